From an optimization exercise on the open Yosys and OpenROAD flow, aimed at small area, a short achievable clock period and few clock cycles per item; shortcuts taken in it are not production practice.
RTL that was checked went through simulation tests only; none was proved equivalent to the original.
Order is by start time. A run may have started before the one above it ended, and the first run may already hold edits.
Some runs may be left out. An edit can pass the tests and still lose a function that they never use.
The RTL of runs 3, 6, 15 and 19 was laid out without a check of its function.

**flow/run.sh**
```bash
#!/bin/bash
# synth_recipe.tcl (not shown) runs the flow's synth.tcl, then flattens the netlist and writes it again
# the make line also repeats each setting of config.mk as NAME=value (left out here)
make -C /OpenROAD-flow-scripts/flow DESIGN_CONFIG=/design/flow/config.mk WORK_HOME=/design/flow/orfs CLKGATE_MAP_FILE= SYNTH_SCRIPT=/design/flow/synth_recipe.tcl finish
```
**flow/constraint.sdc**
```tcl
create_clock -name core_clock -period 12.0 [get_ports {clk}]
set_input_delay 2.4000 -clock core_clock [delete_from_list [all_inputs] [get_ports {clk}]]
set_output_delay 2.4000 -clock core_clock [all_outputs]
set_load 0.01 [all_outputs]
```
**flow/design.v**
```verilog
package hci_pkg;
  localparam int CB     = 12;           
  localparam int SLOTS  = 4;
  localparam int SLOT_W = 2;
  localparam int QDEPTH = 2;            
  localparam int PW     = 2 * CB + 1;   
  localparam int QW     = CB + 2;       
  localparam int DNW    = 2 * CB + 3;   
  localparam int DDW    = CB + 3;       
  localparam logic [CB-1:0] FULL = {CB{1'b1}};
  typedef enum logic {
    OP_LOAD = 1'b0,
    OP_EVAL = 1'b1
  } op_t;
  typedef struct packed {
    op_t             op;
    logic [SLOT_W-1:0] slot;
    logic [CB-1:0]   start_red;
    logic [CB-1:0]   start_green;
    logic [CB-1:0]   start_blue;
    logic [CB-1:0]   end_red;
    logic [CB-1:0]   end_green;
    logic [CB-1:0]   end_blue;
    logic [CB-1:0]   t_frac;
  } item_t;
  typedef struct packed {
    logic           start;
    logic [DNW-1:0] dividend;
    logic [DDW-1:0] divisor;
  } div_req_t;
  typedef struct packed {
    logic          done;
    logic [CB-1:0] quot;
  } div_rsp_t;
  typedef enum logic [3:0] {
    S_IDLE,
    S_LCLS,
    S_LSW,
    S_LHW,
    S_LNEXT,
    S_EH,
    S_EH2,
    S_ES,
    S_EL,
    S_EHI,
    S_EHI2,
    S_ECH,
    S_ECH2
  } state_t;
  function automatic logic [QW-1:0] div_full(input logic [PW-1:0] x);
    logic [PW+1:0] s;
    logic [QW-1:0] q;
    logic [PW:0]   qf;
    logic [PW-1:0] r;
    s  = (PW+2)'(x) + (PW+2)'(x >> CB);
    q  = QW'(s >> CB);
    qf = (PW+1)'({q, {CB{1'b0}}}) - (PW+1)'(q);
    r  = PW'((PW+1)'(x) - qf);
    if (r >= PW'(FULL)) q = q + 1'b1;
    div_full = q;
  endfunction
  function automatic logic [CB-1:0] clamp_full(input logic signed [CB+1:0] v);
    logic [CB-1:0] res;
    if (v < 0) res = '0;
    else if (v > $signed((CB+2)'(FULL))) res = FULL;
    else res = v[CB-1:0];
    clamp_full = res;
  endfunction
endpackage
module hci_front (
  input  logic                       clk,
  input  logic                       rst_n,
  input  logic                       start,
  input  logic                       in_op,
  input  logic [hci_pkg::SLOT_W-1:0] in_slot,
  input  logic [hci_pkg::CB-1:0]     in_start_red,
  input  logic [hci_pkg::CB-1:0]     in_start_green,
  input  logic [hci_pkg::CB-1:0]     in_start_blue,
  input  logic [hci_pkg::CB-1:0]     in_end_red,
  input  logic [hci_pkg::CB-1:0]     in_end_green,
  input  logic [hci_pkg::CB-1:0]     in_end_blue,
  input  logic [hci_pkg::CB-1:0]     in_t_frac,
  output logic                       busy,
  input  logic                       pop,
  output logic                       avail,
  output hci_pkg::item_t             item
);
  localparam int QAW = (hci_pkg::QDEPTH > 1) ? $clog2(hci_pkg::QDEPTH) : 1;
  localparam int QCW = $clog2(hci_pkg::QDEPTH + 1);
  localparam int IW  = 1 + hci_pkg::SLOT_W + 7 * hci_pkg::CB;   
  logic [IW-1:0]    mem_r [hci_pkg::QDEPTH];
  logic [QAW-1:0]   wr_r, rd_r;
  logic [QCW-1:0]   cnt_r;
  hci_pkg::item_t   word;
  logic             keep, push, do_pop;
  always_comb begin
    word.op          = hci_pkg::op_t'(in_op);
    word.slot        = in_slot;
    word.start_red   = in_start_red;
    word.start_green = in_start_green;
    word.start_blue  = in_start_blue;
    word.end_red     = in_end_red;
    word.end_green   = in_end_green;
    word.end_blue    = in_end_blue;
    word.t_frac      = in_t_frac;
    keep = (word.op == hci_pkg::OP_EVAL) ||
           ({1'b0, in_slot} < (hci_pkg::SLOT_W+1)'(hci_pkg::SLOTS));
  end
  assign busy   = (cnt_r == QCW'(hci_pkg::QDEPTH));
  assign avail  = (cnt_r != '0);
  assign item   = mem_r[rd_r];
  assign push   = start && !busy && keep;
  assign do_pop = pop && avail;
  always_ff @(posedge clk) begin
    if (push) mem_r[wr_r] <= word;
  end
  always_ff @(posedge clk) begin
    if (!rst_n) begin
      wr_r  <= '0;
      rd_r  <= '0;
      cnt_r <= '0;
    end else begin
      if (push)
        wr_r <= (wr_r == QAW'(hci_pkg::QDEPTH - 1)) ? '0 : wr_r + 1'b1;
      if (do_pop)
        rd_r <= (rd_r == QAW'(hci_pkg::QDEPTH - 1)) ? '0 : rd_r + 1'b1;
      if (push && !do_pop)      cnt_r <= cnt_r + 1'b1;
      else if (!push && do_pop) cnt_r <= cnt_r - 1'b1;
    end
  end
endmodule
module hci_div (
  input  logic              clk,
  input  logic              rst_n,
  input  hci_pkg::div_req_t req,
  output hci_pkg::div_rsp_t rsp
);
  localparam int CB  = hci_pkg::CB;
  localparam int DNW = hci_pkg::DNW;
  localparam int CW  = $clog2(CB);
  logic [DNW-1:0] rem_r, dsh_r;
  logic [CB-1:0]  q_r;
  logic [CW-1:0]  cnt_r;
  logic           run_r, done_r;
  logic           hit;
  assign hit = (rem_r >= dsh_r);
  assign rsp.done = done_r;
  assign rsp.quot = q_r;
  always_ff @(posedge clk) begin
    if (req.start) begin
      rem_r <= req.dividend;
      dsh_r <= DNW'(req.divisor) << (CB - 1);
      q_r   <= '0;
    end else if (run_r) begin
      if (hit) rem_r <= rem_r - dsh_r;
      dsh_r <= dsh_r >> 1;
      q_r   <= {q_r[CB-2:0], hit};
    end
  end
  always_ff @(posedge clk) begin
    if (!rst_n) begin
      run_r  <= 1'b0;
      done_r <= 1'b0;
      cnt_r  <= '0;
    end else begin
      done_r <= 1'b0;
      if (req.start) begin
        run_r <= 1'b1;
        cnt_r <= CW'(CB - 1);
      end else if (run_r) begin
        if (cnt_r == '0) begin
          run_r  <= 1'b0;
          done_r <= 1'b1;
        end else begin
          cnt_r <= cnt_r - 1'b1;
        end
      end
    end
  end
endmodule
module hci_back (
  input  logic                       clk,
  input  logic                       rst_n,
  input  logic                       q_avail,
  input  hci_pkg::item_t             q_item,
  output logic                       q_pop,
  output hci_pkg::div_req_t          div_req,
  input  hci_pkg::div_rsp_t          div_rsp,
  output logic                       out_valid,
  output logic [hci_pkg::SLOT_W-1:0] out_slot,
  output logic [hci_pkg::CB-1:0]     out_red,
  output logic [hci_pkg::CB-1:0]     out_green,
  output logic [hci_pkg::CB-1:0]     out_blue,
  output logic                       out_last
);
  localparam int CB  = hci_pkg::CB;
  localparam int SW  = hci_pkg::SLOT_W;
  localparam int NS  = hci_pkg::SLOTS;
  localparam int PW  = hci_pkg::PW;
  localparam int QW  = hci_pkg::QW;
  localparam int DNW = hci_pkg::DNW;
  localparam int DDW = hci_pkg::DDW;
  localparam int NW  = CB + 3;
  localparam int XW  = CB + 4;
  localparam logic [CB-1:0] F = hci_pkg::FULL;
  localparam logic signed [XW-1:0] X1 = XW'(hci_pkg::FULL);
  localparam logic signed [XW-1:0] X2 = XW'(2 * hci_pkg::FULL);
  localparam logic signed [XW-1:0] X3 = XW'(3 * hci_pkg::FULL);
  localparam logic signed [XW-1:0] X4 = XW'(4 * hci_pkg::FULL);
  localparam logic signed [XW-1:0] X6 = XW'(6 * hci_pkg::FULL);
  typedef enum logic [1:0] {SEL_R, SEL_G, SEL_B} sel_t;
  typedef enum logic [1:0] {P_RISE, P_HI, P_FALL, P_LO} piece_t;
  hci_pkg::state_t state_r, state_nxt;
  logic [CB-1:0] sh_r [NS];
  logic [CB-1:0] ss_r [NS];
  logic [CB-1:0] sl_r [NS];
  logic [CB-1:0] eh_r [NS];
  logic [CB:0]   sd_r [NS];
  logic [CB:0]   ld_r [NS];
  hci_pkg::item_t item_r;
  logic [SW-1:0]  idx_r;
  logic           col_r;
  logic [1:0]     ch_r;
  logic [PW-1:0]  prod_r;
  logic           neg_r, wrap_r, case_r;
  piece_t         piece_r;
  logic [CB-1:0]  hb_r, hue_r, s_r, l_r, hi_r, lo_r, red_r, grn_r;
  logic [NW-1:0]  num_r;
  logic [CB-1:0]  dl_r, ht_r, st_r, lt_r, h0_r, s0_r, l0_r;
  logic           out_valid_r, out_last_r;
  logic [SW-1:0]  out_slot_r;
  logic [CB-1:0]  out_red_r, out_green_r, out_blue_r;
  logic [CB-1:0] cr, cg, cbl, mx, mn, dlt, lgt;
  sel_t          sel;
  logic [CB:0]   sum, den;
  logic [NW-1:0] num;
  always_comb begin
    cr  = col_r ? item_r.end_red   : item_r.start_red;
    cg  = col_r ? item_r.end_green : item_r.start_green;
    cbl = col_r ? item_r.end_blue  : item_r.start_blue;
    if (cr >= cg) begin
      if (cr >= cbl) begin
        sel = SEL_R; mx = cr; mn = (cbl < cg) ? cbl : cg;
      end else begin
        sel = SEL_B; mx = cbl; mn = cg;
      end
    end else begin
      if (cg < cbl) begin
        sel = SEL_B; mx = cbl; mn = cr;
      end else begin
        sel = SEL_G; mx = cg; mn = (cbl < cr) ? cbl : cr;
      end
    end
    sum = {1'b0, mx} + {1'b0, mn};
    dlt = mx - mn;
    lgt = sum[CB:1];
    den = (sum < {1'b0, F}) ? sum : (CB+1)'(2 * hci_pkg::FULL) - sum;
    unique case (sel)
      SEL_R: num = (cg >= cbl) ? NW'(cg) - NW'(cbl)
                               : NW'(cg) + (NW'(dlt) << 2) + (NW'(dlt) << 1) - NW'(cbl);
      SEL_G: num = NW'(cbl) + (NW'(dlt) << 1) - NW'(cr);
      default: num = NW'(cr) + (NW'(dlt) << 2) - NW'(cg);
    endcase
  end
  logic [CB-1:0]   ha, hz, hl, hh, tt, dd, m2;
  logic            swp, wrap;
  logic [CB:0]     sdv, ldv;
  logic [CB-1:0]   sd_abs, ld_abs;
  logic [QW-1:0]   divq;
  logic [CB:0]     hv;
  logic [CB-1:0]   hue_new, hi_new, lo_new, chv;
  logic [CB+1:0]   t_hi;
  logic signed [CB+1:0] sv;
  logic [CB+2:0]   h6;
  logic signed [XW-1:0] xs;
  piece_t          piece;
  logic [CB-1:0]   frac;
  logic [CB-1:0]   mul_a;
  logic [CB:0]     mul_b;
  logic [PW-1:0]   mul_p;
  logic            last;
  always_comb begin
    ha   = sh_r[idx_r];
    hz   = eh_r[idx_r];
    swp  = ha > hz;
    hl   = swp ? hz : ha;
    hh   = swp ? ha : hz;
    tt   = swp ? F - item_r.t_frac : item_r.t_frac;
    dd   = hh - hl;
    wrap = {dd, 1'b0} > {1'b0, F};
    m2   = wrap ? F - dd : dd;
    sdv  = sd_r[idx_r];
    ldv  = ld_r[idx_r];
    sd_abs = sdv[CB] ? CB'(~sdv + 1'b1) : sdv[CB-1:0];
    ld_abs = ldv[CB] ? CB'(~ldv + 1'b1) : ldv[CB-1:0];
    divq = hci_pkg::div_full(prod_r);
    last = (idx_r == SW'(NS - 1));
    hv = (CB+1)'(hb_r) + (CB+1)'(F) - (CB+1)'(divq);
    if (wrap_r) hue_new = (hv >= (CB+1)'(F)) ? CB'(hv - (CB+1)'(F)) : hv[CB-1:0];
    else        hue_new = CB'((CB+1)'(hb_r) + (CB+1)'(divq));
    sv = neg_r ? $signed((CB+2)'({1'b0, (state_r == hci_pkg::S_ES) ? ss_r[idx_r] : sl_r[idx_r]}))
                 - $signed((CB+2)'(divq))
               : $signed((CB+2)'({1'b0, (state_r == hci_pkg::S_ES) ? ss_r[idx_r] : sl_r[idx_r]}))
                 + $signed((CB+2)'(divq));
    t_hi   = (CB+2)'(l_r) + (CB+2)'(s_r) - (CB+2)'(divq);
    hi_new = case_r ? t_hi[CB-1:0] : divq[CB-1:0];
    lo_new = CB'({l_r, 1'b0} - (CB+1)'(hi_new));
    h6 = (NW'(hue_r) << 2) + (NW'(hue_r) << 1);
    xs = $signed(XW'(h6));
    if (ch_r == 2'd0)      xs = xs + X2;
    else if (ch_r == 2'd2) xs = xs - X2;
    if (xs < 0)  xs = xs + X6;
    if (xs > X6) xs = xs - X6;
    frac = '0;
    if (xs < X1) begin
      piece = P_RISE; frac = xs[CB-1:0];
    end else if (xs < X3) begin
      piece = P_HI;
    end else if (xs < X4) begin
      piece = P_FALL; frac = CB'(X4 - xs);
    end else begin
      piece = P_LO;
    end
    unique case (piece_r)
      P_HI:    chv = hi_r;
      P_LO:    chv = lo_r;
      default: chv = CB'((CB+1)'(lo_r) + (CB+1)'(divq));
    endcase
    mul_a = '0;
    mul_b = '0;
    unique case (state_r)
      hci_pkg::S_EH:  begin mul_a = tt;             mul_b = {1'b0, m2};     end
      hci_pkg::S_EH2: begin mul_a = item_r.t_frac;  mul_b = {1'b0, sd_abs}; end
      hci_pkg::S_ES:  begin mul_a = item_r.t_frac;  mul_b = {1'b0, ld_abs}; end
      hci_pkg::S_EHI: begin
        mul_a = l_r;
        mul_b = ({l_r, 1'b0} <= {1'b0, F}) ? {1'b0, F} + {1'b0, s_r} : {1'b0, s_r};
      end
      hci_pkg::S_ECH: begin mul_a = hi_r - lo_r;    mul_b = {1'b0, frac};   end
      default: ;
    endcase
    mul_p = PW'(mul_a) * PW'(mul_b);
  end
  always_comb begin
    state_nxt        = state_r;
    q_pop            = 1'b0;
    div_req.start    = 1'b0;
    div_req.dividend = (DNW'(dlt) << CB) - DNW'(dlt);
    div_req.divisor  = DDW'(den);
    unique case (state_r)
      hci_pkg::S_IDLE: if (q_avail) begin
        q_pop     = 1'b1;
        state_nxt = (q_item.op == hci_pkg::OP_EVAL) ? hci_pkg::S_EH : hci_pkg::S_LCLS;
      end
      hci_pkg::S_LCLS: begin
        if (dlt == '0) state_nxt = hci_pkg::S_LNEXT;
        else begin
          div_req.start = 1'b1;
          state_nxt     = hci_pkg::S_LSW;
        end
      end
      hci_pkg::S_LSW: begin
        div_req.dividend = (DNW'(num_r) << CB) - DNW'(num_r);
        div_req.divisor  = (DDW'(dl_r) << 2) + (DDW'(dl_r) << 1);
        if (div_rsp.done) begin
          div_req.start = 1'b1;
          state_nxt     = hci_pkg::S_LHW;
        end
      end
      hci_pkg::S_LHW:   if (div_rsp.done) state_nxt = hci_pkg::S_LNEXT;
      hci_pkg::S_LNEXT: state_nxt = col_r ? hci_pkg::S_IDLE : hci_pkg::S_LCLS;
      hci_pkg::S_EH:    state_nxt = hci_pkg::S_EH2;
      hci_pkg::S_EH2:   state_nxt = hci_pkg::S_ES;
      hci_pkg::S_ES:    state_nxt = hci_pkg::S_EL;
      hci_pkg::S_EL:    state_nxt = hci_pkg::S_EHI;
      hci_pkg::S_EHI: begin
        if (s_r == '0) state_nxt = last ? hci_pkg::S_IDLE : hci_pkg::S_EH;
        else           state_nxt = hci_pkg::S_EHI2;
      end
      hci_pkg::S_EHI2:  state_nxt = hci_pkg::S_ECH;
      hci_pkg::S_ECH:   state_nxt = hci_pkg::S_ECH2;
      hci_pkg::S_ECH2: begin
        if (ch_r == 2'd2) state_nxt = last ? hci_pkg::S_IDLE : hci_pkg::S_EH;
        else              state_nxt = hci_pkg::S_ECH;
      end
      default: state_nxt = hci_pkg::S_IDLE;
    endcase
  end
  always_ff @(posedge clk) begin
    if (!rst_n) state_r <= hci_pkg::S_IDLE;
    else        state_r <= state_nxt;
  end
  always_ff @(posedge clk) begin
    if (!rst_n) begin
      for (int i = 0; i < NS; i++) begin
        sh_r[i] <= '0; ss_r[i] <= '0; sl_r[i] <= '0;
        eh_r[i] <= '0; sd_r[i] <= '0; ld_r[i] <= '0;
      end
    end else if (state_r == hci_pkg::S_LNEXT && col_r) begin
      sh_r[item_r.slot] <= h0_r;
      ss_r[item_r.slot] <= s0_r;
      sl_r[item_r.slot] <= l0_r;
      eh_r[item_r.slot] <= ht_r;
      sd_r[item_r.slot] <= {1'b0, st_r} - {1'b0, s0_r};
      ld_r[item_r.slot] <= {1'b0, lt_r} - {1'b0, l0_r};
    end
  end
  always_ff @(posedge clk) begin
    unique case (state_r)
      hci_pkg::S_IDLE: begin
        item_r <= q_item;
        idx_r  <= '0;
        col_r  <= 1'b0;
      end
      hci_pkg::S_LCLS: begin
        lt_r  <= lgt;
        num_r <= num;
        dl_r  <= dlt;
        if (dlt == '0) begin
          ht_r <= '0;
          st_r <= '0;
        end
      end
      hci_pkg::S_LSW: if (div_rsp.done) st_r <= div_rsp.quot;
      hci_pkg::S_LHW: if (div_rsp.done) ht_r <= div_rsp.quot;
      hci_pkg::S_LNEXT: begin
        h0_r  <= ht_r;
        s0_r  <= st_r;
        l0_r  <= lt_r;
        col_r <= 1'b1;
      end
      hci_pkg::S_EH: begin
        prod_r <= mul_p;
        wrap_r <= wrap;
        hb_r   <= hl;
      end
      hci_pkg::S_EH2: begin
        hue_r  <= hue_new;
        prod_r <= mul_p;
        neg_r  <= sdv[CB];
      end
      hci_pkg::S_ES: begin
        s_r    <= hci_pkg::clamp_full(sv);
        prod_r <= mul_p;
        neg_r  <= ldv[CB];
      end
      hci_pkg::S_EL: l_r <= hci_pkg::clamp_full(sv);
      hci_pkg::S_EHI: begin
        prod_r <= mul_p;
        case_r <= !({l_r, 1'b0} <= {1'b0, F});
        ch_r   <= 2'd0;
        if (s_r == '0) idx_r <= idx_r + 1'b1;
      end
      hci_pkg::S_EHI2: begin
        hi_r <= hi_new;
        lo_r <= lo_new;
      end
      hci_pkg::S_ECH: begin
        prod_r  <= mul_p;
        piece_r <= piece;
      end
      hci_pkg::S_ECH2: begin
        if (ch_r == 2'd0) red_r <= chv;
        if (ch_r == 2'd1) grn_r <= chv;
        ch_r <= ch_r + 1'b1;
        if (ch_r == 2'd2) idx_r <= idx_r + 1'b1;
      end
      default: ;
    endcase
  end
  always_ff @(posedge clk) begin
    if (!rst_n) begin
      out_valid_r <= 1'b0;
    end else begin
      out_valid_r <= (state_r == hci_pkg::S_EHI && s_r == '0) ||
                     (state_r == hci_pkg::S_ECH2 && ch_r == 2'd2);
    end
  end
  always_ff @(posedge clk) begin
    if (state_r == hci_pkg::S_EHI && s_r == '0) begin
      out_slot_r  <= idx_r;
      out_last_r  <= last;
      out_red_r   <= l_r;
      out_green_r <= l_r;
      out_blue_r  <= l_r;
    end else if (state_r == hci_pkg::S_ECH2 && ch_r == 2'd2) begin
      out_slot_r  <= idx_r;
      out_last_r  <= last;
      out_red_r   <= red_r;
      out_green_r <= grn_r;
      out_blue_r  <= chv;
    end
  end
  assign out_valid = out_valid_r;
  assign out_slot  = out_slot_r;
  assign out_red   = out_red_r;
  assign out_green = out_green_r;
  assign out_blue  = out_blue_r;
  assign out_last  = out_last_r;
endmodule
module hsl_color_interpolator (
  input  logic                       clk,
  input  logic                       rst_n,
  input  logic                       start,
  output logic                       busy,
  input  logic                       in_op,
  input  logic [hci_pkg::SLOT_W-1:0] in_slot,
  input  logic [hci_pkg::CB-1:0]     in_start_red,
  input  logic [hci_pkg::CB-1:0]     in_start_green,
  input  logic [hci_pkg::CB-1:0]     in_start_blue,
  input  logic [hci_pkg::CB-1:0]     in_end_red,
  input  logic [hci_pkg::CB-1:0]     in_end_green,
  input  logic [hci_pkg::CB-1:0]     in_end_blue,
  input  logic [hci_pkg::CB-1:0]     in_t_frac,
  output logic                       out_valid,
  output logic [hci_pkg::SLOT_W-1:0] out_slot,
  output logic [hci_pkg::CB-1:0]     out_red,
  output logic [hci_pkg::CB-1:0]     out_green,
  output logic [hci_pkg::CB-1:0]     out_blue,
  output logic                       out_last
);
  logic              q_avail, q_pop;
  hci_pkg::item_t    q_item;
  hci_pkg::div_req_t div_req;
  hci_pkg::div_rsp_t div_rsp;
  hci_front u_front (
    .clk            (clk),
    .rst_n          (rst_n),
    .start          (start),
    .in_op          (in_op),
    .in_slot        (in_slot),
    .in_start_red   (in_start_red),
    .in_start_green (in_start_green),
    .in_start_blue  (in_start_blue),
    .in_end_red     (in_end_red),
    .in_end_green   (in_end_green),
    .in_end_blue    (in_end_blue),
    .in_t_frac      (in_t_frac),
    .busy           (busy),
    .pop            (q_pop),
    .avail          (q_avail),
    .item           (q_item)
  );
  hci_back u_back (
    .clk       (clk),
    .rst_n     (rst_n),
    .q_avail   (q_avail),
    .q_item    (q_item),
    .q_pop     (q_pop),
    .div_req   (div_req),
    .div_rsp   (div_rsp),
    .out_valid (out_valid),
    .out_slot  (out_slot),
    .out_red   (out_red),
    .out_green (out_green),
    .out_blue  (out_blue),
    .out_last  (out_last)
  );
  hci_div u_div (
    .clk   (clk),
    .rst_n (rst_n),
    .req   (div_req),
    .rsp   (div_rsp)
  );
endmodule
```
**flow/config.mk**
```make
export PLATFORM = sky130hd
export DESIGN_NAME = hsl_color_interpolator
export DESIGN_NICKNAME = hsl_color_interpolator
export VERILOG_FILES = /design/flow/design.v
export SDC_FILE = /design/flow/constraint.sdc
export NUM_CORES = 4
export LEC_CHECK = 0
export CAP_MARGIN = 20
export CORE_MARGIN = 2
export CORE_UTILIZATION = 40
export SLEW_MARGIN = 20
```
==> results of run 1 <==
==> registers in the layout (all words and copies together) (netlist names), 15 cells and up, named ones only <==
signal	cells
u_div.rem_r	27
u_back.num_r	15
u_back.prod_r	25
u_back.ld_r	52
u_back.ss_r	48
u_back.eh_r	48
u_front.mem_r	174
u_back.item_r	86
u_back.sh_r	48
u_back.sl_r	48
u_div.dsh_r	26
u_back.sd_r	52
==> path summary, 6_finish.rpt <==
| check | slack [ns] | cells past startpoint | to | start |
|---|---|---|---|---|
| hold reg to reg | 0.46 | 0 | u_back.l0_r[6] | u_back.lt_r[6] |
| setup reg to reg | 0.65 | 43 | u_back.prod_r[23] | u_back.hue_r[1] |
| setup / recovery | 0.65 | 43 | u_back.prod_r[23] | u_back.hue_r[1] |
| hold / removal | 0.46 | 0 | u_back.l0_r[6] | u_back.lt_r[6] |
==> layer usage <==
metal,vias up,global-route usage,part of all wire
met5,-,0,0
met4,0,0.0982,0.049
met3,311,0.0279,0.045
met2,1169,0.389,0.49
met1,21600,0.288,0.42
li1,21100,-,-
==> cell type report <==
type                       instances  area (µm²)
sequential                       907       26800
fill                           14200       82000
inverter                         560        2100
clock buffer                     131        2680
timing repair buffer             391        3310
multi-input combinational       4070       32100
tap                             2030        2540
clock inverter                    51         649
==> metrics by stage <==
stage	instances	setup TNS (ns)	setup slack, ns	area [µm²]
after CTS	8126	0	0.0160	69800
after floorplan	5753	0	0.146	61400
after global routing	8140	-0.0506	-0.0355	70200
after detailed placement	7944	-0.0240	-0.0240	66500
after global placement	7944	0	0.0916	66500
final	8140	0	0.651	70200
==> synthesized netlist by cell type, types with 73 or more instances <==
master	instances	area (µm²)
mux4_2	73	1640
and2_1	175	1090
ha_1	423	5290
nand2_1	400	1500
nor2_1	487	1830
a21o_1	120	901
o21ai_0	283	1420
nand3_1	74	370
edfxtp_1	866	26000
mux2_2	126	1420
fa_1	171	3420
xnor2_1	267	2340
a21oi_1	297	1490
inv_1	557	2090
clkbuf_1	189	709
mux2i_1	85	851
xor2_1	118	1030
==> worst max-delay path, delay by kind of cell (launching register included) <==
family	cells	cell delay, ns
buf+inv	9	0.90
compound gates	15	3.22
fa+ha+maj	8	3.42
flops	1	0.39
simple gates	8	2.51
xor+xnor	3	0.71
==> what timing repair did <==
item                                    CTS  global route
gates resized for setup                   1            65
endpoints found under the setup margin    3            45
pin swaps                                 0            13
endpoints found under the hold margin     0             0
setup buffers                             0            13
==> cell families after synthesis <==
kind of cell	count (synthesis)
fa+ha+maj	594
compound gates	1221
xor+xnor	389
buf+inv	776
other cells	1
simple gates	1581
mux	284
flops	907
==> metrics.yaml, run 1 <==
status:
  outcome: "finished clean"
critical_path:
  crit_arrival_ns: 11.87
  critPathMaxFanout: 6
  crit_top_cell: "fa_1"
  cp-start-kind: "register"
  critPathCaptureType: "register"
  worstSetupPathType: "register to register"
  cp_slowest_stage_delay_ns: 0.60
  cp_data_required_time_ns: 12.52
  cpMaxStageDelayCell: "or4b_4"
global_routing:
  grt_max_degree: 60
  antenna_found_initial: 4
  grt_usage: 0.227
  gr-total-overflow: 0
  grt_pass1_vias: 43800
  grt_pass1_wl_um: 271000
floorplan:
  row_count: 143
  die_x_um: 396
  chipHeight_um: 396
  core_um2: 152000
  dieArea_um2: 157000
  initial_core_util: 0.403
  ios: 131
sta:
  relSlewSlack: 0.283
  report.final.slew_viol_count: 0
  period_needed_ns: 11.35
  skew_ns: 0.0516
  hold_viol_final: 0
  worst_pin_slew_ns: 1.07
  holdWs_ns: 0.460
  layout_worst_path_cycle_share: 0.946
  clock.fmax_mhz: 88.1
  finalSetupViolations: 0
synth:
  synth-simple-area-share: 0.125
  synth_cell_types: 117
  synth_edf_count: 866
  synth_compound_area_frac: 0.129
  synth.area.mux_share: 0.0637
  yosysWarnings: 3
  syn_avg_cell_area_um2: 10.7
  async_flop_share: 0
  syn-num-nets: 6437
  synthAdderAreaFrac: 0.142
  netlist_area_um2: 61400
  synth_xor_xnor_area_share: 0.0560
  netlist_instances: 5753
  synth_comb_area_leader: "adder cells"
  yosys_most_used_dff: "edfxtp_1"
  seq_area_frac_synth: 0.437
  ys_ff_latch: 907
cts:
  cts_tree: "done"
  ctsHoldBuffers: 0
  ctsHtreeMaxLevel: 3
  cts.clk_slew.worst_paths_ns: 0.07
  clk_latency_ns: 0.74
  cts_made_buffers: 99
  clk_path_buf_depth: 3
  cts_sinks: 907
  cts-root-buf: "clkbuf_16"
drt:
  first_iter_violations: 3295
  vias_per_cell: 5.43
  ant_nets: 0
  first_pass_iters: 5
  wirelength_um: 181000
  drc_errors: 0
  wl_per_cell_um: 22.2
  vias: 44200
placed_design:
  io_buffers: 130
  gp_congestion: 0.973
  hpwl_um: 139000
cells_and_area:
  areaGrowthSynthToFinish_pct: 14.4
  drive_above_1_share: 0.125
  final_common_cell: "edfxtp_1"
  utilization: 0.461
  antennaDiodeCount: 0
  num-nets-final: 6713
  final_cell_mix: "edfxtp_1 (866), inv_1 (556), nor2_1 (479)"
flow_run:
  maxCapViolCount: 0
worst_hold_path:
  min_path_type: "register to register"
Testbench counts, summed over its fixed seeds: cycles 50,608, items 2,976.
Power of run 1 is left out: the tool's default activity adds up to more than one toggle a clock period on the data nets, which glitch-free logic cannot reach.
==> inputs of run 2 (changes only) <==
==> flow/design.v (replaced) <==
module hsl_color_interpolator (
  input  logic        clk,
  input  logic        rst_n,
  input  logic        start,
  output logic        busy,
  input  logic        in_op,
  input  logic [1:0]  in_slot,
  input  logic [11:0] in_start_red,
  input  logic [11:0] in_start_green,
  input  logic [11:0] in_start_blue,
  input  logic [11:0] in_end_red,
  input  logic [11:0] in_end_green,
  input  logic [11:0] in_end_blue,
  input  logic [11:0] in_t_frac,
  output logic        out_valid,
  output logic [1:0]  out_slot,
  output logic [11:0] out_red,
  output logic [11:0] out_green,
  output logic [11:0] out_blue,
  output logic        out_last
);
  localparam int SPC  = 3;           
  localparam int NCYC = 12 / SPC;    
  localparam int QD   = 3;           
  function automatic logic [11:0] div_fs(input logic [23:0] p);
    logic [12:0] sum;
    sum = {1'b0, p[11:0]} + {1'b0, p[23:12]} + 13'd1;
    div_fs = p[23:12] + {11'd0, sum[12]};
  endfunction
  logic        cv;
  logic        c_op;
  logic [1:0]  c_slot;
  logic [11:0] c_col [6];
  logic [11:0] c_t;
  logic [12:0] q_mem [QD];
  logic [1:0]  q_wr, q_rd;
  logic [1:0]  q_cnt;
  logic        q_push, q_pop;
  logic        h_op;
  logic [11:0] h_t;
  assign h_op = q_mem[q_rd][12];
  assign h_t  = q_mem[q_rd][11:0];
  logic        cu_busy, cu_done;
  logic [1:0]  cu_cnt;
  logic [1:0]  cu_slot;
  logic [11:0] rs [2], qs [2], bs [2];
  logic [14:0] rh [2], bh [2];
  logic [11:0] qh [2];
  logic [11:0] cl [2];
  logic        cg [2], cn [2];
  logic [1:0]  cs [2];
  logic        act;
  logic [1:0]  ek;
  logic [11:0] et;
  logic        pop_e, pop_l, commit;
  logic [11:0] t_hl [4];
  logic [10:0] t_m2 [4];
  logic        t_swp [4], t_wrap [4];
  logic [11:0] t_s0 [4], t_sm [4], t_l0 [4], t_lm [4];
  logic        t_sn [4], t_ln [4];
  logic [3:0]  t_v;
  logic q_space, mv_e, mv_l, mv, cu_free;
  assign q_space = (q_cnt != 2'(QD)) || q_pop;
  assign cu_free = !cu_busy || commit;
  assign mv_e    = cv && c_op && q_space;
  assign mv_l    = cv && !c_op && q_space && cu_free;
  assign mv      = mv_e || mv_l;
  assign busy    = cv && !((q_cnt != 2'(QD)) && (c_op || !cu_busy));
  assign q_push  = mv;
  always_ff @(posedge clk) begin
    if (!rst_n) cv <= 1'b0;
    else        cv <= (start && !busy) || (cv && !mv);
  end
  always_ff @(posedge clk) begin
    if (rst_n && start && !busy) begin
      c_op     <= in_op;
      c_slot   <= in_slot;
      c_col[0] <= in_start_red;
      c_col[1] <= in_start_green;
      c_col[2] <= in_start_blue;
      c_col[3] <= in_end_red;
      c_col[4] <= in_end_green;
      c_col[5] <= in_end_blue;
      c_t      <= in_t_frac;
    end
  end
  always_ff @(posedge clk) begin
    if (q_push) q_mem[q_wr] <= {c_op, c_t};
  end
  always_ff @(posedge clk) begin
    if (!rst_n) begin
      q_wr  <= '0;
      q_rd  <= '0;
      q_cnt <= '0;
    end else begin
      if (q_push) q_wr <= (q_wr == 2'(QD - 1)) ? 2'd0 : q_wr + 2'd1;
      if (q_pop)  q_rd <= (q_rd == 2'(QD - 1)) ? 2'd0 : q_rd + 2'd1;
      q_cnt <= q_cnt + {1'b0, q_push} - {1'b0, q_pop};
    end
  end
  assign pop_e  = (q_cnt != '0) && h_op && (!act || ek == 2'd3);
  assign pop_l  = (q_cnt != '0) && !h_op && cu_done && (!act || ek >= cu_slot);
  assign q_pop  = pop_e || pop_l;
  assign commit = pop_l;
  always_ff @(posedge clk) begin
    if (!rst_n) begin
      act <= 1'b0;
      ek  <= '0;
    end else if (pop_e) begin
      act <= 1'b1;
      ek  <= '0;
    end else if (act) begin
      ek <= ek + 2'd1;
      if (ek == 2'd3) act <= 1'b0;
    end
  end
  always_ff @(posedge clk) begin
    if (pop_e) et <= h_t;
  end
  logic [11:0] i_rs [2], i_qs [2], i_bs [2], i_qh [2], i_l [2];
  logic [14:0] i_rh [2], i_bh [2];
  logic        i_g [2], i_n [2];
  logic [1:0]  i_s [2];
  for (genvar c = 0; c < 2; c++) begin : g_cls
    logic [11:0] r, g, b, mx, mn, d, a, x, y, am1, dm1;
    logic [12:0] sm;
    logic [1:0]  ch;
    always_comb begin
      r = c_col[3*c];
      g = c_col[3*c+1];
      b = c_col[3*c+2];
      if (r >= g) begin
        if (r >= b) begin ch = 2'd0; mx = r; mn = (b < g) ? b : g; end
        else        begin ch = 2'd2; mx = b; mn = g; end
      end else begin
        if (g < b)  begin ch = 2'd2; mx = b; mn = r; end
        else        begin ch = 2'd1; mx = g; mn = (b < r) ? b : r; end
      end
      sm = {1'b0, mx} + {1'b0, mn};
      d  = mx - mn;
      unique case (ch)
        2'd0:    begin x = g; y = b; end
        2'd1:    begin x = b; y = r; end
        default: begin x = r; y = g; end
      endcase
      i_n[c] = x < y;
      a      = i_n[c] ? y - x : x - y;
      am1    = a - 12'd1;
      dm1    = d - 12'd1;
      i_l[c] = sm[12:1];
      i_g[c] = (d == '0);
      i_s[c] = ch;
      i_rs[c] = dm1;
      i_qs[c] = ~dm1;
      i_bs[c] = (sm < 13'd4095) ? sm[11:0] : 12'(13'd8190 - sm);
      i_rh[c] = (a == '0) ? 15'd0 : {3'd0, am1};
      i_qh[c] = i_n[c] ? ~a : ~am1;
      i_bh[c] = {1'b0, d, 2'b00} + {2'b00, d, 1'b0};
    end
  end
  logic [11:0] n_rs [2], n_qs [2], n_qh [2];
  logic [14:0] n_rh [2];
  for (genvar c = 0; c < 2; c++) begin : g_div
    always_comb begin
      logic [12:0] r2s;
      logic [15:0] r2h;
      n_rs[c] = rs[c];
      n_qs[c] = qs[c];
      n_rh[c] = rh[c];
      n_qh[c] = qh[c];
      for (int i = 0; i < SPC; i++) begin
        r2s = {n_rs[c], n_qs[c][11]};
        if (r2s >= {1'b0, bs[c]}) begin
          n_rs[c] = 12'(r2s - {1'b0, bs[c]});
          n_qs[c] = {n_qs[c][10:0], 1'b1};
        end else begin
          n_rs[c] = r2s[11:0];
          n_qs[c] = {n_qs[c][10:0], 1'b0};
        end
        r2h = {n_rh[c], n_qh[c][11]};
        if (r2h >= {1'b0, bh[c]}) begin
          n_rh[c] = 15'(r2h - {1'b0, bh[c]});
          n_qh[c] = {n_qh[c][10:0], 1'b1};
        end else begin
          n_rh[c] = r2h[14:0];
          n_qh[c] = {n_qh[c][10:0], 1'b0};
        end
      end
    end
  end
  always_ff @(posedge clk) begin
    if (!rst_n) begin
      cu_busy <= 1'b0;
      cu_done <= 1'b0;
      cu_cnt  <= '0;
    end else if (mv_l) begin
      cu_busy <= 1'b1;
      cu_done <= 1'b0;
      cu_cnt  <= '0;
    end else if (commit) begin
      cu_busy <= 1'b0;
      cu_done <= 1'b0;
    end else if (cu_busy && !cu_done) begin
      cu_cnt <= cu_cnt + 2'd1;
      if (cu_cnt == 2'(NCYC - 1)) cu_done <= 1'b1;
    end
  end
  always_ff @(posedge clk) begin
    if (mv_l) begin
      cu_slot <= c_slot;
      for (int c = 0; c < 2; c++) begin
        rs[c] <= i_rs[c]; qs[c] <= i_qs[c]; bs[c] <= i_bs[c];
        rh[c] <= i_rh[c]; qh[c] <= i_qh[c]; bh[c] <= i_bh[c];
        cl[c] <= i_l[c];  cg[c] <= i_g[c];  cn[c] <= i_n[c]; cs[c] <= i_s[c];
      end
    end else if (cu_busy && !cu_done) begin
      for (int c = 0; c < 2; c++) begin
        rs[c] <= n_rs[c]; qs[c] <= n_qs[c];
        rh[c] <= n_rh[c]; qh[c] <= n_qh[c];
      end
    end
  end
  logic [11:0] f_h [2], f_s [2];
  always_comb begin
    for (int c = 0; c < 2; c++) begin
      logic [11:0] bp, bn;
      unique case (cs[c])
        2'd0:    begin bp = 12'd0;    bn = 12'd4094; end
        2'd1:    begin bp = 12'd1365; bn = 12'd1364; end
        default: begin bp = 12'd2730; bn = 12'd2729; end
      endcase
      f_h[c] = cg[c] ? 12'd0 : (cn[c] ? bn - qh[c] : bp + qh[c]);
      f_s[c] = cg[c] ? 12'd0 : qs[c];
    end
  end
  logic        w_swp, w_wrap, w_sn, w_ln;
  logic [11:0] w_hl, w_hd, w_sm, w_lm;
  logic [10:0] w_m2;
  logic [12:0] w_ds, w_dl;
  always_comb begin
    w_swp  = f_h[0] > f_h[1];
    w_hl   = w_swp ? f_h[1] : f_h[0];
    w_hd   = w_swp ? f_h[0] - f_h[1] : f_h[1] - f_h[0];
    w_wrap = w_hd[11];
    w_m2   = w_wrap ? ~w_hd[10:0] : w_hd[10:0];
    w_ds   = {1'b0, f_s[1]} - {1'b0, f_s[0]};
    w_dl   = {1'b0, cl[1]} - {1'b0, cl[0]};
    w_sn   = w_ds[12];
    w_ln   = w_dl[12];
    w_sm   = w_sn ? 12'(-w_ds) : w_ds[11:0];
    w_lm   = w_ln ? 12'(-w_dl) : w_dl[11:0];
  end
  always_ff @(posedge clk) begin
    if (commit) begin
      t_hl[cu_slot]   <= w_hl;
      t_m2[cu_slot]   <= w_m2;
      t_swp[cu_slot]  <= w_swp;
      t_wrap[cu_slot] <= w_wrap;
      t_s0[cu_slot]   <= f_s[0];
      t_sm[cu_slot]   <= w_sm;
      t_sn[cu_slot]   <= w_sn;
      t_l0[cu_slot]   <= cl[0];
      t_lm[cu_slot]   <= w_lm;
      t_ln[cu_slot]   <= w_ln;
    end
  end
  always_ff @(posedge clk) begin
    if (!rst_n)      t_v <= '0;
    else if (commit) t_v[cu_slot] <= 1'b1;
  end
  logic [11:0] e_tt;
  assign e_tt = t_swp[ek] ? ~et : et;
  logic        v1, tv1, wrap1, sn1, ln1;
  logic [1:0]  k1;
  logic [22:0] ph1;
  logic [23:0] ps1, pl1;
  logic [11:0] hl1, s01, l01;
  always_ff @(posedge clk) begin
    if (!rst_n) v1 <= 1'b0;
    else        v1 <= act;
  end
  always_ff @(posedge clk) begin
    k1    <= ek;
    tv1   <= t_v[ek];
    ph1   <= e_tt * t_m2[ek];
    ps1   <= et * t_sm[ek];
    pl1   <= et * t_lm[ek];
    hl1   <= t_hl[ek];
    wrap1 <= t_wrap[ek];
    s01   <= t_s0[ek];
    sn1   <= t_sn[ek];
    l01   <= t_l0[ek];
    ln1   <= t_ln[ek];
  end
  logic [11:0] qh1, qs1, ql1, hue1, s1n, l1n, f1;
  logic [12:0] hd1;
  logic [14:0] y1;
  logic [2:0]  sec1;
  always_comb begin
    qh1 = div_fs({1'b0, ph1});
    qs1 = div_fs(ps1);
    ql1 = div_fs(pl1);
    hd1 = {1'b0, hl1} - {1'b0, qh1};
    if (wrap1) begin
      hue1 = hd1[11:0] - {11'd0, hd1[12]};
    end else begin
      hue1 = hl1 + qh1;
    end
    s1n = sn1 ? s01 - qs1 : s01 + qs1;
    l1n = ln1 ? l01 - ql1 : l01 + ql1;
    y1  = {1'b0, hue1, 2'b00} + {2'b00, hue1, 1'b0};
    sec1 = 3'(hue1 >= 12'd683) + 3'(hue1 >= 12'd1365) + 3'(hue1 >= 12'd2048)
         + 3'(hue1 >= 12'd2730) + 3'(hue1 >= 12'd3413);
    unique case (sec1)
      3'd0:    f1 = y1[11:0];
      3'd1:    f1 = 12'(15'd8190 - y1);
      3'd2:    f1 = 12'(y1 - 15'd8190);
      3'd3:    f1 = 12'(15'd16380 - y1);
      3'd4:    f1 = 12'(y1 - 15'd16380);
      default: f1 = 12'(15'd24570 - y1);
    endcase
  end
  logic        v2, tv2;
  logic [1:0]  k2;
  logic [2:0]  sec2;
  logic [11:0] s2, l2, f2;
  always_ff @(posedge clk) begin
    if (!rst_n) v2 <= 1'b0;
    else        v2 <= v1;
  end
  always_ff @(posedge clk) begin
    k2   <= k1;
    tv2  <= tv1;
    s2   <= s1n;
    l2   <= l1n;
    f2   <= f1;
    sec2 <= sec1;
  end
  logic        v3, tv3;
  logic [1:0]  k3;
  logic [2:0]  sec3;
  logic [11:0] s3, l3, f3;
  logic [23:0] pp3;
  always_ff @(posedge clk) begin
    if (!rst_n) v3 <= 1'b0;
    else        v3 <= v2;
  end
  always_ff @(posedge clk) begin
    k3   <= k2;
    tv3  <= tv2;
    s3   <= s2;
    l3   <= l2;
    f3   <= f2;
    sec3 <= sec2;
    pp3  <= l2 * s2;
  end
  logic [11:0] p3, m3w;
  always_comb begin
    p3  = div_fs(pp3);
    m3w = l3[11] ? s3 - p3 : p3;
  end
  logic        v4, tv4;
  logic [1:0]  k4;
  logic [2:0]  sec4;
  logic [11:0] f4, hi4, lo4;
  logic [10:0] m4;
  always_ff @(posedge clk) begin
    if (!rst_n) v4 <= 1'b0;
    else        v4 <= v3;
  end
  always_ff @(posedge clk) begin
    k4   <= k3;
    tv4  <= tv3;
    f4   <= f3;
    sec4 <= sec3;
    m4   <= m3w[10:0];
    hi4  <= l3 + m3w;
    lo4  <= l3 - m3w;
  end
  logic        v5, tv5;
  logic [1:0]  k5;
  logic [2:0]  sec5;
  logic [11:0] hi5, lo5;
  logic [22:0] pc5;
  always_ff @(posedge clk) begin
    if (!rst_n) v5 <= 1'b0;
    else        v5 <= v4;
  end
  always_ff @(posedge clk) begin
    k5   <= k4;
    tv5  <= tv4;
    sec5 <= sec4;
    hi5  <= hi4;
    lo5  <= lo4;
    pc5  <= m4 * f4;
  end
  logic [11:0] sl5, r5, g5, b5;
  always_comb begin
    sl5 = lo5 + div_fs({pc5, 1'b0});
    unique case (sec5)
      3'd0:    begin r5 = hi5; g5 = sl5; b5 = lo5; end
      3'd1:    begin r5 = sl5; g5 = hi5; b5 = lo5; end
      3'd2:    begin r5 = lo5; g5 = hi5; b5 = sl5; end
      3'd3:    begin r5 = lo5; g5 = sl5; b5 = hi5; end
      3'd4:    begin r5 = sl5; g5 = lo5; b5 = hi5; end
      default: begin r5 = hi5; g5 = lo5; b5 = sl5; end
    endcase
    if (!tv5) begin
      r5 = '0; g5 = '0; b5 = '0;
    end
  end
  always_ff @(posedge clk) begin
    if (!rst_n) out_valid <= 1'b0;
    else        out_valid <= v5;
  end
  always_ff @(posedge clk) begin
    out_slot  <= k5;
    out_last  <= (k5 == 2'd3);
    out_red   <= r5;
    out_green <= g5;
    out_blue  <= b5;
  end
endmodule
==> metrics.yaml, run 2 <==
status:
  outcome: "finished clean"
synth:
  syn-num-nets: 10200  # +58%
  yosysWarnings: 28  # +25
  synth_top_area_share: 0.223  # -0.200
  netlist_instances: 8582  # +49%
  synth.most_common_cell: "inv_1"
  seq_area_frac_synth: 0.316  # -0.121
  synth.area.top_cells: "edfxtp_1 (22%), ha_1 (14%), fa_1 (12%)"
  synth_cell_types: 101  # -14%
  yosys-top-cells-count: "inv_1 (1081), ha_1 (968), nand2_1 (771), edfxtp_1 (626), nor2_1 (545)"
  netlist_area_um2: 84200  # +37%
  synth.largest_area_cell: "edfxtp_1"
  ys_ff_latch: 1014  # +12%
  yosys_most_used_dff: "edfxtp_1"
  syn_avg_cell_area_um2: 9.81  # -8.1%
  async_flop_share: 0  # unchanged
  synth_edf_count: 626  # -28%
floorplan:
  die_x_um: 463  # +17%
  initial_core_util: 0.402  # -0.00111
  chipHeight_um: 463  # +17%
  row_count: 168  # +17%
  dieArea_um2: 214000  # +37%
  ios: 131  # unchanged
  core_um2: 209000  # +38%
global_routing:
  gr-total-overflow: 0  # unchanged
  grt_max_degree: 80  # +33%
  grt_pass1_wl_um: 329000  # +21%
  antenna_found_initial: 1  # -3
  grt_usage: 0.187  # -0.0395
  grt_pass1_vias: 61400  # +40%
critical_path:
  cp_slowest_stage_delay_ns: 0.60  # about the same
  cp-start-kind: "register"
  critPathCaptureType: "register"
  worstSetupPathType: "register to register"
  cp_data_required_time_ns: 12.60  # +0.08 ns
  crit_arrival_ns: 11.40  # -0.47 ns
  crit_top_cell: "o21a_1"
  crit_buf_inv: 2  # -7
  critPathTopFamily: "compound AO/OA/AOI/OAI gates"
  critPathMaxFanout: 24  # +18
  cpMaxStageDelayCell: "ha_1"
worst_hold_path:
  min_path_type: "register to register"
sta:
  period_needed_ns: 10.81  # -0.544 ns
  report.final.slew_viol_count: 0  # unchanged
  layout_worst_path_cycle_share: 0.900  # -0.0453
  rsz0062_at_grt: "false"
  skew_ns: 0.0959  # +0.0443 ns
  final.setup.worst_slack_ns: 1.19  # +0.544 ns
  hold_viol_final: 0  # unchanged
  finalSetupViolations: 0  # unchanged
  worst_pin_slew_ns: 1.04  # -0.0273 ns
  clock.fmax_mhz: 92.5  # +5.0%
  relSlewSlack: 0.302  # +0.0197
  finalSetupTns_ns: 0  # unchanged
cts:
  cts_made_buffers: 116  # +17%
  clk_path_buf_depth: 3  # unchanged
  cts.clk_slew.worst_paths_ns: 0.07  # about the same
  cts_tree: "done"
  cts_setup_buffers: 0  # unchanged
  ctsHtreeMaxLevel: 3  # unchanged
  cts-root-buf: "clkbuf_16"
  clk_latency_ns: 0.83  # +0.09 ns
  cts_sinks: 1014  # +12%
  ctsHoldBuffers: 0  # unchanged
  ctsResizeCount: 0  # -1
placed_design:
  io_buffers: 130  # unchanged
  dpl_cell_area_um2: 88400  # +33%
  hpwl_um: 158000  # +13%
  gp_congestion: 0.903  # -7.2%
  post-place-ws_ns: 1.33  # +1.36 ns
cells_and_area:
  largest_reg_flops: 72  # -59%
  drive_above_1_share: 0.0580  # -0.0669
  final_common_cell: "inv_1"
  num-nets-final: 10200  # +51%
  nFillCells: 20000  # +41%
  areaGrowthSynthToFinish_pct: 9.84
  fin_area_um2: 92500  # +32%
  final_cell_mix: "inv_1 (1080), ha_1 (968), nand2_1 (770)"
  largest-register: "c_col"
drt:
  wl_per_cell_um: 17.7  # -21%
  first_iter_violations: 3700  # +12%
  ant_nets: 0  # unchanged
  wirelength_um: 203000  # +12%
  vias_per_cell: 5.26  # -3.2%
  first_pass_iters: 5  # unchanged
  vias: 60400  # +37%
  drc_errors: 0  # unchanged
flow_run:
  maxCapViolCount: 0  # unchanged
==> run 2: cell count changes in the layout (fill, tap and decap cells not counted), sizes merged, moves of 240 or more <==
cell    before   now
fa         171   511
nand2      400   771
inv        562  1107
edfxtp     866   626
ha         423   968
dfxtp       41   388
==> run 2: logic make-up (layout without fill, tap and decap cells) <==
logic type / count (synthesis) / count (layout) / share of synthesized area
compound gates: 1663 / 1663 / 0.128
xor+xnor: 602 / 602 / 0.0627
fa+ha+maj: 1479 / 1479 / 0.265
buf+inv: 1376 / 1489 / 0.0621
flops: 1014 / 1014 / 0.316
mux: 308 / 308 / 0.0484
other cells: 0 / 1 / 0
simple gates: 2140 / 2140 / 0.118
==> run 2: worst register-to-register path, delay by kind of cell (launching register included) <==
family                     cells  cell delay, ns
buffers and inverters          2            0.23
and+or+nand+nor               10            1.80
AOI/OAI and AO/OA             24            4.20
xor gates and xnor gates       4            0.75
DFF                            1            0.44
adders and majority gates      9            3.26
==> run 2: area by class of cell <==
| class | instances | area, µm² | share of cell area |
|---|---|---|---|
| tap | 2805 | 3510 | 0.0379 |
| inverter | 1085 | 4080 | 0.0441 |
| clock buffer | 144 | 3180 | 0.0344 |
| antenna | 1 | 2.50 | 0.0000271 |
| clock inverter | 74 | 898 | 0.00971 |
| multi-input combinational | 6192 | 52500 | 0.568 |
| timing repair buffer | 186 | 1720 | 0.0186 |
| sequential | 1014 | 26600 | 0.287 |
==> run 2: routing by layer <==
layer | up-vias | routed length, µm | global-route usage
li1 | 29300 | - | -
met2 | 1227 | 98400 | 0.325
met5 | - | 0 | 0
met1 | 29600 | 91700 | 0.246
met4 | 0 | 5000 | 0.0494
met3 | 297 | 8090 | 0.0221
==> run 2: per-stage QoR <==
stage | instances | util | hold slack [ns]
floorplan | 8582 | - | 0.310
global placement | 11300 | 0.422 | 0.310
detailed placement | 11300 | 0.422 | 0.312
CTS | 11500 | 0.442 | 0.311
global route | 11500 | 0.442 | 0.313
finish | 11500 | 0.442 | 0.315
==> run 2: worst paths after layout <==
check             cells after the start  startpoint     to  slack, ns
setup / recovery                     49     ph1[13]  f2[5]       1.19
hold / removal                        0       f2[8]  f3[8]       0.32
setup reg to reg                     49     ph1[13]  f2[5]       1.19
hold reg to reg                       0       f2[8]  f3[8]       0.32
Testbench counts for the RTL of run 2, summed over its fixed seeds: cycles 3,537, items 2,976.
Power of run 2 is left out for the same reason.
==> inputs of run 3 (changes only) <==
--- a/flow/design.v
+++ b/flow/design.v
@@ -20,5 +20,5 @@
   output logic        out_last
 );
-  localparam int SPC  = 3;           
+  localparam int SPC  = 2;           
   localparam int NCYC = 12 / SPC;    
   localparam int QD   = 3;           
@@ -32,4 +32,5 @@
   logic [1:0]  c_slot;
   logic [11:0] c_col [6];
+  logic [5:0]  c_gt [2];
   logic [11:0] c_t;
   logic [12:0] q_mem [QD];
@@ -42,5 +43,5 @@
   assign h_t  = q_mem[q_rd][11:0];
   logic        cu_busy, cu_done;
-  logic [1:0]  cu_cnt;
+  logic [2:0]  cu_cnt;
   logic [1:0]  cu_slot;
   logic [11:0] rs [2], qs [2], bs [2];
@@ -72,15 +73,25 @@
     else        cv <= (start && !busy) || (cv && !mv);
   end
+  logic [11:0] in_col [6];
+  assign in_col[0] = in_start_red;
+  assign in_col[1] = in_start_green;
+  assign in_col[2] = in_start_blue;
+  assign in_col[3] = in_end_red;
+  assign in_col[4] = in_end_green;
+  assign in_col[5] = in_end_blue;
   always_ff @(posedge clk) begin
     if (rst_n && start && !busy) begin
-      c_op     <= in_op;
-      c_slot   <= in_slot;
-      c_col[0] <= in_start_red;
-      c_col[1] <= in_start_green;
-      c_col[2] <= in_start_blue;
-      c_col[3] <= in_end_red;
-      c_col[4] <= in_end_green;
-      c_col[5] <= in_end_blue;
-      c_t      <= in_t_frac;
+      c_op   <= in_op;
+      c_slot <= in_slot;
+      for (int i = 0; i < 6; i++) c_col[i] <= in_col[i];
+      for (int c = 0; c < 2; c++) begin
+        c_gt[c][0] <= in_col[3*c]   > in_col[3*c+1];
+        c_gt[c][1] <= in_col[3*c+1] > in_col[3*c];
+        c_gt[c][2] <= in_col[3*c]   > in_col[3*c+2];
+        c_gt[c][3] <= in_col[3*c+2] > in_col[3*c];
+        c_gt[c][4] <= in_col[3*c+1] > in_col[3*c+2];
+        c_gt[c][5] <= in_col[3*c+2] > in_col[3*c+1];
+      end
+      c_t <= in_t_frac;
     end
   end
@@ -123,38 +134,47 @@
   logic [1:0]  i_s [2];
   for (genvar c = 0; c < 2; c++) begin : g_cls
-    logic [11:0] r, g, b, mx, mn, d, a, x, y, am1, dm1;
-    logic [12:0] sm;
+    logic [11:0] r, g, b, mx, mn, d, x, y, am1, na, dm1;
+    logic [12:0] sm, smc;
+    logic [14:0] d6;
     logic [1:0]  ch;
+    logic        rg, gr, rb, br, gb, bg, ze;
     always_comb begin
       r = c_col[3*c];
       g = c_col[3*c+1];
       b = c_col[3*c+2];
-      if (r >= g) begin
-        if (r >= b) begin ch = 2'd0; mx = r; mn = (b < g) ? b : g; end
-        else        begin ch = 2'd2; mx = b; mn = g; end
+      {bg, gb, br, rb, gr, rg} = c_gt[c];
+      if (!gr) begin
+        if (!br) begin ch = 2'd0; mx = r; mn = bg ? g : b; end
+        else     begin ch = 2'd2; mx = b; mn = g; end
       end else begin
-        if (g < b)  begin ch = 2'd2; mx = b; mn = r; end
-        else        begin ch = 2'd1; mx = g; mn = (b < r) ? b : r; end
+        if (bg)  begin ch = 2'd2; mx = b; mn = r; end
+        else     begin ch = 2'd1; mx = g; mn = rb ? b : r; end
       end
-      sm = {1'b0, mx} + {1'b0, mn};
-      d  = mx - mn;
       unique case (ch)
-        2'd0:    begin x = g; y = b; end
-        2'd1:    begin x = b; y = r; end
-        default: begin x = r; y = g; end
+        2'd0:    begin i_n[c] = bg; ze = !gb && !bg; end
+        2'd1:    begin i_n[c] = rb; ze = !rb && !br; end
+        default: begin i_n[c] = gr; ze = !rg && !gr; end
+      endcase
+      unique case (ch)
+        2'd0:    begin x = bg ? b : g; y = bg ? g : b; end
+        2'd1:    begin x = rb ? r : b; y = rb ? b : r; end
+        default: begin x = gr ? g : r; y = gr ? r : g; end
       endcase
-      i_n[c] = x < y;
-      a      = i_n[c] ? y - x : x - y;
-      am1    = a - 12'd1;
-      dm1    = d - 12'd1;
+      am1 = x + ~y;              
+      na  = y + ~x;              
+      dm1 = mx + ~mn;            
+      d   = mx - mn;
+      d6  = {1'b0, d, 2'b00} + {2'b00, d, 1'b0};
+      sm  = {1'b0, mx} + {1'b0, mn};
+      smc = 13'd8190 - sm;
       i_l[c] = sm[12:1];
-      i_g[c] = (d == '0);
+      i_g[c] = (mx == mn);
       i_s[c] = ch;
       i_rs[c] = dm1;
       i_qs[c] = ~dm1;
-      i_bs[c] = (sm < 13'd4095) ? sm[11:0] : 12'(13'd8190 - sm);
-      i_rh[c] = (a == '0) ? 15'd0 : {3'd0, am1};
-      i_qh[c] = i_n[c] ? ~a : ~am1;
-      i_bh[c] = {1'b0, d, 2'b00} + {2'b00, d, 1'b0};
+      i_bs[c] = (sm < 13'd4095) ? sm[11:0] : smc[11:0];
+      i_rh[c] = ze ? 15'd0 : {3'd0, am1};
+      i_qh[c] = i_n[c] ? na : ~am1;
+      i_bh[c] = d6;
     end
   end
@@ -165,4 +185,6 @@
       logic [12:0] r2s;
       logic [15:0] r2h;
+      logic [13:0] dfs;
+      logic [16:0] dfh;
       n_rs[c] = rs[c];
       n_qs[c] = qs[c];
@@ -171,19 +193,11 @@
       for (int i = 0; i < SPC; i++) begin
         r2s = {n_rs[c], n_qs[c][11]};
-        if (r2s >= {1'b0, bs[c]}) begin
-          n_rs[c] = 12'(r2s - {1'b0, bs[c]});
-          n_qs[c] = {n_qs[c][10:0], 1'b1};
-        end else begin
-          n_rs[c] = r2s[11:0];
-          n_qs[c] = {n_qs[c][10:0], 1'b0};
-        end
+        dfs = {1'b0, r2s} - {2'b00, bs[c]};
+        n_rs[c] = dfs[13] ? r2s[11:0] : dfs[11:0];
+        n_qs[c] = {n_qs[c][10:0], !dfs[13]};
         r2h = {n_rh[c], n_qh[c][11]};
-        if (r2h >= {1'b0, bh[c]}) begin
-          n_rh[c] = 15'(r2h - {1'b0, bh[c]});
-          n_qh[c] = {n_qh[c][10:0], 1'b1};
-        end else begin
-          n_rh[c] = r2h[14:0];
-          n_qh[c] = {n_qh[c][10:0], 1'b0};
-        end
+        dfh = {1'b0, r2h} - {2'b00, bh[c]};
+        n_rh[c] = dfh[16] ? r2h[14:0] : dfh[14:0];
+        n_qh[c] = {n_qh[c][10:0], !dfh[16]};
       end
     end
@@ -202,6 +216,6 @@
       cu_done <= 1'b0;
     end else if (cu_busy && !cu_done) begin
-      cu_cnt <= cu_cnt + 2'd1;
-      if (cu_cnt == 2'(NCYC - 1)) cu_done <= 1'b1;
+      cu_cnt <= cu_cnt + 3'd1;
+      if (cu_cnt == 3'(NCYC - 1)) cu_done <= 1'b1;
     end
   end
@@ -237,9 +251,11 @@
   logic [11:0] w_hl, w_hd, w_sm, w_lm;
   logic [10:0] w_m2;
-  logic [12:0] w_ds, w_dl;
+  logic [12:0] w_ds, w_dl, w_hd01, w_hd10;
   always_comb begin
-    w_swp  = f_h[0] > f_h[1];
+    w_hd01 = {1'b0, f_h[0]} - {1'b0, f_h[1]};
+    w_hd10 = {1'b0, f_h[1]} - {1'b0, f_h[0]};
+    w_swp  = w_hd10[12];
     w_hl   = w_swp ? f_h[1] : f_h[0];
-    w_hd   = w_swp ? f_h[0] - f_h[1] : f_h[1] - f_h[0];
+    w_hd   = w_swp ? w_hd01[11:0] : w_hd10[11:0];
     w_wrap = w_hd[11];
     w_m2   = w_wrap ? ~w_hd[10:0] : w_hd[10:0];
@@ -293,8 +309,6 @@
     ln1   <= t_ln[ek];
   end
-  logic [11:0] qh1, qs1, ql1, hue1, s1n, l1n, f1;
+  logic [11:0] qh1, qs1, ql1, hue1, s1n, l1n, hm0, hm1;
   logic [12:0] hd1;
-  logic [14:0] y1;
-  logic [2:0]  sec1;
   always_comb begin
     qh1 = div_fs({1'b0, ph1});
@@ -302,27 +316,14 @@
     ql1 = div_fs(pl1);
     hd1 = {1'b0, hl1} - {1'b0, qh1};
-    if (wrap1) begin
-      hue1 = hd1[11:0] - {11'd0, hd1[12]};
-    end else begin
-      hue1 = hl1 + qh1;
-    end
+    hm1 = hl1 + ~qh1;
+    hm0 = hl1 + qh1;
+    if (wrap1) hue1 = hd1[12] ? hm1 : hd1[11:0];
+    else       hue1 = hm0;
     s1n = sn1 ? s01 - qs1 : s01 + qs1;
     l1n = ln1 ? l01 - ql1 : l01 + ql1;
-    y1  = {1'b0, hue1, 2'b00} + {2'b00, hue1, 1'b0};
-    sec1 = 3'(hue1 >= 12'd683) + 3'(hue1 >= 12'd1365) + 3'(hue1 >= 12'd2048)
-         + 3'(hue1 >= 12'd2730) + 3'(hue1 >= 12'd3413);
-    unique case (sec1)
-      3'd0:    f1 = y1[11:0];
-      3'd1:    f1 = 12'(15'd8190 - y1);
-      3'd2:    f1 = 12'(y1 - 15'd8190);
-      3'd3:    f1 = 12'(15'd16380 - y1);
-      3'd4:    f1 = 12'(y1 - 15'd16380);
-      default: f1 = 12'(15'd24570 - y1);
-    endcase
   end
   logic        v2, tv2;
   logic [1:0]  k2;
-  logic [2:0]  sec2;
-  logic [11:0] s2, l2, f2;
+  logic [11:0] h2, s2, l2;
   always_ff @(posedge clk) begin
     if (!rst_n) v2 <= 1'b0;
@@ -330,10 +331,26 @@
   end
   always_ff @(posedge clk) begin
-    k2   <= k1;
-    tv2  <= tv1;
-    s2   <= s1n;
-    l2   <= l1n;
-    f2   <= f1;
-    sec2 <= sec1;
+    k2  <= k1;
+    tv2 <= tv1;
+    h2  <= hue1;
+    s2  <= s1n;
+    l2  <= l1n;
+  end
+  logic [14:0] y2, c2, zp2, zn2;
+  logic [2:0]  sec2;
+  logic [11:0] f2;
+  always_comb begin
+    y2   = {1'b0, h2, 2'b00} + {2'b00, h2, 1'b0};
+    sec2 = 3'(h2 >= 12'd683) + 3'(h2 >= 12'd1365) + 3'(h2 >= 12'd2048)
+         + 3'(h2 >= 12'd2730) + 3'(h2 >= 12'd3413);
+    unique case (sec2)
+      3'd0:         c2 = 15'd0;
+      3'd1, 3'd2:   c2 = 15'd8190;
+      3'd3, 3'd4:   c2 = 15'd16380;
+      default:      c2 = 15'd24570;
+    endcase
+    zp2 = y2 - c2;
+    zn2 = c2 - y2;
+    f2  = sec2[0] ? zn2[11:0] : zp2[11:0];
   end
   logic        v3, tv3;
@@ -363,5 +380,5 @@
   logic [1:0]  k4;
   logic [2:0]  sec4;
-  logic [11:0] f4, hi4, lo4;
+  logic [11:0] f4, l4;
   logic [10:0] m4;
   always_ff @(posedge clk) begin
@@ -375,6 +392,5 @@
     sec4 <= sec3;
     m4   <= m3w[10:0];
-    hi4  <= l3 + m3w;
-    lo4  <= l3 - m3w;
+    l4   <= l3;
   end
   logic        v5, tv5;
@@ -391,6 +407,6 @@
     tv5  <= tv4;
     sec5 <= sec4;
-    hi5  <= hi4;
-    lo5  <= lo4;
+    hi5  <= l4 + {1'b0, m4};
+    lo5  <= l4 - {1'b0, m4};
     pc5  <= m4 * f4;
   end
--- a/flow/config.mk
+++ b/flow/config.mk
@@ -9,3 +9,4 @@
 export CORE_MARGIN = 2
 export CORE_UTILIZATION = 40
+export SETUP_SLACK_MARGIN = 5
 export SLEW_MARGIN = 20
==> metrics.yaml, run 3 <==
cells_and_area:
  utilization: 0.440  # -0.00142
  largest-register: "c_col"
  largest_reg_flops: 72  # unchanged
  drive_above_1_share: 0.0626  # +0.00462
  final_common_cell: "inv_1"
  final_cell_mix: "inv_1 (1141), ha_1 (903), nand2_1 (765)"
  areaGrowthSynthToFinish_pct: 9.76  # about the same
  nFillCells: 20000  # -0.25%
  num-nets-final: 10000  # -1.3%
global_routing:
  grt_max_degree: 75  # -6.3%
  gr-total-overflow: 0  # unchanged
  antenna_found_initial: 2  # +1
  grt_pass1_wl_um: 325000  # -1.0%
  grt_usage: 0.188  # +0.000545
  grt_pass1_vias: 60600  # -1.2%
synth:
  synth.most_common_cell: "inv_1"
  synth_cell_types: 106  # +5.0%
  yosys_most_used_dff: "edfxtp_1"
  synth.area.mux_share: 0.0579  # +0.00952
  syn-num-nets: 10000  # -1.0%
  synth_compound_area_frac: 0.122  # -0.00596
  synth-simple-area-share: 0.125  # +0.00666
  syn_avg_cell_area_um2: 9.82  # about the same
  synth.area.top_cells: "edfxtp_1 (23%), ha_1 (13%), fa_1 (12%)"
  async_flop_share: 0  # unchanged
  synth.largest_area_cell: "edfxtp_1"
  synth_xor_xnor_area_share: 0.0551  # -0.00764
  ys_ff_latch: 1011  # -0.30%
  synth_edf_count: 636  # +1.6%
  synth_top_area_share: 0.228  # +0.00435
  yosysWarnings: 30  # +7.1%
  netlist_instances: 8544  # -0.44%
  netlist_area_um2: 83900  # -0.34%
  yosys-top-cells-count: "inv_1 (1141), ha_1 (903), nand2_1 (765), edfxtp_1 (636), fa_1 (512)"
  seq_area_frac_synth: 0.317  # +0.00157
  synthAdderAreaFrac: 0.257  # -0.00854
  synth_comb_area_leader: "adder cells"
drt:
  vias_per_cell: 5.27  # +0.23%
  wl_per_cell_um: 17.6  # -0.36%
  ant_nets: 0  # unchanged
  first_iter_violations: 3891  # +5.2%
  vias: 60200  # -0.34%
  first_pass_iters: 5  # unchanged
  wirelength_um: 201000  # -0.93%
  drc_errors: 0  # unchanged
floorplan:
  ios: 131  # unchanged
  initial_core_util: 0.401  # -0.000984
  dieArea_um2: 213000  # -0.34%
  chipHeight_um: 462  # -0.17%
  die_x_um: 462  # -0.17%
  core_um2: 209000  # -0.10%
  row_count: 168  # unchanged
status:
  outcome: "finished clean"
critical_path:
  cpMaxStageDelayCell: "mux4_2"
  worstPathCellList: "buf_8, buf_12, mux4_2, xnor2_1, nor2_1, fa_1, fa_1, fa_1, fa_1, fa_1, ha_1, and3_1, and3_1, a21oi_1, a211o_1, o211a_1, o21bai_1, a21oi_1, xnor2_1"
  cp-start-kind: "register"
  cp_slowest_stage_delay_ns: 0.78  # +0.18 ns
  critPathTopFamily: "adder cells"
  crit_top_cell: "fa_1"
  crit_arrival_ns: 7.25  # -4.15 ns
  cp_data_required_time_ns: 12.63  # +0.03 ns
  worstSetupPathType: "register to register"
  critPathCaptureType: "register"
  crit_buf_inv: 2  # unchanged
  critPathMaxFanout: 33  # +38%
cts:
  cts_tree: "done"
  clk_path_buf_depth: 3  # unchanged
  cts_sinks: 1011  # -0.30%
  cts_made_buffers: 110  # -5.2%
  ctsHoldBuffers: 0  # unchanged
  cts-root-buf: "clkbuf_16"
  cts.clk_slew.worst_paths_ns: 0.06  # about the same
  ctsHtreeMaxLevel: 3  # unchanged
  clk_latency_ns: 0.79  # -0.04 ns
sta:
  worst_pin_slew_ns: 1.14  # +0.101 ns
  clock.fmax_mhz: 151  # +63%
  finalSetupTns_ns: 0  # unchanged
  rsz0062_at_grt: "true"
  relSlewSlack: 0.234  # -0.0686
  hold_viol_final: 0  # unchanged
  skew_ns: 0.0745  # -0.0214 ns
  period_needed_ns: 6.62  # -4.19 ns
  report.final.slew_viol_count: 0  # unchanged
  layout_worst_path_cycle_share: 0.552  # -0.349
  final.setup.worst_slack_ns: 5.38  # +4.19 ns
  finalSetupViolations: 0  # unchanged
flow_run:
  maxCapViolCount: 0  # unchanged
placed_design:
  post-place-ws_ns: 4.60  # +3.26 ns
  gp_congestion: 0.887  # -1.8%
  hpwl_um: 157000  # -0.74%
  io_buffers: 130  # unchanged
worst_hold_path:
  min_path_type: "register to register"
run 3: cell count changes after synthesis, sizes merged, moves of 47 or more:
| cell | delta |
|---|---|
| a21o | -60 |
| o21ai | -47 |
| inv | +62 |
| o21bai | -49 |
| a21oi | -64 |
| nor3 | +56 |
| xnor2 | -53 |
| ha | -65 |
| mux2i | +49 |
run 3: path summary, 6_finish.rpt:
path / from / end / slack [ns] / cells past startpoint
setup / recovery: register / ph1[22] / 5.38 / 19
hold / removal: l3[1] / l4[1] / 0.31 / 0
setup reg to reg: register / ph1[22] / 5.38 / 19
hold reg to reg: l3[1] / l4[1] / 0.31 / 0
run 3: area by class of cell:
type / count / area (µm²) / area share
Clock inverter: 79 / 948 / 0.0103
Clock buffer: 131 / 2910 / 0.0316
Tap cell: 2805 / 3510 / 0.0381
Inverter: 1151 / 4330 / 0.0470
Sequential cell: 1011 / 26600 / 0.289
Antenna cell: 1 / 2.50 / 0.0000272
Multi-Input combinational cell: 6072 / 52000 / 0.565
Timing Repair Buffer: 185 / 1750 / 0.0190
run 3: cell families (layout without fill, tap and decap cells):
group                      Yosys count  in the layout
xor gates and xnor gates           525            525
DFF                               1011           1011
buffers and inverters             1462           1546
adders and majority gates         1415           1415
and+or+nand+nor                   2209           2209
AOI/OAI and AO/OA                 1537           1537
other                                0              1
muxes                              385            386
run 3: what timing repair did:
action,CTS,global route
setup buffers,1,0
resized for setup,10,26
cloned,1,0
setup endpoints to repair,8,53
pin swaps,0,0
run 3: metrics by stage:
step	hold WS (ns)	cells	cell area, µm²
after global placement	0.311	11200	87900
final	0.310	11400	92100
after CTS	0.313	11400	91900
after floorplan	0.310	8544	83900
after global routing	0.320	11400	92100
after detailed placement	0.312	11200	87900
run 3: routing by layer:
metal  routed length, µm  GRT usage
met1               91700      0.249
met2               97800      0.328
met3                7250     0.0184
met4                4660     0.0478
met5                   0          0
Power of run 3 is left out for the same reason.
==> inputs of run 4 (changes only) <==
--- a/flow/design.v
+++ b/flow/design.v
@@ -244,5 +244,5 @@
         default: begin bp = 12'd2730; bn = 12'd2729; end
       endcase
-      f_h[c] = cg[c] ? 12'd0 : (cn[c] ? bn - qh[c] : bp + qh[c]);
+      f_h[c] = cg[c] ? 12'd0 : (cn[c] ? bn : bp) + (qh[c] ^ {12{cn[c]}}) + {11'd0, cn[c]};
       f_s[c] = cg[c] ? 12'd0 : qs[c];
     end
@@ -315,11 +315,9 @@
     qs1 = div_fs(ps1);
     ql1 = div_fs(pl1);
-    hd1 = {1'b0, hl1} - {1'b0, qh1};
+    hd1 = {1'b0, hl1} + {1'b0, qh1 ^ {12{wrap1}}} + {12'd0, wrap1};
     hm1 = hl1 + ~qh1;
-    hm0 = hl1 + qh1;
-    if (wrap1) hue1 = hd1[12] ? hm1 : hd1[11:0];
-    else       hue1 = hm0;
-    s1n = sn1 ? s01 - qs1 : s01 + qs1;
-    l1n = ln1 ? l01 - ql1 : l01 + ql1;
+    hue1 = (wrap1 && !hd1[12]) ? hm1 : hd1[11:0];
+    s1n = s01 + (qs1 ^ {12{sn1}}) + {11'd0, sn1};
+    l1n = l01 + (ql1 ^ {12{ln1}}) + {11'd0, ln1};
   end
   logic        v2, tv2;
@@ -337,5 +335,5 @@
     l2  <= l1n;
   end
-  logic [14:0] y2, c2, zp2, zn2;
+  logic [14:0] y2, c2, zp2;
   logic [2:0]  sec2;
   logic [11:0] f2;
@@ -350,7 +348,6 @@
       default:      c2 = 15'd24570;
     endcase
-    zp2 = y2 - c2;
-    zn2 = c2 - y2;
-    f2  = sec2[0] ? zn2[11:0] : zp2[11:0];
+    zp2 = (sec2[0] ? c2 : y2) + ~(sec2[0] ? y2 : c2) + 15'd1;
+    f2  = zp2[11:0];
   end
   logic        v3, tv3;
==> metrics.yaml, run 4 <==
synth:
  yosysWarnings: 30  # unchanged
  yosys-top-cells-count: "inv_1 (1080), ha_1 (863), nand2_1 (693), edfxtp_1 (636), fa_1 (508)"
  seq_area_frac_synth: 0.329  # +0.0118
  syn_avg_cell_area_um2: 10.0  # +2.1%
  async_flop_share: 0  # unchanged
  synth_cell_types: 95  # -10%
  synth.largest_area_cell: "edfxtp_1"
  synth.most_common_cell: "inv_1"
  synth_edf_count: 636  # unchanged
  synth.area.top_cells: "edfxtp_1 (24%), ha_1 (13%), fa_1 (13%)"
  netlist_area_um2: 80900  # -3.6%
  ys_ff_latch: 1011  # unchanged
  syn-num-nets: 9529  # -5.2%
  yosys_most_used_dff: "edfxtp_1"
  synth_top_area_share: 0.236  # +0.00844
  netlist_instances: 8068  # -5.6%
worst_hold_path:
  holdCritStartpoint: "l3[2]"
  min_to: "l4[2]"
  min_path_type: "register to register"
  worstHoldPathCells: 0  # unchanged
cells_and_area:
  final_cell_mix: "inv_1 (1080), ha_1 (863), nand2_1 (693)"
  largest-register: "c_col"
  largest_reg_flops: 72  # unchanged
  drive_above_1_share: 0.0621  # -0.000431
  final_common_cell: "inv_1"
  nFillCells: 19100  # -4.3%
  utilization: 0.442  # +0.00128
  areaGrowthSynthToFinish_pct: 10.1
  num-nets-final: 9534  # -5.0%
drt:
  routed.top_layer: "met4"
  first_pass_iters: 6  # +1
  drc_errors: 0  # unchanged
  vias: 55800  # -7.4%
  wirelength_um: 188000  # -6.4%
  ant_nets: 0  # unchanged
  m1WireLength_um: 85700  # -6.6%
  wl_per_cell_um: 17.4  # -1.3%
  wl_met2_um: 91500  # -6.4%
  route.met3.wl_um: 6640  # -8.4%
  vias_per_cell: 5.14  # -2.4%
  first_iter_violations: 2829  # -27%
global_routing:
  gr-total-overflow: 0  # unchanged
  grt_usage: 0.183  # -0.00530
  antenna_found_initial: 3  # +1
  grt_max_degree: 79  # +5.3%
  grt_pass1_vias: 57000  # -6.1%
  grt_pass1_wl_um: 305000  # -6.3%
floorplan:
  chipHeight_um: 454  # -1.8%
  die_x_um: 454  # -1.8%
  initial_core_util: 0.401  # about the same
  core_um2: 202000  # -3.6%
  dieArea_um2: 206000  # -3.5%
  ios: 131  # unchanged
  row_count: 165  # -1.8%
critical_path:
  critPathCaptureType: "register"
  cp_slowest_stage_delay_ns: 0.68  # -0.10 ns
  cpMaxStageDelayCell: "xnor2_1"
  worstPathCellList: "buf_6, mux4_2, xnor2_1, nor2_1, fa_1, fa_1, fa_1, fa_1, ha_1, ha_1, a21o_1, a21o_1, a21oi_1, o221ai_1, o41ai_2, o21ai_0, a21oi_1, xnor2_1"
  cp_data_required_time_ns: 12.68  # +0.05 ns
  crit_arrival_ns: 7.44  # +0.19 ns
  reg2reg_setup_slack_ns: 5.24  # -0.15 ns
  rr_endpoint: "ph1[22]"
  worstSetupPathType: "register to register"
  cp-start-kind: "register"
  critPathMaxFanout: 28  # -15%
  worstRegToRegCells: 18  # -1
  crit_top_cell: "fa_1"
sta:
  layout_worst_path_cycle_share: 0.564  # +0.0122
  relSlewSlack: 0.267  # +0.0336
  worst_pin_slew_ns: 1.10  # -0.0484 ns
  hold_viol_final: 0  # unchanged
  skew_ns: 0.0898  # +0.0153 ns
  clock.fmax_mhz: 148  # -2.2%
  finalSetupTns_ns: 0  # unchanged
  report.final.slew_viol_count: 0  # unchanged
  rsz0062_at_grt: "true"
  finalSetupViolations: 0  # unchanged
  period_needed_ns: 6.76  # +0.146 ns
cts:
  cts_sinks: 1011  # unchanged
  clk_path_buf_depth: 3  # unchanged
  cts.clk_slew.worst_paths_ns: 0.06  # about the same
  cts-root-buf: "clkbuf_16"
  clk_latency_ns: 0.76  # -0.03 ns
  cts_made_buffers: 113  # +2.7%
  cts_tree: "done"
  ctsHtreeMaxLevel: 3  # unchanged
placed_design:
  gp_congestion: 0.878  # -1.0%
  io_buffers: 130  # unchanged
  hpwl_um: 147000  # -6.4%
status:
  outcome: "finished clean"
flow_run:
  maxCapViolCount: 0  # unchanged
==> run 4: cell count changes in the layout (fill, tap and decap cells not counted), moves of 37 or more <==
cell,delta
nor3_1,-37
nand2_1,-72
nand4_1,-46
nor2_1,-62
inv_1,-61
ha_1,-40
xnor2_1,+37
==> run 4: worst max-delay path by stage <==
stage,depth (start not counted),startpoint,end
finish,18,register,ph1[22]
global placement,21,register,ph1[22]
floorplan,10,ek[0],t_hl[0][0]
CTS,20,register,ph1[22]
global route,20,register,ph1[22]
detailed placement,21,register,ph1[22]
==> run 4: layer usage <==
metal  GRT usage  up-vias
li1            -    27400
met1       0.242    27100
met2       0.316     1050
met3      0.0208      259
met4      0.0491        0
met5           0        -
==> run 4: layout make-up <==
cell class                 count  area [µm²]  area share
multi-input combinational   5683       49300       0.554
sequential                  1011       26600       0.299
inverter                    1083        4070      0.0457
tap                         2672        3340      0.0375
clock buffer                 145        3140      0.0353
timing repair buffer         181        1710      0.0192
clock inverter                71         843     0.00947
antenna                        2        5.00   0.0000562
==> run 4: repair_timing <==
action	in CTS	in global routing
hold buffers	0	0
gates cloned	1	0
endpoints found under the setup margin	8	49
setup buffers	0	5
resized for setup	9	16
pin swaps	0	0
hold endpoints to repair	0	0
==> run 4: per-stage QoR <==
step / worst slack [ns] / instance area (µm²) / std cells / hold WS (ns)
2_1_floorplan: 4.30 / 80900 / 8068 / 0.310
3_3_place_gp: 4.33 / 84800 / 10600 / 0.311
3_5_place_dp: 4.30 / 84800 / 10600 / 0.312
4_1_cts: 5.03 / 88900 / 10800 / 0.285
5_1_grt: 4.93 / 89100 / 10800 / 0.289
6_report: 5.24 / 89100 / 10800 / 0.283
==> run 4: cell families after synthesis <==
| group | count (synthesis) | share of synthesized area |
|---|---|---|
| compound gates | 1359 | 0.107 |
| buf+inv | 1375 | 0.0642 |
| flops | 1011 | 0.329 |
| fa+ha+maj | 1371 | 0.259 |
| mux | 393 | 0.0608 |
| simple gates | 1971 | 0.115 |
| xor+xnor | 588 | 0.0641 |
==> run 4: worst max-delay path, delay by kind of cell (launching register included) <==
family / cells / cell delay, ns
adders and majority gates: 6 / 2.62
buffers and inverters: 1 / 0.34
muxes: 1 / 0.61
xor gates and xnor gates: 2 / 0.81
and+or+nand+nor: 1 / 0.14
AOI/OAI and AO/OA: 7 / 1.58
DFF: 1 / 0.54
Testbench counts for the RTL of run 4, summed over its fixed seeds: cycles 3,782, items 2,976.
Power of run 4 is left out for the same reason.
==> inputs of run 5 (changes only) <==
==> flow/flow/run.sh (new file) <==
#!/bin/bash
set -euo pipefail
bash standard.sh SETUP_SLACK_MARGIN=${MARGIN:-7} finish > standard_flow.log 2>&1
==> flow/standard.sh (new file) <==
#!/bin/bash
# synth_recipe.tcl (not shown) runs the flow's synth.tcl, then flattens the netlist and writes it again
# the make line also repeats each setting of config.mk as NAME=value (left out here)
make -C /OpenROAD-flow-scripts/flow DESIGN_CONFIG=/design/flow/config.mk WORK_HOME=/design/flow/orfs CLKGATE_MAP_FILE= SYNTH_SCRIPT=/design/flow/synth_recipe.tcl "${@:-finish}"
removed: flow/run.sh
==> metrics.yaml, run 5 <==
synth:
  ys_ff_latch: 1011  # unchanged
  synth.largest_area_cell: "edfxtp_1"
  synth_cell_types: 95  # unchanged
  syn-num-nets: 9529  # unchanged
  async_flop_share: 0  # unchanged
  yosys_most_used_dff: "edfxtp_1"
  synth_edf_count: 636  # unchanged
  synth_top_area_share: 0.236  # unchanged
  yosysWarnings: 30  # unchanged
  netlist_area_um2: 80900  # unchanged
  seq_area_frac_synth: 0.329  # unchanged
  netlist_instances: 8068  # unchanged
  syn_avg_cell_area_um2: 10.0  # unchanged
  synth.most_common_cell: "inv_1"
  yosys-top-cells-count: "inv_1 (1080), ha_1 (863), nand2_1 (693), edfxtp_1 (636), fa_1 (508)"
  synth.area.top_cells: "edfxtp_1 (24%), ha_1 (13%), fa_1 (13%)"
drt:
  drc_errors: 0  # unchanged
  vias: 58100  # +4.1%
  wirelength_um: 200000  # +6.1%
  first_pass_iters: 7  # +1
  first_iter_violations: 3274  # +16%
  vias_per_cell: 5.19  # +0.93%
  ant_nets: 0  # unchanged
  wl_per_cell_um: 17.9  # +2.9%
critical_path:
  worstRegToRegCells: 22  # +4
  cp-start-kind: "register"
  cp_data_required_time_ns: 12.63  # -0.05 ns
  crit_arrival_ns: 6.73  # -0.71 ns
  critPathCaptureType: "register"
  critPathMaxFanout: 4  # -86%
  worstSetupPathType: "register to register"
global_routing:
  grt_pass1_vias: 58500  # +2.7%
  gr-total-overflow: 0  # unchanged
  antenna_found_initial: 4  # +1
  use_met1: 0.247  # +0.00547
  grt_pass1_wl_um: 316000  # +3.8%
  gr-max-usage-layer: "met2"
  gr-usage-met2: 0.333  # +0.0172
  met3_usage: 0.0225  # +0.00169
  grt_max_degree: 89  # +13%
  grt_usage: 0.190  # +0.00746
floorplan:
  row_count: 165  # unchanged
  ios: 131  # unchanged
  die_x_um: 454  # unchanged
  dieArea_um2: 206000  # unchanged
  initial_core_util: 0.401  # unchanged
  core_um2: 202000  # unchanged
  chipHeight_um: 454  # unchanged
cts:
  cts.clk_slew.worst_paths_ns: 0.06  # about the same
  cts_made_buffers: 111  # -1.8%
  clk_latency_ns: 0.79  # +0.03 ns
  cts_sinks: 1011  # unchanged
  cts-root-buf: "clkbuf_16"
  ctsHtreeMaxLevel: 3  # unchanged
  cts_tree: "done"
  clk_path_buf_depth: 3  # unchanged
  ctsHoldBuffers: 0  # unchanged
status:
  outcome: "finished clean"
cells_and_area:
  num-nets-final: 9879  # +3.6%
  final_cell_mix: "inv_1 (1027), ha_1 (781), nand2_1 (656)"
  fin_area_um2: 95400  # +7.1%
  drive_above_1_share: 0.160  # +0.0980
  largest_reg_flops: 72  # unchanged
  areaGrowthSynthToFinish_pct: 17.9
  largest-register: "c_col"
  nFillCells: 18400  # -3.5%
  final_common_cell: "inv_1"
placed_design:
  io_buffers: 130  # unchanged
  post-place-ws_ns: 5.08  # +0.784 ns
  hpwl_um: 147000  # +0.42%
  dpl_cell_area_um2: 85300  # +0.58%
  gp_congestion: 0.890  # +1.4%
sta:
  period_needed_ns: 6.10  # -0.665 ns
  worst_pin_slew_ns: 1.01  # -0.0902 ns
  finalSetupViolations: 0  # unchanged
  layout_worst_path_cycle_share: 0.508  # -0.0554
  relSlewSlack: 0.329  # +0.0618
  hold_viol_final: 0  # unchanged
  final.setup.worst_slack_ns: 5.90  # +0.665 ns
  report.final.slew_viol_count: 0  # unchanged
  clock.fmax_mhz: 164  # +11%
  skew_ns: 0.0666  # -0.0232 ns
  finalSetupTns_ns: 0  # unchanged
  rsz0062_at_grt: "true"
worst_hold_path:
  min_path_type: "register to register"
  worstHoldPathCells: 0  # unchanged
flow_run:
  maxCapViolCount: 0  # unchanged
## run 5: cell counts after synthesis
Identical to the previous run, type by type.
## run 5: cell families (layout without fill, tap and decap cells)
| family | after synthesis | after routing | synth area share |
|---|---|---|---|
| compound gates | 1359 | 1359 | 0.107 |
| xor+xnor | 588 | 588 | 0.0641 |
| fa+ha+maj | 1371 | 1371 | 0.259 |
| buf+inv | 1375 | 1818 | 0.0642 |
| flops | 1011 | 1011 | 0.329 |
| mux | 393 | 395 | 0.0608 |
| other cells | 0 | 3 | 0 |
| simple gates | 1971 | 1973 | 0.115 |
## run 5: repair_timing
| action | CTS | global route |
|---|---|---|
| setup buffers | 206 | 127 |
| endpoints found under the hold margin | 0 | 0 |
| pin swaps | 146 | 216 |
| gates resized for setup | 416 | 388 |
| endpoints found under the setup margin | 299 | 287 |
| cloned | 11 | 4 |
## run 5: final cells by class
type,instances,area (µm²),share of cell area
clock buffers,143,3050,0.0320
repair buffers,525,4930,0.0517
multi-input cells,5686,52400,0.550
diodes,3,7.51,0.0000787
inverters,1083,4090,0.0429
well taps,2672,3340,0.0351
clock inverters,67,724,0.00760
flip-flops and latches,1011,26800,0.281
## run 5: worst paths after layout
kind | start | endpoint | slack (ns)
worst max-delay path | register | pl1[23] | 5.90
worst min-delay path | f3[8] | f4[8] | 0.32
worst max register to register | register | pl1[23] | 5.90
worst min register to register | f3[8] | f4[8] | 0.32
## run 5: per-stage QoR
step | hold WS [ns] | instances | utilization
global placement | 0.310 | 10600 | 0.423
detailed placement | 0.312 | 10600 | 0.423
global route | 0.319 | 11200 | 0.473
finish | 0.319 | 11200 | 0.473
CTS | 0.313 | 11100 | 0.459
floorplan | 0.310 | 8068 | -
## run 5: per-layer routing
metal	up-vias	part of all wire	wire, µm
li1	28100	-	-
met1	28600	0.44	87800
met2	1130	0.49	98600
met3	303	0.038	7580
met4	2	0.030	5960
met5	-	0.000065	13
## run 5: worst max-delay path: stages, from the launching register on
cell	delay (ns)
dfxtp_4	0.36
buf_12	0.12
buf_12	0.10
buf_12	0.12
buf_16	0.12
mux4_2	0.57
and2_4	0.20
fa_1	0.51
fa_1	0.58
fa_1	0.44
fa_1	0.54
inv_2	0.04
fa_1	0.51
inv_2	0.05
ha_4	0.24
a21o_1	0.17
a22o_1	0.27
a41oi_4	0.22
a2111oi_4	0.12
o31ai_2	0.32
o21bai_1	0.09
a21oi_1	0.18
xnor2_1	0.09
Power of run 5 is left out for the same reason.
==> inputs of run 6 (changes only) <==
--- a/flow/design.v
+++ b/flow/design.v
@@ -285,6 +285,16 @@
     else if (commit) t_v[cu_slot] <= 1'b1;
   end
-  logic [11:0] e_tt;
-  assign e_tt = t_swp[ek] ? ~et : et;
+  logic [1:0]  nk;
+  logic [11:0] nt;
+  logic [10:0] r_m2;
+  logic [11:0] r_sm, r_lm, r_tt;
+  assign nk = pop_e ? 2'd0 : ek + 2'd1;
+  assign nt = pop_e ? h_t : et;
+  always_ff @(posedge clk) begin
+    r_m2 <= t_m2[nk];
+    r_sm <= t_sm[nk];
+    r_lm <= t_lm[nk];
+    r_tt <= t_swp[nk] ? ~nt : nt;
+  end
   logic        v1, tv1, wrap1, sn1, ln1;
   logic [1:0]  k1;
@@ -299,7 +309,7 @@
     k1    <= ek;
     tv1   <= t_v[ek];
-    ph1   <= e_tt * t_m2[ek];
-    ps1   <= et * t_sm[ek];
-    pl1   <= et * t_lm[ek];
+    ph1   <= r_tt * r_m2;
+    ps1   <= et * r_sm;
+    pl1   <= et * r_lm;
     hl1   <= t_hl[ek];
     wrap1 <= t_wrap[ek];
==> flow/flow/run.sh (replaced) <==
#!/bin/bash
set -euo pipefail
bash standard.sh SETUP_SLACK_MARGIN=${MARGIN:-6.5} finish > standard_flow.log 2>&1
==> metrics.yaml, run 6 <==
status:
  outcome: "finished clean"
critical_path:
  cp-start-kind: "register"
  worstSetupPathType: "register to register"
  critPathCaptureType: "register"
  critPathMaxFanout: 12  # +8
  crit_arrival_ns: 6.13  # -0.60 ns
  worstRegToRegCells: 21  # -4.5%
  cp_data_required_time_ns: 12.72  # +0.09 ns
cts:
  ctsHtreeMaxLevel: 3  # unchanged
  cts_sinks: 1056  # +4.5%
  cts_tree: "done"
  ctsHoldBuffers: 0  # unchanged
  cts-root-buf: "clkbuf_16"
  cts_made_buffers: 120  # +8.1%
  clk_path_buf_depth: 3  # unchanged
  clk_latency_ns: 0.80  # about the same
  cts.clk_slew.worst_paths_ns: 0.07  # about the same
synth:
  netlist_area_um2: 82200  # +1.6%
  synth.area.top_cells: "edfxtp_1 (23%), ha_1 (13%), fa_1 (12%)"
  synth_top_area_share: 0.228  # -0.00815
  seq_area_frac_synth: 0.333  # +0.00425
  ys_ff_latch: 1056  # +4.5%
  syn-num-nets: 9694  # +1.7%
  synth.largest_area_cell: "edfxtp_1"
  synth_cell_types: 112  # +18%
  yosys_most_used_dff: "edfxtp_1"
  yosys-top-cells-count: "inv_1 (1010), ha_1 (863), nand2_1 (727), edfxtp_1 (624), fa_1 (508)"
  yosysWarnings: 30  # unchanged
  async_flop_share: 0  # unchanged
  syn_avg_cell_area_um2: 9.99  # -0.41%
  synth.most_common_cell: "inv_1"
  synth_edf_count: 624  # -1.9%
  netlist_instances: 8233  # +2.0%
sta:
  hold_viol_final: 0  # unchanged
  skew_ns: 0.0715  # +0.00494 ns
  worst_pin_slew_ns: 1.02  # +0.0143 ns
  rsz0062_at_grt: "true"
  layout_worst_path_cycle_share: 0.450  # -0.0578
  report.final.slew_viol_count: 0  # unchanged
  period_needed_ns: 5.41  # -0.694 ns
  finalSetupTns_ns: 0  # unchanged
  clock.fmax_mhz: 185  # +13%
  relSlewSlack: 0.320  # -0.00899
  finalSetupViolations: 0  # unchanged
drt:
  ant_nets: 0  # unchanged
  first_iter_violations: 3328  # +1.6%
  first_pass_iters: 5  # -2
  wl_per_cell_um: 18.0  # +0.57%
  wirelength_um: 199000  # -0.62%
  drc_errors: 0  # unchanged
  vias: 58300  # +0.30%
  vias_per_cell: 5.27  # +1.5%
global_routing:
  grt_usage: 0.187  # -0.00296
  antenna_found_initial: 3  # -1
  grt_max_degree: 88  # -1.1%
  grt_pass1_wl_um: 317000  # +0.25%
  gr-total-overflow: 0  # unchanged
  grt_pass1_vias: 59100  # +1.1%
floorplan:
  ios: 131  # unchanged
  dieArea_um2: 209000  # +1.6%
  chipHeight_um: 457  # +0.80%
  core_um2: 204000  # +1.3%
  row_count: 166  # +0.61%
  die_x_um: 457  # +0.80%
  initial_core_util: 0.402  # +0.00117
worst_hold_path:
  worstHoldPathCells: 0  # unchanged
  min_path_type: "register to register"
flow_run:
  maxCapViolCount: 0  # unchanged
cells_and_area:
  final_cell_mix: "inv_1 (1008), ha_1 (853), nand2_1 (725)"
  areaGrowthSynthToFinish_pct: 10.8
  num-nets-final: 9728  # -1.5%
  drive_above_1_share: 0.0763  # -0.0838
  final_common_cell: "inv_1"
  largest-register: "c_col"
  antennaDiodeCount: 0  # -3
  largest_reg_flops: 72  # unchanged
  nFillCells: 19400  # +5.2%
  seqCellArea_um2: 27500  # +2.7%
  multiInputGateArea_um2: 50200  # -4.4%
placed_design:
  gp_congestion: 0.888  # -0.17%
  hpwl_um: 151000  # +2.7%
  io_buffers: 130  # unchanged
## run 6: cell type report
class                   count  area share
repair buffers            228      0.0240
clock inverters            60     0.00821
inverters                1019      0.0421
flip-flops and latches   1056       0.302
well taps                2688      0.0369
clock buffers             165      0.0366
multi-input cells        5842       0.550
## run 6: cells by family after synthesis
family | after synthesis | share of synthesized area
and+or+nand+nor | 2078 | 0.123
AOI/OAI and AO/OA | 1514 | 0.120
adders and majority gates | 1371 | 0.255
buffers and inverters | 1336 | 0.0622
DFF | 1056 | 0.333
xor gates and xnor gates | 553 | 0.0601
muxes | 325 | 0.0471
## run 6: per-stage QoR
step | cell area [µm²] | setup slack, ns | cells | util | hold WS, ns
floorplan | 82200 | 4.88 | 8233 | - | 0.310
global placement | 86000 | 5.32 | 10800 | 0.421 | 0.312
detailed placement | 86100 | 5.60 | 10800 | 0.421 | 0.312
CTS | 90400 | 6.50 | 11000 | 0.442 | 0.274
global route | 91100 | 6.35 | 11100 | 0.446 | 0.272
finish | 91100 | 6.59 | 11100 | 0.446 | 0.268
## run 6: path summary, 6_finish.rpt
path	from	slack [ns]	endpoint
setup / recovery	et[5]	6.59	pl1[23]
hold / removal	f3[5]	0.27	f4[5]
setup reg to reg	et[5]	6.59	pl1[23]
hold reg to reg	f3[5]	0.27	f4[5]
## run 6: metal layers
layer	track usage	wire length [µm]	vias to the layer above
li1	-	-	28100
met1	0.242	88200	28800
met2	0.327	97700	1126
met3	0.0204	7230	273
met4	0.0569	5660	0
met5	0	0	-
## run 6: critical path, stage by stage (launching register included)
cell and delay [ns]:
dfxtp_4 0.38, buf_12 0.15, and2_1 0.15, fa_1 0.50
inv_1 0.05, fa_1 0.52, inv_1 0.05, fa_1 0.48
inv_1 0.05, fa_1 0.47, inv_1 0.05, fa_1 0.52
ha_4 0.23, a2111oi_1 0.53, a211oi_1 0.11, o21ai_0 0.25
a21oi_2 0.13, a41oi_2 0.18, a31oi_1 0.14, o21ai_1 0.18
a21oi_1 0.09, a31oi_1 0.13
## run 6: what timing repair did
action / 4_1_cts / 5_1_grt
pin swaps: 3 / 17
setup buffers: 16 / 31
resized for setup: 49 / 145
hold endpoints to repair: 0 / 0
gates cloned: 0 / 3
endpoints found under the setup margin: 115 / 162
Power of run 6 is left out for the same reason.
==> inputs of run 7 (changes only) <==
--- a/flow/design.v
+++ b/flow/design.v
@@ -28,4 +28,18 @@
     div_fs = p[23:12] + {11'd0, sum[12]};
   endfunction
+  function automatic logic [23:0] mul_r4(input logic [11:0] a, input logic [13:0] a3,
+                                         input logic [11:0] b);
+    logic [13:0] m;
+    mul_r4 = '0;
+    for (int i = 0; i < 6; i++) begin
+      unique case (b[2*i +: 2])
+        2'd0:    m = 14'd0;
+        2'd1:    m = {2'b00, a};
+        2'd2:    m = {1'b0, a, 1'b0};
+        default: m = a3;
+      endcase
+      mul_r4 = mul_r4 + (24'(m) << (2*i));
+    end
+  endfunction
   logic        cv;
   logic        c_op;
@@ -51,11 +65,9 @@
   logic        cg [2], cn [2];
   logic [1:0]  cs [2];
-  logic        act;
-  logic [1:0]  ek;
+  logic        ev, iss, pend;
+  logic [1:0]  nx, isk;
   logic [11:0] et;
   logic        pop_e, pop_l, commit;
-  logic [11:0] t_hl [4];
-  logic [10:0] t_m2 [4];
-  logic        t_swp [4], t_wrap [4];
+  logic [11:0] t_h0 [4], t_h1 [4];
   logic [11:0] t_s0 [4], t_sm [4], t_l0 [4], t_lm [4];
   logic        t_sn [4], t_ln [4];
@@ -110,22 +122,37 @@
     end
   end
-  assign pop_e  = (q_cnt != '0) && h_op && (!act || ek == 2'd3);
-  assign pop_l  = (q_cnt != '0) && !h_op && cu_done && (!act || ek >= cu_slot);
+  logic       cand_v, stall, adv;
+  logic [1:0] cand;
+  assign cand_v = ev || ((q_cnt != '0) && h_op);
+  assign cand   = ev ? nx : 2'd0;
+  assign stall  = pend && (cand == cu_slot);
+  assign adv    = cand_v && !stall;
+  assign pop_e  = !ev && (q_cnt != '0) && h_op && !stall;
+  assign pop_l  = (q_cnt != '0) && !h_op && !pend && (!ev || nx > cu_slot);
   assign q_pop  = pop_e || pop_l;
-  assign commit = pop_l;
+  assign commit = (pend || pop_l) && cu_done;
   always_ff @(posedge clk) begin
     if (!rst_n) begin
-      act <= 1'b0;
-      ek  <= '0;
-    end else if (pop_e) begin
-      act <= 1'b1;
-      ek  <= '0;
-    end else if (act) begin
-      ek <= ek + 2'd1;
-      if (ek == 2'd3) act <= 1'b0;
+      ev   <= 1'b0;
+      iss  <= 1'b0;
+      pend <= 1'b0;
+    end else begin
+      iss  <= adv;
+      pend <= (pend || pop_l) && !commit;
+      if (adv) ev <= (cand != 2'd3);
+    end
+  end
+  always_ff @(posedge clk) begin
+    if (adv) begin
+      nx  <= cand + 2'd1;
+      isk <= cand;
     end
   end
+  logic [13:0] et3, n_t3, n_t3n;
   always_ff @(posedge clk) begin
-    if (pop_e) et <= h_t;
+    if (pop_e) begin
+      et  <= h_t;
+      et3 <= n_t3;
+    end
   end
   logic [11:0] i_rs [2], i_qs [2], i_bs [2], i_qh [2], i_l [2];
@@ -248,29 +275,21 @@
     end
   end
-  logic        w_swp, w_wrap, w_sn, w_ln;
-  logic [11:0] w_hl, w_hd, w_sm, w_lm;
-  logic [10:0] w_m2;
-  logic [12:0] w_ds, w_dl, w_hd01, w_hd10;
+  logic        w_sn, w_ln;
+  logic [11:0] w_sm, w_lm;
+  logic [12:0] w_ds, w_dl, w_ds_n, w_dl_n;
   always_comb begin
-    w_hd01 = {1'b0, f_h[0]} - {1'b0, f_h[1]};
-    w_hd10 = {1'b0, f_h[1]} - {1'b0, f_h[0]};
-    w_swp  = w_hd10[12];
-    w_hl   = w_swp ? f_h[1] : f_h[0];
-    w_hd   = w_swp ? w_hd01[11:0] : w_hd10[11:0];
-    w_wrap = w_hd[11];
-    w_m2   = w_wrap ? ~w_hd[10:0] : w_hd[10:0];
     w_ds   = {1'b0, f_s[1]} - {1'b0, f_s[0]};
+    w_ds_n = {1'b0, f_s[0]} - {1'b0, f_s[1]};
     w_dl   = {1'b0, cl[1]} - {1'b0, cl[0]};
+    w_dl_n = {1'b0, cl[0]} - {1'b0, cl[1]};
     w_sn   = w_ds[12];
     w_ln   = w_dl[12];
-    w_sm   = w_sn ? 12'(-w_ds) : w_ds[11:0];
-    w_lm   = w_ln ? 12'(-w_dl) : w_dl[11:0];
+    w_sm   = w_sn ? w_ds_n[11:0] : w_ds[11:0];
+    w_lm   = w_ln ? w_dl_n[11:0] : w_dl[11:0];
   end
   always_ff @(posedge clk) begin
     if (commit) begin
-      t_hl[cu_slot]   <= w_hl;
-      t_m2[cu_slot]   <= w_m2;
-      t_swp[cu_slot]  <= w_swp;
-      t_wrap[cu_slot] <= w_wrap;
+      t_h0[cu_slot]   <= f_h[0];
+      t_h1[cu_slot]   <= f_h[1];
       t_s0[cu_slot]   <= f_s[0];
       t_sm[cu_slot]   <= w_sm;
@@ -288,12 +307,30 @@
   logic [11:0] nt;
   logic [10:0] r_m2;
-  logic [11:0] r_sm, r_lm, r_tt;
-  assign nk = pop_e ? 2'd0 : ek + 2'd1;
+  logic [11:0] r_sm, r_lm, r_tt, r_hl;
+  logic        r_wrap;
+  logic [11:0] n_h0, n_h1, n_hd;
+  logic [12:0] n_hd01, n_hd10;
+  logic        n_swp;
+  assign nk = cand;
   assign nt = pop_e ? h_t : et;
+  assign n_t3  = {2'b00, nt} + {1'b0, nt, 1'b0};
+  assign n_t3n = {2'b00, ~nt} + {1'b0, ~nt, 1'b0};
+  logic [13:0] r_tt3;
+  always_comb begin
+    n_h0   = t_h0[nk];
+    n_h1   = t_h1[nk];
+    n_hd01 = {1'b0, n_h0} - {1'b0, n_h1};
+    n_hd10 = {1'b0, n_h1} - {1'b0, n_h0};
+    n_swp  = n_hd10[12];
+    n_hd   = n_swp ? n_hd01[11:0] : n_hd10[11:0];
+  end
   always_ff @(posedge clk) begin
-    r_m2 <= t_m2[nk];
-    r_sm <= t_sm[nk];
-    r_lm <= t_lm[nk];
-    r_tt <= t_swp[nk] ? ~nt : nt;
+    r_m2   <= n_hd[11] ? ~n_hd[10:0] : n_hd[10:0];
+    r_wrap <= n_hd[11];
+    r_hl   <= n_swp ? n_h1 : n_h0;
+    r_sm   <= t_sm[nk];
+    r_lm   <= t_lm[nk];
+    r_tt   <= n_swp ? ~nt : nt;
+    r_tt3  <= n_swp ? n_t3n : n_t3;
   end
   logic        v1, tv1, wrap1, sn1, ln1;
@@ -304,18 +341,18 @@
   always_ff @(posedge clk) begin
     if (!rst_n) v1 <= 1'b0;
-    else        v1 <= act;
+    else        v1 <= iss;
   end
   always_ff @(posedge clk) begin
-    k1    <= ek;
-    tv1   <= t_v[ek];
-    ph1   <= r_tt * r_m2;
-    ps1   <= et * r_sm;
-    pl1   <= et * r_lm;
-    hl1   <= t_hl[ek];
-    wrap1 <= t_wrap[ek];
-    s01   <= t_s0[ek];
-    sn1   <= t_sn[ek];
-    l01   <= t_l0[ek];
-    ln1   <= t_ln[ek];
+    k1    <= isk;
+    tv1   <= t_v[isk];
+    ph1   <= 23'(mul_r4(r_tt, r_tt3, {1'b0, r_m2}));
+    ps1   <= mul_r4(et, et3, r_sm);
+    pl1   <= mul_r4(et, et3, r_lm);
+    hl1   <= r_hl;
+    wrap1 <= r_wrap;
+    s01   <= t_s0[isk];
+    sn1   <= t_sn[isk];
+    l01   <= t_l0[isk];
+    ln1   <= t_ln[isk];
   end
   logic [11:0] qh1, qs1, ql1, hue1, s1n, l1n, hm0, hm1;
==> metrics.yaml, run 7 <==
status:
  outcome: "finished clean"
critical_path:
  cp-start-kind: "register"
  worstPathCellList: "inv_2, ha_1, nor2b_4, o31a_1, or4b_4, a2111oi_4, o21ai_2, a21boi_4, mux2i_2, ha_1, nor2b_1, o31a_1, o21ai_2, a21oi_4, o2111ai_2, a21oi_2, or3_4, buf_12, and3_4, a221o_1"
  crit_arrival_ns: 6.00  # -0.13 ns
  critPathMaxFanout: 7  # -5
  cp_data_required_time_ns: 12.55  # -0.17 ns
  critPathCaptureType: "register"
  cpMaxStageDelayCell: "or4b_4"
  cp_slowest_stage_delay_ns: 0.55  # +0.02 ns
  worstSetupPathType: "register to register"
placed_design:
  io_buffers: 130  # unchanged
  hpwl_um: 152000  # +0.63%
  gp_congestion: 0.882  # -0.74%
cells_and_area:
  num-nets-final: 9498  # -2.4%
  largest_reg_flops: 72  # unchanged
  nFillCells: 19300  # -0.45%
  final_cell_mix: "inv_1 (855), ha_1 (851), edfxtp_1 (638)"
  areaGrowthSynthToFinish_pct: 11.2
  largest-register: "c_col"
  final_common_cell: "inv_1"
  drive_above_1_share: 0.101  # +0.0250
drt:
  vias_per_cell: 5.38  # +2.1%
  first_pass_iters: 6  # +1
  first_iter_violations: 3542  # +6.4%
  ant_nets: 0  # unchanged
  drc_errors: 0  # unchanged
  vias: 59200  # +1.5%
  wl_per_cell_um: 18.3  # +1.7%
  wirelength_um: 201000  # +1.2%
sta:
  skew_ns: 0.0318  # -0.0397 ns
  rsz0062_at_grt: "true"
  layout_worst_path_cycle_share: 0.454  # +0.00356
  relSlewSlack: 0.275  # -0.0455
  finalSetupTns_ns: 0  # unchanged
  clock.fmax_mhz: 184  # -0.78%
  finalSetupViolations: 0  # unchanged
  report.final.slew_viol_count: 0  # unchanged
  hold_viol_final: 0  # unchanged
  period_needed_ns: 5.45  # +0.0427 ns
  worst_pin_slew_ns: 1.08  # +0.0642 ns
cts:
  cts_sinks: 1096  # +3.8%
  clk_latency_ns: 0.80  # about the same
  ctsHoldBuffers: 0  # unchanged
  ctsHtreeMaxLevel: 4  # +1
  cts_made_buffers: 130  # +8.3%
  clk_path_buf_depth: 3  # unchanged
  cts-root-buf: "clkbuf_16"
  cts_tree: "done"
  cts.clk_slew.worst_paths_ns: 0.06  # about the same
global_routing:
  antenna_found_initial: 8  # +5
  gr-total-overflow: 0  # unchanged
  grt_usage: 0.188  # +0.000574
  grt_pass1_wl_um: 319000  # +0.59%
  grt_pass1_vias: 59300  # +0.32%
  grt_max_degree: 98  # +11%
worst_hold_path:
  min_path_type: "register to register"
synth:
  synth_edf_count: 638  # +2.2%
  syn-num-nets: 9482  # -2.2%
  synth_top_area_share: 0.233  # +0.00512
  synth.area.top_cells: "edfxtp_1 (23%), ha_1 (13%), dfxtp_1 (11%)"
  synth_cell_types: 101  # -9.8%
  syn_avg_cell_area_um2: 10.0  # +0.51%
  netlist_instances: 8191  # -0.51%
  seq_area_frac_synth: 0.345  # +0.0115
  synth.most_common_cell: "inv_1"
  synth.largest_area_cell: "edfxtp_1"
  yosys_most_used_dff: "edfxtp_1"
  ys_ff_latch: 1096  # +3.8%
  netlist_area_um2: 82200  # about the same
  yosys-top-cells-count: "inv_1 (857), ha_1 (854), edfxtp_1 (638), nand2_1 (567), dfxtp_1 (458)"
  async_flop_share: 0  # unchanged
  yosysWarnings: 30  # unchanged
floorplan:
  chipHeight_um: 457  # about the same
  ios: 131  # unchanged
  row_count: 166  # unchanged
  initial_core_util: 0.402  # about the same
  die_x_um: 457  # about the same
  core_um2: 204000  # unchanged
  dieArea_um2: 209000  # about the same
flow_run:
  maxCapViolCount: 0  # unchanged
run 7: cell types whose count changed in the layout (fill, tap and decap cells not counted), sizes merged, moves of 34 or more:
cell,before,now
mux2,85,321
fa,508,347
nand2,728,567
inv,1026,878
and2,278,145
a22o,1,104
a22oi,8,93
mux2i,200,258
a221oi,56,21
nand3,68,103
a31oi,44,78
run 7: worst paths after layout:
check,from,endpoint,slack [ns],depth (start not counted)
worst min register to register,k3[1],k4[1],0.32,0
worst max register to register,bh[0][2],rh[0][6],6.55,20
worst min-delay path,k3[1],k4[1],0.32,0
worst max-delay path,bh[0][2],rh[0][6],6.55,20
run 7: critical path: cells and delay by family, from the launching register on:
family / cells / cell delay, ns
mux: 1 / 0.31
buf+inv: 2 / 0.26
compound gates: 10 / 2.34
flops: 1 / 0.41
simple gates: 5 / 1.38
fa+ha+maj: 2 / 0.51
run 7: metal layers:
metal	GRT usage	wire length, µm	vias up
li1	-	-	28600
met1	0.238	87200	28800
met2	0.324	97900	1386
met3	0.0255	8500	355
met4	0.0719	7510	0
met5	0	0	-
run 7: per-stage QoR:
stage / std cells / setup slack [ns] / cell area [µm²] / utilization / hold slack (ns)
finish: 11000 / 6.55 / 91400 / 0.447 / 0.321
global route: 11000 / 6.38 / 91400 / 0.447 / 0.320
CTS: 11000 / 6.48 / 90800 / 0.444 / 0.311
detailed placement: 10700 / 5.67 / 86000 / 0.421 / 0.312
global placement: 10700 / 5.70 / 86000 / 0.421 / 0.313
floorplan: 8191 / 6.24 / 82200 / - / 0.310
run 7: logic make-up after synthesis:
family,count (synthesis),share of synthesized area
simple gates,1817,0.106
compound gates,1680,0.136
buf+inv,1236,0.0571
fa+ha+maj,1201,0.214
flops,1096,0.345
mux,606,0.0828
xor+xnor,555,0.0591
run 7: area by class of cell:
type / instances / area, µm² / area share
timing repair buffer: 246 / 2240 / 0.0245
clock buffer: 166 / 3540 / 0.0387
antenna: 3 / 7.51 / 0.0000821
multi-input combinational: 5859 / 49600 / 0.542
sequential: 1096 / 28400 / 0.311
inverter: 874 / 3290 / 0.0360
clock inverter: 70 / 952 / 0.0104
tap: 2688 / 3360 / 0.0368
run 7: repair_timing:
action | 4_1_cts | 5_1_grt
pin swaps | 4 | 18
resized for setup | 42 | 123
setup endpoints to repair | 45 | 105
setup buffers | 15 | 42
Testbench counts for the RTL of run 7, summed over its fixed seeds: cycles 3,703, items 2,976.
Power of run 7 is left out for the same reason.
==> inputs of run 8 (changes only) <==
==> flow/flow/run.sh (replaced) <==
#!/bin/bash
set -euo pipefail
bash standard.sh SETUP_SLACK_MARGIN=${MARGIN:-7.5} finish > standard_flow.log 2>&1
==> metrics.yaml, run 8 <==
drt:
  drc_errors: 0  # unchanged
  vias: 61200  # +3.5%
  ant_nets: 0  # unchanged
  wl_per_cell_um: 18.9  # +3.2%
  first_iter_violations: 3625  # +2.3%
  wirelength_um: 216000  # +7.3%
  vias_per_cell: 5.35  # -0.54%
  first_pass_iters: 5  # -1
global_routing:
  grt_pass1_vias: 62100  # +4.6%
  grt_usage: 0.199  # +0.0113
  gr-total-overflow: 0  # unchanged
  grt_max_degree: 79  # -19%
  antenna_found_initial: 9  # +1
  grt_pass1_wl_um: 336000  # +5.2%
synth:
  seq_area_frac_synth: 0.345  # unchanged
  ys_ff_latch: 1096  # unchanged
  netlist_instances: 8191  # unchanged
  syn-num-nets: 9482  # unchanged
  async_flop_share: 0  # unchanged
  syn_avg_cell_area_um2: 10.0  # unchanged
  yosys_most_used_dff: "edfxtp_1"
  synth_edf_count: 638  # unchanged
  netlist_area_um2: 82200  # unchanged
  synth.area.top_cells: "edfxtp_1 (23%), ha_1 (13%), dfxtp_1 (11%)"
  yosys-top-cells-count: "inv_1 (857), ha_1 (854), edfxtp_1 (638), nand2_1 (567), dfxtp_1 (458)"
  yosysWarnings: 30  # unchanged
  synth.largest_area_cell: "edfxtp_1"
  synth_cell_types: 101  # unchanged
  synth.most_common_cell: "inv_1"
  synth_top_area_share: 0.233  # unchanged
critical_path:
  cp_data_required_time_ns: 12.54  # about the same
  cp_slowest_stage_delay_ns: 0.52  # -0.03 ns
  critPathTopFamily: "compound AO/OA/AOI/OAI gates"
  rr_endpoint: "rh[0][6]"
  cp-startpoint: "bh[0][2]"
  cpMaxStageDelayCell: "or4b_4"
  worstPathCellList: "inv_2, ha_4, nor2b_4, o31a_1, or4b_4, a2111oi_4, o21ai_2, a21boi_4, buf_12, mux2i_4, ha_4, nor2b_4, o31a_1, o21ai_2, a21oi_4, o2111ai_2, a21oi_2, or3_4, and3_4, a221o_1"
  crit_end: "rh[0][6]"
  worstReg2RegStart: "bh[0][2]"
  crit_arrival_ns: 5.73  # -0.27 ns
  worstRegToRegCells: 20  # unchanged
  critPathMaxFanout: 7  # unchanged
  cp-start-kind: "register"
  cp.depth: 20  # unchanged
  worstSetupPathType: "register to register"
  crit_buf_inv: 2  # unchanged
  reg2reg_setup_slack_ns: 6.81  # +0.26 ns
  critPathCaptureType: "register"
sta:
  clock.fmax_mhz: 193  # +5.0%
  relSlewSlack: 0.270  # -0.00440
  skew_ns: 0.0366  # +0.00479 ns
  finalSetupViolations: 0  # unchanged
  layout_worst_path_cycle_share: 0.432  # -0.0216
  hold_viol_final: 0  # unchanged
  rsz0062_at_grt: "true"
  final.setup.worst_slack_ns: 6.81  # +0.259 ns
  worst_pin_slew_ns: 1.09  # +0.00658 ns
  report.final.slew_viol_count: 0  # unchanged
  finalSetupTns_ns: 0  # unchanged
  period_needed_ns: 5.19  # -0.259 ns
cells_and_area:
  final_cell_mix: "inv_1 (805), ha_1 (750), edfxtp_1 (638)"
  drive_above_1_share: 0.213  # +0.112
  antennaDiodeCount: 0  # -3
  final_common_cell: "inv_1"
  largest-register: "c_col"
  areaGrowthSynthToFinish_pct: 20.7
  num-nets-final: 9944  # +4.7%
  largest_reg_flops: 72  # unchanged
floorplan:
  chipHeight_um: 457  # unchanged
  dieArea_um2: 209000  # unchanged
  core_um2: 204000  # unchanged
  row_count: 166  # unchanged
  initial_core_util: 0.402  # unchanged
  die_x_um: 457  # unchanged
  ios: 131  # unchanged
cts:
  clk_path_buf_depth: 3  # unchanged
  clk_latency_ns: 0.79  # about the same
  cts-root-buf: "clkbuf_16"
  cts_made_buffers: 130  # unchanged
  cts_tree: "done"
  ctsHtreeMaxLevel: 4  # unchanged
  cts.clk_slew.worst_paths_ns: 0.06  # about the same
  cts_sinks: 1096  # unchanged
  ctsHoldBuffers: 0  # unchanged
placed_design:
  hpwl_um: 153000  # +0.28%
  gp_congestion: 0.897  # +1.7%
  post-place-ws_ns: 5.76  # +0.0841 ns
  io_buffers: 130  # unchanged
worst_hold_path:
  holdCritStartpoint: "f3[2]"
  min_path_type: "register to register"
flow_run:
  maxCapViolCount: 0  # unchanged
status:
  outcome: "finished clean"
[run 8: cell counts after synthesis]
No cell type changed its count.
[run 8: cells by family after synthesis]
| group | count (synthesis) | share of synthesized area |
|---|---|---|
| adder cells (fa/ha/maj) | 1201 | 0.214 |
| multiplexers | 606 | 0.0828 |
| buffers and inverters | 1236 | 0.0571 |
| AO/OA/AOI/OAI | 1680 | 0.136 |
| XOR/XNOR | 555 | 0.0591 |
| AND/OR/NAND/NOR | 1817 | 0.106 |
| flip-flops | 1096 | 0.345 |
[run 8: worst min-delay path by stage]
stage               endpoint  cells past startpoint
finish                 f4[2]                      0
global route           f4[2]                      0
CTS                    f4[2]                      0
detailed placement     f4[3]                      0
global placement       l4[6]                      0
floorplan             f4[10]                      0
[run 8: timing repair]
item | in CTS | in global routing
pin swaps | 210 | 291
setup buffers | 346 | 151
setup endpoints to repair | 506 | 299
gates cloned | 12 | 2
resized for setup | 585 | 450
[run 8: metrics by stage]
| stage | instances | utilization | cell area (µm²) | hold WS, ns |
|---|---|---|---|---|
| global placement | 10700 | 0.423 | 86400 | 0.311 |
| global route | 11400 | 0.485 | 99200 | 0.324 |
| CTS | 11300 | 0.469 | 95900 | 0.318 |
| detailed placement | 10700 | 0.423 | 86400 | 0.312 |
| finish | 11400 | 0.485 | 99200 | 0.315 |
| floorplan | 8191 | - | 83200 | 0.310 |
[run 8: cell type report]
cell class,instances,area (µm²)
clock buffers,170,3550
clock inverters,68,786
fillers,18500,105000
inverters,874,3310
multi-input cells,5862,53000
flip-flops and latches,1096,28600
well taps,2688,3360
repair buffers,689,6560
[run 8: worst reg2reg max path: cells and delay by family (launching register included)]
kind | cells | cell delay [ns]
flip-flops | 1 | 0.42
AND/OR/NAND/NOR | 5 | 1.45
buffers and inverters | 2 | 0.25
adder cells (fa/ha/maj) | 2 | 0.42
multiplexers | 1 | 0.27
AO/OA/AOI/OAI | 10 | 2.10
[run 8: per-layer routing]
| metal | global-route usage | share of wire | wire [µm] | up-vias |
|---|---|---|---|---|
| li1 | - | - | - | 29600 |
| met1 | 0.243 | 0.42 | 91000 | 29900 |
| met2 | 0.354 | 0.50 | 108000 | 1331 |
| met3 | 0.0268 | 0.038 | 8180 | 397 |
| met4 | 0.0770 | 0.038 | 8200 | 8 |
| met5 | 0 | 0.00028 | 60 | - |
Power of run 8 is left out for the same reason.
==> inputs of run 9 (changes only) <==
==> flow/flow/run.sh (replaced) <==
#!/bin/bash
set -euo pipefail
bash standard.sh SETUP_SLACK_MARGIN=${MARGIN:-6.5} finish > standard_flow.log 2>&1
--- a/flow/config.mk
+++ b/flow/config.mk
@@ -8,5 +8,5 @@
 export CAP_MARGIN = 20
 export CORE_MARGIN = 2
-export CORE_UTILIZATION = 40
+export CORE_UTILIZATION = 55
 export SETUP_SLACK_MARGIN = 5
 export SLEW_MARGIN = 20
==> metrics.yaml, run 9 <==
cells_and_area:
  fin_area_um2: 90200  # -9.1%
  areaGrowthSynthToFinish_pct: 9.66
  final_cell_mix: "inv_1 (854), ha_1 (847), edfxtp_1 (638)"
  drive_above_1_share: 0.103  # -0.111
  final_common_cell: "inv_1"
  largest-register: "c_col"
  antennaDiodeCount: 0  # unchanged
  num-nets-final: 9498  # -4.5%
  utilization: 0.609  # +0.124
  largest_reg_flops: 72  # unchanged
sta:
  clock.fmax_mhz: 184  # -4.6%
  rsz0062_at_grt: "true"
  hold_viol_final: 0  # unchanged
  skew_ns: 0.0626  # +0.0260 ns
  report.final.slew_viol_count: 0  # unchanged
  finalSetupViolations: 0  # unchanged
  layout_worst_path_cycle_share: 0.453  # +0.0210
  worst_pin_slew_ns: 1.04  # -0.0497 ns
  relSlewSlack: 0.306  # +0.0358
  period_needed_ns: 5.44  # +0.251 ns
  final.setup.worst_slack_ns: 6.56  # -0.251 ns
  finalSetupTns_ns: 0  # unchanged
drt:
  wl_per_cell_um: 19.8  # +4.9%
  first_pass_iters: 5  # unchanged
  wl_met2_um: 98300  # -9.3%
  ant_nets: 0  # unchanged
  routed.top_layer: "met5"
  vias_per_cell: 5.75  # +7.6%
  wirelength_um: 203000  # -6.2%
  m1WireLength_um: 91900  # +0.96%
  route.met3.wl_um: 7550  # -7.7%
  vias: 58900  # -3.8%
  drc_errors: 0  # unchanged
  first_iter_violations: 3616  # -0.25%
synth:
  yosys-top-cells-count: "inv_1 (857), ha_1 (854), edfxtp_1 (638), nand2_1 (567), dfxtp_1 (458)"
  syn-num-nets: 9482  # unchanged
  synth_top_area_share: 0.233  # unchanged
  netlist_instances: 8191  # unchanged
  synth_edf_count: 638  # unchanged
  synth.area.top_cells: "edfxtp_1 (23%), ha_1 (13%), dfxtp_1 (11%)"
  async_flop_share: 0  # unchanged
  syn_avg_cell_area_um2: 10.0  # unchanged
  synth_cell_types: 101  # unchanged
  yosysWarnings: 30  # unchanged
  synth.most_common_cell: "inv_1"
  seq_area_frac_synth: 0.345  # unchanged
  synth.largest_area_cell: "edfxtp_1"
  yosys_most_used_dff: "edfxtp_1"
  netlist_area_um2: 82200  # unchanged
  ys_ff_latch: 1096  # unchanged
critical_path:
  critPathMaxFanout: 6  # -1
  rr_endpoint: "rh[0][3]"
  worstReg2RegStart: "bh[0][2]"
  crit_arrival_ns: 5.93  # +0.20 ns
  worstSetupPathType: "register to register"
  critPathCaptureType: "register"
  worstRegToRegCells: 21  # +5.0%
  cp-startpoint: "bh[0][2]"
  reg2reg_setup_slack_ns: 6.56  # -0.25 ns
  cp-start-kind: "register"
  cp_data_required_time_ns: 12.49  # -0.05 ns
cts:
  cts-root-buf: "clkbuf_16"
  clk_latency_ns: 0.77  # -0.02 ns
  cts_tree: "done"
  clk_path_buf_depth: 3  # unchanged
  cts_made_buffers: 120  # -7.7%
  ctsHtreeMaxLevel: 3  # -1
  ctsHoldBuffers: 0  # unchanged
  cts.clk_slew.worst_paths_ns: 0.06  # about the same
  cts_sinks: 1096  # unchanged
global_routing:
  grt_usage: 0.262  # +0.0627
  grt_pass1_wl_um: 319000  # -4.9%
  gr-total-overflow: 0  # unchanged
  grt_max_degree: 89  # +13%
  antenna_found_initial: 6  # -3
  grt_pass1_vias: 58100  # -6.5%
placed_design:
  io_buffers: 130  # unchanged
  hpwl_um: 152000  # -0.36%
  post-place-ws_ns: 5.70  # -0.0530 ns
  dpl_cell_area_um2: 85100  # -1.5%
  gp_congestion: 0.888  # -1.0%
floorplan:
  core_um2: 148000  # -28%
  row_count: 141  # -15%
  dieArea_um2: 153000  # -27%
  chipHeight_um: 391  # -15%
  die_x_um: 391  # -15%
  initial_core_util: 0.555  # +0.153
  ios: 131  # unchanged
status:
  outcome: "finished clean"
flow_run:
  maxCapViolCount: 0  # unchanged
worst_hold_path:
  min_to: "hl1[8]"
  min_path_type: "register to register"
  worstHoldPathCells: 0  # unchanged
  holdCritStartpoint: "r_hl[8]"
-- run 9: cell counts after synthesis --
Identical to the previous run, type by type.
-- run 9: kinds of logic (layout without fill, tap and decap cells) --
family | count (synthesis) | in the layout | synth area share
XOR/XNOR | 555 | 555 | 0.0591
buffers and inverters | 1236 | 1354 | 0.0571
AND/OR/NAND/NOR | 1817 | 1817 | 0.106
multiplexers | 606 | 606 | 0.0828
AO/OA/AOI/OAI | 1680 | 1680 | 0.136
flip-flops | 1096 | 1096 | 0.345
adder cells (fa/ha/maj) | 1201 | 1201 | 0.214
-- run 9: area by class of cell --
cell class	instances	area, µm²
repair buffers	255	2320
well taps	1930	2410
inverters	874	3290
repair inverters	1	7.51
fillers	12700	57900
flip-flops and latches	1096	28400
multi-input cells	5859	49700
clock buffers	151	3270
clock inverters	73	747
-- run 9: how the worst max path moves through the flow --
| stage | end | slack (ns) |
|---|---|---|
| 2_1_floorplan | t_h0[1][0] | 6.24 |
| 3_3_place_gp | rh[0][6] | 5.74 |
| 3_5_place_dp | rh[0][6] | 5.70 |
| 4_1_cts | rs[0][0] | 6.51 |
| 5_1_grt | f3[11] | 6.32 |
| 6_report | rh[0][3] | 6.56 |
-- run 9: what timing repair did --
item	CTS	global route
cloned	1	0
setup endpoints to repair	62	120
gates resized for setup	48	134
pin swaps	6	19
setup buffers	9	50
-- run 9: per-stage QoR --
stage	instances	hold WS, ns
6_report	10200	0.324
3_3_place_gp	9954	0.310
5_1_grt	10200	0.330
2_1_floorplan	8191	0.310
3_5_place_dp	9954	0.312
4_1_cts	10200	0.325
-- run 9: critical path: stages (launching register included) --
cell and delay, ns:
edfxtp_1 0.41, inv_2 0.12, ha_4 0.20, nor2b_4 0.12, o31a_1 0.34, or4b_4 0.55
a2111oi_4 0.37, o21ai_2 0.13, a21boi_4 0.29, buf_6 0.15, mux2_4 0.31, ha_4 0.25
o21a_1 0.19, o31a_1 0.14, o21ai_4 0.21, a21oi_4 0.09, o2111ai_2 0.26, a21oi_2 0.10
or3_4 0.44, buf_12 0.16, mux2i_1 0.19, o22ai_1 0.12
-- run 9: per-layer routing --
metal / track usage / vias to the layer above
li1: - / 28600
met2: 0.445 / 1162
met3: 0.0265 / 292
met1: 0.358 / 28800
met4: 0.0644 / 2
met5: 0 / -
Power of run 9 is left out for the same reason.
==> inputs of run 10 (changes only) <==
--- a/flow/design.v
+++ b/flow/design.v
@@ -28,4 +28,14 @@
     div_fs = p[23:12] + {11'd0, sum[12]};
   endfunction
+  function automatic logic [11:0] add_ci(input logic [11:0] a, input logic [11:0] b, input logic ci);
+    logic [12:0] t;
+    t = {a, 1'b1} + {b, ci};
+    add_ci = t[12:1];
+  endfunction
+  function automatic logic fs_c(input logic [23:0] p);
+    logic [12:0] sum;
+    sum  = {1'b0, p[11:0]} + {1'b0, p[23:12]} + 13'd1;
+    fs_c = sum[12];
+  endfunction
   function automatic logic [23:0] mul_r4(input logic [11:0] a, input logic [13:0] a3,
                                          input logic [11:0] b);
@@ -271,5 +281,5 @@
         default: begin bp = 12'd2730; bn = 12'd2729; end
       endcase
-      f_h[c] = cg[c] ? 12'd0 : (cn[c] ? bn : bp) + (qh[c] ^ {12{cn[c]}}) + {11'd0, cn[c]};
+      f_h[c] = cg[c] ? 12'd0 : add_ci(cn[c] ? bn : bp, qh[c] ^ {12{cn[c]}}, cn[c]);
       f_s[c] = cg[c] ? 12'd0 : qs[c];
     end
@@ -356,15 +366,13 @@
     ln1   <= t_ln[isk];
   end
-  logic [11:0] qh1, qs1, ql1, hue1, s1n, l1n, hm0, hm1;
+  logic [11:0] qh1, hue1, s1n, l1n, hm0, hm1;
   logic [12:0] hd1;
   always_comb begin
     qh1 = div_fs({1'b0, ph1});
-    qs1 = div_fs(ps1);
-    ql1 = div_fs(pl1);
-    hd1 = {1'b0, hl1} + {1'b0, qh1 ^ {12{wrap1}}} + {12'd0, wrap1};
+    hd1 = 13'(({1'b0, hl1, 1'b1} + {1'b0, {1'b0, ph1[22:12]} ^ {12{wrap1}}, fs_c({1'b0, ph1}) ^ wrap1}) >> 1);
     hm1 = hl1 + ~qh1;
     hue1 = (wrap1 && !hd1[12]) ? hm1 : hd1[11:0];
-    s1n = s01 + (qs1 ^ {12{sn1}}) + {11'd0, sn1};
-    l1n = l01 + (ql1 ^ {12{ln1}}) + {11'd0, ln1};
+    s1n = add_ci(s01, ps1[23:12] ^ {12{sn1}}, fs_c(ps1) ^ sn1);
+    l1n = add_ci(l01, pl1[23:12] ^ {12{ln1}}, fs_c(pl1) ^ ln1);
   end
   logic        v2, tv2;
@@ -395,5 +403,5 @@
       default:      c2 = 15'd24570;
     endcase
-    zp2 = (sec2[0] ? c2 : y2) + ~(sec2[0] ? y2 : c2) + 15'd1;
+    zp2 = (sec2[0] ? c2 : y2) - (sec2[0] ? y2 : c2);
     f2  = zp2[11:0];
   end
@@ -416,8 +424,7 @@
     pp3  <= l2 * s2;
   end
-  logic [11:0] p3, m3w;
+  logic [11:0] m3w;
   always_comb begin
-    p3  = div_fs(pp3);
-    m3w = l3[11] ? s3 - p3 : p3;
+    m3w = add_ci(l3[11] ? s3 : 12'd0, pp3[23:12] ^ {12{l3[11]}}, fs_c(pp3) ^ l3[11]);
   end
   logic        v4, tv4;
@@ -457,5 +464,5 @@
   logic [11:0] sl5, r5, g5, b5;
   always_comb begin
-    sl5 = lo5 + div_fs({pc5, 1'b0});
+    sl5 = add_ci(lo5, pc5[22:11], fs_c({pc5, 1'b0}));
     unique case (sec5)
       3'd0:    begin r5 = hi5; g5 = sl5; b5 = lo5; end
==> metrics.yaml, run 10 <==
cts:
  cts-root-buf: "clkbuf_16"
  cts_sinks: 1096  # unchanged
  clk_path_buf_depth: 3  # unchanged
  clk_latency_ns: 0.77  # about the same
  cts.clk_slew.worst_paths_ns: 0.06  # about the same
  cts_made_buffers: 120  # unchanged
  cts_tree: "done"
  ctsHtreeMaxLevel: 3  # unchanged
global_routing:
  met3_usage: 0.0301  # +0.00361
  gr-max-usage-layer: "met2"
  grt_pass1_vias: 59100  # +1.9%
  grt_usage: 0.270  # +0.00795
  gr-usage-met2: 0.463  # +0.0180
  gr-total-overflow: 0  # unchanged
  grt_pass1_wl_um: 328000  # +2.6%
  use_met1: 0.363  # +0.00459
  antenna_found_initial: 7  # +1
  grt_max_degree: 130  # +46%
critical_path:
  critPathMaxFanout: 13  # +7
  crit_buf_inv: 4  # +1
  rr_endpoint: "pp3[21]"
  critPathCaptureType: "register"
  crit_top_cell: "fa_1"
  cp_slowest_stage_delay_ns: 0.55  # about the same
  worstSetupPathType: "register to register"
  critPathTopFamily: "adder cells"
  worstPathCellList: "and2_1, fa_1, inv_1, fa_1, inv_1, fa_1, inv_1, fa_1, inv_1, fa_1, ha_4, a21o_1, a21o_1, a21oi_2, o31ai_2, a221o_1, a41oi_2, nor2b_2, xnor2_1"
  cp-start-kind: "register"
  worstRegToRegCells: 19  # -9.5%
  reg2reg_setup_slack_ns: 6.77  # +0.21 ns
  crit_arrival_ns: 5.91  # -0.02 ns
  cpMaxStageDelayCell: "fa_1"
  worstReg2RegStart: "s2[6]"
  cp_data_required_time_ns: 12.68  # +0.19 ns
cells_and_area:
  largest-register: "c_col"
  areaGrowthSynthToFinish_pct: 9.62  # about the same
  drive_above_1_share: 0.0968  # -0.00610
  largest_reg_flops: 72  # unchanged
  final_cell_mix: "inv_1 (908), ha_1 (851), nand2_1 (647)"
  num-nets-final: 9548  # +0.53%
  final_common_cell: "inv_1"
synth:
  yosys-top-cells-count: "inv_1 (910), ha_1 (854), nand2_1 (651), edfxtp_1 (638), dfxtp_1 (458)"
  netlist_instances: 8277  # +1.0%
  synth.largest_area_cell: "edfxtp_1"
  synth_cell_types: 95  # -5.9%
  async_flop_share: 0  # unchanged
  synth_edf_count: 638  # unchanged
  ys_ff_latch: 1096  # unchanged
  syn-num-nets: 9565  # +0.88%
  netlist_area_um2: 82400  # +0.21%
  synth.area.top_cells: "edfxtp_1 (23%), ha_1 (13%), dfxtp_1 (11%)"
  synth.most_common_cell: "inv_1"
  synth_top_area_share: 0.233  # -0.000478
  yosysWarnings: 30  # unchanged
  seq_area_frac_synth: 0.344  # -0.000706
  syn_avg_cell_area_um2: 9.95  # -0.84%
  yosys_most_used_dff: "edfxtp_1"
floorplan:
  die_x_um: 391  # +0.10%
  initial_core_util: 0.552  # -0.00344
  dieArea_um2: 153000  # +0.20%
  row_count: 142  # +0.71%
  chipHeight_um: 391  # +0.10%
  ios: 131  # unchanged
  core_um2: 149000  # +0.83%
placed_design:
  gp_congestion: 0.894  # +0.62%
  io_buffers: 130  # unchanged
  hpwl_um: 157000  # +2.8%
drt:
  first_pass_iters: 6  # +1
  vias: 59400  # +0.80%
  wirelength_um: 208000  # +2.5%
  wl_per_cell_um: 20.1  # +1.7%
  drc_errors: 0  # unchanged
  ant_nets: 0  # unchanged
  first_iter_violations: 3499  # -3.2%
  vias_per_cell: 5.76  # about the same
sta:
  skew_ns: 0.0359  # -0.0266 ns
  clock.fmax_mhz: 191  # +4.0%
  hold_viol_final: 0  # unchanged
  finalSetupTns_ns: 0  # unchanged
  layout_worst_path_cycle_share: 0.436  # -0.0174
  holdWs_ns: 0.308  # -0.0162 ns
  worst_pin_slew_ns: 1.11  # +0.0688 ns
  period_needed_ns: 5.23  # -0.209 ns
  rsz0062_at_grt: "true"
  finalSetupViolations: 0  # unchanged
  relSlewSlack: 0.258  # -0.0482
  report.final.slew_viol_count: 0  # unchanged
status:
  outcome: "finished clean"
worst_hold_path:
  min_to: "l4[2]"
  holdCritStartpoint: "l3[2]"
  min_path_type: "register to register"
  worstHoldPathCells: 0  # unchanged
flow_run:
  maxCapViolCount: 0  # unchanged
==> run 10: cell types whose count changed in the layout (fill, tap and decap cells not counted), moves of 13 or more <==
cell / previous run / this run
a211oi_1: 92 / 63
a21boi_0: 27 / 52
a31oi_1: 78 / 62
and3_1: 69 / 56
buf_4: 111 / 89
bufinv_16: 7 / 21
inv_1: 854 / 908
nand2_1: 562 / 647
nor2_1: 408 / 386
nor2b_1: 159 / 131
o211ai_1: 23 / 43
o21ai_0: 299 / 327
xnor2_1: 386 / 343
xor2_1: 168 / 188
==> run 10: repair_timing <==
item	CTS	global route
setup endpoints to repair	108	124
resized for setup	57	93
pin swaps	2	11
gates cloned	1	0
setup buffers	4	27
hold buffers	0	0
==> run 10: worst max-delay path by stage <==
stage	start	end	slack, ns	depth (start not counted)
6_report	s2[6]	pp3[21]	6.77	19
3_5_place_dp	nx[0]	r_m2[9]	5.84	20
4_1_cts	c_gt[0][3]	qh[0][11]	6.49	13
2_1_floorplan	nx[0]	t_h0[0][0]	6.00	11
3_3_place_gp	nx[0]	r_m2[9]	5.87	20
5_1_grt	h2[1]	f3[10]	6.44	24
==> run 10: final cells by class <==
type,instances,area (µm²)
sequential,1096,28400
tap,1944,2430
clock buffer,143,3190
timing repair buffer,227,2090
fill,12700,58900
inverter,915,3450
antenna,2,5.00
multi-input combinational,5900,49600
clock inverter,87,1150
==> run 10: layer usage <==
| layer | part of all wire | vias to the layer above | wire (µm) |
|---|---|---|---|
| met1 | 0.45 | 28900 | 94300 |
| li1 | - | 28900 | - |
| met5 | 0.000039 | - | 8 |
| met4 | 0.023 | 2 | 4810 |
| met3 | 0.039 | 279 | 8180 |
| met2 | 0.48 | 1284 | 100000 |
==> run 10: cell families (layout without fill, tap and decap cells) <==
| logic type | Yosys count | after routing | share of synthesized area |
|---|---|---|---|
| AO/OA/AOI/OAI | 1730 | 1731 | 0.139 |
| XOR/XNOR | 537 | 537 | 0.0575 |
| adder cells (fa/ha/maj) | 1198 | 1198 | 0.213 |
| buffers and inverters | 1282 | 1372 | 0.0588 |
| flip-flops | 1096 | 1096 | 0.344 |
| multiplexers | 599 | 599 | 0.0817 |
| other | 0 | 2 | 0 |
| AND/OR/NAND/NOR | 1835 | 1835 | 0.106 |
==> run 10: metrics by stage <==
step	instance area (µm²)	utilization	instances	setup WS, ns
6_report	90300	0.605	10300	6.77
5_1_grt	90300	0.605	10300	6.44
4_1_cts	89800	0.602	10300	6.49
3_5_place_dp	85300	0.572	10100	5.84
3_3_place_gp	85300	0.572	10100	5.87
2_1_floorplan	82400	-	8277	6.00
Testbench counts for the RTL of run 10, summed over its fixed seeds: cycles 3,703, items 2,976.
Power of run 10 is left out for the same reason.
==> inputs of run 11 (changes only) <==
==> flow/flow/run.sh (replaced) <==
#!/bin/bash
set -euo pipefail
bash standard.sh SETUP_SLACK_MARGIN=${MARGIN:-6} finish > standard_flow.log 2>&1
--- a/flow/config.mk
+++ b/flow/config.mk
@@ -8,5 +8,5 @@
 export CAP_MARGIN = 20
 export CORE_MARGIN = 2
-export CORE_UTILIZATION = 55
+export CORE_UTILIZATION = 65
 export SETUP_SLACK_MARGIN = 5
 export SLEW_MARGIN = 20
==> metrics.yaml, run 11 <==
status:
  outcome: "finished clean"
cells_and_area:
  areaGrowthSynthToFinish_pct: 7.96
  stdcell_count: 9974  # -3.3%
  utilization: 0.707  # +0.102
  final_cell_mix: "inv_1 (909), ha_1 (854), nand2_1 (649)"
  final_common_cell: "inv_1"
  largest-register: "c_col"
  drive_above_1_share: 0.0816  # -0.0152
  nFillCells: 9487  # -26%
  largest_reg_flops: 72  # unchanged
  num-nets-final: 9508  # -0.42%
cts:
  cts.clk_slew.worst_paths_ns: 0.07  # about the same
  clk_path_buf_depth: 3  # unchanged
  cts-root-buf: "clkbuf_16"
  cts_made_buffers: 115  # -4.2%
  ctsHtreeMaxLevel: 3  # unchanged
  cts_sinks: 1096  # unchanged
  ctsHoldBuffers: 0  # unchanged
  cts_tree: "done"
  clk_latency_ns: 0.76  # about the same
sta:
  skew_ns: 0.0480  # +0.0121 ns
  clock.fmax_mhz: 176  # -7.8%
  rsz0062_at_grt: "false"
  period_needed_ns: 5.67  # +0.441 ns
  finalSetupTns_ns: 0  # unchanged
  finalSetupViolations: 0  # unchanged
  final.setup.worst_slack_ns: 6.33  # -0.441 ns
  layout_worst_path_cycle_share: 0.473  # +0.0368
  hold_viol_final: 0  # unchanged
  worst_pin_slew_ns: 1.08  # -0.0285 ns
  report.final.slew_viol_count: 0  # unchanged
  relSlewSlack: 0.278  # +0.0204
synth:
  ys_ff_latch: 1096  # unchanged
  synth.largest_area_cell: "edfxtp_1"
  synth_xor_xnor_area_share: 0.0575  # unchanged
  synth.most_common_cell: "inv_1"
  synth.area.mux_share: 0.0817  # unchanged
  syn-num-nets: 9565  # unchanged
  synth_comb_area_leader: "adder cells"
  synth.area.top_cells: "edfxtp_1 (23%), ha_1 (13%), dfxtp_1 (11%)"
  netlist_instances: 8277  # unchanged
  synth_edf_count: 638  # unchanged
  yosysWarnings: 30  # unchanged
  synth_top_area_share: 0.233  # unchanged
  seq_area_frac_synth: 0.344  # unchanged
  synth_compound_area_frac: 0.139  # unchanged
  netlist_area_um2: 82400  # unchanged
  synthAdderAreaFrac: 0.213  # unchanged
  yosys_most_used_dff: "edfxtp_1"
  async_flop_share: 0  # unchanged
  yosys-top-cells-count: "inv_1 (910), ha_1 (854), nand2_1 (651), edfxtp_1 (638), dfxtp_1 (458)"
  synth_cell_types: 95  # unchanged
  syn_avg_cell_area_um2: 9.95  # unchanged
  synth-simple-area-share: 0.106  # unchanged
floorplan:
  core_um2: 126000  # -16%
  initial_core_util: 0.655  # +0.103
  chipHeight_um: 360  # -7.9%
  row_count: 130  # -8.5%
  dieArea_um2: 130000  # -15%
  ios: 131  # unchanged
  die_x_um: 360  # -7.9%
drt:
  wirelength_um: 200000  # -3.6%
  vias: 60000  # +1.1%
  first_iter_violations: 4567  # +31%
  ant_nets: 0  # unchanged
  first_pass_iters: 6  # unchanged
  vias_per_cell: 6.02  # +4.6%
  drc_errors: 0  # unchanged
  m1WireLength_um: 88400  # -6.3%
  wl_per_cell_um: 20.1  # -0.30%
  route.met3.wl_um: 10200  # +25%
  routed.top_layer: "met4"
  wl_met2_um: 95000  # -5.3%
placed_design:
  dp_cells: 9750  # -3.0%
  hpwl_um: 151000  # -3.4%
  gp_congestion: 0.946  # +5.9%
  post-place-ws_ns: 6.20  # +0.365 ns
  io_buffers: 130  # unchanged
critical_path:
  critPathMaxFanout: 13  # unchanged
  cp-start-kind: "register"
  cp_data_required_time_ns: 12.64  # -0.04 ns
  worstSetupPathType: "register to register"
  worstRegToRegCells: 20  # +1
  crit_arrival_ns: 6.31  # +0.40 ns
  critPathCaptureType: "register"
global_routing:
  grt_max_degree: 98  # -25%
  gr-total-overflow: 0  # unchanged
  grt_usage: 0.308  # +0.0387
  grt_pass1_vias: 59600  # +0.71%
  antenna_found_initial: 5  # -2
  grt_pass1_wl_um: 322000  # -1.7%
worst_hold_path:
  worstHoldPathCells: 0  # unchanged
  min_path_type: "register to register"
flow_run:
  maxCapViolCount: 0  # unchanged
[run 11: changes by cell type in the layout (fill, tap and decap cells not counted), moves of 11 or more]
cell and change:
dfxtp_2 -29, buf_4 -27, dfxtp_1 +45, dfxtp_4 -16, nor2b_1 +11, bufinv_16 -11
[run 11: critical path, stage by stage, from the launching register on]
cell and delay, ns:
dfxtp_1 0.66, nand2_1 0.17, fa_1 0.57, inv_1 0.05
fa_1 0.49, inv_1 0.05, fa_1 0.52, inv_1 0.05
fa_1 0.48, inv_1 0.05, fa_1 0.47, inv_1 0.04
ha_1 0.31, a21o_1 0.17, a21o_1 0.17, a21oi_1 0.26
nor2_1 0.09, a221oi_1 0.34, a21oi_1 0.18, a211o_1 0.31
xnor2_1 0.13
[run 11: kinds of logic (layout without fill, tap and decap cells)]
logic type,Yosys count,after routing
other cells,0,1
flops,1096,1096
simple gates,1835,1835
fa+ha+maj,1198,1198
compound gates,1730,1730
mux,599,599
xor+xnor,537,537
buf+inv,1282,1328
[run 11: area by class of cell]
type	count	area [µm²]	area share
antenna	1	2.50	0.0000281
sequential	1096	28300	0.319
clock inverter	74	862	0.00969
multi-input combinational	5899	49300	0.554
clock buffer	146	3150	0.0354
inverter	915	3440	0.0387
timing repair buffer	193	1780	0.0200
tap	1650	2060	0.0232
[run 11: worst paths after layout]
kind                              start      end  slack [ns]
worst max-delay path              m4[2]  pc5[22]        6.33
worst min-delay path            r_hl[4]   hl1[4]        0.32
worst max register to register    m4[2]  pc5[22]        6.33
worst min register to register  r_hl[4]   hl1[4]        0.32
[run 11: stage by stage]
step	area [µm²]	hold WS, ns
after floorplan	82400	0.310
after global placement	84900	0.311
after detailed placement	84900	0.312
after CTS	88900	0.323
after global routing	88900	0.331
final	88900	0.321
[run 11: metal layers]
| layer | vias to the layer above | track usage |
|---|---|---|
| li1 | 28800 | - |
| met1 | 29100 | 0.418 |
| met2 | 1849 | 0.519 |
| met3 | 362 | 0.0350 |
| met4 | 0 | 0.0984 |
| met5 | - | 0 |
[run 11: repair_timing]
| action | in CTS | in global routing |
|---|---|---|
| resized for setup | 0 | 13 |
| endpoints found under the setup margin | 0 | 39 |
| setup buffers | 0 | 3 |
Power of run 11 is left out for the same reason.
==> inputs of run 12 (changes only) <==
--- a/flow/design.v
+++ b/flow/design.v
@@ -136,5 +136,5 @@
   assign cand_v = ev || ((q_cnt != '0) && h_op);
   assign cand   = ev ? nx : 2'd0;
-  assign stall  = pend && (cand == cu_slot);
+  assign stall  = pend && !cu_done && (cand == cu_slot);
   assign adv    = cand_v && !stall;
   assign pop_e  = !ev && (q_cnt != '0) && h_op && !stall;
@@ -323,4 +323,6 @@
   logic        n_swp;
   assign nk = cand;
+  logic byp;
+  assign byp = commit && (nk == cu_slot);
   assign nt = pop_e ? h_t : et;
   assign n_t3  = {2'b00, nt} + {1'b0, nt, 1'b0};
@@ -328,6 +330,6 @@
   logic [13:0] r_tt3;
   always_comb begin
-    n_h0   = t_h0[nk];
-    n_h1   = t_h1[nk];
+    n_h0   = byp ? f_h[0] : t_h0[nk];
+    n_h1   = byp ? f_h[1] : t_h1[nk];
     n_hd01 = {1'b0, n_h0} - {1'b0, n_h1};
     n_hd10 = {1'b0, n_h1} - {1'b0, n_h0};
@@ -339,6 +341,6 @@
     r_wrap <= n_hd[11];
     r_hl   <= n_swp ? n_h1 : n_h0;
-    r_sm   <= t_sm[nk];
-    r_lm   <= t_lm[nk];
+    r_sm   <= byp ? w_sm : t_sm[nk];
+    r_lm   <= byp ? w_lm : t_lm[nk];
     r_tt   <= n_swp ? ~nt : nt;
     r_tt3  <= n_swp ? n_t3n : n_t3;
@@ -432,4 +434,5 @@
   logic [2:0]  sec4;
   logic [11:0] f4, l4;
+  logic [13:0] f34;
   logic [10:0] m4;
   always_ff @(posedge clk) begin
@@ -441,4 +444,5 @@
     tv4  <= tv3;
     f4   <= f3;
+    f34  <= {2'b00, f3} + {1'b0, f3, 1'b0};
     sec4 <= sec3;
     m4   <= m3w[10:0];
@@ -460,5 +464,5 @@
     hi5  <= l4 + {1'b0, m4};
     lo5  <= l4 - {1'b0, m4};
-    pc5  <= m4 * f4;
+    pc5  <= 23'(mul_r4(f4, f34, {1'b0, m4}));
   end
   logic [11:0] sl5, r5, g5, b5;
==> flow/flow/run.sh (replaced) <==
#!/bin/bash
set -euo pipefail
bash standard.sh SETUP_SLACK_MARGIN=${MARGIN:-6.5} finish > standard_flow.log 2>&1
--- a/flow/config.mk
+++ b/flow/config.mk
@@ -8,5 +8,6 @@
 export CAP_MARGIN = 20
 export CORE_MARGIN = 2
-export CORE_UTILIZATION = 65
+export CORE_UTILIZATION = 55
+export CTS_BUF_LIST = sky130_fd_sc_hd__clkbuf_4 sky130_fd_sc_hd__clkbuf_8
 export SETUP_SLACK_MARGIN = 5
 export SLEW_MARGIN = 20
==> metrics.yaml, run 12 <==
drt:
  wirelength_um: 214000  # +7.2%
  vias_per_cell: 5.72  # -4.9%
  ant_nets: 0  # unchanged
  wl_per_cell_um: 20.3  # +1.3%
  first_pass_iters: 6  # unchanged
  vias: 60400  # +0.63%
  first_iter_violations: 3820  # -16%
  drc_errors: 0  # unchanged
synth:
  synth.most_common_cell: "inv_1"
  yosysWarnings: 30  # unchanged
  syn-num-nets: 9564  # -0.010%
  ys_ff_latch: 1086  # -0.91%
  synth.area.top_cells: "edfxtp_1 (23%), ha_1 (13%), dfxtp_1 (11%)"
  netlist_instances: 8326  # +0.59%
  yosys-top-cells-count: "inv_1 (852), ha_1 (845), edfxtp_1 (638), nand2_1 (630), a21oi_1 (520)"
  synth_edf_count: 638  # unchanged
  synth.largest_area_cell: "edfxtp_1"
  syn_avg_cell_area_um2: 9.81  # -1.4%
  synth_top_area_share: 0.234  # +0.00189
  seq_area_frac_synth: 0.344  # +0.000351
  netlist_area_um2: 81700  # -0.81%
  synth_cell_types: 98  # +3.2%
  yosys_most_used_dff: "edfxtp_1"
  async_flop_share: 0  # unchanged
cells_and_area:
  final_common_cell: "inv_1"
  num-nets-final: 9708  # +2.1%
  largest_reg_flops: 72  # unchanged
  drive_above_1_share: 0.112  # +0.0301
  largest-register: "c_col"
  fin_area_um2: 90500  # +1.8%
  final_cell_mix: "inv_1 (845), ha_1 (836), edfxtp_1 (638)"
  areaGrowthSynthToFinish_pct: 10.8
cts:
  cts.clk_slew.worst_paths_ns: 0.06  # about the same
  cts_made_buffers: 186  # +62%
  ctsHtreeMaxLevel: 4  # +1
  cts_tree: "done"
  ctsHoldBuffers: 0  # unchanged
  clk_path_buf_depth: 3  # unchanged
  clk_latency_ns: 0.95  # +0.19 ns
  cts-root-buf: "clkbuf_8"
  cts_sinks: 1086  # -0.91%
sta:
  rsz0062_at_grt: "true"
  holdWs_ns: 0.324  # +0.00224 ns
  finalSetupTns_ns: 0  # unchanged
  skew_ns: 0.0574  # +0.00936 ns
  worst_pin_slew_ns: 1.06  # -0.0222 ns
  report.final.slew_viol_count: 0  # unchanged
  layout_worst_path_cycle_share: 0.442  # -0.0307
  finalSetupViolations: 0  # unchanged
  relSlewSlack: 0.292  # +0.0132
  final.setup.worst_slack_ns: 6.70  # +0.369 ns
  hold_viol_final: 0  # unchanged
  clock.fmax_mhz: 189  # +7.0%
  period_needed_ns: 5.30  # -0.369 ns
floorplan:
  core_um2: 148000  # +17%
  die_x_um: 389  # +8.2%
  ios: 131  # unchanged
  dieArea_um2: 152000  # +17%
  chipHeight_um: 389  # +8.2%
  row_count: 141  # +8.5%
  initial_core_util: 0.553  # -0.102
critical_path:
  cpMaxStageDelayCell: "mux4_2"
  critPathMaxFanout: 9  # -4
  worstRegToRegCells: 21  # +5.0%
  cp_slowest_stage_delay_ns: 0.63  # -0.03 ns
  crit_arrival_ns: 6.15  # -0.16 ns
  cp-start-kind: "register"
  worstSetupPathType: "register to register"
  critPathCaptureType: "register"
  crit_top_cell: "fa_1"
  worstPathCellList: "buf_12, buf_4, buf_4, mux4_2, buf_12, mux2i_1, o21ai_0, fa_1, fa_1, inv_1, fa_1, inv_1, ha_1, a21o_1, a21oi_1, nor2b_1, a31oi_1, a31oi_1, a21o_1, a21oi_1, xnor2_1"
  reg2reg_setup_slack_ns: 6.70  # +0.37 ns
  cp_data_required_time_ns: 12.84  # +0.20 ns
global_routing:
  grt_pass1_vias: 60100  # +0.82%
  grt_max_degree: 73  # -26%
  grt_pass1_wl_um: 334000  # +3.8%
  gr-total-overflow: 0  # unchanged
  antenna_found_initial: 6  # +1
  grt_usage: 0.278  # -0.0301
worst_hold_path:
  worstHoldPathCells: 0  # unchanged
  min_path_type: "register to register"
  holdCritStartpoint: "l3[7]"
flow_run:
  maxCapViolCount: 0  # unchanged
placed_design:
  post-place-ws_ns: 5.66  # -0.544 ns
  io_buffers: 130  # unchanged
  dpl_cell_area_um2: 84500  # -0.39%
  hpwl_um: 160000  # +5.7%
  gp_congestion: 0.915  # -3.2%
status:
  outcome: "finished clean"
## run 12: cell types whose count changed after synthesis, moves of 32 or more
cell / previous run / this run
mux2_2: 319 / 171
o21a_1: 88 / 49
buf_2: 18 / 50
inv_1: 910 / 852
mux2i_1: 252 / 460
a22o_1: 98 / 44
fa_1: 344 / 303
a21oi_1: 412 / 520
a22oi_1: 96 / 29
o21ai_0: 337 / 443
nor2_1: 389 / 472
## run 12: critical path: cells and delay by family (launching register included)
kind / cells / cell delay, ns
adders and majority gates: 4 / 1.74
muxes: 2 / 0.76
DFF: 1 / 0.36
xor gates and xnor gates: 1 / 0.13
AOI/OAI and AO/OA: 7 / 1.46
and+or+nand+nor: 1 / 0.08
buffers and inverters: 6 / 0.72
## run 12: repair_timing
action,in CTS,in global routing
endpoints found under the setup margin,113,120
pin swaps,2,31
gates resized for setup,61,184
gates cloned,3,5
setup buffers,32,95
## run 12: worst paths after layout
check	endpoint
max	pl1[22]
min	l4[7]
max reg2reg	pl1[22]
min reg2reg	l4[7]
## run 12: area by class of cell
class,instances,area (µm²)
Sequential cell,1086,28200
Clock buffer,269,3290
Multi-Input combinational cell,5992,49400
Antenna cell,4,10.0
Tap cell,1930,2410
Timing Repair inverter,1,5.00
Clock inverter,72,757
Inverter,858,3240
Fill cell,12700,57100
Timing Repair Buffer,345,3240
## run 12: logic make-up after synthesis
kind of cell / Yosys count / synth area share
multiplexers: 672 / 0.0911
AO/OA/AOI/OAI: 1762 / 0.136
flip-flops: 1086 / 0.344
AND/OR/NAND/NOR: 1852 / 0.106
buffers and inverters: 1249 / 0.0591
adder cells (fa/ha/maj): 1148 / 0.204
XOR/XNOR: 557 / 0.0599
## run 12: metal layers
metal	GRT usage	share of wire	wire length, µm	vias up
li1	-	-	-	29300
met1	0.363	0.44	93800	29300
met4	0.0800	0.029	6260	0
met2	0.483	0.49	105000	1471
met5	0	0	0	-
met3	0.0363	0.044	9440	344
## run 12: per-stage QoR
step            util  instances
2_1_floorplan      -       8326
3_3_place_gp   0.572      10100
3_5_place_dp   0.572      10100
4_1_cts        0.603      10500
5_1_grt        0.613      10600
6_report       0.613      10600
Testbench counts for the RTL of run 12, summed over its fixed seeds: cycles 3,659, items 2,976.
Power of run 12 is left out for the same reason.
==> inputs of run 13 (changes only) <==
--- a/flow/config.mk
+++ b/flow/config.mk
@@ -9,5 +9,4 @@
 export CORE_MARGIN = 2
 export CORE_UTILIZATION = 55
-export CTS_BUF_LIST = sky130_fd_sc_hd__clkbuf_4 sky130_fd_sc_hd__clkbuf_8
 export SETUP_SLACK_MARGIN = 5
 export SLEW_MARGIN = 20
==> metrics.yaml, run 13 <==
status:
  outcome: "finished clean"
sta:
  skew_ns: 0.0396  # -0.0177 ns
  period_needed_ns: 5.41  # +0.108 ns
  finalSetupTns_ns: 0  # unchanged
  finalSetupViolations: 0  # unchanged
  layout_worst_path_cycle_share: 0.451  # +0.00896
  relSlewSlack: 0.290  # -0.00120
  clock.fmax_mhz: 185  # -2.0%
  worst_pin_slew_ns: 1.06  # +0.00570 ns
  report.final.slew_viol_count: 0  # unchanged
  rsz0062_at_grt: "true"
  hold_viol_final: 0  # unchanged
synth:
  netlist_instances: 8326  # unchanged
  ys_ff_latch: 1086  # unchanged
  synth_edf_count: 638  # unchanged
  seq_area_frac_synth: 0.344  # unchanged
  yosys-top-cells-count: "inv_1 (852), ha_1 (845), edfxtp_1 (638), nand2_1 (630), a21oi_1 (520)"
  syn-num-nets: 9564  # unchanged
  synth_top_area_share: 0.234  # unchanged
  synth.area.top_cells: "edfxtp_1 (23%), ha_1 (13%), dfxtp_1 (11%)"
  syn_avg_cell_area_um2: 9.81  # unchanged
  synth.most_common_cell: "inv_1"
  synth.largest_area_cell: "edfxtp_1"
  async_flop_share: 0  # unchanged
  netlist_area_um2: 81700  # unchanged
  yosysWarnings: 30  # unchanged
  yosys_most_used_dff: "edfxtp_1"
  synth_cell_types: 98  # unchanged
cells_and_area:
  antennaDiodeCount: 0  # -4
  num-nets-final: 9625  # -0.85%
  drive_above_1_share: 0.0984  # -0.0133
  utilization: 0.613  # about the same
  largest_reg_flops: 72  # unchanged
  areaGrowthSynthToFinish_pct: 10.7  # about the same
  final_cell_mix: "inv_1 (845), ha_1 (833), edfxtp_1 (638)"
  final_common_cell: "inv_1"
  largest-register: "c_col"
global_routing:
  gr-max-usage-layer: "met2"
  grt_pass1_vias: 59600  # -0.84%
  use_met1: 0.360  # -0.00301
  grt_usage: 0.276  # -0.00271
  antenna_found_initial: 4  # -2
  gr-total-overflow: 0  # unchanged
  grt_max_degree: 73  # unchanged
  gr-usage-met2: 0.478  # -0.00495
  met3_usage: 0.0314  # -0.00492
  grt_pass1_wl_um: 332000  # -0.70%
critical_path:
  crit_end: "ps1[23]"
  critPathMaxFanout: 7  # -2
  cp_data_required_time_ns: 12.67  # -0.17 ns
  cp_slowest_stage_delay_ns: 0.62  # about the same
  worstRegToRegCells: 20  # -4.8%
  critPathCaptureType: "register"
  worstSetupPathType: "register to register"
  reg2reg_setup_slack_ns: 6.59  # -0.11 ns
  worstPathCellList: "buf_12, buf_12, mux4_2, buf_4, mux2i_1, nor2_1, a21oi_1, fa_1, fa_1, fa_1, inv_1, ha_1, and3_1, a21oi_1, o21ai_2, o41a_1, a211oi_2, o21bai_1, a21oi_2, xnor2_1"
  crit_arrival_ns: 6.08  # -0.07 ns
  crit_top_cell: "fa_1"
  rr_endpoint: "ps1[23]"
  cpMaxStageDelayCell: "mux4_2"
  cp-start-kind: "register"
cts:
  cts-root-buf: "clkbuf_16"
  cts.clk_slew.worst_paths_ns: 0.06  # about the same
  ctsHoldBuffers: 0  # unchanged
  cts_sinks: 1086  # unchanged
  cts_tree: "done"
  clk_latency_ns: 0.75  # -0.20 ns
  cts_made_buffers: 119  # -36%
  ctsHtreeMaxLevel: 3  # -1
  clk_path_buf_depth: 3  # unchanged
placed_design:
  io_buffers: 130  # unchanged
  hpwl_um: 160000  # unchanged
  gp_congestion: 0.915  # unchanged
drt:
  vias: 60000  # -0.67%
  drc_errors: 0  # unchanged
  ant_nets: 0  # unchanged
  wirelength_um: 213000  # -0.64%
  wl_per_cell_um: 20.5  # +0.69%
  first_pass_iters: 6  # unchanged
  vias_per_cell: 5.76  # +0.67%
  first_iter_violations: 3491  # -8.6%
floorplan:
  ios: 131  # unchanged
  chipHeight_um: 389  # unchanged
  core_um2: 148000  # unchanged
  initial_core_util: 0.553  # unchanged
  row_count: 141  # unchanged
  dieArea_um2: 152000  # unchanged
  die_x_um: 389  # unchanged
worst_hold_path:
  min_path_type: "register to register"
flow_run:
  maxCapViolCount: 0  # unchanged
[run 13: critical path, delay by kind of cell, from the launching register on]
kind            cells  cell delay (ns)
simple gates        2             0.25
compound gates      7             1.53
xor+xnor            1             0.14
buf+inv             4             0.50
flops               1             0.39
fa+ha+maj           4             1.76
mux                 2             0.75
[run 13: layout make-up]
type	instances	area, µm²
tap	1930	2410
timing repair buffer	330	3120
clock buffer	148	3300
timing repair inverter	1	7.51
multi-input combinational	5991	49400
sequential	1086	28200
clock inverter	73	820
inverter	858	3240
fill	12600	57200
[run 13: worst min path at each step]
stage / from / to / slack, ns / cells after the start
after floorplan: r_hl[0] / hl1[0] / 0.31 / 0
after CTS: k1[0] / k2[0] / 0.33 / 0
final: l3[1] / l4[1] / 0.32 / 0
after global placement: k1[1] / k2[1] / 0.31 / 0
after global routing: l3[1] / l4[1] / 0.33 / 0
after detailed placement: k1[0] / k2[0] / 0.31 / 0
[run 13: through the flow]
stage	cell area (µm²)	hold WS [ns]	setup WS [ns]	std cells
4_1_cts	89100	0.326	6.50	10300
6_report	90500	0.323	6.59	10400
3_5_place_dp	84500	0.312	5.66	10100
2_1_floorplan	81800	0.310	4.74	8326
5_1_grt	90500	0.331	6.36	10400
3_3_place_gp	84500	0.310	5.76	10100
[run 13: kinds of logic after synthesis]
family / count (synthesis) / synth area share
buf+inv: 1249 / 0.0591
compound gates: 1762 / 0.136
simple gates: 1852 / 0.106
xor+xnor: 557 / 0.0599
flops: 1086 / 0.344
fa+ha+maj: 1148 / 0.204
mux: 672 / 0.0911
[run 13: repair_timing]
item,in CTS,in global routing
resized for setup,61,182
hold endpoints to repair,0,0
setup buffers,27,85
pin swaps,2,35
gates cloned,2,5
endpoints found under the setup margin,113,121
[run 13: per-layer routing]
layer,part of all wire,vias up
met3,0.043,358
li1,-,29100
met1,0.44,29200
met4,0.033,2
met2,0.49,1371
met5,0.000061,-
Power of run 13 is left out for the same reason.
==> inputs of run 14 (changes only) <==
--- a/flow/design.v
+++ b/flow/design.v
@@ -57,5 +57,4 @@
   logic [11:0] c_col [6];
   logic [5:0]  c_gt [2];
-  logic [11:0] c_t;
   logic [12:0] q_mem [QD];
   logic [1:0]  q_wr, q_rd;
@@ -106,5 +105,6 @@
       c_op   <= in_op;
       c_slot <= in_slot;
-      for (int i = 0; i < 6; i++) c_col[i] <= in_col[i];
+      c_col[0] <= in_op ? in_t_frac : in_col[0];
+      for (int i = 1; i < 6; i++) c_col[i] <= in_col[i];
       for (int c = 0; c < 2; c++) begin
         c_gt[c][0] <= in_col[3*c]   > in_col[3*c+1];
@@ -115,9 +115,8 @@
         c_gt[c][5] <= in_col[3*c+2] > in_col[3*c+1];
       end
-      c_t <= in_t_frac;
     end
   end
   always_ff @(posedge clk) begin
-    if (q_push) q_mem[q_wr] <= {c_op, c_t};
+    if (q_push) q_mem[q_wr] <= {c_op, c_col[0]};
   end
   always_ff @(posedge clk) begin
==> metrics.yaml, run 14 <==
cells_and_area:
  areaGrowthSynthToFinish_pct: 11.0
  largest-register: "c_col"
  final_common_cell: "ha_1"
  num-nets-final: 9669  # +0.46%
  utilization: 0.612  # about the same
  nFillCells: 12500  # -0.91%
  drive_above_1_share: 0.0964  # -0.00202
  final_cell_mix: "ha_1 (835), inv_1 (803), nand2_1 (661)"
  largest_reg_flops: 72  # unchanged
sta:
  report.final.slew_viol_count: 0  # unchanged
  worst_pin_slew_ns: 1.03  # -0.0347 ns
  layout_worst_path_cycle_share: 0.459  # +0.00782
  relSlewSlack: 0.311  # +0.0201
  skew_ns: 0.0506  # +0.0110 ns
  rsz0062_at_grt: "true"
  clock.fmax_mhz: 182  # -1.7%
  finalSetupTns_ns: 0  # unchanged
  hold_viol_final: 0  # unchanged
  period_needed_ns: 5.51  # +0.0939 ns
  finalSetupViolations: 0  # unchanged
synth:
  synth_cell_types: 84  # -14%
  synth.largest_area_cell: "edfxtp_1"
  async_flop_share: 0  # unchanged
  synth.area.top_cells: "edfxtp_1 (23%), ha_1 (13%), dfxtp_1 (11%)"
  synthAdderAreaFrac: 0.205  # +0.00106
  yosys_most_used_dff: "edfxtp_1"
  netlist_area_um2: 81300  # -0.52%
  ys_ff_latch: 1074  # -1.1%
  yosys-top-cells-count: "ha_1 (845), inv_1 (812), nand2_1 (662), edfxtp_1 (626), a21oi_1 (524)"
  synth.most_common_cell: "ha_1"
  netlist_instances: 8372  # +0.55%
  synth.area.mux_share: 0.0878  # -0.00331
  synth_xor_xnor_area_share: 0.0604  # +0.000574
  seq_area_frac_synth: 0.342  # -0.00264
  synth_edf_count: 626  # -1.9%
  synth_comb_area_leader: "adder cells"
  syn_avg_cell_area_um2: 9.71  # -1.1%
  syn-num-nets: 9610  # +0.48%
  synth_top_area_share: 0.231  # -0.00321
  yosysWarnings: 30  # unchanged
  synth-simple-area-share: 0.112  # +0.00642
  synth_compound_area_frac: 0.137  # +0.000679
drt:
  drc_errors: 0  # unchanged
  vias: 60300  # +0.43%
  ant_nets: 0  # unchanged
  wirelength_um: 212000  # -0.62%
  wl_per_cell_um: 20.2  # -1.1%
  first_iter_violations: 3531  # +1.1%
  vias_per_cell: 5.76  # about the same
  first_pass_iters: 5  # -1
critical_path:
  crit_buf_inv: 4  # unchanged
  critPathMaxFanout: 7  # unchanged
  critPathCaptureType: "register"
  worstSetupPathType: "register to register"
  cpMaxStageDelayCell: "mux4_2"
  worstPathCellList: "buf_12, mux4_2, buf_12, mux2i_2, o21ai_2, fa_1, fa_1, inv_2, fa_1, inv_2, ha_4, a211o_1, a21oi_2, o31ai_4, a41o_1, nor4_2, nor3_2, and4_1, a2111oi_4, a21oi_2, xnor2_1"
  cp_slowest_stage_delay_ns: 0.63  # about the same
  crit_arrival_ns: 6.11  # +0.03 ns
  cp_data_required_time_ns: 12.61  # -0.06 ns
  cp-start-kind: "register"
  critPathTopFamily: "adder cells"
  crit_top_cell: "fa_1"
worst_hold_path:
  holdCritStartpoint: "k4[1]"
  min_path_type: "register to register"
flow_run:
  maxCapViolCount: 0  # unchanged
floorplan:
  chipHeight_um: 388  # -0.26%
  ios: 131  # unchanged
  row_count: 141  # unchanged
  core_um2: 147000  # -0.24%
  die_x_um: 388  # -0.26%
  dieArea_um2: 151000  # -0.52%
  initial_core_util: 0.552  # -0.00155
cts:
  clk_latency_ns: 0.76  # about the same
  cts-root-buf: "clkbuf_16"
  ctsHtreeMaxLevel: 3  # unchanged
  cts_made_buffers: 114  # -4.2%
  clk_path_buf_depth: 3  # unchanged
  cts.clk_slew.worst_paths_ns: 0.06  # about the same
  cts_tree: "done"
  cts_sinks: 1074  # -1.1%
global_routing:
  grt_pass1_wl_um: 332000  # -0.14%
  grt_usage: 0.276  # about the same
  antenna_found_initial: 8  # +4
  gr-total-overflow: 0  # unchanged
  grt_max_degree: 89  # +22%
  grt_pass1_vias: 59400  # -0.30%
placed_design:
  io_buffers: 130  # unchanged
  gp_congestion: 0.910  # -0.59%
  hpwl_um: 159000  # -0.59%
status:
  outcome: "finished clean"
## run 14: path summary, 6_finish.rpt
kind,to,slack (ns),cells past startpoint
setup / recovery,pl1[23],6.49,21
hold / removal,k5[1],0.33,0
setup reg to reg,pl1[23],6.49,21
hold reg to reg,k5[1],0.33,0
## run 14: cell type report
| class | instances | area, µm² | share of cell area |
|---|---|---|---|
| clock buffer | 155 | 3250 | 0.0361 |
| clock inverter | 60 | 706 | 0.00782 |
| tap | 1930 | 2410 | 0.0268 |
| timing repair buffer | 337 | 3130 | 0.0347 |
| sequential | 1074 | 27800 | 0.309 |
| antenna | 4 | 10.0 | 0.000111 |
| inverter | 816 | 3090 | 0.0343 |
| multi-input combinational | 6088 | 49800 | 0.552 |
## run 14: per-stage QoR
stage / cell area, µm² / hold slack [ns] / instances / worst slack (ns)
finish: 90200 / 0.326 / 10500 / 6.49
global route: 90200 / 0.330 / 10500 / 6.32
CTS: 88900 / 0.327 / 10400 / 6.35
detailed placement: 84200 / 0.312 / 10100 / 5.47
global placement: 84200 / 0.310 / 10100 / 5.53
floorplan: 81400 / 0.310 / 8372 / 4.69
## run 14: cell families after synthesis
| family | count (synthesis) |
|---|---|
| compound gates | 1778 |
| xor+xnor | 561 |
| fa+ha+maj | 1148 |
| buf+inv | 1212 |
| flops | 1074 |
| mux | 645 |
| simple gates | 1954 |
## run 14: what timing repair did
item	in CTS	in global routing
endpoints found under the setup margin	186	189
resized for setup	109	210
setup buffers	38	85
gates cloned	4	5
pin swaps	8	42
hold buffers	0	0
## run 14: routing by layer
layer | track usage | wire length (µm) | vias up
li1 | - | - | 29300
met1 | 0.354 | 91000 | 29100
met2 | 0.482 | 104000 | 1507
met3 | 0.0304 | 9700 | 367
met4 | 0.0939 | 6980 | 0
met5 | 0 | 0 | -
Testbench counts for the RTL of run 14, summed over its fixed seeds: cycles 3,659, items 2,976.
Power of run 14 is left out for the same reason.
==> inputs of run 15 (changes only) <==
--- a/flow/design.v
+++ b/flow/design.v
@@ -323,5 +323,5 @@
   assign nk = cand;
   logic byp;
-  assign byp = commit && (nk == cu_slot);
+  assign byp = pend && cu_done && (nk == cu_slot);
   assign nt = pop_e ? h_t : et;
   assign n_t3  = {2'b00, nt} + {1'b0, nt, 1'b0};
==> flow/flow/run.sh (replaced) <==
#!/bin/bash
set -euo pipefail
bash standard.sh SETUP_SLACK_MARGIN=${MARGIN:-7} finish > standard_flow.log 2>&1
==> metrics.yaml, run 15 <==
cts:
  clk_path_buf_depth: 3  # unchanged
  cts_made_buffers: 130  # +14%
  cts-root-buf: "clkbuf_16"
  ctsHoldBuffers: 0  # unchanged
  clk_latency_ns: 0.77  # about the same
  ctsHtreeMaxLevel: 4  # +1
  cts_sinks: 1096  # +2.0%
  cts_tree: "done"
  cts.clk_slew.worst_paths_ns: 0.07  # about the same
critical_path:
  critPathCaptureType: "register"
  worstSetupPathType: "register to register"
  rr_endpoint: "pp3[23]"
  cp_data_required_time_ns: 12.68  # +0.07 ns
  reg2reg_setup_slack_ns: 6.61  # +0.11 ns
  worstRegToRegCells: 20  # -4.8%
  critPathTopFamily: "adder cells"
  critPathMaxFanout: 4  # -3
  crit_buf_inv: 4  # unchanged
  crit_arrival_ns: 6.08  # -0.03 ns
  crit_top_cell: "fa_1"
  cpMaxStageDelayCell: "fa_1"
  worstPathCellList: "buf_12, nand2_4, fa_1, inv_1, ha_2, fa_1, inv_1, fa_1, fa_1, inv_2, ha_4, and2_4, a311o_1, o31a_1, a211o_1, a31oi_4, o21bai_2, a2111o_1, a2111o_1, o211ai_1"
  cp-start-kind: "register"
  cp_slowest_stage_delay_ns: 0.54  # -0.09 ns
  worstReg2RegStart: "s2[3]"
worst_hold_path:
  min_to: "k5[1]"
  holdCritStartpoint: "k4[1]"
  worstHoldPathCells: 0  # unchanged
  min_path_type: "register to register"
placed_design:
  dp_cells: 10300  # +1.4%
  post-place-ws_ns: 5.59  # +0.115 ns
  hpwl_um: 165000  # +3.6%
  io_buffers: 130  # unchanged
  gp_congestion: 0.920  # +1.1%
global_routing:
  grt_max_degree: 95  # +6.7%
  met3_usage: 0.0334  # +0.00306
  grt_pass1_wl_um: 349000  # +5.3%
  gr-usage-met2: 0.489  # +0.00694
  grt_usage: 0.287  # +0.0113
  grt_pass1_vias: 62000  # +4.4%
  gr-max-usage-layer: "met2"
  use_met1: 0.383  # +0.0286
  gr-total-overflow: 0  # unchanged
  antenna_found_initial: 5  # -3
floorplan:
  initial_core_util: 0.554  # +0.00206
  dieArea_um2: 154000  # +2.0%
  chipHeight_um: 392  # +1.0%
  ios: 131  # unchanged
  row_count: 142  # +0.71%
  die_x_um: 392  # +1.0%
  core_um2: 150000  # +1.7%
synth:
  netlist_area_um2: 83000  # +2.1%
  seq_area_frac_synth: 0.340  # -0.00156
  synth.area.top_cells: "edfxtp_1 (23%), ha_1 (13%), dfxtp_1 (11%)"
  synth.most_common_cell: "inv_1"
  ys_ff_latch: 1096  # +2.0%
  netlist_instances: 8439  # +0.80%
  yosys_most_used_dff: "edfxtp_1"
  synth.largest_area_cell: "edfxtp_1"
  yosys-top-cells-count: "inv_1 (872), ha_1 (845), nand2_1 (647), edfxtp_1 (626), dfxtp_1 (470)"
  yosysWarnings: 30  # unchanged
  synth_cell_types: 102  # +21%
  async_flop_share: 0  # unchanged
  syn_avg_cell_area_um2: 9.83  # +1.2%
  synth_edf_count: 626  # unchanged
  synth_top_area_share: 0.227  # -0.00465
  syn-num-nets: 9677  # +0.70%
cells_and_area:
  areaGrowthSynthToFinish_pct: 14.5
  stdcell_count: 10800  # +3.1%
  final_common_cell: "inv_1"
  final_cell_mix: "inv_1 (842), ha_1 (803), nand2_1 (628)"
  largest-register: "c_col"
  nFillCells: 12500  # -0.056%
  utilization: 0.634  # +0.0218
  largest_reg_flops: 72  # unchanged
  num-nets-final: 9899  # +2.4%
  drive_above_1_share: 0.150  # +0.0539
drt:
  drc_errors: 0  # unchanged
  ant_nets: 0  # unchanged
  wirelength_um: 225000  # +6.4%
  first_iter_violations: 4091  # +16%
  vias_per_cell: 5.85  # +1.5%
  first_pass_iters: 6  # +1
  wl_per_cell_um: 20.9  # +3.2%
  vias: 63100  # +4.6%
sta:
  skew_ns: 0.0381  # -0.0125 ns
  layout_worst_path_cycle_share: 0.449  # -0.00944
  finalSetupViolations: 0  # unchanged
  rsz0062_at_grt: "true"
  relSlewSlack: 0.161  # -0.149
  final.setup.worst_slack_ns: 6.61  # +0.113 ns
  finalSetupTns_ns: 0  # unchanged
  clock.fmax_mhz: 185  # +2.1%
  period_needed_ns: 5.39  # -0.113 ns
  report.final.slew_viol_count: 0  # unchanged
  hold_viol_final: 0  # unchanged
  worst_pin_slew_ns: 1.25  # +0.215 ns
status:
  outcome: "finished clean"
flow_run:
  maxCapViolCount: 0  # unchanged
==> run 15: cell count changes after synthesis, moves of 24 or more <==
cell | before | now
a211oi_1 | 60 | 84
a21o_1 | 184 | 159
a21oi_1 | 524 | 451
a22o_1 | 38 | 106
a22oi_1 | 41 | 98
inv_1 | 812 | 872
mux2_2 | 151 | 309
mux2i_1 | 454 | 313
nand3_1 | 92 | 131
nor2_1 | 508 | 412
o211ai_1 | 17 | 65
o21ai_0 | 460 | 370
xor2_1 | 238 | 187
==> run 15: through the flow <==
stage	hold WS (ns)	instance area, µm²
final	0.314	95000
after global routing	0.326	95000
after CTS	0.313	92600
after detailed placement	0.312	86000
after global placement	0.310	86000
after floorplan	0.310	83200
==> run 15: cell families after synthesis <==
family          synth area share
flops                      0.340
simple gates               0.109
compound gates             0.150
buf+inv                   0.0578
mux                       0.0884
xor+xnor                  0.0547
fa+ha+maj                  0.201
==> run 15: timing repair <==
action | CTS | global route
pin swaps | 68 | 128
resized for setup | 269 | 306
setup buffers | 147 | 135
setup endpoints to repair | 247 | 239
cloned | 3 | 1
==> run 15: layout make-up <==
class                   count  area, µm²  area share
diodes                      1       2.50   0.0000263
clock buffers             158       3490      0.0368
clock inverters            80       1080      0.0114
inverters                 878       3350      0.0353
multi-input cells        6078      51900       0.546
flip-flops and latches   1096      28400       0.299
well taps                2016       2520      0.0266
repair buffers            477       4300      0.0452
==> run 15: worst max-delay path by stage <==
stage / from / to / cells past startpoint / slack [ns]
2_1_floorplan: cu_slot[1] / t_h0[1][0] / 7 / 4.88
3_3_place_gp: cn[1] / r_m2[9] / 23 / 5.58
3_5_place_dp: cn[1] / r_m2[9] / 23 / 5.59
4_1_cts: l2[2] / pp3[23] / 19 / 6.62
5_1_grt: s2[3] / pp3[23] / 20 / 6.45
6_report: s2[3] / pp3[23] / 20 / 6.61
==> run 15: worst register-to-register path, cell delays in order (launching register included) <==
cell and delay [ns]:
dfxtp_4 0.39, buf_12 0.11, nand2_4 0.05, fa_1 0.54, inv_1 0.05, ha_2 0.16, fa_1 0.48, inv_1 0.05
fa_1 0.45, fa_1 0.53, inv_2 0.04, ha_4 0.22, and2_4 0.13, a311o_1 0.34, o31a_1 0.32, a211o_1 0.35
a31oi_4 0.17, o21bai_2 0.09, a2111o_1 0.40, a2111o_1 0.37, o211ai_1 0.09
==> run 15: per-layer routing <==
layer,part of all wire,up-vias
li1,-,30200
met4,0.030,0
met1,0.44,30800
met2,0.49,1661
met3,0.048,361
met5,0,-
Power of run 15 is left out for the same reason.
==> inputs of run 16 (changes only) <==
--- a/flow/design.v
+++ b/flow/design.v
@@ -350,4 +350,5 @@
   logic [23:0] ps1, pl1;
   logic [11:0] hl1, s01, l01;
+  logic [13:0] s031;
   always_ff @(posedge clk) begin
     if (!rst_n) v1 <= 1'b0;
@@ -363,4 +364,5 @@
     wrap1 <= r_wrap;
     s01   <= t_s0[isk];
+    s031  <= {2'b00, t_s0[isk]} + {1'b0, t_s0[isk], 1'b0};
     sn1   <= t_sn[isk];
     l01   <= t_l0[isk];
@@ -375,4 +377,12 @@
     hue1 = (wrap1 && !hd1[12]) ? hm1 : hd1[11:0];
     s1n = add_ci(s01, ps1[23:12] ^ {12{sn1}}, fs_c(ps1) ^ sn1);
+    begin
+      logic c1;
+      logic [13:0] k3;
+      c1 = fs_c(ps1);
+      if (sn1) k3 = c1 ? 14'h3fff : 14'd2;
+      else     k3 = c1 ? 14'd3 : 14'd0;
+      s31n = s031 + ({2'b00, ps1[23:12]} ^ {14{sn1}}) + ({1'b0, ps1[23:12], 1'b0} ^ {14{sn1}}) + k3;
+    end
     l1n = add_ci(l01, pl1[23:12] ^ {12{ln1}}, fs_c(pl1) ^ ln1);
   end
@@ -380,4 +390,5 @@
   logic [1:0]  k2;
   logic [11:0] h2, s2, l2;
+  logic [13:0] s31n, s32;
   always_ff @(posedge clk) begin
     if (!rst_n) v2 <= 1'b0;
@@ -389,4 +400,5 @@
     h2  <= hue1;
     s2  <= s1n;
+    s32 <= s31n;
     l2  <= l1n;
   end
@@ -423,5 +435,5 @@
     f3   <= f2;
     sec3 <= sec2;
-    pp3  <= l2 * s2;
+    pp3  <= mul_r4(s2, s32, l2);
   end
   logic [11:0] m3w;
==> metrics.yaml, run 16 <==
status:
  outcome: "finished clean"
synth:
  netlist_area_um2: 83400  # +0.50%
  synth.largest_area_cell: "edfxtp_1"
  synth_top_area_share: 0.225  # -0.00112
  async_flop_share: 0  # unchanged
  synth_cell_types: 96  # -5.9%
  syn-num-nets: 9566  # -1.1%
  yosys_most_used_dff: "edfxtp_1"
  synth.most_common_cell: "ha_1"
  yosys-top-cells-count: "ha_1 (856), inv_1 (774), edfxtp_1 (626), nand2_1 (520), a21oi_1 (516)"
  ys_ff_latch: 1125  # +2.6%
  yosysWarnings: 30  # unchanged
  netlist_instances: 8351  # -1.0%
  seq_area_frac_synth: 0.345  # +0.00528
  syn_avg_cell_area_um2: 9.98  # +1.6%
  synth.area.top_cells: "edfxtp_1 (23%), ha_1 (13%), dfxtp_1 (12%)"
  synth_edf_count: 626  # unchanged
global_routing:
  grt_usage: 0.283  # -0.00391
  grt_max_degree: 88  # -7.4%
  grt_pass1_vias: 61400  # -1.0%
  gr-total-overflow: 0  # unchanged
  grt_pass1_wl_um: 350000  # +0.13%
  antenna_found_initial: 7  # +2
cells_and_area:
  utilization: 0.629  # -0.00569
  final_cell_mix: "ha_1 (828), inv_1 (757), edfxtp_1 (626)"
  stdcell_count: 10700  # -1.2%
  final_common_cell: "ha_1"
  largest_reg_flops: 72  # unchanged
  areaGrowthSynthToFinish_pct: 13.2
  drive_above_1_share: 0.149  # -0.000976
  largest-register: "c_col"
  num-nets-final: 9744  # -1.6%
cts:
  cts_made_buffers: 131  # +0.77%
  ctsHoldBuffers: 0  # unchanged
  cts-root-buf: "clkbuf_16"
  clk_latency_ns: 0.76  # about the same
  cts.clk_slew.worst_paths_ns: 0.06  # about the same
  clk_path_buf_depth: 3  # unchanged
  ctsHtreeMaxLevel: 4  # unchanged
  cts_sinks: 1125  # +2.6%
  cts_tree: "done"
worst_hold_path:
  min_to: "tv3"
  min_path_type: "register to register"
  worstHoldPathCells: 0  # unchanged
  holdCritStartpoint: "tv2"
drt:
  ant_nets: 0  # unchanged
  wirelength_um: 225000  # about the same
  first_pass_iters: 6  # unchanged
  vias: 62100  # -1.5%
  drc_errors: 0  # unchanged
  first_iter_violations: 4142  # +1.2%
  vias_per_cell: 5.83  # -0.25%
  wl_per_cell_um: 21.2  # +1.2%
critical_path:
  cp-start-kind: "register"
  cp_data_required_time_ns: 12.48  # -0.20 ns
  reg2reg_setup_slack_ns: 6.84  # +0.24 ns
  cp_slowest_stage_delay_ns: 0.44  # -0.10 ns
  worstReg2RegStart: "rh[0][0]"
  worstPathCellList: "inv_1, ha_1, nor2b_4, o21a_1, o21ai_2, a21oi_2, a311oi_2, o21ai_2, a21boi_2, buf_6, buf_12, buf_4, mux2_2, ha_4, a21oi_1, nor2b_1, nor3_1, a21bo_2, a221o_1, a221oi_4, buf_6, buf_16, mux2i_1, o22ai_1"
  worstRegToRegCells: 24  # +20%
  critPathMaxFanout: 7  # +3
  crit_buf_inv: 6  # +2
  cp-startpoint: "rh[0][0]"
  critPathTopFamily: "compound AO/OA/AOI/OAI gates"
  critPathCaptureType: "register"
  crit_arrival_ns: 5.64  # -0.44 ns
  worstSetupPathType: "register to register"
  cpMaxStageDelayCell: "edfxtp_1"
  rr_endpoint: "rh[0][8]"
sta:
  finalSetupTns_ns: 0  # unchanged
  rsz0062_at_grt: "true"
  skew_ns: 0.0315  # -0.00659 ns
  relSlewSlack: 0.0515  # -0.110
  worst_pin_slew_ns: 1.41  # +0.169 ns
  hold_viol_final: 0  # unchanged
  report.final.slew_viol_count: 0  # unchanged
  clock.fmax_mhz: 194  # +4.6%
  finalSetupViolations: 0  # unchanged
  period_needed_ns: 5.16  # -0.235 ns
  layout_worst_path_cycle_share: 0.430  # -0.0196
floorplan:
  ios: 131  # unchanged
  initial_core_util: 0.555  # +0.00144
  die_x_um: 393  # +0.25%
  chipHeight_um: 393  # +0.25%
  dieArea_um2: 155000  # +0.49%
  core_um2: 150000  # +0.24%
  row_count: 142  # unchanged
placed_design:
  hpwl_um: 164000  # -0.64%
  io_buffers: 130  # unchanged
  dp_cells: 10200  # -0.90%
  gp_congestion: 0.928  # +0.83%
flow_run:
  maxCapViolCount: 0  # unchanged
## run 16: cell types whose count changed after synthesis, moves of 34 or more
cell / previous run / this run
a21oi_1: 451 / 516
a22o_1: 106 / 170
and2_1: 113 / 72
fa_1: 303 / 269
inv_1: 872 / 774
mux2_2: 309 / 379
mux2i_1: 313 / 355
nand2_1: 647 / 520
o211ai_1: 65 / 23
xnor2_1: 326 / 370
## run 16: cells by family after synthesis
group,share of synthesized area
compound gates,0.150
xor+xnor,0.0615
fa+ha+maj,0.193
buf+inv,0.0541
flops,0.345
mux,0.101
simple gates,0.0946
## run 16: what timing repair did
item,in CTS,in global routing
setup buffers,113,115
gates cloned,12,5
pin swaps,62,97
gates resized for setup,242,256
endpoints found under the setup margin,277,209
## run 16: worst max-delay path by stage
stage / cells past startpoint / end / slack [ns]
final: 24 / rh[0][8] / 6.84
after floorplan: 11 / t_h0[1][0] / 6.48
after detailed placement: 22 / r_m2[10] / 5.26
after CTS: 25 / rh[0][9] / 6.82
after global routing: 25 / rh[0][9] / 6.66
after global placement: 22 / r_m2[10] / 5.25
## run 16: routing by layer
layer | up-vias | global-route usage | share of wire
li1 | 29900 | - | -
met1 | 30200 | 0.370 | 0.44
met2 | 1587 | 0.487 | 0.48
met3 | 428 | 0.0308 | 0.043
met4 | 2 | 0.0979 | 0.036
met5 | - | 0 | 0.000058
## run 16: cell type report
class	instances	area, µm²
sequential	1125	28900
clock buffer	170	3640
inverter	780	2970
clock inverter	64	614
fill	12400	55800
antenna	4	10.0
tap	2016	2520
multi-input combinational	6054	51600
timing repair buffer	437	4080
## run 16: stage by stage
stage / setup WS, ns / cell area [µm²] / hold slack, ns
global placement: 5.25 / 86200 / 0.310
floorplan: 6.48 / 83400 / 0.310
detailed placement: 5.26 / 86300 / 0.312
CTS: 6.82 / 92500 / 0.322
finish: 6.84 / 94400 / 0.321
global route: 6.66 / 94400 / 0.323
Testbench counts for the RTL of run 16, summed over its fixed seeds: cycles 3,659, items 2,976.
Power of run 16 is left out for the same reason.
==> inputs of run 17 (changes only) <==
==> flow/flow/run.sh (replaced) <==
#!/bin/bash
set -euo pipefail
bash standard.sh SETUP_SLACK_MARGIN=${MARGIN:-7.5} finish > standard_flow.log 2>&1
==> metrics.yaml, run 17 <==
synth:
  synth_edf_count: 626  # unchanged
  syn-num-nets: 9566  # unchanged
  yosysWarnings: 30  # unchanged
  yosys_most_used_dff: "edfxtp_1"
  syn_avg_cell_area_um2: 9.98  # unchanged
  netlist_area_um2: 83400  # unchanged
  synth.most_common_cell: "ha_1"
  ys_ff_latch: 1125  # unchanged
  synth.area.top_cells: "edfxtp_1 (23%), ha_1 (13%), dfxtp_1 (12%)"
  synth.largest_area_cell: "edfxtp_1"
  netlist_instances: 8351  # unchanged
  yosys-top-cells-count: "ha_1 (856), inv_1 (774), edfxtp_1 (626), nand2_1 (520), a21oi_1 (516)"
  synth_cell_types: 96  # unchanged
  seq_area_frac_synth: 0.345  # unchanged
  async_flop_share: 0  # unchanged
  synth_top_area_share: 0.225  # unchanged
cts:
  cts_sinks: 1125  # unchanged
  cts.clk_slew.worst_paths_ns: 0.06  # about the same
  clk_latency_ns: 0.79  # +0.03 ns
  ctsHoldBuffers: 0  # unchanged
  clk_path_buf_depth: 3  # unchanged
  ctsHtreeMaxLevel: 4  # unchanged
  cts_made_buffers: 130  # -0.76%
  cts-root-buf: "clkbuf_16"
  cts_tree: "done"
global_routing:
  gr-total-overflow: 0  # unchanged
  grt_pass1_vias: 63500  # +3.6%
  grt_pass1_wl_um: 361000  # +3.3%
  grt_max_degree: 83  # -5.7%
  antenna_found_initial: 15  # +8
  grt_usage: 0.293  # +0.0101
drt:
  drc_errors: 0  # unchanged
  first_iter_violations: 4123  # -0.46%
  vias: 63700  # +2.6%
  wirelength_um: 237000  # +5.2%
  first_pass_iters: 6  # unchanged
  vias_per_cell: 5.83  # about the same
  wl_per_cell_um: 21.7  # +2.4%
  ant_nets: 0  # unchanged
sta:
  period_needed_ns: 5.15  # -0.00337 ns
  finalSetupTns_ns: 0  # unchanged
  clock.fmax_mhz: 194  # about the same
  hold_viol_final: 0  # unchanged
  worst_pin_slew_ns: 0.997  # -0.417 ns
  report.final.slew_viol_count: 0  # unchanged
  rsz0062_at_grt: "true"
  relSlewSlack: 0.332  # +0.281
  layout_worst_path_cycle_share: 0.429  # about the same
  finalSetupViolations: 0  # unchanged
  skew_ns: 0.0351  # +0.00361 ns
cells_and_area:
  largest-register: "c_col"
  final_common_cell: "ha_1"
  largest_reg_flops: 72  # unchanged
  drive_above_1_share: 0.217  # +0.0681
  final_cell_mix: "ha_1 (764), inv_1 (730), edfxtp_1 (626)"
  num-nets-final: 10000  # +2.9%
  areaGrowthSynthToFinish_pct: 19.8
floorplan:
  dieArea_um2: 155000  # unchanged
  core_um2: 150000  # unchanged
  ios: 131  # unchanged
  row_count: 142  # unchanged
  initial_core_util: 0.555  # unchanged
  die_x_um: 393  # unchanged
  chipHeight_um: 393  # unchanged
worst_hold_path:
  min_path_type: "register to register"
critical_path:
  worstSetupPathType: "register to register"
  critPathMaxFanout: 8  # +1
  crit_arrival_ns: 5.77  # +0.13 ns
  cp_data_required_time_ns: 12.62  # +0.14 ns
  cp-start-kind: "register"
  critPathCaptureType: "register"
flow_run:
  maxCapViolCount: 0  # unchanged
placed_design:
  io_buffers: 130  # unchanged
  hpwl_um: 164000  # about the same
  gp_congestion: 0.915  # -1.4%
status:
  outcome: "finished clean"
[run 17: cell counts after synthesis]
No cell type changed its count.
[run 17: layout make-up]
cell class	count	area [µm²]
Multi-Input combinational cell	6054	53900
Tap cell	2016	2520
Fill cell	11900	50300
Clock buffer	160	3450
Inverter	780	2980
Clock inverter	77	962
Timing Repair Buffer	718	7000
Antenna cell	1	2.50
Sequential cell	1125	29000
[run 17: cell families after synthesis]
| logic type | after synthesis | share of synthesized area |
|---|---|---|
| xor+xnor | 583 | 0.0615 |
| mux | 761 | 0.101 |
| simple gates | 1663 | 0.0946 |
| compound gates | 1914 | 0.150 |
| buf+inv | 1180 | 0.0541 |
| fa+ha+maj | 1125 | 0.193 |
| flops | 1125 | 0.345 |
[run 17: critical path, stage by stage (launching register included)]
cell and delay, ns:
edfxtp_1 0.44, ha_4 0.26, nor2b_4 0.12, o21a_1 0.21
o21ai_2 0.19, a21oi_2 0.11, a311oi_2 0.31, o21ai_2 0.10
a21boi_2 0.14, buf_6 0.15, mux2i_4 0.25, inv_1 0.06
ha_1 0.27, nor2b_4 0.13, o21ai_2 0.17, a21boi_2 0.09
o21ai_2 0.20, a21oi_2 0.10, a21bo_2 0.23, a221o_1 0.35
a221oi_4 0.33, buf_4 0.17, buf_12 0.13, mux2_4 0.31
o22ai_2 0.14
[run 17: worst paths after layout]
| check | depth (start not counted) | slack [ns] | to | from |
|---|---|---|---|---|
| worst max-delay path | 24 | 6.85 | rh[0][2] | rh[0][1] |
| worst min-delay path | 0 | 0.32 | k5[0] | k4[0] |
| worst max register to register | 24 | 6.85 | rh[0][2] | rh[0][1] |
| worst min register to register | 0 | 0.32 | k5[0] | k4[0] |
[run 17: metal layers]
metal / up-vias / global-route usage / share of wire
met4: 4 / 0.102 / 0.036
met5: - / 0 / 0.00010
met3: 464 / 0.0360 / 0.047
met2: 1714 / 0.502 / 0.49
li1: 30500 / - / -
met1: 31100 / 0.382 / 0.43
[run 17: through the flow]
step / util / area [µm²] / hold slack [ns] / std cells / setup slack, ns
after global placement: 0.576 / 86500 / 0.311 / 10200 / 5.60
final: 0.665 / 99900 / 0.325 / 10900 / 6.85
after global routing: 0.665 / 99900 / 0.332 / 10900 / 6.67
after CTS: 0.642 / 96300 / 0.326 / 10800 / 6.90
after floorplan: - / 84000 / 0.310 / 8351 / 6.48
after detailed placement: 0.576 / 86500 / 0.312 / 10200 / 5.49
[run 17: timing repair]
| item | 4_1_cts | 5_1_grt |
|---|---|---|
| hold endpoints to repair | 0 | 0 |
| gates cloned | 23 | 9 |
| endpoints found under the setup margin | 361 | 304 |
| pin swaps | 220 | 267 |
| gates resized for setup | 580 | 497 |
| setup buffers | 349 | 146 |
Power of run 17 is left out for the same reason.
==> inputs of run 18 (changes only) <==
--- a/flow/design.v
+++ b/flow/design.v
@@ -69,5 +69,5 @@
   logic [1:0]  cu_slot;
   logic [11:0] rs [2], qs [2], bs [2];
-  logic [14:0] rh [2], bh [2];
+  logic [13:0] rh [2], bh [2];
   logic [11:0] qh [2];
   logic [11:0] cl [2];
@@ -166,5 +166,5 @@
   end
   logic [11:0] i_rs [2], i_qs [2], i_bs [2], i_qh [2], i_l [2];
-  logic [14:0] i_rh [2], i_bh [2];
+  logic [13:0] i_rh [2], i_bh [2];
   logic        i_g [2], i_n [2];
   logic [1:0]  i_s [2];
@@ -172,5 +172,6 @@
     logic [11:0] r, g, b, mx, mn, d, x, y, am1, na, dm1;
     logic [12:0] sm, smc;
-    logic [14:0] d6;
+    logic [13:0] d3;
+    logic [11:0] lo;
     logic [1:0]  ch;
     logic        rg, gr, rb, br, gb, bg, ze;
@@ -201,5 +202,5 @@
       dm1 = mx + ~mn;            
       d   = mx - mn;
-      d6  = {1'b0, d, 2'b00} + {2'b00, d, 1'b0};
+      d3  = {2'b00, d} + {1'b0, d, 1'b0};
       sm  = {1'b0, mx} + {1'b0, mn};
       smc = 13'd8190 - sm;
@@ -210,17 +211,18 @@
       i_qs[c] = ~dm1;
       i_bs[c] = (sm < 13'd4095) ? sm[11:0] : smc[11:0];
-      i_rh[c] = ze ? 15'd0 : {3'd0, am1};
-      i_qh[c] = i_n[c] ? na : ~am1;
-      i_bh[c] = d6;
+      lo      = i_n[c] ? na : ~am1;
+      i_rh[c] = ze ? 14'd0 : {3'd0, am1[11:1]};
+      i_qh[c] = ze ? 12'd0 : {am1[0], lo[11:1]};
+      i_bh[c] = d3;
     end
   end
   logic [11:0] n_rs [2], n_qs [2], n_qh [2];
-  logic [14:0] n_rh [2];
+  logic [13:0] n_rh [2];
   for (genvar c = 0; c < 2; c++) begin : g_div
     always_comb begin
       logic [12:0] r2s;
-      logic [15:0] r2h;
+      logic [14:0] r2h;
       logic [13:0] dfs;
-      logic [16:0] dfh;
+      logic [15:0] dfh;
       n_rs[c] = rs[c];
       n_qs[c] = qs[c];
@@ -234,6 +236,6 @@
         r2h = {n_rh[c], n_qh[c][11]};
         dfh = {1'b0, r2h} - {2'b00, bh[c]};
-        n_rh[c] = dfh[16] ? r2h[14:0] : dfh[14:0];
-        n_qh[c] = {n_qh[c][10:0], !dfh[16]};
+        n_rh[c] = dfh[15] ? r2h[13:0] : dfh[13:0];
+        n_qh[c] = {n_qh[c][10:0], !dfh[15]};
       end
     end
==> flow/flow/run.sh (replaced) <==
#!/bin/bash
set -euo pipefail
bash standard.sh SETUP_SLACK_MARGIN=${MARGIN:-7} finish > standard_flow.log 2>&1
==> metrics.yaml, run 18 <==
cells_and_area:
  multiInputGateArea_um2: 53000  # -1.8%
  largest-register: "c_col"
  final_common_cell: "ha_1"
  nFillCells: 12800  # +7.1%
  final_cell_mix: "ha_1 (830), inv_1 (735), edfxtp_1 (624)"
  utilization: 0.626  # -0.0392
  areaGrowthSynthToFinish_pct: 12.7
  largest_reg_flops: 72  # unchanged
  drive_above_1_share: 0.142  # -0.0758
  num-nets-final: 9912  # -1.1%
  seqCellArea_um2: 28800  # -0.55%
placed_design:
  io_buffers: 130  # unchanged
  gp_congestion: 0.916  # about the same
  hpwl_um: 172000  # +5.4%
sta:
  finalSetupViolations: 0  # unchanged
  clock.fmax_mhz: 200  # +3.1%
  report.final.slew_viol_count: 0  # unchanged
  worst_pin_slew_ns: 1.18  # +0.181 ns
  layout_worst_path_cycle_share: 0.417  # -0.0129
  skew_ns: 0.0252  # -0.00990 ns
  finalSetupTns_ns: 0  # unchanged
  rsz0062_at_grt: "true"
  hold_viol_final: 0  # unchanged
  period_needed_ns: 5.00  # -0.155 ns
  relSlewSlack: 0.213  # -0.119
floorplan:
  ios: 131  # unchanged
  core_um2: 152000  # +1.5%
  chipHeight_um: 396  # +0.76%
  dieArea_um2: 157000  # +1.5%
  die_x_um: 396  # +0.76%
  initial_core_util: 0.555  # about the same
  row_count: 143  # +0.70%
global_routing:
  grt_pass1_wl_um: 362000  # +0.25%
  grt_pass1_vias: 63500  # -0.15%
  grt_max_degree: 92  # +11%
  gr-total-overflow: 0  # unchanged
  grt_usage: 0.291  # -0.00264
  antenna_found_initial: 4  # -11
cts:
  clk_latency_ns: 0.79  # about the same
  cts-root-buf: "clkbuf_16"
  ctsHtreeMaxLevel: 4  # unchanged
  ctsHoldBuffers: 0  # unchanged
  clk_path_buf_depth: 3  # unchanged
  cts_tree: "done"
  cts_sinks: 1123  # -0.18%
  cts.clk_slew.worst_paths_ns: 0.07  # about the same
  cts_made_buffers: 132  # +1.5%
synth:
  syn_avg_cell_area_um2: 9.87  # -1.1%
  ys_ff_latch: 1123  # -0.18%
  synth.most_common_cell: "ha_1"
  yosysWarnings: 30  # unchanged
  synth_cell_types: 92  # -4.2%
  async_flop_share: 0  # unchanged
  yosys-top-cells-count: "ha_1 (856), inv_1 (749), edfxtp_1 (624), nand2_1 (556), dfxtp_1 (499)"
  synth.area.top_cells: "edfxtp_1 (22%), ha_1 (13%), dfxtp_1 (12%)"
  synth_edf_count: 624  # -0.32%
  synth.largest_area_cell: "edfxtp_1"
  netlist_area_um2: 84700  # +1.5%
  yosys_most_used_dff: "edfxtp_1"
  syn-num-nets: 9792  # +2.4%
  netlist_instances: 8577  # +2.7%
  synth_top_area_share: 0.221  # -0.00413
  seq_area_frac_synth: 0.339  # -0.00595
critical_path:
  cp_data_required_time_ns: 12.65  # +0.03 ns
  critPathCaptureType: "register"
  critPathMaxFanout: 9  # +1
  crit_arrival_ns: 5.65  # -0.12 ns
  worstReg2RegStart: "cs[0][1]"
  reg2reg_setup_slack_ns: 7.00  # +0.15 ns
  rr_endpoint: "r_m2[9]"
  worstSetupPathType: "register to register"
  worstRegToRegCells: 23  # -4.2%
  cp-startpoint: "cs[0][1]"
  cp-start-kind: "register"
flow_run:
  maxCapViolCount: 0  # unchanged
drt:
  drc_errors: 0  # unchanged
  first_iter_violations: 4624  # +12%
  wirelength_um: 234000  # -1.3%
  wl_per_cell_um: 21.6  # -0.45%
  vias: 64700  # +1.5%
  first_pass_iters: 6  # unchanged
  vias_per_cell: 5.97  # +2.3%
  ant_nets: 0  # unchanged
status:
  outcome: "finished clean"
worst_hold_path:
  worstHoldPathCells: 0  # unchanged
  holdCritStartpoint: "sec3[0]"
  min_path_type: "register to register"
  min_to: "sec4[0]"
## run 18: timing repair
action,in CTS,in global routing
resized for setup,188,284
setup buffers,44,138
cloned,4,7
setup endpoints to repair,257,205
pin swaps,25,84
## run 18: kinds of logic after synthesis
family,count (synthesis),synth area share
compound gates,2000,0.158
simple gates,1885,0.107
buf+inv,1167,0.0525
fa+ha+maj,1125,0.190
flops,1123,0.339
mux,740,0.0971
xor+xnor,537,0.0559
## run 18: how the worst max path moves through the flow
stage | end | slack, ns | cells past startpoint
3_3_place_gp | r_m2[5] | 5.90 | 21
5_1_grt | r_m2[5] | 6.79 | 23
6_report | r_m2[9] | 7.00 | 23
3_5_place_dp | r_m2[5] | 5.84 | 19
2_1_floorplan | t_h0[2][0] | 4.88 | 7
4_1_cts | r_m2[5] | 7.00 | 23
## run 18: per-layer routing
| metal | GRT usage | part of all wire |
|---|---|---|
| met1 | 0.391 | 0.45 |
| met2 | 0.486 | 0.47 |
| met3 | 0.0338 | 0.044 |
| met4 | 0.0997 | 0.036 |
| met5 | 0 | 0 |
## run 18: critical path, stage by stage, from the launching register on
cell      delay, ns
edfxtp_1       0.44
inv_2          0.09
buf_4          0.11
mux2i_1        0.23
ha_1           0.31
a21o_1         0.26
a21o_1         0.20
a21oi_1        0.19
xor2_1         0.17
nor2_1         0.12
a21oi_2        0.25
inv_1          0.11
ha_4           0.34
o21ai_0        0.10
nor2_1         0.18
o41a_1         0.18
nand4_1        0.20
a31oi_4        0.31
buf_6          0.14
mux2i_2        0.21
o31ai_2        0.10
xor2_1         0.17
buf_6          0.15
xnor3_1        0.32
## run 18: through the flow
stage | hold WS, ns | cells | setup WS (ns) | area, µm²
after global routing | 0.330 | 10800 | 6.79 | 95400
after global placement | 0.310 | 10400 | 5.90 | 87600
after detailed placement | 0.312 | 10400 | 5.84 | 87600
after CTS | 0.324 | 10700 | 7.00 | 93200
after floorplan | 0.310 | 8577 | 4.88 | 84700
final | 0.323 | 10800 | 7.00 | 95400
## run 18: final cells by class
class                           instances  share of cell area
Tap cell                             2030              0.0266
Clock inverter                         73             0.00914
Clock buffer                          169              0.0384
Multi-Input combinational cell       6289               0.555
Timing Repair Buffer                  397              0.0382
Sequential cell                      1123               0.302
Antenna cell                            5            0.000131
Inverter                              754              0.0300
Testbench counts for the RTL of run 18, summed over its fixed seeds: cycles 3,659, items 2,976.
Power of run 18 is left out for the same reason.
==> inputs of run 19 (changes only) <==
==> flow/design.v: back to that of run 15 <==
==> flow/flow/run.sh (replaced) <==
#!/bin/bash
set -euo pipefail
bash standard.sh SETUP_SLACK_MARGIN=${MARGIN:-6.5} finish > standard_flow.log 2>&1
--- a/flow/config.mk
+++ b/flow/config.mk
@@ -6,7 +6,7 @@
 export NUM_CORES = 4
 export LEC_CHECK = 0
-export CAP_MARGIN = 20
+export CAP_MARGIN = 5
 export CORE_MARGIN = 2
 export CORE_UTILIZATION = 55
 export SETUP_SLACK_MARGIN = 5
-export SLEW_MARGIN = 20
+export SLEW_MARGIN = 5
==> metrics.yaml, run 19 <==
synth:
  synthAdderAreaFrac: 0.201  # +0.0104
  yosys-top-cells-count: "inv_1 (872), ha_1 (845), nand2_1 (647), edfxtp_1 (626), dfxtp_1 (470)"
  synth_compound_area_frac: 0.150  # -0.00786
  async_flop_share: 0  # unchanged
  synth_edf_count: 626  # +0.32%
  seq_area_frac_synth: 0.340  # +0.000671
  netlist_instances: 8439  # -1.6%
  synth.most_common_cell: "inv_1"
  synth_cell_types: 102  # +11%
  synth.area.mux_share: 0.0884  # -0.00870
  synth_xor_xnor_area_share: 0.0547  # -0.00118
  synth-simple-area-share: 0.109  # +0.00126
  syn_avg_cell_area_um2: 9.83  # -0.40%
  yosys_most_used_dff: "edfxtp_1"
  synth.largest_area_cell: "edfxtp_1"
  yosysWarnings: 30  # unchanged
  synth_top_area_share: 0.227  # +0.00525
  netlist_area_um2: 83000  # -2.0%
  synth_comb_area_leader: "adder cells"
  ys_ff_latch: 1096  # -2.4%
  synth.area.top_cells: "edfxtp_1 (23%), ha_1 (13%), dfxtp_1 (11%)"
  syn-num-nets: 9677  # -1.2%
cts:
  cts_sinks: 1096  # -2.4%
  clk_latency_ns: 0.78  # about the same
  clk_path_buf_depth: 3  # unchanged
  ctsHtreeMaxLevel: 3  # -1
  cts_made_buffers: 120  # -9.1%
  cts_tree: "done"
  cts-root-buf: "clkbuf_16"
  cts.clk_slew.worst_paths_ns: 0.06  # about the same
drt:
  first_pass_iters: 6  # unchanged
  ant_nets: 0  # unchanged
  wl_per_cell_um: 20.6  # -4.5%
  vias: 62000  # -4.2%
  first_iter_violations: 4097  # -11%
  wirelength_um: 218000  # -6.7%
  drc_errors: 0  # unchanged
  vias_per_cell: 5.85  # -1.9%
sta:
  layout_worst_path_cycle_share: 0.454  # +0.0375
  finalSetupTns_ns: 0  # unchanged
  rsz0062_at_grt: "true"
  period_needed_ns: 5.45  # +0.450 ns
  skew_ns: 0.0675  # +0.0422 ns
  hold_viol_final: 0  # unchanged
  relSlewSlack: 0.142  # -0.0709
  finalSetupViolations: 0  # unchanged
  clock.fmax_mhz: 184  # -8.3%
  worst_pin_slew_ns: 1.27  # +0.0953 ns
  report.final.slew_viol_count: 0  # unchanged
  holdWs_ns: 0.326  # +0.00352 ns
placed_design:
  io_buffers: 130  # unchanged
  gp_congestion: 0.921  # +0.53%
  hpwl_um: 163000  # -5.2%
floorplan:
  dieArea_um2: 154000  # -2.0%
  initial_core_util: 0.554  # -0.00145
  die_x_um: 392  # -1.0%
  chipHeight_um: 392  # -1.0%
  ios: 131  # unchanged
  core_um2: 150000  # -1.7%
  row_count: 142  # -0.70%
cells_and_area:
  num-nets-final: 9703  # -2.1%
  final_cell_mix: "inv_1 (858), ha_1 (823), nand2_1 (637)"
  final_common_cell: "inv_1"
  largest_reg_flops: 72  # unchanged
  utilization: 0.613  # -0.0126
  nFillCells: 12600  # -0.85%
  largest-register: "c_col"
  areaGrowthSynthToFinish_pct: 10.7
  multiInputGateArea_um2: 50700  # -4.3%
  drive_above_1_share: 0.110  # -0.0320
  seqCellArea_um2: 28300  # -1.8%
global_routing:
  antenna_found_initial: 5  # +1
  grt_usage: 0.279  # -0.0114
  grt_pass1_vias: 60500  # -4.6%
  grt_pass1_wl_um: 340000  # -5.9%
  grt_max_degree: 75  # -18%
  gr-total-overflow: 0  # unchanged
critical_path:
  critPathCaptureType: "register"
  critPathMaxFanout: 7  # -2
  worstReg2RegStart: "s2[3]"
  reg2reg_setup_slack_ns: 6.55  # -0.45 ns
  worstSetupPathType: "register to register"
  worstRegToRegCells: 19  # -17%
  rr_endpoint: "pp3[23]"
  cp_data_required_time_ns: 12.68  # +0.03 ns
  crit_arrival_ns: 6.13  # +0.48 ns
  cp-start-kind: "register"
  cp-startpoint: "s2[3]"
status:
  outcome: "finished clean"
worst_hold_path:
  worstHoldPathCells: 0  # unchanged
  min_path_type: "register to register"
  min_to: "l4[7]"
  holdCritStartpoint: "l3[7]"
flow_run:
  maxCapViolCount: 0  # unchanged
## run 19: per-stage QoR
stage | std cells | cell area (µm²) | setup slack (ns)
floorplan | 8439 | 83000 | 4.88
global placement | 10300 | 85900 | 5.16
detailed placement | 10300 | 85900 | 5.16
CTS | 10500 | 90900 | 6.45
global route | 10600 | 91900 | 6.40
finish | 10600 | 91900 | 6.55
## run 19: critical path, cell delays in order, from the launching register on
cell and delay [ns]:
dfxtp_4 0.40, buf_4 0.13, buf_4 0.11, nand2_1 0.06
fa_1 0.45, fa_2 0.54, inv_1 0.05, fa_1 0.54
inv_2 0.05, fa_1 0.52, inv_1 0.05, fa_1 0.52
ha_4 0.23, and3_4 0.17, a211o_1 0.29, a31oi_2 0.20
o21bai_1 0.13, a2111o_1 0.41, a2111o_1 0.41, o211ai_1 0.09
## run 19: cell families after synthesis
kind of cell / count (synthesis)
adder cells (fa/ha/maj): 1148
buffers and inverters: 1266
AO/OA/AOI/OAI: 1869
AND/OR/NAND/NOR: 1886
multiplexers: 659
flip-flops: 1096
XOR/XNOR: 515
## run 19: worst max path at each step
stage,to,slack [ns],cells after the start
global placement,r_m2[9],5.16,21
CTS,r_m2[9],6.45,23
finish,pp3[23],6.55,19
floorplan,t_h0[1][0],4.88,7
global route,pp3[23],6.40,20
detailed placement,r_m2[9],5.16,21
## run 19: area by class of cell
class                      count  area share
tap                         2016      0.0275
clock inverter                74      0.0115
multi-input combinational   6078       0.552
timing repair buffer         291      0.0287
sequential                  1096       0.308
clock buffer                 154      0.0359
inverter                     878      0.0360
antenna                        1   0.0000272
## run 19: timing repair
item	4_1_cts	5_1_grt
setup buffers	39	54
endpoints found under the setup margin	131	111
cloned	1	1
resized for setup	100	170
pin swaps	12	63
hold buffers	0	0
## run 19: metal layers
layer / GRT usage / wire (µm)
met1: 0.372 / 96300
met2: 0.473 / 104000
met3: 0.0305 / 10200
met4: 0.0935 / 7610
met5: 0 / 0
Power of run 19 is left out for the same reason.

[static timing again, ports no longer ideal]
No port has a modelled driver above. Below, the same layouts with a new extraction and two added sets of constraints. Step 1 (the two cells are an assumption about what drives the block):
set clk [get_ports {clk}]
set_driving_cell -lib_cell sky130_fd_sc_hd__clkbuf_16 $clk
set_driving_cell -lib_cell sky130_fd_sc_hd__buf_2 [delete_from_list [all_inputs] $clk]
Step 2 times the ports against the registers' clock, not the clock port: input delays grow and output delays shrink by t, the midpoint of the rising clock arrivals with the driver on. Slacks: ideal / step 1 / step 2; pairs: ideal / step 1.
| run | t, ns | setup slack, ns | hold slack, ns | worst slew at a driven data input, ns | pins driven straight from the clock port |
|---|---|---|---|---|---|
| run 1 | 0.791 | 0.651 / 0.651 / 0.651 | 0.460 / 0.460 / 0.460 | 0.12 | 1 |
| run 2 | 0.856 | 1.194 / 1.194 / 1.194 | 0.315 / 0.315 / 0.315 | 0.06 | 1 |
| run 3 | 0.841 | 5.381 / 5.381 / 5.381 | 0.310 / 0.310 / 0.310 | 0.05 | 1 |
| run 4 | 0.806 | 5.235 / 5.235 / 5.235 | 0.283 / 0.283 / 0.283 | 0.05 | 1 |
| run 5 | 0.827 | 5.900 / 5.900 / 5.900 | 0.319 / 0.319 / 0.319 | 0.04 | 1 |
| run 6 | 0.851 | 6.594 / 6.594 / 6.499 | 0.268 / 0.268 / 0.268 | 0.05 | 1 |
| run 7 | 0.867 | 6.551 / 6.551 / 6.411 | 0.321 / 0.321 / 0.321 | 0.04 | 1 |
| run 8 | 0.861 | 6.810 / 6.810 / 6.810 | 0.315 / 0.315 / 0.315 | 0.04 | 1 |
| run 9 | 0.829 | 6.559 / 6.559 / 6.539 | 0.324 / 0.324 / 0.324 | 0.04 | 1 |
| run 10 | 0.835 | 6.768 / 6.768 / 6.707 | 0.308 / 0.308 / 0.308 | 0.10 | 1 |
| run 11 | 0.820 | 6.327 / 6.327 / 6.327 | 0.321 / 0.321 / 0.321 | 0.05 | 1 |
| run 12 | 0.996 | 6.696 / 6.696 / 6.696 | 0.324 / 0.324 / 0.324 | 0.09 | 1 |
| run 13 | 0.824 | 6.588 / 6.588 / 6.588 | 0.323 / 0.323 / 0.323 | 0.08 | 1 |
| run 14 | 0.823 | 6.494 / 6.494 / 6.494 | 0.326 / 0.326 / 0.326 | 0.04 | 1 |
| run 15 | 0.829 | 6.608 / 6.608 / 6.608 | 0.314 / 0.314 / 0.314 | 0.04 | 1 |
| run 16 | 0.837 | 6.843 / 6.843 / 6.843 | 0.321 / 0.321 / 0.321 | 0.05 | 1 |
| run 17 | 0.861 | 6.846 / 6.846 / 6.846 | 0.325 / 0.325 / 0.325 | 0.05 | 1 |
| run 18 | 0.861 | 7.001 / 7.001 / 6.744 | 0.323 / 0.323 / 0.323 | 0.06 | 1 |
| run 19 | 0.827 | 6.551 / 6.551 / 6.551 | 0.326 / 0.326 / 0.326 | 0.08 | 1 |
After both steps every run listed still meets setup and hold. For run 18, which loses most, drivers alone change the setup slack by 0.000 ns; drivers and shift together by -0.257 ns.
